What follows belongs to an exercise in optimizing a design on an open flow for small area, a short achievable clock period and few clock cycles; a production flow would make more cautious choices. RTL that was checked went through simulation tests only; none was proved equivalent to the original. Runs are listed by start time; runs that overlapped did not see each other's results, and the first one shown may already differ from the original design. Some runs may be left out. An edit can pass the tests and still lose a function that they never use. No functional check of the RTL was part of runs 2, 4 and 5. No activity file was given, so power comes from the tool's default toggle rates.

===== flow/config.mk =====
export PLATFORM = sky130hd
export DESIGN_NAME = md5_message_digest
export DESIGN_NICKNAME = md5_message_digest
export VERILOG_FILES = /design/flow/design.v
export SDC_FILE = /design/flow/constraint.sdc
export NUM_CORES = 4
export LEC_CHECK = 0
export CAP_MARGIN = 20
export CORE_MARGIN = 2
export CORE_UTILIZATION = 40
export SLEW_MARGIN = 20

===== flow/constraint.sdc =====
create_clock -name core_clock -period 11.0 [get_ports {clock}]
set_input_delay 2.2000 -clock core_clock [delete_from_list [all_inputs] [get_ports {clock}]]
set_output_delay 2.2000 -clock core_clock [all_outputs]
set_load 0.01 [all_outputs]

===== flow/design.v =====
package md5_pkg;
   localparam int WORD_W       = 32;
   localparam int COUNT_W      = 3;
   localparam int BLOCK_WORDS  = 16;
   localparam int WIDX_W       = 4;
   localparam int FILL_W       = 6;
   localparam int LEN_W        = 61;
   localparam int ROUND_W      = 6;
   localparam int ROT_W        = 5;
   localparam int DIGEST_WORDS = 4;
   localparam int DIDX_W       = 2;
   localparam logic [COUNT_W-1:0] WORD_BYTES  = 3'd4;
   localparam logic [7:0]         PAD_BYTE    = 8'h80;
   localparam logic [ROUND_W-1:0] ROUND_LAST  = 6'd63;
   localparam logic [DIDX_W-1:0]  DIGEST_LAST = 2'd3;
   localparam logic [WIDX_W-1:0]  LEN_LO_IDX  = 4'd14;
   localparam logic [WIDX_W-1:0]  LEN_HI_IDX  = 4'd15;
   localparam logic [1:0] GRP_F = 2'd0;
   localparam logic [1:0] GRP_G = 2'd1;
   localparam logic [1:0] GRP_H = 2'd2;
   localparam logic [1:0] GRP_I = 2'd3;
   localparam logic [WORD_W-1:0] INIT_A = 32'h67452301;
   localparam logic [WORD_W-1:0] INIT_B = 32'hefcdab89;
   localparam logic [WORD_W-1:0] INIT_C = 32'h98badcfe;
   localparam logic [WORD_W-1:0] INIT_D = 32'h10325476;
   typedef enum logic [2:0] {
      ST_IDLE,
      ST_PAD,
      ST_LENGTH,
      ST_LOAD,
      ST_ROUNDS,
      ST_FOLD,
      ST_EMIT
   } md5_state_type;
   typedef enum logic [1:0] {
      PH_DATA,
      PH_PAD,
      PH_FINAL
   } md5_phase_type;
   typedef struct packed {
      logic              load_word;
      logic              pad;
      logic              clear;
      logic              length;
      logic              start;
      logic              round;
      logic              fold;
      logic              restart;
      logic [DIDX_W-1:0] emit_index;
   } md5_cmd_type;
   typedef struct packed {
      logic block_full;
      logic pad_two;
      logic round_last;
   } md5_status_type;
   function automatic logic [WORD_W-1:0] md5_round_add(input logic [ROUND_W-1:0] r);
      case (r)
         6'd0:  md5_round_add = 32'hd76aa478;
         6'd1:  md5_round_add = 32'he8c7b756;
         6'd2:  md5_round_add = 32'h242070db;
         6'd3:  md5_round_add = 32'hc1bdceee;
         6'd4:  md5_round_add = 32'hf57c0faf;
         6'd5:  md5_round_add = 32'h4787c62a;
         6'd6:  md5_round_add = 32'ha8304613;
         6'd7:  md5_round_add = 32'hfd469501;
         6'd8:  md5_round_add = 32'h698098d8;
         6'd9:  md5_round_add = 32'h8b44f7af;
         6'd10: md5_round_add = 32'hffff5bb1;
         6'd11: md5_round_add = 32'h895cd7be;
         6'd12: md5_round_add = 32'h6b901122;
         6'd13: md5_round_add = 32'hfd987193;
         6'd14: md5_round_add = 32'ha679438e;
         6'd15: md5_round_add = 32'h49b40821;
         6'd16: md5_round_add = 32'hf61e2562;
         6'd17: md5_round_add = 32'hc040b340;
         6'd18: md5_round_add = 32'h265e5a51;
         6'd19: md5_round_add = 32'he9b6c7aa;
         6'd20: md5_round_add = 32'hd62f105d;
         6'd21: md5_round_add = 32'h02441453;
         6'd22: md5_round_add = 32'hd8a1e681;
         6'd23: md5_round_add = 32'he7d3fbc8;
         6'd24: md5_round_add = 32'h21e1cde6;
         6'd25: md5_round_add = 32'hc33707d6;
         6'd26: md5_round_add = 32'hf4d50d87;
         6'd27: md5_round_add = 32'h455a14ed;
         6'd28: md5_round_add = 32'ha9e3e905;
         6'd29: md5_round_add = 32'hfcefa3f8;
         6'd30: md5_round_add = 32'h676f02d9;
         6'd31: md5_round_add = 32'h8d2a4c8a;
         6'd32: md5_round_add = 32'hfffa3942;
         6'd33: md5_round_add = 32'h8771f681;
         6'd34: md5_round_add = 32'h6d9d6122;
         6'd35: md5_round_add = 32'hfde5380c;
         6'd36: md5_round_add = 32'ha4beea44;
         6'd37: md5_round_add = 32'h4bdecfa9;
         6'd38: md5_round_add = 32'hf6bb4b60;
         6'd39: md5_round_add = 32'hbebfbc70;
         6'd40: md5_round_add = 32'h289b7ec6;
         6'd41: md5_round_add = 32'heaa127fa;
         6'd42: md5_round_add = 32'hd4ef3085;
         6'd43: md5_round_add = 32'h04881d05;
         6'd44: md5_round_add = 32'hd9d4d039;
         6'd45: md5_round_add = 32'he6db99e5;
         6'd46: md5_round_add = 32'h1fa27cf8;
         6'd47: md5_round_add = 32'hc4ac5665;
         6'd48: md5_round_add = 32'hf4292244;
         6'd49: md5_round_add = 32'h432aff97;
         6'd50: md5_round_add = 32'hab9423a7;
         6'd51: md5_round_add = 32'hfc93a039;
         6'd52: md5_round_add = 32'h655b59c3;
         6'd53: md5_round_add = 32'h8f0ccc92;
         6'd54: md5_round_add = 32'hffeff47d;
         6'd55: md5_round_add = 32'h85845dd1;
         6'd56: md5_round_add = 32'h6fa87e4f;
         6'd57: md5_round_add = 32'hfe2ce6e0;
         6'd58: md5_round_add = 32'ha3014314;
         6'd59: md5_round_add = 32'h4e0811a1;
         6'd60: md5_round_add = 32'hf7537e82;
         6'd61: md5_round_add = 32'hbd3af235;
         6'd62: md5_round_add = 32'h2ad7d2bb;
         default: md5_round_add = 32'heb86d391;
      endcase
   endfunction
   function automatic logic [ROT_W-1:0] md5_rot_amount(input logic [ROUND_W-1:0] r);
      case ({r[5:4], r[1:0]})
         4'd0:  md5_rot_amount = 5'd7;
         4'd1:  md5_rot_amount = 5'd12;
         4'd2:  md5_rot_amount = 5'd17;
         4'd3:  md5_rot_amount = 5'd22;
         4'd4:  md5_rot_amount = 5'd5;
         4'd5:  md5_rot_amount = 5'd9;
         4'd6:  md5_rot_amount = 5'd14;
         4'd7:  md5_rot_amount = 5'd20;
         4'd8:  md5_rot_amount = 5'd4;
         4'd9:  md5_rot_amount = 5'd11;
         4'd10: md5_rot_amount = 5'd16;
         4'd11: md5_rot_amount = 5'd23;
         4'd12: md5_rot_amount = 5'd6;
         4'd13: md5_rot_amount = 5'd10;
         4'd14: md5_rot_amount = 5'd15;
         default: md5_rot_amount = 5'd21;
      endcase
   endfunction
   function automatic logic [WIDX_W-1:0] md5_msg_index(input logic [ROUND_W-1:0] r);
      logic [WIDX_W-1:0] lo;
      lo = r[3:0];
      case (r[5:4])
         GRP_F:   md5_msg_index = lo;
         GRP_G:   md5_msg_index = 4'((lo << 2) + lo + 4'd1);
         GRP_H:   md5_msg_index = 4'((lo << 1) + lo + 4'd5);
         default: md5_msg_index = 4'((lo << 3) - lo);
      endcase
   endfunction
   function automatic logic [WORD_W-1:0] md5_mix(input logic [1:0] grp,
                                                 input logic [WORD_W-1:0] b,
                                                 input logic [WORD_W-1:0] c,
                                                 input logic [WORD_W-1:0] d);
      case (grp)
         GRP_F:   md5_mix = (b & c) | (~b & d);
         GRP_G:   md5_mix = (b & d) | (c & ~d);
         GRP_H:   md5_mix = b ^ c ^ d;
         default: md5_mix = c ^ (b | ~d);
      endcase
   endfunction
   function automatic logic [WORD_W-1:0] md5_rotl(input logic [WORD_W-1:0] v,
                                                  input logic [ROT_W-1:0] s);
      logic [2*WORD_W-1:0] dbl;
      dbl = {v, v} << s;
      md5_rotl = dbl[2*WORD_W-1:WORD_W];
   endfunction
endpackage
module md5_control (
   input  logic                     clock,
   input  logic                     reset,
   input  logic                     req_valid,
   input  logic                     req_last,
   output logic                     req_ready,
   output logic                     rsp_valid,
   input  logic                     rsp_ready,
   input  md5_pkg::md5_status_type  status,
   output md5_pkg::md5_cmd_type     cmd
);
   md5_pkg::md5_state_type      state_ff, state_in;
   md5_pkg::md5_phase_type      phase_ff, phase_in;
   logic                        last_ff, last_in;
   logic [md5_pkg::DIDX_W-1:0]  emit_ff, emit_in;
   always_comb begin
      state_in = state_ff;
      phase_in = phase_ff;
      last_in  = last_ff;
      emit_in  = emit_ff;
      case (state_ff)
         md5_pkg::ST_IDLE: begin
            if (req_valid) begin
               last_in = req_last;
               if (status.block_full) begin
                  phase_in = md5_pkg::PH_DATA;
                  state_in = md5_pkg::ST_LOAD;
               end else if (req_last) begin
                  state_in = md5_pkg::ST_PAD;
               end
            end
         end
         md5_pkg::ST_PAD: begin
            phase_in = status.pad_two ? md5_pkg::PH_PAD : md5_pkg::PH_FINAL;
            state_in = md5_pkg::ST_LOAD;
         end
         md5_pkg::ST_LENGTH: begin
            phase_in = md5_pkg::PH_FINAL;
            state_in = md5_pkg::ST_LOAD;
         end
         md5_pkg::ST_LOAD: begin
            state_in = md5_pkg::ST_ROUNDS;
         end
         md5_pkg::ST_ROUNDS: begin
            if (status.round_last) begin
               state_in = md5_pkg::ST_FOLD;
            end
         end
         md5_pkg::ST_FOLD: begin
            case (phase_ff)
               md5_pkg::PH_DATA:  state_in = last_ff ? md5_pkg::ST_PAD : md5_pkg::ST_IDLE;
               md5_pkg::PH_PAD:   state_in = md5_pkg::ST_LENGTH;
               default: begin
                  emit_in  = '0;
                  state_in = md5_pkg::ST_EMIT;
               end
            endcase
         end
         md5_pkg::ST_EMIT: begin
            if (rsp_ready) begin
               if (emit_ff == md5_pkg::DIGEST_LAST) begin
                  last_in  = 1'b0;
                  state_in = md5_pkg::ST_IDLE;
               end else begin
                  emit_in = emit_ff + 2'd1;
               end
            end
         end
         default: state_in = md5_pkg::ST_IDLE;
      endcase
   end
   always_comb begin
      req_ready      = 1'b0;
      rsp_valid      = 1'b0;
      cmd            = '0;
      cmd.emit_index = emit_ff;
      case (state_ff)
         md5_pkg::ST_IDLE: begin
            req_ready     = 1'b1;
            cmd.load_word = req_valid;
         end
         md5_pkg::ST_PAD: begin
            cmd.pad    = 1'b1;
            cmd.length = !status.pad_two;
         end
         md5_pkg::ST_LENGTH: begin
            cmd.clear  = 1'b1;
            cmd.length = 1'b1;
         end
         md5_pkg::ST_LOAD:   cmd.start = 1'b1;
         md5_pkg::ST_ROUNDS: cmd.round = 1'b1;
         md5_pkg::ST_FOLD:   cmd.fold  = 1'b1;
         md5_pkg::ST_EMIT: begin
            rsp_valid   = 1'b1;
            cmd.restart = rsp_ready && (emit_ff == md5_pkg::DIGEST_LAST);
         end
         default: cmd = '0;
      endcase
   end
   always_ff @(posedge clock) begin
      if (reset) begin
         state_ff <= md5_pkg::ST_IDLE;
         phase_ff <= md5_pkg::PH_DATA;
         last_ff  <= 1'b0;
         emit_ff  <= '0;
      end else begin
         state_ff <= state_in;
         phase_ff <= phase_in;
         last_ff  <= last_in;
         emit_ff  <= emit_in;
      end
   end
endmodule
module md5_datapath (
   input  logic                            clock,
   input  logic                            reset,
   input  md5_pkg::md5_cmd_type            cmd,
   input  logic [md5_pkg::WORD_W-1:0]      message_word,
   input  logic [md5_pkg::COUNT_W-1:0]     valid_bytes,
   input  logic                            last_item,
   output md5_pkg::md5_status_type         status,
   output logic [md5_pkg::WORD_W-1:0]      digest_word
);
   logic [md5_pkg::WORD_W-1:0]  chain_ff [md5_pkg::DIGEST_WORDS];
   logic [md5_pkg::WORD_W-1:0]  chain_in [md5_pkg::DIGEST_WORDS];
   logic [md5_pkg::WORD_W-1:0]  block_ff [md5_pkg::BLOCK_WORDS];
   logic [md5_pkg::WORD_W-1:0]  block_in [md5_pkg::BLOCK_WORDS];
   logic [md5_pkg::FILL_W-1:0]  fill_ff, fill_in;
   logic [md5_pkg::LEN_W-1:0]   len_ff, len_in;
   logic [md5_pkg::ROUND_W-1:0] round_ff, round_in;
   logic [md5_pkg::WORD_W-1:0]  wa_ff, wb_ff, wc_ff, wd_ff;
   logic [md5_pkg::WORD_W-1:0]  wa_in, wb_in, wc_in, wd_in;
   logic [md5_pkg::COUNT_W-1:0] count;
   logic [md5_pkg::FILL_W:0]    fill_sum;
   logic [md5_pkg::WORD_W-1:0]  masked_word;
   logic [md5_pkg::WORD_W-1:0]  pad_word;
   logic [md5_pkg::WIDX_W-1:0]  load_idx;
   logic [md5_pkg::WIDX_W-1:0]  pad_idx;
   logic [1:0]                  pad_lane;
   logic [2*md5_pkg::WORD_W-1:0] bit_len;
   logic [md5_pkg::WORD_W-1:0]  round_sum;
   assign count = (!last_item || valid_bytes > md5_pkg::WORD_BYTES)
                  ? md5_pkg::WORD_BYTES : valid_bytes;
   assign fill_sum = {1'b0, fill_ff} + (md5_pkg::FILL_W+1)'(count);
   assign load_idx = fill_ff[5:2];
   assign pad_idx  = fill_ff[5:2];
   assign pad_lane = fill_ff[1:0];
   assign bit_len  = {len_ff, 3'b000};
   always_comb begin
      for (int j = 0; j < 4; j++) begin
         masked_word[8*j +: 8] = (3'(j) < count) ? message_word[8*j +: 8] : 8'h00;
         if (2'(j) < pad_lane) begin
            pad_word[8*j +: 8] = block_ff[pad_idx][8*j +: 8];
         end else if (2'(j) == pad_lane) begin
            pad_word[8*j +: 8] = md5_pkg::PAD_BYTE;
         end else begin
            pad_word[8*j +: 8] = 8'h00;
         end
      end
   end
   always_comb begin
      for (int k = 0; k < md5_pkg::BLOCK_WORDS; k++) begin
         block_in[k] = block_ff[k];
         if (cmd.load_word && 4'(k) == load_idx) begin
            block_in[k] = masked_word;
         end
         if (cmd.pad) begin
            if (4'(k) == pad_idx) begin
               block_in[k] = pad_word;
            end else if (4'(k) > pad_idx) begin
               block_in[k] = '0;
            end
         end
         if (cmd.clear) begin
            block_in[k] = '0;
         end
         if (cmd.length && 4'(k) == md5_pkg::LEN_LO_IDX) begin
            block_in[k] = bit_len[md5_pkg::WORD_W-1:0];
         end
         if (cmd.length && 4'(k) == md5_pkg::LEN_HI_IDX) begin
            block_in[k] = bit_len[2*md5_pkg::WORD_W-1:md5_pkg::WORD_W];
         end
      end
   end
   always_comb begin
      round_sum = wa_ff
                + md5_pkg::md5_mix(round_ff[5:4], wb_ff, wc_ff, wd_ff)
                + block_ff[md5_pkg::md5_msg_index(round_ff)]
                + md5_pkg::md5_round_add(round_ff);
      wa_in    = wa_ff;
      wb_in    = wb_ff;
      wc_in    = wc_ff;
      wd_in    = wd_ff;
      round_in = round_ff;
      if (cmd.start) begin
         wa_in    = chain_ff[0];
         wb_in    = chain_ff[1];
         wc_in    = chain_ff[2];
         wd_in    = chain_ff[3];
         round_in = '0;
      end else if (cmd.round) begin
         wa_in    = wd_ff;
         wd_in    = wc_ff;
         wc_in    = wb_ff;
         wb_in    = wb_ff + md5_pkg::md5_rotl(round_sum, md5_pkg::md5_rot_amount(round_ff));
         round_in = round_ff + 6'd1;
      end
   end
   always_comb begin
      for (int n = 0; n < md5_pkg::DIGEST_WORDS; n++) chain_in[n] = chain_ff[n];
      fill_in  = fill_ff;
      len_in   = len_ff;
      if (cmd.load_word) begin
         fill_in = fill_sum[md5_pkg::FILL_W-1:0];
         len_in  = len_ff + md5_pkg::LEN_W'(count);
      end
      if (cmd.fold) begin
         chain_in[0] = chain_ff[0] + wa_ff;
         chain_in[1] = chain_ff[1] + wb_ff;
         chain_in[2] = chain_ff[2] + wc_ff;
         chain_in[3] = chain_ff[3] + wd_ff;
      end
      if (cmd.restart) begin
         chain_in[0] = md5_pkg::INIT_A;
         chain_in[1] = md5_pkg::INIT_B;
         chain_in[2] = md5_pkg::INIT_C;
         chain_in[3] = md5_pkg::INIT_D;
         fill_in     = '0;
         len_in      = '0;
      end
   end
   always_ff @(posedge clock) begin
      if (reset) begin
         chain_ff[0] <= md5_pkg::INIT_A;
         chain_ff[1] <= md5_pkg::INIT_B;
         chain_ff[2] <= md5_pkg::INIT_C;
         chain_ff[3] <= md5_pkg::INIT_D;
         fill_ff     <= '0;
         len_ff      <= '0;
         round_ff    <= '0;
      end else begin
         for (int n = 0; n < md5_pkg::DIGEST_WORDS; n++) chain_ff[n] <= chain_in[n];
         fill_ff  <= fill_in;
         len_ff   <= len_in;
         round_ff <= round_in;
      end
   end
   always_ff @(posedge clock) begin
      for (int k = 0; k < md5_pkg::BLOCK_WORDS; k++) block_ff[k] <= block_in[k];
      wa_ff    <= wa_in;
      wb_ff    <= wb_in;
      wc_ff    <= wc_in;
      wd_ff    <= wd_in;
   end
   assign status.block_full = fill_sum[md5_pkg::FILL_W];
   assign status.pad_two    = (fill_ff[5:3] == 3'b111);
   assign status.round_last = (round_ff == md5_pkg::ROUND_LAST);
   assign digest_word       = chain_ff[cmd.emit_index];
endmodule
module md5_message_digest (
   input  logic                            clock,
   input  logic                            reset,
   input  logic                            req_valid,
   output logic                            req_ready,
   input  logic [md5_pkg::WORD_W-1:0]      req_word,
   input  logic [md5_pkg::COUNT_W-1:0]     req_bytes,
   input  logic                            req_last,
   output logic                            rsp_valid,
   input  logic                            rsp_ready,
   output logic [md5_pkg::WORD_W-1:0]      rsp_word,
   output logic [md5_pkg::DIDX_W-1:0]      rsp_index,
   output logic                            rsp_done
);
   md5_pkg::md5_cmd_type    cmd;
   md5_pkg::md5_status_type status;
   md5_control u_control (
      .clock     (clock),
      .reset     (reset),
      .req_valid (req_valid),
      .req_last  (req_last),
      .req_ready (req_ready),
      .rsp_valid (rsp_valid),
      .rsp_ready (rsp_ready),
      .status    (status),
      .cmd       (cmd)
   );
   md5_datapath u_datapath (
      .clock        (clock),
      .reset        (reset),
      .cmd          (cmd),
      .message_word (req_word),
      .valid_bytes  (req_bytes),
      .last_item    (req_last),
      .status       (status),
      .digest_word  (rsp_word)
   );
   assign rsp_index = cmd.emit_index;
   assign rsp_done  = (cmd.emit_index == md5_pkg::DIGEST_LAST);
endmodule

===== flow/run.sh =====
#!/bin/bash
# synth_recipe.tcl (not shown) runs the flow's synth.tcl, then flattens the netlist and writes it again
# the make line also repeats each setting of config.mk as NAME=value (left out here)
make -C /OpenROAD-flow-scripts/flow DESIGN_CONFIG=/design/flow/config.mk WORK_HOME=/design/flow/orfs CLKGATE_MAP_FILE= SYNTH_SCRIPT=/design/flow/synth_recipe.tcl finish

==> flow_summary_export.csv, run 1 <==
group,metric,value,unit
run_status,outcome,"no timing/DRC/antenna violations",
timing,final.min_clock_period,10.80,ns
route,vias_per_cell,6.49,
power,power.leakage,0.0271,uW
setup_path,crit_path_end_kind,"flip-flop",
finish,multi_input_area,0.0380,sq mm
power,clkPwrFrac,24.8,%
route,wl,297000,um
setup_path,critPathKind,"reg -> reg",
global_routing,grt_pass1_vias,60500,
timing,drv_slew,0,
synthesis,ys.flop_type,"dfxtp_1",
synthesis,synthCells,7995,
power,seqPwrFrac,24.8,%
synthesis,ys_types,103,
route,drt_iter0_drc,9507,
finish,postLayoutCellArea,0.0689,sq mm
finish,final_common_cell,"nand2_1",
global_routing,overflow,0,
finish,final_cell_mix,"nand2_1, nor2_1, a21oi_1",
finish,area_growth,15.1,%
route,dr.pass1.iters,11,
finish,drive_gt1_share,10.9,%
cts,cts.sinks,886,
synthesis,synth_nets,8324,
synthesis,synth_top_area_cell,"dfxtp_1",
synthesis,ys_seq_area_share,32.3,%
cts,cts_tree,"done",
timing,relSlewSlack,16.2,%
setup_path,slowest_delay,0.51,ns
power,p_sw_share,39.9,%
setup_path,worst-r2r-setup-slack,0.20,ns
cts,clock_latency,0.78,ns
die,die_x,391,um
synthesis,mappedNetlistArea,0.0599,sq mm
timing,final.setup.tns,0,ns
global_routing,antenna_found_initial,11,
power,ir_drop,196,uV
die,die_y,391,um
global_routing,grt_pass1_wl,423000,um
cts,path_clk_slew,0.06,ns
timing,worstMarginPinSlew,1.25,ns
finish,seqCellArea,0.0193,sq mm
die,initial_core_util,40.4,%
power,p_per_area,220,mW/mm^2
power,p_sw,6050,uW
timing,max_freq,0.0926,GHz
die,dieArea,0.153,sq mm
power,intPower,9140,uW
timing,final-setup-viol-count,0,
finish,nFillCells,14700,
route,drc_errors,0,
cts,cts_hold_buf,0,
cts,cts_buffers,105,
setup_path,crit_path_max_fanout,8,
synthesis,synth_area_leaders,"dfxtp_1, edfxtp_1, nand2_1, nor2_1, a21oi_1",
setup_path,worst_ep_arrival_time,11.36,ns
run,maxCapViolations,0,
place,gp_congestion,1.03,
cts,root_buffer,"clkbuf_16",
setup_path,critPathSlowestCell,"or3b_2",
synthesis,synth_top_cell_area_share,24.3,%
die,io_pins,77,
route,vias,65200,
synthesis,yosysWarnings,6,
synthesis,syn_area_per_cell,7.49,sq um
power,p_comb_share,50.3,%
synthesis,ys_async_sr_fraction,0,%
setup_path,crit_top_cell,"buf_4",
setup_path,cp.required,11.56,ns
die,rows,141,
synthesis,synth_edf_count,160,
route,drtAntennaViolNets,0,
hold_path,hold_class,"reg -> reg",
finish,nets,8352,
timing,worst_clock_skew,0.0690,ns
route,wire_per_inst,29.6,um
cts,htree_levels,3,
place,portBuffers,76,
global_routing,grt_max_degree,192,
timing,fin_crit_sh,98.2,%
setup_path,cp-start-kind,"flip-flop",
place,postPlaceCellArea,0.0644,sq mm
cts,clockBufferDepth,3,
synthesis,ys_ff_latch,886,
global_routing,track_usage,37.4,%
place,dp_hpwl,197000,um
die,coreArea,0.148,sq mm
timing,final_hold_viol_count,0,
worst paths after layout:
path	from	to	cells after the start
setup / recovery	u_datapath.round_ff[1]	u_datapath.wb_ff[31]	47
hold / removal	u_datapath.block_ff[2][30]	u_datapath.block_ff[2][30]	2
setup reg to reg	u_datapath.round_ff[1]	u_datapath.wb_ff[31]	47
hold reg to reg	u_datapath.block_ff[2][30]	u_datapath.block_ff[2][30]	2
power groups by stage:
| stage | logic, uW | registers, uW | clock network [uW] |
|---|---|---|---|
| finish | 7650 | 3770 | 3770 |
| global route | 8200 | 3780 | 3910 |
| CTS | 7290 | 3760 | 3790 |
| detailed placement | 7190 | 3830 | 0 |
| global placement | 7150 | 3830 | 0 |
| floorplan | 4390 | 3760 | 0 |
timing repair:
action / 4_1_cts / 5_1_grt
setup buffers: 23 / 12
hold endpoints to repair: 0 / 0
pin swaps: 11 / 22
setup endpoints to repair: 8 / 11
gates cloned: 4 / 1
resized for setup: 19 / 62
cells in the mapped netlist, types with 114 or more instances:
master and count:
inv_1 271, o21ai_0 646, a22oi_1 342, clkbuf_1 531
edfxtp_1 160, dfxtp_1 726, ha_1 219, o22ai_1 114
a21oi_1 778, nand3_1 170, xor2_1 141, nor2_1 1114
nand2_1 1151
logic make-up after synthesis:
group	count (synthesis)	synth area share, %
buffers and inverters	874	5.55
xor gates and xnor gates	250	3.68
DFF	886	32.3
muxes	105	2.23
and+or+nand+nor	2871	20.3
AOI/OAI and AO/OA	2690	28.5
adders and majority gates	319	7.42
cell type report:
type | count | area share [%]
multi-input cells | 6240 | 55.2
flip-flops and latches | 886 | 28.1
repair buffers | 513 | 6.41
clock buffers | 142 | 4.37
well taps | 1930 | 3.50
inverters | 277 | 1.51
clock inverters | 55 | 0.926
diodes | 3 | 0.0109
flip-flops by register name, summed over array words and instances, names as in the netlist, 2 cells and up, named ones only:
register,flops
u_datapath.wd_ff,32
u_datapath.round_ff,6
u_datapath.fill_ff,6
u_datapath.wb_ff,32
u_control.state_ff,3
u_datapath.len_ff,61
u_datapath.block_ff,512
u_control.emit_ff,2
u_datapath.chain_ff,128
u_control.phase_ff,2
u_datapath.wc_ff,32
u_datapath.wa_ff,32
metal layers:
metal / GRT usage [%] / vias up / routed length (um)
met5: 0 / - / 226
met4: 23.1 / 12 / 22800
li1: - / 28800 / -
met3: 9.91 / 1169 / 34000
met2: 57.2 / 4236 / 127000
met1: 46.9 / 31000 / 113000
through the flow:
stage	util, %	hold slack, ns	cells	setup slack [ns]	power [uW]
floorplan	-	0.434	7995	0.569	8160
global placement	43.5	0.464	9803	-0.407	11000
detailed placement	43.5	0.473	9803	-0.603	11000
CTS	46.2	0.486	10000	0.00980	14800
global route	46.5	0.507	10000	-0.0110	15900
finish	46.5	0.487	10000	0.199	15200
worst max-delay path, delay by kind of cell (launching register included):
family / cells / cell delay (ns)
compound gates: 13 / 2.50
buf+inv: 14 / 2.20
fa+ha+maj: 6 / 2.06
mux: 6 / 1.77
simple gates: 7 / 1.57
flops: 1 / 0.32
xor+xnor: 1 / 0.17
Testbench counts, summed over its fixed seeds: cycles 55,840.
==> run 2, diff against run 1 <==
==> flow/design.v (replaced) <==
package md5_pkg;
   localparam int WORD_W       = 32;
   localparam int COUNT_W      = 3;
   localparam int BLOCK_WORDS  = 16;
   localparam int WIDX_W       = 4;
   localparam int FILL_W       = 6;
   localparam int LEN_W        = 61;
   localparam int ROUND_W      = 6;
   localparam int ROT_W        = 5;
   localparam int DIGEST_WORDS = 4;
   localparam int DIDX_W       = 2;
   localparam logic [COUNT_W-1:0] WORD_BYTES  = 3'd4;
   localparam logic [7:0]         PAD_BYTE    = 8'h80;
   localparam logic [ROUND_W-1:0] ROUND_LAST  = 6'd63;
   localparam logic [DIDX_W-1:0]  DIGEST_LAST = 2'd3;
   localparam logic [WIDX_W-1:0]  LEN_LO_IDX  = 4'd14;
   localparam logic [WIDX_W-1:0]  LEN_HI_IDX  = 4'd15;
   localparam logic [1:0] GRP_F = 2'd0;
   localparam logic [1:0] GRP_G = 2'd1;
   localparam logic [1:0] GRP_H = 2'd2;
   localparam logic [1:0] GRP_I = 2'd3;
   localparam logic [WORD_W-1:0] INIT_A = 32'h67452301;
   localparam logic [WORD_W-1:0] INIT_B = 32'hefcdab89;
   localparam logic [WORD_W-1:0] INIT_C = 32'h98badcfe;
   localparam logic [WORD_W-1:0] INIT_D = 32'h10325476;
   typedef enum logic [2:0] {
      ST_IDLE,
      ST_PAD,
      ST_LENGTH,
      ST_LOAD,
      ST_ROUNDS,
      ST_FOLD,
      ST_EMIT
   } md5_state_type;
   typedef enum logic [1:0] {
      PH_DATA,
      PH_PAD,
      PH_FINAL
   } md5_phase_type;
   typedef struct packed {
      logic              load_word;
      logic              pad;
      logic              clear;
      logic              length;
      logic              start;
      logic              round;
      logic              fold;
      logic              restart;
      logic [DIDX_W-1:0] emit_index;
   } md5_cmd_type;
   typedef struct packed {
      logic block_full;
      logic pad_two;
      logic round_last;
   } md5_status_type;
   function automatic logic [WORD_W-1:0] md5_round_add(input logic [ROUND_W-1:0] r);
      case (r)
         6'd0:  md5_round_add = 32'hd76aa478;
         6'd1:  md5_round_add = 32'he8c7b756;
         6'd2:  md5_round_add = 32'h242070db;
         6'd3:  md5_round_add = 32'hc1bdceee;
         6'd4:  md5_round_add = 32'hf57c0faf;
         6'd5:  md5_round_add = 32'h4787c62a;
         6'd6:  md5_round_add = 32'ha8304613;
         6'd7:  md5_round_add = 32'hfd469501;
         6'd8:  md5_round_add = 32'h698098d8;
         6'd9:  md5_round_add = 32'h8b44f7af;
         6'd10: md5_round_add = 32'hffff5bb1;
         6'd11: md5_round_add = 32'h895cd7be;
         6'd12: md5_round_add = 32'h6b901122;
         6'd13: md5_round_add = 32'hfd987193;
         6'd14: md5_round_add = 32'ha679438e;
         6'd15: md5_round_add = 32'h49b40821;
         6'd16: md5_round_add = 32'hf61e2562;
         6'd17: md5_round_add = 32'hc040b340;
         6'd18: md5_round_add = 32'h265e5a51;
         6'd19: md5_round_add = 32'he9b6c7aa;
         6'd20: md5_round_add = 32'hd62f105d;
         6'd21: md5_round_add = 32'h02441453;
         6'd22: md5_round_add = 32'hd8a1e681;
         6'd23: md5_round_add = 32'he7d3fbc8;
         6'd24: md5_round_add = 32'h21e1cde6;
         6'd25: md5_round_add = 32'hc33707d6;
         6'd26: md5_round_add = 32'hf4d50d87;
         6'd27: md5_round_add = 32'h455a14ed;
         6'd28: md5_round_add = 32'ha9e3e905;
         6'd29: md5_round_add = 32'hfcefa3f8;
         6'd30: md5_round_add = 32'h676f02d9;
         6'd31: md5_round_add = 32'h8d2a4c8a;
         6'd32: md5_round_add = 32'hfffa3942;
         6'd33: md5_round_add = 32'h8771f681;
         6'd34: md5_round_add = 32'h6d9d6122;
         6'd35: md5_round_add = 32'hfde5380c;
         6'd36: md5_round_add = 32'ha4beea44;
         6'd37: md5_round_add = 32'h4bdecfa9;
         6'd38: md5_round_add = 32'hf6bb4b60;
         6'd39: md5_round_add = 32'hbebfbc70;
         6'd40: md5_round_add = 32'h289b7ec6;
         6'd41: md5_round_add = 32'heaa127fa;
         6'd42: md5_round_add = 32'hd4ef3085;
         6'd43: md5_round_add = 32'h04881d05;
         6'd44: md5_round_add = 32'hd9d4d039;
         6'd45: md5_round_add = 32'he6db99e5;
         6'd46: md5_round_add = 32'h1fa27cf8;
         6'd47: md5_round_add = 32'hc4ac5665;
         6'd48: md5_round_add = 32'hf4292244;
         6'd49: md5_round_add = 32'h432aff97;
         6'd50: md5_round_add = 32'hab9423a7;
         6'd51: md5_round_add = 32'hfc93a039;
         6'd52: md5_round_add = 32'h655b59c3;
         6'd53: md5_round_add = 32'h8f0ccc92;
         6'd54: md5_round_add = 32'hffeff47d;
         6'd55: md5_round_add = 32'h85845dd1;
         6'd56: md5_round_add = 32'h6fa87e4f;
         6'd57: md5_round_add = 32'hfe2ce6e0;
         6'd58: md5_round_add = 32'ha3014314;
         6'd59: md5_round_add = 32'h4e0811a1;
         6'd60: md5_round_add = 32'hf7537e82;
         6'd61: md5_round_add = 32'hbd3af235;
         6'd62: md5_round_add = 32'h2ad7d2bb;
         default: md5_round_add = 32'heb86d391;
      endcase
   endfunction
   function automatic logic [ROT_W-1:0] md5_rot_amount(input logic [ROUND_W-1:0] r);
      case ({r[5:4], r[1:0]})
         4'd0:  md5_rot_amount = 5'd7;
         4'd1:  md5_rot_amount = 5'd12;
         4'd2:  md5_rot_amount = 5'd17;
         4'd3:  md5_rot_amount = 5'd22;
         4'd4:  md5_rot_amount = 5'd5;
         4'd5:  md5_rot_amount = 5'd9;
         4'd6:  md5_rot_amount = 5'd14;
         4'd7:  md5_rot_amount = 5'd20;
         4'd8:  md5_rot_amount = 5'd4;
         4'd9:  md5_rot_amount = 5'd11;
         4'd10: md5_rot_amount = 5'd16;
         4'd11: md5_rot_amount = 5'd23;
         4'd12: md5_rot_amount = 5'd6;
         4'd13: md5_rot_amount = 5'd10;
         4'd14: md5_rot_amount = 5'd15;
         default: md5_rot_amount = 5'd21;
      endcase
   endfunction
   function automatic logic [WIDX_W-1:0] md5_msg_index(input logic [ROUND_W-1:0] r);
      logic [WIDX_W-1:0] lo;
      lo = r[3:0];
      case (r[5:4])
         GRP_F:   md5_msg_index = lo;
         GRP_G:   md5_msg_index = 4'((lo << 2) + lo + 4'd1);
         GRP_H:   md5_msg_index = 4'((lo << 1) + lo + 4'd5);
         default: md5_msg_index = 4'((lo << 3) - lo);
      endcase
   endfunction
   function automatic logic [WORD_W-1:0] md5_mix(input logic [1:0] grp,
                                                 input logic [WORD_W-1:0] b,
                                                 input logic [WORD_W-1:0] c,
                                                 input logic [WORD_W-1:0] d);
      case (grp)
         GRP_F:   md5_mix = (b & c) | (~b & d);
         GRP_G:   md5_mix = (b & d) | (c & ~d);
         GRP_H:   md5_mix = b ^ c ^ d;
         default: md5_mix = c ^ (b | ~d);
      endcase
   endfunction
   function automatic logic [WORD_W-1:0] md5_rotl(input logic [WORD_W-1:0] v,
                                                  input logic [ROT_W-1:0] s);
      logic [2*WORD_W-1:0] dbl;
      dbl = {v, v} << s;
      md5_rotl = dbl[2*WORD_W-1:WORD_W];
   endfunction
endpackage
module md5_message_digest (
   input  logic                            clock,
   input  logic                            reset,
   input  logic                            req_valid,
   output logic                            req_ready,
   input  logic [md5_pkg::WORD_W-1:0]      req_word,
   input  logic [md5_pkg::COUNT_W-1:0]     req_bytes,
   input  logic                            req_last,
   output logic                            rsp_valid,
   input  logic                            rsp_ready,
   output logic [md5_pkg::WORD_W-1:0]      rsp_word,
   output logic [md5_pkg::DIDX_W-1:0]      rsp_index,
   output logic                            rsp_done
);
   logic [31:0] ring [16];
   logic [31:0] b_ff, c_ff, d_ff, p_ff, f1_ff, f0_ff;
   logic [31:0] q_ff [4];
   logic [4:0]  widx_ff, widx_n;    
   logic        wnew_ff, wnew_n;    
   logic        wpad_ff, wpad_n;    
   logic        wpend_ff, wpend_n;  
   logic        wlen_ff, wlen_n;    
   logic        wstart_ff, wstart_n;  
   logic        wfirst_ff, wfirst_n;  
   logic [3:0]  base_ff, base_n;    
   logic [58:0] nw_ff, nw_n;        
   logic [1:0]  tail_ff, tail_n;    
   logic        run_ff, run_n;      
   logic        fold_ff, fold_n;    
   logic [5:0]  step_ff, step_n;
   logic        efirst_ff, efirst_n;
   logic        efinal_ff, efinal_n;
   logic        round_ff, round_n;  
   logic        setup_ff, setup_n;  
   logic        pend_ff, pend_n;
   logic [1:0]  eidx_ff, eidx_n;
   logic        ring_free, aligned, can_wr, wr_en, wr_msg, wr_pad;
   logic [3:0]  wi;
   logic [2:0]  cnt;
   logic [31:0] msg_word, pad_word, wr_word;
   logic        len_lo_now, len_hi_now;
   assign ring_free = !run_ff || (step_ff == 6'd63);
   logic        aligned_ff;
   assign aligned   = aligned_ff;
   assign can_wr    = widx_ff[4] ? (ring_free && !wnew_ff) : aligned;
   assign wi        = widx_ff[4] ? 4'd0 : widx_ff[3:0];
   assign req_ready = !wpad_ff && can_wr;
   assign wr_msg    = !wpad_ff && can_wr && req_valid;
   assign wr_pad    = wpad_ff && can_wr;
   assign wr_en     = wr_msg || wr_pad;
   assign cnt = (!req_last || req_bytes[2]) ? 3'd4 : req_bytes;
   always_comb begin
      for (int j = 0; j < 4; j++) begin
         if (3'(j) < cnt)       msg_word[8*j +: 8] = req_word[8*j +: 8];
         else if (3'(j) == cnt) msg_word[8*j +: 8] = md5_pkg::PAD_BYTE;
         else                   msg_word[8*j +: 8] = 8'h00;
      end
   end
   assign len_lo_now = (wi == 4'd14) && !wpend_ff;
   assign len_hi_now = (wi == 4'd15) && wlen_ff;
   always_comb begin
      if (len_lo_now)      pad_word = {nw_ff[26:0], tail_ff, 3'b000};
      else if (len_hi_now) pad_word = nw_ff[58:27];
      else if (wpend_ff)   pad_word = 32'h00000080;
      else                 pad_word = 32'h0;
   end
   assign wr_word = wpad_ff ? pad_word : msg_word;
   always_ff @(posedge clock) begin
      for (int i = 0; i < 15; i++) ring[i] <= ring[i+1];
      ring[15] <= wr_en ? wr_word : ring[0];
   end
   always_comb begin
      widx_n   = widx_ff;
      wnew_n   = wnew_ff;
      wpad_n   = wpad_ff;
      wpend_n  = wpend_ff;
      wlen_n   = wlen_ff;
      wstart_n = wstart_ff;
      wfirst_n = wfirst_ff;
      nw_n     = nw_ff;
      tail_n   = tail_ff;
      base_n   = base_ff - 4'd1;
      if (wr_en) begin
         widx_n = 5'(wi) + 5'd1;
         if (widx_ff[4]) begin
            base_n   = 4'd15;
            wnew_n   = 1'b1;
            wfirst_n = wstart_ff && !wpad_ff;
            if (!wpad_ff) wstart_n = 1'b0;
         end
      end
      if (setup_ff) wnew_n = 1'b0;
      if (wr_msg) begin
         if (cnt[2]) nw_n = nw_ff + 59'd1;
         if (req_last) begin
            wpad_n  = 1'b1;
            wpend_n = cnt[2];
            tail_n  = cnt[1:0];
         end
      end
      if (wr_pad) begin
         if (len_lo_now) begin
            wlen_n = 1'b1;
         end else if (len_hi_now) begin
            wlen_n   = 1'b0;
            wpad_n   = 1'b0;
            wstart_n = 1'b1;
            nw_n     = '0;
            tail_n   = '0;
         end else if (wpend_ff) begin
            wpend_n = 1'b0;
         end
      end
   end
   logic qshift, fold_go;
   assign fold_go = fold_ff && (efinal_ff || wnew_ff);
   assign qshift  = (round_ff && step_ff[5:2] == 4'hf && step_ff[1:0] != 2'd0) || fold_go;
   always_comb begin
      run_n    = run_ff;
      fold_n   = fold_ff;
      step_n   = step_ff;
      efirst_n = efirst_ff;
      efinal_n = efinal_ff;
      pend_n   = pend_ff;
      eidx_n   = eidx_ff;
      if (round_ff) begin
         step_n = step_ff + 6'd1;
         if (step_ff == 6'd63) begin
            run_n  = 1'b0;
            fold_n = 1'b1;
         end
      end
      if (fold_go) begin
         fold_n = 1'b0;
         if (efinal_ff) begin
            pend_n = 1'b1;
            eidx_n = 2'd0;
         end
      end
      if (setup_ff) begin
         run_n    = 1'b1;
         step_n   = '0;
         efirst_n = wfirst_ff;
         efinal_n = 1'b0;
      end
      if (wr_pad && len_lo_now) efinal_n = 1'b1;
      if (pend_ff && rsp_ready) begin
         if (eidx_ff == 2'd3) pend_n = 1'b0;
         eidx_n = eidx_ff + 2'd1;
      end
      round_n = run_n
                && (step_n[5:4] != 2'd0 || step_n[3:0] == 4'd15
                    || (wr_en ? (5'(wi) > 5'(step_n)) : (widx_ff > 5'(step_n) + 5'd1)))
                && !(step_n == 6'd61 && pend_n);
      setup_n = wnew_n && !run_n;
   end
   always_ff @(posedge clock) begin
      if (reset) begin
         widx_ff   <= 5'd16;
         wnew_ff   <= 1'b0;
         wpad_ff   <= 1'b0;
         wpend_ff  <= 1'b0;
         wlen_ff   <= 1'b0;
         wstart_ff <= 1'b1;
         wfirst_ff <= 1'b0;
         nw_ff     <= '0;
         tail_ff   <= '0;
         run_ff    <= 1'b0;
         fold_ff   <= 1'b0;
         step_ff   <= '0;
         efirst_ff <= 1'b0;
         efinal_ff <= 1'b0;
         pend_ff   <= 1'b0;
         eidx_ff   <= '0;
         round_ff  <= 1'b0;
         setup_ff  <= 1'b0;
      end else begin
         widx_ff   <= widx_n;
         wnew_ff   <= wnew_n;
         wpad_ff   <= wpad_n;
         wpend_ff  <= wpend_n;
         wlen_ff   <= wlen_n;
         wstart_ff <= wstart_n;
         wfirst_ff <= wfirst_n;
         nw_ff     <= nw_n;
         tail_ff   <= tail_n;
         run_ff    <= run_n;
         fold_ff   <= fold_n;
         step_ff   <= step_n;
         efirst_ff <= efirst_n;
         efinal_ff <= efinal_n;
         pend_ff   <= pend_n;
         eidx_ff   <= eidx_n;
         round_ff  <= round_n;
         setup_ff  <= setup_n;
      end
      base_ff <= base_n;
      aligned_ff <= wr_en || (4'(base_ff + widx_ff[3:0]) == 4'd1);
   end
   logic [5:0]  pidx_n, pidx_ff;
   logic [3:0]  gidx_n, rpos_ff;
   logic [15:0] rsel_ff;
   function automatic logic [3:0] msg_idx(input logic [5:0] r);
      case (r[5:4])
         2'd0:    msg_idx = r[3:0];
         2'd1:    msg_idx = 4'(r[3:0] * 4'd5 + 4'd1);
         2'd2:    msg_idx = 4'(r[3:0] * 4'd3 + 4'd5);
         default: msg_idx = 4'(r[3:0] * 4'd7);
      endcase
   endfunction
   assign pidx_n = run_n ? 6'(step_n + 6'd1) : 6'd0;
   assign gidx_n = msg_idx(pidx_n);
   always_ff @(posedge clock) begin
      pidx_ff <= pidx_n;
      rpos_ff <= (wr_en && widx_ff[4]) ? 4'd15 + gidx_n : base_ff - 4'd1 + gidx_n;
      rsel_ff <= 16'd1 << {step_n[5:4], step_n[1:0]};
   end
   logic [31:0] mword, kword, pbase, fval, xsum, rot, csel, yval, bkeep, bsum;
   logic [31:0] chain_sum, c_n, d_n, f1_n, f0_n;
   logic        ysf, ysn;
   assign mword = ring[rpos_ff];
   assign kword = md5_pkg::md5_round_add(pidx_ff);
   always_comb begin
      if (!setup_ff)      pbase = d_ff;
      else if (wfirst_ff) pbase = md5_pkg::INIT_A;
      else                pbase = q_ff[1];
   end
   assign fval = (b_ff & f1_ff) | (~b_ff & f0_ff);
   assign xsum = p_ff + fval;
   always_comb begin
      rot = '0;
      for (int k = 0; k < 16; k++)
         rot = rot | ({32{rsel_ff[k]}}
                      & md5_pkg::md5_rotl(xsum, md5_pkg::md5_rot_amount({k[3:2], 2'b00, k[1:0]})));
   end
   always_comb begin
      case (step_ff[1:0])
         2'd1:    csel = efirst_ff ? md5_pkg::INIT_A : q_ff[0];
         2'd2:    csel = efirst_ff ? md5_pkg::INIT_D : q_ff[0];
         2'd3:    csel = efirst_ff ? md5_pkg::INIT_C : q_ff[0];
         default: csel = efirst_ff ? md5_pkg::INIT_B : q_ff[0];
      endcase
   end
   assign chain_sum = csel + b_ff;
   assign ysf   = setup_ff && wfirst_ff;
   assign ysn   = setup_ff && !wfirst_ff;
   assign bkeep = ysf ? 32'h0 : b_ff;
   assign yval  = ({32{round_ff}} & rot) | ({32{ysf}} & md5_pkg::INIT_B) | ({32{ysn}} & csel);
   assign bsum  = bkeep + yval;
   always_comb begin
      c_n = c_ff;
      d_n = d_ff;
      if (round_ff) begin
         c_n = b_ff;
         d_n = c_ff;
      end else if (setup_ff) begin
         c_n = wfirst_ff ? md5_pkg::INIT_C : q_ff[3];
         d_n = wfirst_ff ? md5_pkg::INIT_D : q_ff[2];
      end
      case (step_n[5:4])
         2'd0: begin f1_n = c_n;          f0_n = d_n;           end
         2'd1: begin f1_n = c_n | d_n;    f0_n = c_n & ~d_n;    end
         2'd2: begin f1_n = ~(c_n ^ d_n); f0_n = c_n ^ d_n;     end
         default: begin f1_n = ~c_n;      f0_n = ~(c_n ^ d_n);  end
      endcase
   end
   always_ff @(posedge clock) begin
      b_ff  <= bsum;
      c_ff  <= c_n;
      d_ff  <= d_n;
      f1_ff <= f1_n;
      f0_ff <= f0_n;
      if ((round_ff && step_ff != 6'd63) || setup_ff) p_ff <= pbase + kword + mword;
      if (qshift) begin
         q_ff[0] <= q_ff[1];
         q_ff[1] <= q_ff[2];
         q_ff[2] <= q_ff[3];
         q_ff[3] <= chain_sum;
      end
   end
   assign rsp_valid = pend_ff;
   assign rsp_index = eidx_ff;
   assign rsp_done  = (eidx_ff == 2'd3);
   always_comb begin
      case (eidx_ff)
         2'd0:    rsp_word = q_ff[0];
         2'd1:    rsp_word = q_ff[3];
         2'd2:    rsp_word = q_ff[2];
         default: rsp_word = q_ff[1];
      endcase
   end
endmodule
--- a/flow/config.mk
+++ b/flow/config.mk
@@ -5,7 +5,9 @@
 export SDC_FILE = /design/flow/constraint.sdc
 export NUM_CORES = 4
 export LEC_CHECK = 0
+export ABC_AREA = 1
 export CAP_MARGIN = 20
 export CORE_MARGIN = 2
 export CORE_UTILIZATION = 40
+export SETUP_SLACK_MARGIN = 5
 export SLEW_MARGIN = 20
==> flow_summary_export.csv, run 2 <==
group,metric,value,unit
global_routing,grt_pass1_wl,300000,um
die,dieArea,0.128,sq mm
setup_path,worst-r2r-setup-slack,5.24,ns
finish,top_register,"ring",
setup_path,crit_path_max_fanout,58,
synthesis,ys_types,68,
timing,worstMarginPinSlew,1.07,ns
synthesis,yosysWarnings,3,
hold_path,min_path_cells,0,
global_routing,grt_pass1_vias,44700,
finish,final_cell_mix,"nand2_1, dfxtp_1, inv_1",
timing,fin_crit_sh,53.6,%
setup_path,worst_ep_arrival_time,3.70,ns
timing,final-setup-viol-count,0,
die,die_x,358,um
synthesis,ys_seq_area_share,42.3,%
setup_path,cp.required,8.80,ns
finish,nets,6849,
finish,top_regs,"ring: 512 flops, q_ff: 128 flops, nw_ff: 59 flops",
cts,cts_tree,"done",
setup_path,slowest_delay,0.66,ns
synthesis,synth_common_cells,"nand2_1, dfxtp_1, inv_1",
setup_path,critPathKind,"reg -> out",
setup_path,cp.depth,7,
global_routing,track_usage,31.5,%
setup_path,crit_chain,"ha_2 > buf_6 > inv_1 > o21ai_0 > a221oi_1 > a21oi_1 > clkdlybuf4s50_1",
route,drt_iter0_drc,6502,
route,drc_errors,0,
place,dp_hpwl,150000,um
run,maxCapViolations,0,
timing,relSlewSlack,27.9,%
synthesis,synth_top_area_cell,"dfxtp_1",
run_status,outcome,"no timing/DRC/antenna violations",
route,drtAntennaViolNets,0,
global_routing,grt_max_degree,89,
place,portBuffers,76,
die,initial_core_util,40.4,%
timing,drv_slew,0,
timing,worst_clock_skew,0.0708,ns
global_routing,overflow,0,
synthesis,mappedNetlistArea,0.0500,sq mm
synthesis,ys_async_sr_fraction,0,%
die,coreArea,0.124,sq mm
finish,largest_register_ffs,512,
synthesis,synth_nets,6832,
setup_path,reg2reg_depth,21,
route,wire_per_inst,25.1,um
cts,clock_latency,0.74,ns
cts,cts_buffers,101,
cts,clockBufferDepth,3,
die,die_y,358,um
timing,final.setup.tns,0,ns
synthesis,synth_edf_count,160,
cts,htree_levels,3,
place,gp_congestion,0.993,
route,wl,207000,um
global_routing,antenna_found_initial,10,
die,rows,129,
route,dr.pass1.iters,6,
synthesis,synth.most_common_cell,"nand2_1",
synthesis,ys_ff_latch,976,
die,io_pins,77,
timing,final.min_clock_period,5.90,ns
timing,rsz0062_at_grt,"no",
cts,cts.sinks,976,
setup_path,critical-path-top-delay-family,"buffers and inverters",
synthesis,syn_area_per_cell,7.68,sq um
timing,final_hold_viol_count,0,
setup_path,critPathBufInv,3,
cts,path_clk_slew,0.06,ns
finish,final_common_cell,"nand2_1",
route,vias_per_cell,5.83,
setup_path,crit_path_end_kind,"primary output",
route,vias,48100,
setup_path,critPathSlowestCell,"clkdlybuf4s50_1",
hold_path,hold_class,"reg -> reg",
synthesis,ys.flop_type,"dfxtp_1",
timing,max_freq,0.169,GHz
synthesis,synth_top_cell_area_share,32.7,%
cts,root_buffer,"clkbuf_16",
synthesis,synthCells,6508,
synthesis,synth_area_leaders,"dfxtp_1, nand2_1, edfxtp_1, ha_1, inv_1",
finish,drive_gt1_share,6.28,%
finish,area_growth,12.5,%
setup_path,cp-start-kind,"flip-flop",
[run 2: cell count changes after synthesis, moves of 152 or more]
cell and change:
o21ai_0 -184, a21oi_1 -452, a22oi_1 -314, clkbuf_1 -335, nand2_1 +386, nand3_1 +152, nor2_1 -586, inv_1 +462
[run 2: kinds of logic (layout without fill, tap and decap cells)]
| kind of cell | Yosys count | after routing | share of synthesized area (%) |
|---|---|---|---|
| AO/OA/AOI/OAI | 1376 | 1376 | 17.1 |
| XOR/XNOR | 128 | 128 | 2.24 |
| adder cells (fa/ha/maj) | 284 | 284 | 7.69 |
| buffers and inverters | 1030 | 1130 | 7.88 |
| flip-flops | 976 | 976 | 42.3 |
| other | 0 | 1 | 0 |
| AND/OR/NAND/NOR | 2714 | 2714 | 22.8 |
[run 2: area by class of cell]
cell class | count | area (sq um)
diodes | 1 | 2.50
clock buffers | 140 | 2950
clock inverters | 46 | 593
fillers | 12400 | 67500
inverters | 769 | 2920
multi-input cells | 4502 | 25100
flip-flops and latches | 976 | 21100
well taps | 1637 | 2050
repair buffers | 174 | 1500
repair inverters | 1 | 5.00
[run 2: through the flow]
stage	hold WS [ns]	instance area [sq um]	utilization, %	setup WS, ns	std cells
CTS	0.322	56000	45.3	4.95	8238
floorplan	0.327	50000	-	6.36	6508
detailed placement	0.335	52500	42.4	4.45	8049
global placement	0.332	52500	42.4	4.43	8049
finish	0.322	56300	45.4	5.10	8246
global route	0.320	56200	45.4	5.01	8245
[run 2: layer usage]
metal	share of wire, %	track usage [%]	routed length [um]	vias to the layer above
met4	3.5	11.1	7270	12
met2	40	44.5	83400	2693
met3	11	6.47	22600	398
met1	45	46.9	93300	23000
li1	-	-	-	22000
met5	0.053	0	109	-
[run 2: timing repair]
item                       CTS  global route
setup buffers                3             6
gates resized for setup     14            46
pin swaps                    0             3
hold buffers                 0             0
gates cloned                 0             1
setup endpoints to repair   12            31
[run 2: final timing paths]
path,from,end
worst max-delay path,eidx_ff[1],rsp_word[11]
worst max register to register,round_ff,rpos_ff[3]
worst min-delay path,ring[14][12],ring[13][12]
worst min register to register,ring[14][12],ring[13][12]
Power of run 2 is not shown: the default activity estimate is doubtful for this run.
==> run 3, diff against run 2 <==
--- a/flow/design.v
+++ b/flow/design.v
@@ -369,7 +369,9 @@
       aligned_ff <= wr_en || (4'(base_ff + widx_ff[3:0]) == 4'd1);
    end
    logic [5:0]  pidx_n, pidx_ff;
-   logic [3:0]  gidx_n, rpos_ff;
+   logic [3:0]  gidx_n;
+   logic [3:0]  rpos;
+   logic [31:0] mword_ff;      
    logic [15:0] rsel_ff;
    function automatic logic [3:0] msg_idx(input logic [5:0] r);
       case (r[5:4])
@@ -381,15 +383,50 @@
    endfunction
    assign pidx_n = run_n ? 6'(step_n + 6'd1) : 6'd0;
    assign gidx_n = msg_idx(pidx_n);
+   logic [3:0] posa_ff, posb_ff;
+   always_comb begin
+      if (round_ff)      rpos = (step_ff == 6'd63) ? base_ff : posb_ff;
+      else if (setup_ff) rpos = base_ff + 4'd1;
+      else if (run_ff)   rpos = posa_ff;
+      else               rpos = base_ff;
+   end
    always_ff @(posedge clock) begin
       pidx_ff <= pidx_n;
-      rpos_ff <= (wr_en && widx_ff[4]) ? 4'd15 + gidx_n : base_ff - 4'd1 + gidx_n;
+      posa_ff <= base_n + msg_idx(6'(step_n + 6'd1));
+      posb_ff <= base_n + msg_idx(6'(step_n + 6'd2));
       rsel_ff <= 16'd1 << {step_n[5:4], step_n[1:0]};
+      mword_ff <= (wr_en && wi == gidx_n) ? wr_word : ring[rpos];
    end
+   function automatic logic [31:0] ks_add(input logic [31:0] x, input logic [31:0] z);
+      logic [31:0] g, t, gn, tn;
+      g = x & z;
+      t = x | z;
+      gn = g;
+      tn = t;
+      gn[1] = g[1] | ((t[1] & x[0]) & z[0]);
+      tn[1] = t[1] & t[0];
+      for (int i = 2; i < 32; i++) begin
+         gn[i] = g[i] | (t[i] & g[i-1]);
+         tn[i] = t[i] & t[i-1];
+      end
+      g = gn;
+      t = tn;
+      for (int d = 2; d < 32; d = d * 2) begin
+         gn = g;
+         tn = t;
+         for (int i = d; i < 32; i++) begin
+            gn[i] = g[i] | (t[i] & g[i-d]);
+            tn[i] = t[i] & t[i-d];
+         end
+         g = gn;
+         t = tn;
+      end
+      ks_add = x ^ (z ^ {g[30:0], 1'b0});
+   endfunction
    logic [31:0] mword, kword, pbase, fval, xsum, rot, csel, yval, bkeep, bsum;
    logic [31:0] chain_sum, c_n, d_n, f1_n, f0_n;
    logic        ysf, ysn;
-   assign mword = ring[rpos_ff];
+   assign mword = mword_ff;
    assign kword = md5_pkg::md5_round_add(pidx_ff);
    always_comb begin
       if (!setup_ff)      pbase = d_ff;
@@ -397,7 +434,11 @@
       else                pbase = q_ff[1];
    end
    assign fval = (b_ff & f1_ff) | (~b_ff & f0_ff);
-   assign xsum = p_ff + fval;
+   assign xsum = ks_add(p_ff, fval);
+   logic [31:0] pcs_s, pcs_c, psum;
+   assign pcs_s = pbase ^ kword ^ mword;
+   assign pcs_c = (pbase & kword) | (pbase & mword) | (kword & mword);
+   assign psum  = ks_add(pcs_s, {pcs_c[30:0], 1'b0});
    always_comb begin
       rot = '0;
       for (int k = 0; k < 16; k++)
@@ -417,7 +458,7 @@
    assign ysn   = setup_ff && !wfirst_ff;
    assign bkeep = ysf ? 32'h0 : b_ff;
    assign yval  = ({32{round_ff}} & rot) | ({32{ysf}} & md5_pkg::INIT_B) | ({32{ysn}} & csel);
-   assign bsum  = bkeep + yval;
+   assign bsum  = ks_add(bkeep, yval);
    always_comb begin
       c_n = c_ff;
       d_n = d_ff;
@@ -441,7 +482,7 @@
       d_ff  <= d_n;
       f1_ff <= f1_n;
       f0_ff <= f0_n;
-      if ((round_ff && step_ff != 6'd63) || setup_ff) p_ff <= pbase + kword + mword;
+      if ((round_ff && step_ff != 6'd63) || setup_ff) p_ff <= psum;
       if (qshift) begin
          q_ff[0] <= q_ff[1];
          q_ff[1] <= q_ff[2];
==> flow_summary_export.csv, run 3 <==
group,metric,value,unit
timing,worstMarginPinSlew,1.18,ns
synthesis,ys_types,72,
cts,cts_buffers,104,
setup_path,crit_path_end_kind,"primary output",
cts,cts.sinks,1012,
cts,path_clk_slew,0.06,ns
cts,cts_hold_buf,0,
route,wl,211000,um
timing,final.setup.tns,0,ns
die,initial_core_util,40.2,%
synthesis,synth_nets,7345,
global_routing,overflow,0,
setup_path,critPathBufInv,3,
die,die_y,365,um
die,coreArea,0.129,sq mm
place,gp_congestion,1.01,
synthesis,synth_top_cell_area_share,32.8,%
route,drc_errors,0,
hold_path,hold_class,"reg -> reg",
setup_path,critPathKind,"reg -> out",
finish,largest_register_ffs,512,
cts,clockBufferDepth,3,
timing,rsz0062_at_grt,"no",
synthesis,ys_ff_latch,1012,
die,rows,132,
global_routing,grt_pass1_wl,309000,um
timing,drv_slew,0,
global_routing,antenna_found_initial,7,
route,vias_per_cell,5.63,
place,portBuffers,76,
timing,worst_clock_skew,0.0466,ns
timing,relSlewSlack,20.8,%
setup_path,worst-r2r-setup-slack,5.27,ns
synthesis,syn_area_per_cell,7.33,sq um
route,drtAntennaViolNets,0,
synthesis,ys.flop_type,"dfxtp_1",
cts,root_buffer,"clkbuf_16",
timing,max_freq,0.169,GHz
setup_path,cp.required,8.80,ns
route,vias,50200,
cts,cts_tree,"done",
die,io_pins,77,
setup_path,slowest_delay,0.68,ns
finish,drive_gt1_share,4.92,%
finish,top_register,"ring",
global_routing,grt_max_degree,73,
setup_path,worst_ep_arrival_time,3.71,ns
setup_path,crit_chain,"inv_1 > ha_1 > clkinv_4 > o22ai_1 > a21oi_1 > o21ai_0 > clkdlybuf4s50_1",
synthesis,mappedNetlistArea,0.0520,sq mm
synthesis,synth_common_cells,"nand2_1, inv_1, dfxtp_1",
route,dr.pass1.iters,14,
synthesis,ys_seq_area_share,42.0,%
synthesis,ys_async_sr_fraction,0,%
die,dieArea,0.133,sq mm
global_routing,track_usage,31.1,%
setup_path,critPathSlowestCell,"clkdlybuf4s50_1",
cts,clock_latency,0.74,ns
run_status,outcome,"no timing/DRC/antenna violations",
finish,top_regs,"ring: 512 flops, q_ff: 128 flops, nw_ff: 59 flops",
setup_path,cp-start-kind,"flip-flop",
finish,final_common_cell,"nand2_1",
synthesis,synthCells,7097,
die,die_x,365,um
timing,final-setup-viol-count,0,
finish,nFillCells,13100,
route,drt_iter0_drc,6344,
setup_path,critical-path-top-delay-family,"buffers and inverters",
route,wire_per_inst,23.7,um
setup_path,crit_path_max_fanout,27,
timing,final.min_clock_period,5.91,ns
synthesis,synth_top_area_cell,"dfxtp_1",
finish,area_growth,11.9,%
timing,final_hold_viol_count,0,
synthesis,synth_edf_count,160,
synthesis,synth.most_common_cell,"nand2_1",
finish,nets,7338,
finish,final_cell_mix,"nand2_1, inv_1, dfxtp_1",
global_routing,grt_pass1_vias,46900,
finish,diodes,0,
synthesis,synth_area_leaders,"dfxtp_1, nand2_1, edfxtp_1, inv_1, nor2_1",
cts,htree_levels,3,
timing,fin_crit_sh,53.7,%
run,maxCapViolations,0,
place,dp_hpwl,156000,um
synthesis,yosysWarnings,3,
## run 3: cell count changes in the layout (fill, tap and decap cells not counted), sizes merged, moves of 36 or more
cell,delta
a21oi,-45
a221oi,-58
dfxtp,+36
ha,-77
inv,+131
nand2,+380
nor2,+162
## run 3: cell families after synthesis
group           synth area share [%]
simple gates                    25.9
mux                            0.224
fa+ha+maj                       5.58
compound gates                  15.3
xor+xnor                        2.53
buf+inv                         8.42
flops                           42.0
## run 3: layout make-up
type / count / area [sq um] / area share, %
clock buffers: 146 / 3030 / 5.19
clock inverters: 46 / 607 / 1.04
inverters: 892 / 3360 / 5.76
multi-input cells: 4926 / 25800 / 44.4
flip-flops and latches: 1012 / 21900 / 37.5
well taps: 1742 / 2180 / 3.74
repair buffers: 154 / 1370 / 2.35
## run 3: repair_timing
item | 4_1_cts | 5_1_grt
gates cloned | 0 | 0
setup buffers | 0 | 1
setup endpoints to repair | 47 | 39
pin swaps | 0 | 1
resized for setup | 9 | 7
## run 3: routing by layer
| metal | wire [um] | GRT usage [%] |
|---|---|---|
| met3 | 20700 | 6.02 |
| met1 | 91100 | 43.2 |
| met2 | 89400 | 46.7 |
| met4 | 10200 | 13.9 |
| met5 | 58 | 0 |
## run 3: path summary, 6_finish.rpt
kind / from / to / cells after the start
worst max register to register: round_ff / mword_ff[23] / 16
worst min-delay path: ring[11][28] / ring[10][28] / 0
worst min register to register: ring[11][28] / ring[10][28] / 0
worst max-delay path: eidx_ff[1] / rsp_word[7] / 7
## run 3: worst reg2reg max path, cell delays in order, from the launching register on
cell and delay, ns:
dfxtp_4 0.68, nor2_1 0.16, nor3_4 0.41, inv_2 0.25, ha_1 0.48, inv_1 0.20, nor2_2 0.39, inv_1 0.35
ha_1 0.44, fa_1 0.46, xnor2_1 0.17, xor2_1 0.16, nand2_1 0.07, a32o_1 0.33, o211ai_4 0.18, buf_6 0.38
mux2_2 0.49
## run 3: per-stage QoR
step	util, %	cells	setup slack [ns]	instance area, sq um	hold WS (ns)
2_1_floorplan	-	7097	5.58	52100	0.327
3_3_place_gp	42.2	8725	4.96	54600	0.330
3_5_place_dp	42.2	8725	4.85	54600	0.335
4_1_cts	45.0	8917	4.97	58200	0.321
5_1_grt	45.0	8918	5.00	58300	0.322
6_report	45.0	8918	5.09	58300	0.329
Testbench counts for the RTL of run 3, summed over its fixed seeds: cycles 45,028.
Power of run 3 is not shown: the default activity estimate is doubtful for this run.
==> run 4, diff against run 3 <==
--- a/flow/design.v
+++ b/flow/design.v
@@ -205,6 +205,8 @@
    logic        setup_ff, setup_n;  
    logic        pend_ff, pend_n;
    logic [1:0]  eidx_ff, eidx_n;
+   logic [3:0]  esel_ff, esel_n;   
+   logic        ready_ff, ready_n;
    logic        ring_free, aligned, can_wr, wr_en, wr_msg, wr_pad;
    logic [3:0]  wi;
    logic [2:0]  cnt;
@@ -215,8 +217,8 @@
    assign aligned   = aligned_ff;
    assign can_wr    = widx_ff[4] ? (ring_free && !wnew_ff) : aligned;
    assign wi        = widx_ff[4] ? 4'd0 : widx_ff[3:0];
-   assign req_ready = !wpad_ff && can_wr;
-   assign wr_msg    = !wpad_ff && can_wr && req_valid;
+   assign req_ready = ready_ff;          
+   assign wr_msg    = ready_ff && req_valid;
    assign wr_pad    = wpad_ff && can_wr;
    assign wr_en     = wr_msg || wr_pad;
    assign cnt = (!req_last || req_bytes[2]) ? 3'd4 : req_bytes;
@@ -294,6 +296,7 @@
       efinal_n = efinal_ff;
       pend_n   = pend_ff;
       eidx_n   = eidx_ff;
+      esel_n   = esel_ff;
       if (round_ff) begin
          step_n = step_ff + 6'd1;
          if (step_ff == 6'd63) begin
@@ -306,6 +309,7 @@
          if (efinal_ff) begin
             pend_n = 1'b1;
             eidx_n = 2'd0;
+            esel_n = 4'b0001;
          end
       end
       if (setup_ff) begin
@@ -318,12 +322,15 @@
       if (pend_ff && rsp_ready) begin
          if (eidx_ff == 2'd3) pend_n = 1'b0;
          eidx_n = eidx_ff + 2'd1;
+         esel_n = {esel_ff[2:0], esel_ff[3]};
       end
       round_n = run_n
                 && (step_n[5:4] != 2'd0 || step_n[3:0] == 4'd15
                     || (wr_en ? (5'(wi) > 5'(step_n)) : (widx_ff > 5'(step_n) + 5'd1)))
                 && !(step_n == 6'd61 && pend_n);
       setup_n = wnew_n && !run_n;
+      ready_n = !wpad_n && (widx_n[4] ? ((!run_n || step_n == 6'd63) && !wnew_n)
+                                      : (wr_en || (4'(base_ff + widx_ff[3:0]) == 4'd1)));
    end
    always_ff @(posedge clock) begin
       if (reset) begin
@@ -343,6 +350,8 @@
          efinal_ff <= 1'b0;
          pend_ff   <= 1'b0;
          eidx_ff   <= '0;
+         esel_ff   <= 4'b0001;
+         ready_ff  <= 1'b1;
          round_ff  <= 1'b0;
          setup_ff  <= 1'b0;
       end else begin
@@ -362,6 +371,8 @@
          efinal_ff <= efinal_n;
          pend_ff   <= pend_n;
          eidx_ff   <= eidx_n;
+         esel_ff   <= esel_n;
+         ready_ff  <= ready_n;
          round_ff  <= round_n;
          setup_ff  <= setup_n;
       end
@@ -369,10 +380,13 @@
       aligned_ff <= wr_en || (4'(base_ff + widx_ff[3:0]) == 4'd1);
    end
    logic [5:0]  pidx_n, pidx_ff;
-   logic [3:0]  gidx_n;
    logic [3:0]  rpos;
    logic [31:0] mword_ff;      
-   logic [15:0] rsel_ff;
+   logic        ysf_ff, ysn_ff;
+   logic [3:0]  rlo_ff;            
+   logic [5:0]  rhi_ff;            
+   logic [4:0]  ramt_n;
+   assign ramt_n = md5_pkg::md5_rot_amount(step_n);    
    function automatic logic [3:0] msg_idx(input logic [5:0] r);
       case (r[5:4])
          2'd0:    msg_idx = r[3:0];
@@ -382,7 +396,6 @@
       endcase
    endfunction
    assign pidx_n = run_n ? 6'(step_n + 6'd1) : 6'd0;
-   assign gidx_n = msg_idx(pidx_n);
    logic [3:0] posa_ff, posb_ff;
    always_comb begin
       if (round_ff)      rpos = (step_ff == 6'd63) ? base_ff : posb_ff;
@@ -394,8 +407,11 @@
       pidx_ff <= pidx_n;
       posa_ff <= base_n + msg_idx(6'(step_n + 6'd1));
       posb_ff <= base_n + msg_idx(6'(step_n + 6'd2));
-      rsel_ff <= 16'd1 << {step_n[5:4], step_n[1:0]};
-      mword_ff <= (wr_en && wi == gidx_n) ? wr_word : ring[rpos];
+      rlo_ff  <= 4'd1 << ramt_n[1:0];
+      rhi_ff  <= (round_n && !reset) ? 6'd1 << ramt_n[4:2] : 6'd0;
+      ysf_ff  <= setup_n && wfirst_n && !reset;
+      ysn_ff  <= setup_n && !wfirst_n && !reset;
+      mword_ff <= (wr_en && pidx_n[5:4] == 2'd0 && wi == pidx_n[3:0]) ? wr_word : ring[rpos];
    end
    function automatic logic [31:0] ks_add(input logic [31:0] x, input logic [31:0] z);
       logic [31:0] g, t, gn, tn;
@@ -423,9 +439,8 @@
       end
       ks_add = x ^ (z ^ {g[30:0], 1'b0});
    endfunction
-   logic [31:0] mword, kword, pbase, fval, xsum, rot, csel, yval, bkeep, bsum;
+   logic [31:0] rot1, mword, kword, pbase, fval, xsum, rot, csel, yval, bkeep, bsum;
    logic [31:0] chain_sum, c_n, d_n, f1_n, f0_n;
-   logic        ysf, ysn;
    assign mword = mword_ff;
    assign kword = md5_pkg::md5_round_add(pidx_ff);
    always_comb begin
@@ -440,10 +455,12 @@
    assign pcs_c = (pbase & kword) | (pbase & mword) | (kword & mword);
    assign psum  = ks_add(pcs_s, {pcs_c[30:0], 1'b0});
    always_comb begin
+      rot1 = '0;
+      for (int k = 0; k < 4; k++)
+         rot1 = rot1 | ({32{rlo_ff[k]}} & md5_pkg::md5_rotl(xsum, 5'(k)));
       rot = '0;
-      for (int k = 0; k < 16; k++)
-         rot = rot | ({32{rsel_ff[k]}}
-                      & md5_pkg::md5_rotl(xsum, md5_pkg::md5_rot_amount({k[3:2], 2'b00, k[1:0]})));
+      for (int k = 1; k < 6; k++)
+         rot = rot | ({32{rhi_ff[k]}} & md5_pkg::md5_rotl(rot1, 5'(4 * k)));
    end
    always_comb begin
       case (step_ff[1:0])
@@ -454,10 +471,8 @@
       endcase
    end
    assign chain_sum = csel + b_ff;
-   assign ysf   = setup_ff && wfirst_ff;
-   assign ysn   = setup_ff && !wfirst_ff;
-   assign bkeep = ysf ? 32'h0 : b_ff;
-   assign yval  = ({32{round_ff}} & rot) | ({32{ysf}} & md5_pkg::INIT_B) | ({32{ysn}} & csel);
+   assign bkeep = ysf_ff ? 32'h0 : b_ff;
+   assign yval  = rot | ({32{ysf_ff}} & md5_pkg::INIT_B) | ({32{ysn_ff}} & csel);
    assign bsum  = ks_add(bkeep, yval);
    always_comb begin
       c_n = c_ff;
@@ -492,13 +507,7 @@
    end
    assign rsp_valid = pend_ff;
    assign rsp_index = eidx_ff;
-   assign rsp_done  = (eidx_ff == 2'd3);
-   always_comb begin
-      case (eidx_ff)
-         2'd0:    rsp_word = q_ff[0];
-         2'd1:    rsp_word = q_ff[3];
-         2'd2:    rsp_word = q_ff[2];
-         default: rsp_word = q_ff[1];
-      endcase
-   end
+   assign rsp_done  = esel_ff[3];
+   assign rsp_word  = ({32{esel_ff[0]}} & q_ff[0]) | ({32{esel_ff[1]}} & q_ff[3])
+                    | ({32{esel_ff[2]}} & q_ff[2]) | ({32{esel_ff[3]}} & q_ff[1]);
 endmodule
==> flow/flow/run.sh (new file) <==
#!/bin/bash
# Standard layout with a stronger setup repair target; make's full output goes to orfs_make.log.
set -euo pipefail
bash standard.sh SETUP_SLACK_MARGIN=8 finish > orfs_make.log 2>&1
==> flow/standard.sh (new file) <==
#!/bin/bash
# synth_recipe.tcl (not shown) runs the flow's synth.tcl, then flattens the netlist and writes it again
# the make line also repeats each setting of config.mk as NAME=value (left out here)
make -C /OpenROAD-flow-scripts/flow DESIGN_CONFIG=/design/flow/config.mk WORK_HOME=/design/flow/orfs CLKGATE_MAP_FILE= SYNTH_SCRIPT=/design/flow/synth_recipe.tcl "${@:-finish}"
--- a/flow/config.mk
+++ b/flow/config.mk
@@ -8,6 +8,7 @@
 export ABC_AREA = 1
 export CAP_MARGIN = 20
 export CORE_MARGIN = 2
-export CORE_UTILIZATION = 40
+export CORE_UTILIZATION = 65
 export SETUP_SLACK_MARGIN = 5
 export SLEW_MARGIN = 20
+export TNS_END_PERCENT = 0
removed: flow/run.sh
==> flow_summary_export.csv, run 4 <==
group,metric,value,unit
setup_path,worst-r2r-setup-slack,6.61,ns
timing,worstMarginPinSlew,1.13,ns
timing,worst_clock_skew,0.0449,ns
synthesis,synth_nets,6755,
setup_path,slowest_delay,0.42,ns
synthesis,synth_common_cells,"nand2_1, dfxtp_1, inv_1",
setup_path,critPathKind,"reg -> out",
timing,final-setup-viol-count,0,
timing,final.setup.tns,0,ns
timing,whs,0.341,ns
finish,multi_input_area,0.0257,sq mm
setup_path,crit_chain,"clkinvlp_4 > buf_12 > o21ai_0 > a21oi_1 > o21ai_2 > dlygate4sd2_1",
setup_path,crit_path_end_kind,"primary output",
die,coreArea,0.0775,sq mm
die,dieArea,0.0805,sq mm
finish,largest_register_ffs,512,
finish,top_register,"ring",
timing,drv_slew,0,
global_routing,gr-usage-met3,10.7,%
global_routing,overflow,0,
global_routing,grt_max_degree,77,
setup_path,worst_ep_arrival_time,2.25,ns
cts,clockBufferDepth,3,
setup_path,crit_path_max_fanout,14,
timing,relSlewSlack,24.1,%
route,dr.pass1.iters,6,
synthesis,mappedNetlistArea,0.0509,sq mm
die,io_pins,77,
synthesis,syn_area_per_cell,7.80,sq um
global_routing,track_usage,47.2,%
finish,final_cell_mix,"nand2_1, dfxtp_1, inv_1",
place,dp_hpwl,136000,um
setup_path,critPathBufInv,3,
synthesis,synth_edf_count,160,
die,die_x,284,um
hold_path,hp-start,"ring[7][30]",
synthesis,synth_top_cell_area_share,33.5,%
finish,nFillCells,5724,
die,rows,102,
cts,path_clk_slew,0.07,ns
timing,fin_crit_sh,40.4,%
finish,area_growth,12.9,%
cts,cts_hold_buf,0,
synthesis,ys_async_sr_fraction,0,%
finish,final_common_cell,"nand2_1",
cts,root_buffer,"clkbuf_16",
synthesis,ys_seq_area_share,43.0,%
setup_path,critical-path-top-delay-family,"buffers and inverters",
finish,nets,6833,
synthesis,ys_types,78,
route,vias_per_cell,6.42,
cts,cts.sinks,1012,
synthesis,synth_area_leaders,"dfxtp_1, nand2_1, edfxtp_1, inv_1, o21ai_0",
global_routing,grt_pass1_wl,291000,um
timing,max_freq,0.225,GHz
synthesis,ys.flop_type,"dfxtp_1",
setup_path,startpoint,"esel_ff[2]",
run_status,outcome,"no timing/DRC/antenna violations",
cts,htree_levels,3,
cts,clock_latency,0.71,ns
global_routing,grt_use_met1,54.1,%
finish,drive_gt1_share,11.8,%
setup_path,critPathSlowestCell,"dfxtp_1",
finish,seqCellArea,0.0219,sq mm
route,wl,197000,um
cts,cts_buffers,99,
place,portBuffers,76,
timing,final.min_clock_period,4.45,ns
setup_path,cp.required,8.80,ns
route,wire_per_inst,25.5,um
timing,rsz0062_at_grt,"yes",
global_routing,grt_pass1_vias,47900,
synthesis,synth.most_common_cell,"nand2_1",
synthesis,synth_top_area_cell,"dfxtp_1",
setup_path,cp-start-kind,"flip-flop",
global_routing,globalRouteMet2Util,74.8,%
run,maxCapViolations,0,
timing,final_hold_viol_count,0,
hold_path,hold_class,"reg -> reg",
finish,top_regs,"ring: 512 flops, q_ff: 128 flops, nw_ff: 59 flops",
die,initial_core_util,65.7,%
place,gp_congestion,1.07,
route,drt_iter0_drc,7241,
route,vias,49600,
synthesis,yosysWarnings,3,
die,die_y,284,um
route,drtAntennaViolNets,0,
synthesis,synthCells,6519,
synthesis,ys_ff_latch,1012,
setup_path,regToRegStartpoint,"round_ff",
cts,cts_tree,"done",
route,drc_errors,0,
global_routing,grt_busiest_layer,"met2",
global_routing,antenna_found_initial,6,
[run 4: cells by family (layout without fill, tap and decap cells)]
family / count (synthesis) / count (layout) / share of synthesized area [%]
AOI/OAI and AO/OA: 1264 / 1264 / 15.8
buffers and inverters: 1047 / 1210 / 7.86
other: 0 / 1 / 0
and+or+nand+nor: 2859 / 2859 / 25.5
adders and majority gates: 196 / 196 / 5.38
DFF: 1012 / 1012 / 43.0
xor gates and xnor gates: 141 / 141 / 2.47
[run 4: metal layers]
| metal | wire length (um) | part of all wire, % | vias to the layer above |
|---|---|---|---|
| met2 | 87200 | 44 | 3642 |
| li1 | - | - | 21900 |
| met3 | 21800 | 11 | 1111 |
| met5 | 13 | 0.0066 | - |
| met1 | 66800 | 34 | 23000 |
| met4 | 20700 | 11 | 2 |
[run 4: worst paths after layout]
check            endpoint  cells past startpoint
max reg2reg     rlo_ff[1]                     13
max          rsp_word[11]                      6
min reg2reg   ring[6][30]                      0
min           ring[6][30]                      0
[run 4: area by class of cell]
class	instances	area share, %
sequential	1012	38.1
clock inverter	55	1.12
timing repair inverter	1	0.0131
clock buffer	131	4.81
inverter	810	5.37
antenna	1	0.00436
timing repair buffer	213	3.56
tap	1040	2.27
multi-input combinational	4460	44.7
[run 4: per-stage QoR]
step                      instance area, sq um  util (%)  std cells  setup slack (ns)
final                                    57400      74.1       7723              6.55
after floorplan                          50900         -       6519              6.56
after CTS                                57000      73.6       7702              6.72
after global placement                   52500      67.8       7464              5.36
after global routing                     57400      74.1       7722              6.49
after detailed placement                 52500      67.8       7464              5.06
[run 4: timing repair]
action	in CTS	in global routing
resized for setup	194	56
setup buffers	46	19
pin swaps	25	23
gates cloned	6	1
setup endpoints to repair	452	446
Power of run 4 is not shown: the default activity estimate is doubtful for this run.
==> run 5, diff against run 4 <==
--- a/flow/design.v
+++ b/flow/design.v
@@ -195,6 +195,7 @@
    logic        wfirst_ff, wfirst_n;  
    logic [3:0]  base_ff, base_n;    
    logic [58:0] nw_ff, nw_n;        
+   logic        nwc_ff, nwc_n;      
    logic [1:0]  tail_ff, tail_n;    
    logic        run_ff, run_n;      
    logic        fold_ff, fold_n;    
@@ -251,6 +252,8 @@
       wstart_n = wstart_ff;
       wfirst_n = wfirst_ff;
       nw_n     = nw_ff;
+      nwc_n    = 1'b0;
+      if (nwc_ff) nw_n[58:27] = nw_ff[58:27] + 32'd1;
       tail_n   = tail_ff;
       base_n   = base_ff - 4'd1;
       if (wr_en) begin
@@ -264,7 +267,7 @@
       end
       if (setup_ff) wnew_n = 1'b0;
       if (wr_msg) begin
-         if (cnt[2]) nw_n = nw_ff + 59'd1;
+         if (cnt[2]) {nwc_n, nw_n[26:0]} = {1'b0, nw_ff[26:0]} + 28'd1;
          if (req_last) begin
             wpad_n  = 1'b1;
             wpend_n = cnt[2];
@@ -342,6 +345,7 @@
          wstart_ff <= 1'b1;
          wfirst_ff <= 1'b0;
          nw_ff     <= '0;
+         nwc_ff    <= 1'b0;
          tail_ff   <= '0;
          run_ff    <= 1'b0;
          fold_ff   <= 1'b0;
@@ -363,6 +367,7 @@
          wstart_ff <= wstart_n;
          wfirst_ff <= wfirst_n;
          nw_ff     <= nw_n;
+         nwc_ff    <= nwc_n;
          tail_ff   <= tail_n;
          run_ff    <= run_n;
          fold_ff   <= fold_n;
@@ -405,8 +410,10 @@
    end
    always_ff @(posedge clock) begin
       pidx_ff <= pidx_n;
-      posa_ff <= base_n + msg_idx(6'(step_n + 6'd1));
-      posb_ff <= base_n + msg_idx(6'(step_n + 6'd2));
+      posa_ff <= (wr_en && widx_ff[4]) ? 4'd15 + msg_idx(6'(step_n + 6'd1))
+                                       : base_ff - 4'd1 + msg_idx(6'(step_n + 6'd1));
+      posb_ff <= (wr_en && widx_ff[4]) ? 4'd15 + msg_idx(6'(step_n + 6'd2))
+                                       : base_ff - 4'd1 + msg_idx(6'(step_n + 6'd2));
       rlo_ff  <= 4'd1 << ramt_n[1:0];
       rhi_ff  <= (round_n && !reset) ? 6'd1 << ramt_n[4:2] : 6'd0;
       ysf_ff  <= setup_n && wfirst_n && !reset;
==> flow/flow/run.sh (replaced) <==
#!/bin/bash
# Standard layout with a stronger setup repair target and buf_4 port buffers;
# make's full output goes to orfs_make.log.
set -euo pipefail
bash standard.sh SETUP_SLACK_MARGIN=7 "BUFFER_PORTS_ARGS=-buffer_cell sky130_fd_sc_hd__buf_4" finish > orfs_make.log 2>&1
--- a/flow/config.mk
+++ b/flow/config.mk
@@ -8,7 +8,7 @@
 export ABC_AREA = 1
 export CAP_MARGIN = 20
 export CORE_MARGIN = 2
-export CORE_UTILIZATION = 65
+export CORE_UTILIZATION = 55
 export SETUP_SLACK_MARGIN = 5
 export SLEW_MARGIN = 20
 export TNS_END_PERCENT = 0
==> flow_summary_export.csv, run 5 <==
group,metric,value,unit
run_status,outcome,"no timing/DRC/antenna violations",
synthesis,synth_area_leaders,"dfxtp_1, nand2_1, edfxtp_1, inv_1, o21ai_0",
finish,drive_gt1_share,14.2,%
finish,top_regs,"ring: 512 flops, q_ff: 128 flops, nw_ff: 59 flops",
setup_path,timing.rr.end,"b_ff[15]",
timing,final.min_clock_period,4.21,ns
setup_path,regToRegStartpoint,"b_ff[29]",
finish,largest_register_ffs,512,
route,vias,47000,
route,drc_errors,0,
synthesis,syn_area_per_cell,7.77,sq um
timing,drv_slew,0,
synthesis,synth_nets,6695,
timing,max_freq,0.237,GHz
die,io_pins,77,
cts,path_clk_slew,0.07,ns
die,coreArea,0.0901,sq mm
finish,top_register,"ring",
synthesis,ys.flop_type,"dfxtp_1",
die,initial_core_util,55.6,%
route,wire_per_inst,25.1,um
synthesis,synth_edf_count,160,
finish,nets,6821,
place,dp.cells,7549,
finish,multi_input_area,0.0255,sq mm
cts,cts_tree,"done",
setup_path,cp-start-kind,"flip-flop",
cts,cts_hold_buf,0,
route,wl,197000,um
synthesis,ys_async_sr_fraction,0,%
route,drtAntennaViolNets,0,
die,die_y,306,um
finish,final_cell_mix,"nand2_1, dfxtp_1, inv_1",
finish,seqCellArea,0.0220,sq mm
timing,final-setup-viol-count,0,
timing,fin_crit_sh,38.3,%
cts,htree_levels,3,
global_routing,grt_max_degree,86,
timing,relSlewSlack,28.0,%
timing,final_hold_viol_count,0,
setup_path,reg2reg_depth,27,
cts,root_buffer,"clkbuf_16",
synthesis,synth_top_area_cell,"dfxtp_1",
global_routing,grt_pass1_wl,284000,um
global_routing,overflow,0,
route,top_layer,"met5",
finish,final_common_cell,"nand2_1",
timing,rsz0062_at_grt,"yes",
setup_path,cp.required,11.58,ns
timing,worstMarginPinSlew,1.07,ns
die,dieArea,0.0936,sq mm
route,met3_length,15600,um
setup_path,critPathKind,"reg -> reg",
hold_path,hp-start,"ring[15][28]",
die,die_x,306,um
place,dp_hpwl,144000,um
place,gp_congestion,1.06,
finish,area_growth,14.9,%
setup_path,crit_path_end_kind,"flip-flop",
synthesis,synth.most_common_cell,"nand2_1",
global_routing,antenna_found_initial,3,
timing,worst_clock_skew,0.0680,ns
place,portBuffers,76,
cts,clock_latency,0.74,ns
global_routing,track_usage,41.0,%
synthesis,ys_seq_area_share,43.6,%
synthesis,ys_types,78,
finish,final_cells,7847,
timing,whs,0.330,ns
place,place_ws,5.03,ns
synthesis,ys_ff_latch,1013,
hold_path,hold_end,"ring[14][28]",
synthesis,synthCells,6458,
global_routing,grt_pass1_vias,44300,
cts,clockBufferDepth,3,
cts,cts.sinks,1013,
timing,layout_setup_ws,6.79,ns
run,maxCapViolations,0,
setup_path,worst-r2r-setup-slack,6.79,ns
die,rows,110,
finish,nFillCells,7918,
setup_path,worst_ep_arrival_time,4.79,ns
synthesis,yosysWarnings,3,
route,wl_met1,71100,um
timing,final.setup.tns,0,ns
setup_path,crit_path_max_fanout,5,
route,wl_met2,88700,um
synthesis,synth_common_cells,"nand2_1, dfxtp_1, inv_1",
synthesis,mappedNetlistArea,0.0502,sq mm
route,drt_iter0_drc,5072,
hold_path,min_path_cells,0,
synthesis,synth_top_cell_area_share,34.1,%
cts,cts_buffers,101,
route,dr.pass1.iters,6,
route,vias_per_cell,5.99,
hold_path,hold_class,"reg -> reg",
[run 5: changes by cell type in the layout (fill, tap and decap cells not counted), moves of 18 or more]
cell,previous run,this run
a21oi_1,297,277
buf_4,114,228
clkdlybuf4s50_1,41,0
dfxtp_1,834,814
dlygate4sd2_1,30,0
inv_1,721,686
nand3_1,236,260
nor2_1,504,476
xor2_1,90,108
[run 5: logic make-up after synthesis]
family / count (synthesis) / synth area share [%]
xor+xnor: 150 / 2.63
compound gates: 1248 / 15.6
fa+ha+maj: 197 / 5.48
buf+inv: 1024 / 7.78
simple gates: 2825 / 24.8
mux: 1 / 0.0225
flops: 1013 / 43.6
[run 5: how the worst max path moves through the flow]
stage              from         end  slack (ns)  cells after the start
3_3_place_gp   setup_ff   kword[29]        5.13                     17
4_1_cts        b_ff[18]    b_ff[15]        6.84                     23
3_5_place_dp   round_ff   kword[29]        5.03                     15
5_1_grt        b_ff[29]    b_ff[27]        6.61                     30
6_report       b_ff[29]    b_ff[15]        6.79                     27
2_1_floorplan  round_ff  q_ff[0][0]        5.60                      5
[run 5: timing repair]
| item | 4_1_cts | 5_1_grt |
|---|---|---|
| pin swaps | 16 | 48 |
| gates cloned | 5 | 3 |
| setup buffers | 39 | 61 |
| endpoints found under the setup margin | 268 | 213 |
| gates resized for setup | 179 | 189 |
[run 5: stage by stage]
step / utilization, % / area (sq um)
after detailed placement: 57.6 / 51900
final: 63.9 / 57600
after CTS: 62.6 / 56400
after floorplan: - / 50200
after global placement: 57.6 / 51900
after global routing: 63.9 / 57600
[run 5: worst max-delay path, cell delays in order, from the launching register on]
cell	delay (ns)
dfxtp_2	0.51
clkinvlp_4	0.26
nand2_1	0.10
nand2_1	0.21
nor2_2	0.19
inv_1	0.08
nand2_1	0.14
inv_1	0.05
a21oi_1	0.14
nand2_1	0.08
a21oi_2	0.12
nand2_1	0.06
nand2_1	0.07
nand2_2	0.11
nand2_1	0.09
nand4_1	0.09
buf_4	0.19
buf_4	0.15
nand2_1	0.11
nand4_4	0.16
nand2_2	0.14
inv_1	0.07
nand3_1	0.07
nand2_1	0.17
a21oi_1	0.25
nand2_2	0.18
xor2_2	0.23
inv_1	0.07
[run 5: layout make-up]
| cell class | count | share of cell area (%) |
|---|---|---|
| Clock inverter | 50 | 1.14 |
| Clock buffer | 139 | 4.88 |
| Inverter | 789 | 5.28 |
| Antenna cell | 1 | 0.00434 |
| Timing Repair inverter | 3 | 0.0261 |
| Timing Repair Buffer | 255 | 3.86 |
| Tap cell | 1176 | 2.55 |
| Multi-Input combinational cell | 4421 | 44.2 |
| Sequential cell | 1013 | 38.1 |
[run 5: layer usage]
layer / up-vias / track usage, %
li1: 21700 / -
met1: 22100 / 46.3
met2: 2382 / 65.8
met3: 786 / 7.57
met4: 4 / 37.9
met5: - / 0
Power of run 5 is not shown: the default activity estimate is doubtful for this run.
==> run 6, diff against run 5 <==
--- a/flow/design.v
+++ b/flow/design.v
@@ -207,6 +207,7 @@
    logic        pend_ff, pend_n;
    logic [1:0]  eidx_ff, eidx_n;
    logic [3:0]  esel_ff, esel_n;   
+   logic [31:0] rword_ff;          
    logic        ready_ff, ready_n;
    logic        ring_free, aligned, can_wr, wr_en, wr_msg, wr_pad;
    logic [3:0]  wi;
@@ -401,19 +402,18 @@
       endcase
    endfunction
    assign pidx_n = run_n ? 6'(step_n + 6'd1) : 6'd0;
-   logic [3:0] posa_ff, posb_ff;
+   logic [3:0] posa_ff, posb_ff, posc_ff;
    always_comb begin
-      if (round_ff)      rpos = (step_ff == 6'd63) ? base_ff : posb_ff;
-      else if (setup_ff) rpos = base_ff + 4'd1;
+      if (round_ff)      rpos = posb_ff;
+      else if (setup_ff) rpos = posc_ff;
       else if (run_ff)   rpos = posa_ff;
       else               rpos = base_ff;
    end
    always_ff @(posedge clock) begin
       pidx_ff <= pidx_n;
-      posa_ff <= (wr_en && widx_ff[4]) ? 4'd15 + msg_idx(6'(step_n + 6'd1))
-                                       : base_ff - 4'd1 + msg_idx(6'(step_n + 6'd1));
-      posb_ff <= (wr_en && widx_ff[4]) ? 4'd15 + msg_idx(6'(step_n + 6'd2))
-                                       : base_ff - 4'd1 + msg_idx(6'(step_n + 6'd2));
+      posa_ff <= base_ff - 4'd1 + msg_idx(6'(step_n + 6'd1));
+      posb_ff <= base_ff - 4'd1 + msg_idx(6'(step_n + 6'd2));
+      posc_ff <= base_n + 4'd1;
       rlo_ff  <= 4'd1 << ramt_n[1:0];
       rhi_ff  <= (round_n && !reset) ? 6'd1 << ramt_n[4:2] : 6'd0;
       ysf_ff  <= setup_n && wfirst_n && !reset;
@@ -450,17 +450,15 @@
    logic [31:0] chain_sum, c_n, d_n, f1_n, f0_n;
    assign mword = mword_ff;
    assign kword = md5_pkg::md5_round_add(pidx_ff);
-   always_comb begin
-      if (!setup_ff)      pbase = d_ff;
-      else if (wfirst_ff) pbase = md5_pkg::INIT_A;
-      else                pbase = q_ff[1];
-   end
+   assign pbase = ({32{!setup_ff}} & d_ff) | ({32{ysf_ff}} & md5_pkg::INIT_A) | ({32{ysn_ff}} & q_ff[1]);
    assign fval = (b_ff & f1_ff) | (~b_ff & f0_ff);
    assign xsum = ks_add(p_ff, fval);
    logic [31:0] pcs_s, pcs_c, psum;
    assign pcs_s = pbase ^ kword ^ mword;
    assign pcs_c = (pbase & kword) | (pbase & mword) | (kword & mword);
-   assign psum  = ks_add(pcs_s, {pcs_c[30:0], 1'b0});
+   logic [31:0] psum_hi;
+   assign psum_hi = ks_add({1'b0, pcs_s[31:1]}, {1'b0, pcs_c[30:0]});
+   assign psum    = {psum_hi[30:0], pcs_s[0]};
    always_comb begin
       rot1 = '0;
       for (int k = 0; k < 4; k++)
@@ -469,15 +467,16 @@
       for (int k = 1; k < 6; k++)
          rot = rot | ({32{rhi_ff[k]}} & md5_pkg::md5_rotl(rot1, 5'(4 * k)));
    end
-   always_comb begin
-      case (step_ff[1:0])
-         2'd1:    csel = efirst_ff ? md5_pkg::INIT_A : q_ff[0];
-         2'd2:    csel = efirst_ff ? md5_pkg::INIT_D : q_ff[0];
-         2'd3:    csel = efirst_ff ? md5_pkg::INIT_C : q_ff[0];
-         default: csel = efirst_ff ? md5_pkg::INIT_B : q_ff[0];
-      endcase
+   logic       csq_ff;
+   logic [3:0] csi_ff;
+   always_ff @(posedge clock) begin
+      csq_ff <= !efirst_n;
+      csi_ff <= efirst_n ? 4'd1 << step_n[1:0] : 4'd0;
    end
-   assign chain_sum = csel + b_ff;
+   assign csel = ({32{csq_ff}} & q_ff[0])
+               | ({32{csi_ff[0]}} & md5_pkg::INIT_B) | ({32{csi_ff[1]}} & md5_pkg::INIT_A)
+               | ({32{csi_ff[2]}} & md5_pkg::INIT_D) | ({32{csi_ff[3]}} & md5_pkg::INIT_C);
+   assign chain_sum = ks_add(csel, b_ff);
    assign bkeep = ysf_ff ? 32'h0 : b_ff;
    assign yval  = rot | ({32{ysf_ff}} & md5_pkg::INIT_B) | ({32{ysn_ff}} & csel);
    assign bsum  = ks_add(bkeep, yval);
@@ -515,6 +514,12 @@
    assign rsp_valid = pend_ff;
    assign rsp_index = eidx_ff;
    assign rsp_done  = esel_ff[3];
-   assign rsp_word  = ({32{esel_ff[0]}} & q_ff[0]) | ({32{esel_ff[1]}} & q_ff[3])
-                    | ({32{esel_ff[2]}} & q_ff[2]) | ({32{esel_ff[3]}} & q_ff[1]);
+   assign rsp_word  = rword_ff;
+   always_ff @(posedge clock) begin
+      if (fold_go && efinal_ff)
+         rword_ff <= q_ff[1];
+      else if (pend_ff && rsp_ready)
+         rword_ff <= ({32{esel_ff[0]}} & q_ff[3]) | ({32{esel_ff[1]}} & q_ff[2])
+                   | ({32{esel_ff[2]}} & q_ff[1]);
+   end
 endmodule
==> flow_summary_export.csv, run 6 <==
group,metric,value,unit
run_status,outcome,"no timing/DRC/antenna violations",
setup_path,crit_path_max_fanout,9,
setup_path,critPathBufInv,7,
timing,relSlewSlack,26.1,%
route,vias_per_cell,5.81,
die,initial_core_util,55.5,%
setup_path,worst_ep_arrival_time,4.56,ns
finish,final_cell_mix,"nand2_1, inv_1, dfxtp_1",
setup_path,slowest_delay,0.55,ns
die,coreArea,0.0933,sq mm
route,vias,47800,
setup_path,worst-r2r-setup-slack,6.91,ns
global_routing,antenna_found_initial,3,
cts,cts_buffers,107,
synthesis,synth_top_cell_area_share,33.3,%
synthesis,synthCells,6802,
global_routing,track_usage,39.1,%
synthesis,synth_top_area_cell,"dfxtp_1",
synthesis,synth.most_common_cell,"nand2_1",
synthesis,synth_nets,7004,
die,die_x,311,um
setup_path,cp-start-kind,"flip-flop",
timing,fin_crit_sh,37.2,%
finish,drive_gt1_share,12.0,%
cts,cts_tree,"done",
setup_path,critPathKind,"reg -> reg",
place,gp_congestion,1.06,
global_routing,grt_max_degree,80,
timing,final_hold_viol_count,0,
global_routing,grt_pass1_wl,283000,um
cts,cts.sinks,1054,
timing,max_freq,0.245,GHz
setup_path,crit_top_cell,"buf_12",
die,die_y,311,um
synthesis,syn_area_per_cell,7.62,sq um
route,wire_per_inst,23.7,um
finish,largest_register_ffs,512,
cts,clock_latency,0.72,ns
route,drt_iter0_drc,4910,
finish,nets,7090,
synthesis,ys_async_sr_fraction,0,%
global_routing,grt_pass1_vias,45100,
synthesis,synth_area_leaders,"dfxtp_1, nand2_1, edfxtp_1, inv_1, o21ai_0",
synthesis,mappedNetlistArea,0.0518,sq mm
finish,top_register,"ring",
route,dr.pass1.iters,9,
setup_path,crit_chain,"buf_12 > buf_12 > clkinvlp_4 > buf_12 > o211ai_1 > fa_1 > inv_2 > nor2_1 > inv_1 > a21oi_1 > a211oi_2 > o21ai_2 > a21oi_2 > inv_2 > a21o_1 > a21boi_2 > o21bai_2 > a31oi_4 > o21ai_2 > xor2_1",
die,io_pins,77,
setup_path,critical-path-top-delay-family,"compound AO/OA/AOI/OAI gates",
place,dp_hpwl,142000,um
place,portBuffers,76,
setup_path,crit_path_end_kind,"flip-flop",
cts,path_clk_slew,0.06,ns
timing,drv_slew,0,
timing,final-setup-viol-count,0,
synthesis,ys.flop_type,"dfxtp_1",
route,wl,195000,um
finish,top_regs,"ring: 512 flops, q_ff: 128 flops, nw_ff: 59 flops",
cts,root_buffer,"clkbuf_16",
die,rows,112,
synthesis,synth_edf_count,192,
synthesis,ys_ff_latch,1054,
route,drtAntennaViolNets,0,
synthesis,ys_seq_area_share,44.4,%
route,drc_errors,0,
timing,rsz0062_at_grt,"yes",
setup_path,critPathSlowestCell,"o211ai_1",
finish,final_common_cell,"nand2_1",
setup_path,cp.required,11.47,ns
hold_path,hold_class,"reg -> reg",
run,maxCapViolations,0,
timing,final.setup.tns,0,ns
cts,clockBufferDepth,3,
finish,area_growth,13.8,%
synthesis,ys_types,72,
timing,final.min_clock_period,4.09,ns
cts,htree_levels,3,
die,dieArea,0.0967,sq mm
synthesis,yosysWarnings,3,
synthesis,synth_common_cells,"nand2_1, inv_1, dfxtp_1",
timing,worst_clock_skew,0.0721,ns
global_routing,overflow,0,
timing,worstMarginPinSlew,1.11,ns
run 6: cell count changes in the layout (fill, tap and decap cells not counted), sizes merged, moves of 28 or more:
cell    change
a21oi      -83
a221oi     -28
buf        -51
edfxtp     +32
ha         -33
inv       +172
nand2     +237
nand4      +31
run 6: metrics by stage:
stage / setup WS [ns] / utilization, % / cells / area, sq um / hold slack, ns
2_1_floorplan: 6.52 / - / 6802 / 51900 / 0.327
3_3_place_gp: 5.17 / 57.5 / 7968 / 53700 / 0.332
3_5_place_dp: 5.09 / 57.5 / 7968 / 53700 / 0.335
4_1_cts: 6.70 / 62.0 / 8189 / 57900 / 0.333
5_1_grt: 6.78 / 63.1 / 8232 / 58900 / 0.342
6_report: 6.91 / 63.2 / 8236 / 58900 / 0.344
run 6: cells by family (layout without fill, tap and decap cells):
kind of cell,Yosys count,in the layout,share of synthesized area (%)
AOI/OAI and AO/OA,1156,1156,13.9
and+or+nand+nor,3078,3083,25.8
other,0,4,0
adders and majority gates,162,162,4.43
DFF,1054,1054,44.4
buffers and inverters,1190,1361,8.68
xor gates and xnor gates,162,162,2.74
run 6: worst reg2reg max path, stage by stage, from the launching register on:
cell and delay (ns):
dfxtp_4 0.36, buf_12 0.12, buf_12 0.15, clkinvlp_4 0.12
buf_12 0.16, o211ai_1 0.55, fa_1 0.54, inv_2 0.08
nor2_1 0.07, inv_1 0.09, a21oi_1 0.08, a211oi_2 0.23
o21ai_2 0.14, a21oi_2 0.20, inv_2 0.07, a21o_1 0.18
a21boi_2 0.19, o21bai_2 0.12, a31oi_4 0.17, o21ai_2 0.07
xor2_1 0.14
run 6: what timing repair did:
item / CTS / global route
hold buffers: 0 / 0
setup buffers: 11 / 38
endpoints found under the hold margin: 0 / 0
pin swaps: 12 / 23
endpoints found under the setup margin: 248 / 156
gates cloned: 11 / 3
resized for setup: 82 / 174
run 6: metal layers:
layer	track usage [%]	routed length, um
met1	44.6	71200
met2	64.5	89700
met3	6.41	14600
met4	32.6	19300
met5	0	13
run 6: area by class of cell:
| cell class | count | area (sq um) |
|---|---|---|
| timing repair buffer | 208 | 1930 |
| clock inverter | 52 | 553 |
| clock buffer | 147 | 3040 |
| fill | 8498 | 34400 |
| tap | 1254 | 1570 |
| timing repair inverter | 1 | 5.00 |
| sequential | 1054 | 23100 |
| antenna | 4 | 10.0 |
| multi-input combinational | 4563 | 25100 |
| inverter | 953 | 3650 |
run 6: worst paths after layout:
| check | from | to | depth (start not counted) |
|---|---|---|---|
| max | ysn_ff | p_ff[31] | 20 |
| min | ring[6][13] | ring[5][13] | 0 |
| max reg2reg | ysn_ff | p_ff[31] | 20 |
| min reg2reg | ring[6][13] | ring[5][13] | 0 |
Testbench counts for the RTL of run 6, summed over its fixed seeds: cycles 45,028.
Power of run 6 is not shown: the default activity estimate is doubtful for this run.
==> run 7, diff against run 6 <==
==> flow/flow/run.sh (replaced) <==
#!/bin/bash
# Standard layout with a stronger setup repair target and buf_4 port buffers;
# make's full output goes to orfs_make.log.
set -euo pipefail
bash standard.sh SETUP_SLACK_MARGIN=8 "BUFFER_PORTS_ARGS=-buffer_cell sky130_fd_sc_hd__buf_4" finish > orfs_make.log 2>&1
==> flow_summary_export.csv, run 7 <==
group,metric,value,unit
run_status,outcome,"no timing/DRC/antenna violations",
setup_path,crit_top_cell,"buf_12",
synthesis,synth_top_cell_area_share,33.3,%
synthesis,yosysWarnings,3,
setup_path,crit_path_max_fanout,5,
cts,path_clk_slew,0.07,ns
die,dieArea,0.0967,sq mm
timing,rsz0062_at_grt,"yes",
hold_path,min_path_cells,0,
finish,area_growth,13.5,%
place,gp_congestion,1.06,
cts,cts.sinks,1054,
route,drtAntennaViolNets,0,
finish,nFillCells,8485,
synthesis,synth_comb_area_leader,"simple AND/OR/NAND/NOR gates",
cts,clockBufferDepth,3,
route,vias_per_cell,5.81,
setup_path,slowest_delay,0.66,ns
synthesis,syn_area_per_cell,7.62,sq um
place,postPlaceCellArea,0.0537,sq mm
cts,htree_levels,3,
finish,final_cells,8232,
setup_path,critPathKind,"reg -> reg",
die,rows,112,
synthesis,synthSimpleGateAreaFrac,25.8,%
finish,fin_util,63.0,%
setup_path,cp-start-kind,"flip-flop",
synthesis,synth_edf_count,192,
global_routing,antenna_found_initial,3,
finish,largest_register_ffs,512,
finish,top_regs,"ring: 512 flops, q_ff: 128 flops, nw_ff: 59 flops",
global_routing,grt_max_degree,80,
hold_path,hold_class,"reg -> reg",
timing,relSlewSlack,23.1,%
finish,nets,7086,
setup_path,worst-r2r-setup-slack,6.87,ns
route,drt_iter0_drc,5065,
global_routing,track_usage,39.3,%
timing,final.setup.tns,0,ns
setup_path,crit_path_end_kind,"flip-flop",
synthesis,synth_nets,7004,
hold_path,hold_end,"ring[0][4]",
setup_path,cp.required,11.47,ns
finish,final_cell_mix,"nand2_1, inv_1, dfxtp_1",
finish,final_common_cell,"nand2_1",
timing,final.min_clock_period,4.13,ns
die,initial_core_util,55.5,%
finish,drive_gt1_share,11.9,%
run,maxCapViolations,0,
route,dr.pass1.iters,9,
setup_path,crit_chain,"buf_12 > buf_12 > clkinvlp_4 > buf_12 > buf_4 > o211ai_1 > fa_1 > inv_1 > nand2_1 > a21oi_1 > o21ai_0 > a21oi_2 > inv_2 > a21o_1 > a21boi_2 > o21bai_1 > a31oi_1 > o21ai_1 > xor2_1",
timing,final_hold_viol_count,0,
setup_path,critPathSlowestCell,"o211ai_1",
synthesis,ys_types,72,
global_routing,overflow,0,
timing,max_freq,0.242,GHz
synthesis,ys_ff_latch,1054,
cts,cts_tree,"done",
place,dp.cells,7968,
finish,top_register,"ring",
timing,worstMarginPinSlew,1.15,ns
synthesis,synthXorXnorAreaFrac,2.74,%
setup_path,worst_ep_arrival_time,4.60,ns
cts,cts_buffers,107,
die,die_x,311,um
cts,clock_latency,0.73,ns
synthesis,synthAdderAreaFrac,4.43,%
finish,postLayoutCellArea,0.0588,sq mm
global_routing,grt_pass1_wl,284000,um
timing,drv_slew,0,
synthesis,ys_seq_area_share,44.4,%
synthesis,synth.most_common_cell,"nand2_1",
setup_path,timing.rr.end,"p_ff[31]",
synthesis,synth_top_area_cell,"dfxtp_1",
die,die_y,311,um
synthesis,mappedNetlistArea,0.0518,sq mm
setup_path,reg2reg_depth,19,
place,portBuffers,76,
place,dp_hpwl,142000,um
synthesis,synth_common_cells,"nand2_1, inv_1, dfxtp_1",
synthesis,ys_async_sr_fraction,0,%
cts,root_buffer,"clkbuf_16",
timing,fin_crit_sh,37.6,%
timing,final-setup-viol-count,0,
route,wl,195000,um
die,coreArea,0.0933,sq mm
route,drc_errors,0,
synthesis,synth_compound_area_share,13.9,%
synthesis,ys.flop_type,"dfxtp_1",
die,io_pins,77,
setup_path,regToRegStartpoint,"ysn_ff",
timing,worst_clock_skew,0.0735,ns
route,vias,47800,
hold_path,hp-start,"ring[1][4]",
global_routing,grt_pass1_vias,45200,
route,wire_per_inst,23.7,um
synthesis,synthCells,6802,
synthesis,synth_area_leaders,"dfxtp_1, nand2_1, edfxtp_1, inv_1, o21ai_0",
synthesis,synthMuxAreaShare,0,%
[run 7: worst max path at each step]
stage / from / to / cells after the start
after floorplan: round_ff / q_ff[0][0] / 5
after global placement: round_ff / kword[26] / 17
after detailed placement: round_ff / kword[26] / 17
after CTS: ysf_ff / p_ff[31] / 19
after global routing: ysf_ff / p_ff[31] / 19
final: ysn_ff / p_ff[31] / 19
[run 7: cell type report]
type	instances	area, sq um	area share [%]
sequential	1054	23100	39.2
clock buffer	147	3040	5.17
multi-input combinational	4563	25000	42.6
tap	1254	1570	2.67
antenna	4	10.0	0.0170
inverter	953	3630	6.18
timing repair buffer	204	1890	3.21
timing repair inverter	1	5.00	0.00851
clock inverter	52	553	0.940
[run 7: cell families (layout without fill, tap and decap cells)]
group | Yosys count | after routing
buffers and inverters | 1190 | 1357
other | 0 | 4
AO/OA/AOI/OAI | 1156 | 1156
AND/OR/NAND/NOR | 3078 | 3083
adder cells (fa/ha/maj) | 162 | 162
flip-flops | 1054 | 1054
XOR/XNOR | 162 | 162
[run 7: critical path: cells and delay by family, from the launching register on]
| family | cells | cell delay [ns] |
|---|---|---|
| fa+ha+maj | 1 | 0.53 |
| simple gates | 1 | 0.11 |
| buf+inv | 7 | 0.79 |
| compound gates | 9 | 1.95 |
| xor+xnor | 1 | 0.15 |
| flops | 1 | 0.36 |
[run 7: timing repair]
action / in CTS / in global routing
setup endpoints to repair: 507 / 441
hold buffers: 0 / 0
gates cloned: 12 / 2
setup buffers: 23 / 22
resized for setup: 111 / 122
hold endpoints to repair: 0 / 0
pin swaps: 20 / 29
[run 7: metrics by stage]
stage | hold slack, ns | setup slack [ns]
2_1_floorplan | 0.327 | 6.52
4_1_cts | 0.333 | 6.88
5_1_grt | 0.342 | 6.79
3_5_place_dp | 0.335 | 5.09
3_3_place_gp | 0.332 | 5.17
6_report | 0.337 | 6.87
[run 7: metal layers]
layer | track usage [%] | share of wire [%]
met2 | 64.2 | 46
met4 | 34.1 | 10
met3 | 6.31 | 7.4
met1 | 44.8 | 37
met5 | 0 | 0.0067
Power of run 7 is not shown: the default activity estimate is doubtful for this run.
==> run 8, diff against run 7 <==
--- a/flow/config.mk
+++ b/flow/config.mk
@@ -8,7 +8,8 @@
 export ABC_AREA = 1
 export CAP_MARGIN = 20
 export CORE_MARGIN = 2
-export CORE_UTILIZATION = 55
+export CORE_UTILIZATION = 65
+export PLACE_DENSITY = 0.75
 export SETUP_SLACK_MARGIN = 5
 export SLEW_MARGIN = 20
 export TNS_END_PERCENT = 0
==> flow_summary_export.csv, run 8 <==
group,metric,value,unit
run_status,outcome,"no timing/DRC/antenna violations",
die,initial_core_util,65.6,%
setup_path,cp-start-kind,"flip-flop",
place,postPlaceCellArea,0.0534,sq mm
finish,nets,7089,
synthesis,synth_common_cells,"nand2_1, inv_1, dfxtp_1",
hold_path,hold_class,"reg -> reg",
cts,cts_hold_buf,0,
finish,fin_util,74.4,%
finish,area_growth,13.4,%
synthesis,mappedNetlistArea,0.0518,sq mm
place,dp_hpwl,141000,um
setup_path,critPathSlowestCell,"o211ai_1",
timing,drv_slew,0,
cts,cts_tree,"done",
global_routing,grt_pass1_vias,48100,
synthesis,synth.most_common_cell,"nand2_1",
route,drc_errors,0,
cts,clockBufferDepth,3,
route,wl,203000,um
setup_path,critPathKind,"reg -> reg",
die,dieArea,0.0820,sq mm
run,maxCapViolations,0,
route,vias_per_cell,6.27,
timing,final-setup-viol-count,0,
finish,nFillCells,5900,
synthesis,synth_top_area_cell,"dfxtp_1",
timing,relSlewSlack,14.8,%
setup_path,worst_ep_arrival_time,4.55,ns
synthesis,ys_ff_latch,1054,
cts,path_clk_slew,0.06,ns
timing,final.setup.tns,0,ns
timing,fin_crit_sh,37.7,%
place,gp_congestion,1.08,
synthesis,ys_seq_area_share,44.4,%
timing,final.min_clock_period,4.15,ns
finish,postLayoutCellArea,0.0588,sq mm
cts,htree_levels,3,
setup_path,slowest_delay,0.95,ns
synthesis,ys_types,72,
timing,final_hold_viol_count,0,
route,drt_iter0_drc,6268,
finish,top_regs,"ring: 512 flops, q_ff: 128 flops, nw_ff: 59 flops",
finish,top_register,"ring",
finish,final_cell_mix,"nand2_1, inv_1, dfxtp_1",
synthesis,synthCells,6802,
global_routing,overflow,0,
finish,final_common_cell,"nand2_1",
finish,largest_register_ffs,512,
synthesis,ys.flop_type,"dfxtp_1",
synthesis,synth_area_leaders,"dfxtp_1, nand2_1, edfxtp_1, inv_1, o21ai_0",
synthesis,synth_nets,7004,
synthesis,synth_top_cell_area_share,33.3,%
setup_path,crit_chain,"buf_12 > clkinvlp_4 > buf_6 > o211ai_1 > fa_1 > nor2_1 > inv_2 > nand2_2 > nor3b_1 > a21oi_2 > inv_1 > a21o_1 > a21boi_2 > o21bai_2 > a31oi_2 > o21ai_1 > xor2_1",
timing,max_freq,0.241,GHz
cts,cts_buffers,101,
setup_path,crit_path_max_fanout,3,
synthesis,syn_area_per_cell,7.62,sq um
cts,root_buffer,"clkbuf_16",
setup_path,cp.required,11.40,ns
die,coreArea,0.0790,sq mm
route,drtAntennaViolNets,0,
route,vias,50300,
global_routing,antenna_found_initial,18,
timing,whs,0.298,ns
die,die_x,286,um
synthesis,synth_edf_count,192,
setup_path,crit_path_end_kind,"flip-flop",
synthesis,yosysWarnings,3,
die,io_pins,77,
synthesis,ys_async_sr_fraction,0,%
global_routing,grt_pass1_wl,298000,um
timing,worstMarginPinSlew,1.26,ns
die,die_y,286,um
route,dr.pass1.iters,6,
route,wire_per_inst,25.3,um
cts,clock_latency,0.74,ns
global_routing,grt_max_degree,94,
place,portBuffers,76,
timing,rsz0062_at_grt,"yes",
timing,worst_clock_skew,0.0865,ns
global_routing,track_usage,48.9,%
cts,cts.sinks,1054,
die,rows,103,
finish,drive_gt1_share,12.2,%
[run 8: cell count changes in the layout (fill, tap and decap cells not counted), moves of 5 or more]
cell	change
xor2_2	+7
a21oi_2	+5
a21oi_1	-5
xor2_1	-8
clkbuf_16	-6
clkinv_2	-5
buf_4	+10
nor2_1	-7
[run 8: worst max-delay path, delay by kind of cell, from the launching register on]
family                     cells  cell delay (ns)
AOI/OAI and AO/OA              7             1.93
adders and majority gates      1             0.60
buffers and inverters          5             0.54
DFF                            1             0.37
and+or+nand+nor                3             0.25
xor gates and xnor gates       1             0.14
[run 8: final timing paths]
kind | startpoint | end | slack [ns] | cells after the start
hold reg to reg | ring[1][31] | ring[0][31] | 0.30 | 0
hold / removal | ring[1][31] | ring[0][31] | 0.30 | 0
setup / recovery | ysn_ff | p_ff[31] | 6.85 | 17
setup reg to reg | ysn_ff | p_ff[31] | 6.85 | 17
[run 8: layout make-up]
class                      count  area [sq um]  share of cell area, %
multi-input combinational   4561         25100                   42.8
sequential                  1054         23100                   39.3
inverter                     953          3660                   6.22
clock buffer                 145          2990                   5.09
timing repair buffer         214          1980                   3.38
tap                         1050          1310                   2.24
clock inverter                40           574                  0.977
antenna                        7          17.5                 0.0298
timing repair inverter         2          13.8                 0.0234
[run 8: per-stage QoR]
| step | worst slack [ns] | instances |
|---|---|---|
| final | 6.85 | 8026 |
| after global routing | 6.83 | 8021 |
| after CTS | 7.21 | 7998 |
| after detailed placement | 5.67 | 7760 |
| after global placement | 5.74 | 7760 |
| after floorplan | 6.52 | 6802 |
[run 8: repair_timing]
action	4_1_cts	5_1_grt
hold endpoints to repair	0	0
endpoints found under the setup margin	478	430
pin swaps	29	18
cloned	14	0
setup buffers	39	16
gates resized for setup	204	70
[run 8: cells by family (layout without fill, tap and decap cells)]
group | after synthesis | count (layout) | share of synthesized area, %
buffers and inverters | 1190 | 1354 | 8.68
XOR/XNOR | 162 | 162 | 2.74
flip-flops | 1054 | 1054 | 44.4
other | 0 | 7 | 0
AND/OR/NAND/NOR | 3078 | 3081 | 25.8
adder cells (fa/ha/maj) | 162 | 162 | 4.43
AO/OA/AOI/OAI | 1156 | 1156 | 13.9
[run 8: per-layer routing]
metal / global-route usage, % / vias to the layer above / share of wire [%] / wire length, um
met5: 0.233 / - / 0.091 / 184
met4: 46.8 / 18 / 12 / 24100
met3: 13.7 / 1122 / 11 / 22300
met2: 74.5 / 3442 / 43 / 87400
met1: 55.0 / 23300 / 34 / 68800
li1: - / 22400 / - / -
Power of run 8 is not shown: the default activity estimate is doubtful for this run.
==> run 9, diff against run 8 <==
--- a/flow/design.v
+++ b/flow/design.v
@@ -196,10 +196,13 @@
    logic [3:0]  base_ff, base_n;    
    logic [58:0] nw_ff, nw_n;        
    logic        nwc_ff, nwc_n;      
+   logic        ninc_ff, ninc_n;    
    logic [1:0]  tail_ff, tail_n;    
    logic        run_ff, run_n;      
    logic        fold_ff, fold_n;    
    logic [5:0]  step_ff, step_n;
+   logic [5:0]  stp1_ff, stp2_ff;   
+   logic [5:0]  stp1_n;             
    logic        efirst_ff, efirst_n;
    logic        efinal_ff, efinal_n;
    logic        round_ff, round_n;  
@@ -226,9 +229,8 @@
    assign cnt = (!req_last || req_bytes[2]) ? 3'd4 : req_bytes;
    always_comb begin
       for (int j = 0; j < 4; j++) begin
-         if (3'(j) < cnt)       msg_word[8*j +: 8] = req_word[8*j +: 8];
-         else if (3'(j) == cnt) msg_word[8*j +: 8] = md5_pkg::PAD_BYTE;
-         else                   msg_word[8*j +: 8] = 8'h00;
+         msg_word[8*j +: 8] = ({8{cnt[2] || 2'(j) < req_bytes[1:0]}} & req_word[8*j +: 8])
+                            | ({8{!cnt[2] && 2'(j) == req_bytes[1:0]}} & md5_pkg::PAD_BYTE);
       end
    end
    assign len_lo_now = (wi == 4'd14) && !wpend_ff;
@@ -254,6 +256,8 @@
       wfirst_n = wfirst_ff;
       nw_n     = nw_ff;
       nwc_n    = 1'b0;
+      ninc_n   = 1'b0;
+      if (ninc_ff) {nwc_n, nw_n[26:0]} = {1'b0, nw_ff[26:0]} + 28'd1;
       if (nwc_ff) nw_n[58:27] = nw_ff[58:27] + 32'd1;
       tail_n   = tail_ff;
       base_n   = base_ff - 4'd1;
@@ -268,7 +272,7 @@
       end
       if (setup_ff) wnew_n = 1'b0;
       if (wr_msg) begin
-         if (cnt[2]) {nwc_n, nw_n[26:0]} = {1'b0, nw_ff[26:0]} + 28'd1;
+         ninc_n = cnt[2];
          if (req_last) begin
             wpad_n  = 1'b1;
             wpend_n = cnt[2];
@@ -302,7 +306,7 @@
       eidx_n   = eidx_ff;
       esel_n   = esel_ff;
       if (round_ff) begin
-         step_n = step_ff + 6'd1;
+         step_n = stp1_ff;
          if (step_ff == 6'd63) begin
             run_n  = 1'b0;
             fold_n = 1'b1;
@@ -347,10 +351,13 @@
          wfirst_ff <= 1'b0;
          nw_ff     <= '0;
          nwc_ff    <= 1'b0;
+         ninc_ff   <= 1'b0;
          tail_ff   <= '0;
          run_ff    <= 1'b0;
          fold_ff   <= 1'b0;
          step_ff   <= '0;
+         stp1_ff   <= 6'd1;
+         stp2_ff   <= 6'd2;
          efirst_ff <= 1'b0;
          efinal_ff <= 1'b0;
          pend_ff   <= 1'b0;
@@ -369,10 +376,13 @@
          wfirst_ff <= wfirst_n;
          nw_ff     <= nw_n;
          nwc_ff    <= nwc_n;
+         ninc_ff   <= ninc_n;
          tail_ff   <= tail_n;
          run_ff    <= run_n;
          fold_ff   <= fold_n;
          step_ff   <= step_n;
+         stp1_ff   <= stp1_n;
+         stp2_ff   <= setup_ff ? 6'd2 : round_ff ? stp2_ff + 6'd1 : stp2_ff;
          efirst_ff <= efirst_n;
          efinal_ff <= efinal_n;
          pend_ff   <= pend_n;
@@ -388,11 +398,11 @@
    logic [5:0]  pidx_n, pidx_ff;
    logic [3:0]  rpos;
    logic [31:0] mword_ff;      
-   logic        ysf_ff, ysn_ff;
+   logic        ysf_ff, ysn_ff;    
    logic [3:0]  rlo_ff;            
    logic [5:0]  rhi_ff;            
    logic [4:0]  ramt_n;
-   assign ramt_n = md5_pkg::md5_rot_amount(step_n);    
+   assign ramt_n = md5_pkg::md5_rot_amount(step_n);
    function automatic logic [3:0] msg_idx(input logic [5:0] r);
       case (r[5:4])
          2'd0:    msg_idx = r[3:0];
@@ -401,7 +411,8 @@
          default: msg_idx = 4'(r[3:0] * 4'd7);
       endcase
    endfunction
-   assign pidx_n = run_n ? 6'(step_n + 6'd1) : 6'd0;
+   assign stp1_n = setup_ff ? 6'd1 : round_ff ? stp2_ff : stp1_ff;
+   assign pidx_n = run_n ? stp1_n : 6'd0;
    logic [3:0] posa_ff, posb_ff, posc_ff;
    always_comb begin
       if (round_ff)      rpos = posb_ff;
@@ -411,8 +422,16 @@
    end
    always_ff @(posedge clock) begin
       pidx_ff <= pidx_n;
-      posa_ff <= base_ff - 4'd1 + msg_idx(6'(step_n + 6'd1));
-      posb_ff <= base_ff - 4'd1 + msg_idx(6'(step_n + 6'd2));
+      if (round_ff) begin
+         posa_ff <= posb_ff - 4'd1;
+         posb_ff <= base_ff - 4'd1 + msg_idx(6'(stp2_ff + 6'd1));
+      end else if (setup_ff) begin
+         posa_ff <= base_ff;             
+         posb_ff <= base_ff + 4'd1;      
+      end else begin
+         posa_ff <= posa_ff - 4'd1;
+         posb_ff <= posb_ff - 4'd1;
+      end
       posc_ff <= base_n + 4'd1;
       rlo_ff  <= 4'd1 << ramt_n[1:0];
       rhi_ff  <= (round_n && !reset) ? 6'd1 << ramt_n[4:2] : 6'd0;
@@ -450,7 +469,7 @@
    logic [31:0] chain_sum, c_n, d_n, f1_n, f0_n;
    assign mword = mword_ff;
    assign kword = md5_pkg::md5_round_add(pidx_ff);
-   assign pbase = ({32{!setup_ff}} & d_ff) | ({32{ysf_ff}} & md5_pkg::INIT_A) | ({32{ysn_ff}} & q_ff[1]);
+   assign pbase = d_ff;
    assign fval = (b_ff & f1_ff) | (~b_ff & f0_ff);
    assign xsum = ks_add(p_ff, fval);
    logic [31:0] pcs_s, pcs_c, psum;
@@ -485,10 +504,14 @@
       d_n = d_ff;
       if (round_ff) begin
          c_n = b_ff;
-         d_n = c_ff;
+         if (step_ff != 6'd63) d_n = c_ff;
+         else if (efinal_ff)   d_n = md5_pkg::INIT_A;
+         else                  d_n = q_ff[2];
       end else if (setup_ff) begin
          c_n = wfirst_ff ? md5_pkg::INIT_C : q_ff[3];
          d_n = wfirst_ff ? md5_pkg::INIT_D : q_ff[2];
+      end else if (!run_ff && !fold_ff) begin
+         d_n = md5_pkg::INIT_A;      
       end
       case (step_n[5:4])
          2'd0: begin f1_n = c_n;          f0_n = d_n;           end
==> flow/flow/run.sh (replaced) <==
#!/bin/bash
# Standard layout with a stronger setup repair target and buf_4 port buffers;
# make's full output goes to orfs_make.log.
set -euo pipefail
bash standard.sh SETUP_SLACK_MARGIN=7 "BUFFER_PORTS_ARGS=-buffer_cell sky130_fd_sc_hd__buf_4" finish > orfs_make.log 2>&1
--- a/flow/config.mk
+++ b/flow/config.mk
@@ -8,8 +8,7 @@
 export ABC_AREA = 1
 export CAP_MARGIN = 20
 export CORE_MARGIN = 2
-export CORE_UTILIZATION = 65
-export PLACE_DENSITY = 0.75
+export CORE_UTILIZATION = 55
 export SETUP_SLACK_MARGIN = 5
 export SLEW_MARGIN = 20
 export TNS_END_PERCENT = 0
==> flow_summary_export.csv, run 9 <==
group,metric,value,unit
route,wl_met1,75800,um
timing,layout_setup_ws,6.62,ns
route,drtAntennaViolNets,0,
synthesis,synthSimpleGateAreaFrac,24.4,%
setup_path,cp.required,11.60,ns
synthesis,synth_edf_count,192,
setup_path,critPathKind,"reg -> reg",
route,drt_iter0_drc,5849,
setup_path,timing.rr.end,"b_ff[28]",
synthesis,ys_ff_latch,1067,
hold_path,min_path_cells,0,
synthesis,synth_top_area_cell,"dfxtp_1",
die,die_y,310,um
die,rows,112,
cts,cts_hold_buf,0,
route,dr.pass1.iters,8,
synthesis,ys.flop_type,"dfxtp_1",
place,dp_hpwl,147000,um
finish,drive_gt1_share,9.37,%
die,die_x,310,um
cts,htree_levels,3,
finish,top_register,"ring",
setup_path,crit_path_max_fanout,5,
cts,path_clk_slew,0.06,ns
synthesis,yosysWarnings,3,
route,met3_length,18200,um
synthesis,synthCells,6593,
hold_path,hp-start,"ring[15][31]",
setup_path,cp-start-kind,"flip-flop",
run_status,outcome,"no timing/DRC/antenna violations",
timing,drv_slew,0,
finish,top_regs,"ring: 512 flops, q_ff: 128 flops, nw_ff: 59 flops",
timing,final-setup-viol-count,0,
hold_path,hold_class,"reg -> reg",
finish,final_common_cell,"nand2_1",
route,drc_errors,0,
global_routing,grt_pass1_vias,44800,
timing,worst_clock_skew,0.0762,ns
route,vias_per_cell,5.98,
timing,relSlewSlack,13.1,%
timing,fin_crit_sh,39.8,%
place,gp_congestion,1.04,
route,wl_met2,87500,um
route,wl,199000,um
synthesis,synthAdderAreaFrac,4.26,%
cts,cts.sinks,1067,
global_routing,overflow,0,
place,portBuffers,76,
synthesis,synthXorXnorAreaFrac,2.52,%
timing,max_freq,0.229,GHz
die,initial_core_util,55.3,%
synthesis,ys_async_sr_fraction,0,%
die,io_pins,77,
cts,clock_latency,0.73,ns
timing,worstMarginPinSlew,1.29,ns
finish,largest_register_ffs,512,
timing,final.min_clock_period,4.38,ns
global_routing,track_usage,40.9,%
cts,clockBufferDepth,3,
hold_path,hold_end,"ring[14][31]",
setup_path,worst-r2r-setup-slack,6.62,ns
cts,cts_buffers,106,
setup_path,worst_ep_arrival_time,4.98,ns
global_routing,grt_pass1_wl,289000,um
finish,area_growth,10.8,%
setup_path,reg2reg_depth,27,
die,dieArea,0.0959,sq mm
timing,rsz0062_at_grt,"yes",
global_routing,grt_max_degree,78,
route,vias,47600,
route,top_layer,"met4",
route,wire_per_inst,25.0,um
timing,final.setup.tns,0,ns
synthesis,ys_seq_area_share,45.3,%
finish,final_cell_mix,"nand2_1, dfxtp_1, inv_1",
die,coreArea,0.0929,sq mm
synthesis,synth_top_cell_area_share,34.1,%
setup_path,regToRegStartpoint,"b_ff[26]",
synthesis,synth.most_common_cell,"nand2_1",
synthesis,synthMuxAreaShare,0.0219,%
timing,final_hold_viol_count,0,
place,place_ws,6.40,ns
synthesis,mappedNetlistArea,0.0514,sq mm
global_routing,antenna_found_initial,0,
synthesis,synth_nets,6788,
cts,cts_tree,"done",
synthesis,syn_area_per_cell,7.79,sq um
synthesis,ys_types,75,
run,maxCapViolations,0,
cts,root_buffer,"clkbuf_16",
finish,nets,6811,
synthesis,synth_common_cells,"nand2_1, dfxtp_1, inv_1",
synthesis,synth_compound_area_share,15.5,%
setup_path,crit_path_end_kind,"flip-flop",
synthesis,synth_comb_area_leader,"simple AND/OR/NAND/NOR gates",
synthesis,synth_area_leaders,"dfxtp_1, nand2_1, edfxtp_1, inv_1, nor2_1",
[run 9: changes by cell type after synthesis, sizes merged, moves of 18 or more]
cell / change
a21boi: +27
o21ai: -61
nand3: +27
a21oi: +76
o21a: -18
a221oi: +61
a32o: +49
nand4: -38
inv: -87
nand2: -207
[run 9: layer usage]
metal / up-vias / global-route usage, %
li1: 21900 / -
met1: 22300 / 50.4
met2: 2605 / 63.7
met3: 741 / 7.95
met4: 0 / 30.8
met5: - / 0
[run 9: worst max-delay path by stage]
stage	from	to	cells past startpoint
after floorplan	round_ff	q_ff[0][0]	8
after global placement	req_valid	mword_ff[14]	10
after detailed placement	req_valid	mword_ff[14]	10
after CTS	round_ff	rhi_ff[5]	15
after global routing	mword_ff[4]	p_ff[29]	19
final	b_ff[26]	b_ff[28]	27
[run 9: cell families after synthesis]
logic type / count (synthesis)
adder cells (fa/ha/maj): 155
multiplexers: 1
XOR/XNOR: 147
flip-flops: 1067
AO/OA/AOI/OAI: 1240
AND/OR/NAND/NOR: 2885
buffers and inverters: 1098
[run 9: area by class of cell]
type / instances / area, sq um
inverter: 862 / 3260
clock buffer: 144 / 2970
timing repair buffer: 151 / 1140
tap: 1254 / 1570
multi-input combinational: 4428 / 24100
antenna: 3 / 7.51
fill: 8415 / 36000
clock inverter: 52 / 597
sequential: 1067 / 23300
[run 9: timing repair]
item	4_1_cts	5_1_grt
gates resized for setup	16	15
pin swaps	0	1
setup buffers	4	3
setup endpoints to repair	117	222
[run 9: metrics by stage]
| step | area [sq um] | hold WS, ns | utilization, % | instances |
|---|---|---|---|---|
| 2_1_floorplan | 51400 | 0.327 | - | 6593 |
| 3_3_place_gp | 53200 | 0.333 | 57.3 | 7755 |
| 3_5_place_dp | 53200 | 0.335 | 57.3 | 7755 |
| 4_1_cts | 56800 | 0.309 | 61.2 | 7955 |
| 5_1_grt | 56900 | 0.315 | 61.3 | 7958 |
| 6_report | 56900 | 0.309 | 61.3 | 7961 |
[run 9: worst max-delay path, cell delays in order (launching register included)]
cell and delay, ns:
dfxtp_1 0.61, inv_1 0.30, nand2_1 0.16, nand3b_1 0.27
nand2_1 0.24, o21ai_1 0.15, inv_1 0.08, nand2_1 0.06
a21oi_1 0.16, nand2_1 0.07, nand2_1 0.08, nand2_2 0.10
nand2_1 0.10, nand3_1 0.09, nor2_2 0.15, nor2_1 0.07
nor2_2 0.12, nand3b_2 0.15, nand3_1 0.10, nand2_1 0.24
nand2_1 0.16, nand2_2 0.13, nand2_1 0.09, nand3_1 0.20
nand2_1 0.17, nand3_1 0.08, nand2_1 0.08, inv_1 0.03
Testbench counts for the RTL of run 9, summed over its fixed seeds: cycles 45,028.
Power of run 9 is not shown: the default activity estimate is doubtful for this run.
==> run 10, diff against run 9 <==
--- a/flow/design.v
+++ b/flow/design.v
@@ -472,12 +472,9 @@
    assign pbase = d_ff;
    assign fval = (b_ff & f1_ff) | (~b_ff & f0_ff);
    assign xsum = ks_add(p_ff, fval);
-   logic [31:0] pcs_s, pcs_c, psum;
-   assign pcs_s = pbase ^ kword ^ mword;
-   assign pcs_c = (pbase & kword) | (pbase & mword) | (kword & mword);
-   logic [31:0] psum_hi;
-   assign psum_hi = ks_add({1'b0, pcs_s[31:1]}, {1'b0, pcs_c[30:0]});
-   assign psum    = {psum_hi[30:0], pcs_s[0]};
+   logic [31:0] kmsum, psum;
+   assign kmsum = ks_add(kword, mword);
+   assign psum  = ks_add(pbase, kmsum);
    always_comb begin
       rot1 = '0;
       for (int k = 0; k < 4; k++)
==> flow_summary_export.csv, run 10 <==
group,metric,value,unit
run_status,outcome,"no timing/DRC/antenna violations",
setup_path,worst-r2r-setup-slack,6.77,ns
synthesis,syn_area_per_cell,7.45,sq um
route,drc_errors,0,
finish,nFillCells,8822,
die,coreArea,0.0963,sq mm
die,die_x,315,um
cts,root_buffer,"clkbuf_16",
synthesis,synth_edf_count,192,
setup_path,startpoint,"setup_ff",
hold_path,hp-start,"ring[3][28]",
die,die_y,315,um
setup_path,worst_ep_arrival_time,4.77,ns
timing,worst_clock_skew,0.114,ns
synthesis,synth_nets,7304,
synthesis,ys_async_sr_fraction,0,%
route,vias_per_cell,5.95,
synthesis,synth_top_cell_area_share,32.9,%
timing,drv_slew,0,
setup_path,timing.rr.end,"mword_ff[10]",
timing,worstMarginPinSlew,1.09,ns
setup_path,reg2reg_depth,13,
route,vias,50900,
global_routing,overflow,0,
route,wire_per_inst,24.0,um
place,portBuffers,76,
timing,relSlewSlack,27.2,%
synthesis,synth_top_area_cell,"dfxtp_1",
timing,max_freq,0.236,GHz
global_routing,track_usage,40.6,%
timing,final_hold_viol_count,0,
cts,clock_latency,0.77,ns
setup_path,cp-start-kind,"flip-flop",
synthesis,synth_area_leaders,"dfxtp_1, nand2_1, edfxtp_1, inv_1, nor2_1",
synthesis,ys_seq_area_share,43.8,%
synthesis,mappedNetlistArea,0.0532,sq mm
finish,drive_gt1_share,9.54,%
finish,area_growth,11.5,%
synthesis,ys_types,77,
place,dp_hpwl,155000,um
finish,largest_register_ffs,512,
cts,clockBufferDepth,3,
global_routing,grt_max_degree,77,
timing,final-setup-viol-count,0,
setup_path,crit_path_end_kind,"flip-flop",
route,dr.pass1.iters,8,
die,initial_core_util,55.3,%
die,rows,114,
hold_path,min_path_cells,0,
run,maxCapViolations,0,
synthesis,synthCells,7138,
setup_path,crit_path_max_fanout,38,
route,drtAntennaViolNets,0,
finish,top_regs,"ring: 512 flops, q_ff: 128 flops, nw_ff: 59 flops",
hold_path,hold_class,"reg -> reg",
cts,htree_levels,3,
cts,cts.sinks,1067,
synthesis,yosysWarnings,3,
timing,fin_crit_sh,38.4,%
global_routing,grt_pass1_wl,301000,um
setup_path,cp.required,11.54,ns
synthesis,ys_ff_latch,1067,
cts,path_clk_slew,0.06,ns
synthesis,synth_common_cells,"nand2_1, inv_1, dfxtp_1",
timing,final.min_clock_period,4.23,ns
route,drt_iter0_drc,6030,
cts,cts_buffers,108,
cts,cts_tree,"done",
timing,rsz0062_at_grt,"yes",
cts,cts_hold_buf,0,
timing,final.setup.tns,0,ns
setup_path,critPathKind,"reg -> reg",
global_routing,antenna_found_initial,3,
synthesis,synth.most_common_cell,"nand2_1",
die,dieArea,0.0993,sq mm
synthesis,ys.flop_type,"dfxtp_1",
die,io_pins,77,
route,wl,206000,um
place,gp_congestion,1.07,
global_routing,grt_pass1_vias,48000,
setup_path,regToRegStartpoint,"setup_ff",
finish,nets,7356,
finish,final_common_cell,"nand2_1",
setup_path,endpoint,"mword_ff[10]",
finish,top_register,"ring",
finish,final_cell_mix,"nand2_1, inv_1, dfxtp_1",
==> run 10: area by class of cell <==
cell class / instances / area [sq um] / share of cell area, %
multi-input combinational: 4857 / 25500 / 43.0
sequential: 1067 / 23300 / 39.3
inverter: 992 / 3750 / 6.33
clock buffer: 146 / 3070 / 5.17
tap: 1276 / 1600 / 2.69
timing repair buffer: 163 / 1230 / 2.07
clock inverter: 57 / 881 / 1.48
timing repair inverter: 1 / 5.00 / 0.00843
antenna: 2 / 5.00 / 0.00843
==> run 10: routing by layer <==
layer	up-vias	global-route usage (%)	share of wire (%)
met2	2725	64.1	44
met5	-	0	0.0058
met4	2	30.9	9.0
met3	771	6.93	8.8
met1	23900	49.6	38
li1	23600	-	-
==> run 10: repair_timing <==
action,CTS,global route
gates resized for setup,10,53
endpoints found under the hold margin,0,0
pin swaps,1,4
cloned,1,1
setup endpoints to repair,147,169
setup buffers,1,9
==> run 10: worst max-delay path: stages (launching register included) <==
cell      delay [ns]
dfxtp_1         0.31
inv_1           0.05
buf_4           0.41
o211ai_1        0.17
a31oi_1         0.67
nor2_1          0.27
nand2_1         0.11
inv_1           0.31
buf_4           0.39
a22o_1          0.25
a221oi_1        0.21
nand4_1         0.11
o41ai_1         0.50
o21ai_0         0.25
==> run 10: worst min-delay path by stage <==
stage                        endpoint
final                     ring[2][28]
after global routing      ring[2][28]
after CTS                 ring[2][28]
after detailed placement   ring[3][2]
after global placement    ring[8][10]
after floorplan           ring[0][11]
==> run 10: logic make-up after synthesis <==
kind of cell | synth area share, %
muxes | 0.0188
adders and majority gates | 3.00
and+or+nand+nor | 26.8
AOI/OAI and AO/OA | 15.0
xor gates and xnor gates | 2.86
buffers and inverters | 8.64
DFF | 43.8
==> run 10: stage by stage <==
step | setup WS, ns | utilization [%] | instances | area, sq um | hold slack [ns]
2_1_floorplan | 7.06 | - | 7138 | 53200 | 0.331
3_3_place_gp | 6.49 | 57.3 | 8344 | 55100 | 0.332
3_5_place_dp | 6.43 | 57.3 | 8344 | 55100 | 0.335
4_1_cts | 6.69 | 61.4 | 8549 | 59100 | 0.324
5_1_grt | 6.75 | 61.6 | 8559 | 59300 | 0.327
6_report | 6.77 | 61.6 | 8561 | 59300 | 0.320
Testbench counts for the RTL of run 10, summed over its fixed seeds: cycles 45,028.
Power of run 10 is not shown: the default activity estimate is doubtful for this run.
==> run 11, diff against run 10 <==
--- a/flow/design.v
+++ b/flow/design.v
@@ -396,8 +396,12 @@
       aligned_ff <= wr_en || (4'(base_ff + widx_ff[3:0]) == 4'd1);
    end
    logic [5:0]  pidx_n, pidx_ff;
-   logic [3:0]  rpos;
    logic [31:0] mword_ff;      
+   logic [31:0] ring_rd;
+   always_comb begin
+      ring_rd = '0;
+      for (int k = 0; k < 16; k++) ring_rd = ring_rd | ({32{rsel_ff[k]}} & ring[k]);
+   end
    logic        ysf_ff, ysn_ff;    
    logic [3:0]  rlo_ff;            
    logic [5:0]  rhi_ff;            
@@ -413,31 +417,36 @@
    endfunction
    assign stp1_n = setup_ff ? 6'd1 : round_ff ? stp2_ff : stp1_ff;
    assign pidx_n = run_n ? stp1_n : 6'd0;
-   logic [3:0] posa_ff, posb_ff, posc_ff;
+   logic [3:0]  posa_ff, posb_ff, posc_ff, posa_n, posb_n, posc_n, rpos_n;
+   logic [15:0] rsel_ff;
    always_comb begin
-      if (round_ff)      rpos = posb_ff;
-      else if (setup_ff) rpos = posc_ff;
-      else if (run_ff)   rpos = posa_ff;
-      else               rpos = base_ff;
-   end
-   always_ff @(posedge clock) begin
-      pidx_ff <= pidx_n;
       if (round_ff) begin
-         posa_ff <= posb_ff - 4'd1;
-         posb_ff <= base_ff - 4'd1 + msg_idx(6'(stp2_ff + 6'd1));
+         posa_n = posb_ff - 4'd1;
+         posb_n = base_ff - 4'd1 + msg_idx(6'(stp2_ff + 6'd1));
       end else if (setup_ff) begin
-         posa_ff <= base_ff;             
-         posb_ff <= base_ff + 4'd1;      
+         posa_n = base_ff;               
+         posb_n = base_ff + 4'd1;        
       end else begin
-         posa_ff <= posa_ff - 4'd1;
-         posb_ff <= posb_ff - 4'd1;
+         posa_n = posa_ff - 4'd1;
+         posb_n = posb_ff - 4'd1;
       end
-      posc_ff <= base_n + 4'd1;
+      posc_n = base_n + 4'd1;
+      if (round_n)      rpos_n = posb_n;
+      else if (setup_n) rpos_n = posc_n;
+      else if (run_n)   rpos_n = posa_n;
+      else              rpos_n = base_n;
+   end
+   always_ff @(posedge clock) begin
+      pidx_ff <= pidx_n;
+      posa_ff <= posa_n;
+      posb_ff <= posb_n;
+      posc_ff <= posc_n;
+      rsel_ff <= 16'd1 << rpos_n;
       rlo_ff  <= 4'd1 << ramt_n[1:0];
       rhi_ff  <= (round_n && !reset) ? 6'd1 << ramt_n[4:2] : 6'd0;
       ysf_ff  <= setup_n && wfirst_n && !reset;
       ysn_ff  <= setup_n && !wfirst_n && !reset;
-      mword_ff <= (wr_en && pidx_n[5:4] == 2'd0 && wi == pidx_n[3:0]) ? wr_word : ring[rpos];
+      mword_ff <= (wr_en && pidx_n[5:4] == 2'd0 && wi == pidx_n[3:0]) ? wr_word : ring_rd;
    end
    function automatic logic [31:0] ks_add(input logic [31:0] x, input logic [31:0] z);
       logic [31:0] g, t, gn, tn;
==> flow_summary_export.csv, run 11 <==
group,metric,value,unit
synthesis,ys.flop_type,"dfxtp_1",
place,portBuffers,76,
cts,root_buffer,"clkbuf_16",
place,gp_congestion,1.07,
synthesis,mappedNetlistArea,0.0532,sq mm
cts,cts_buffers,106,
synthesis,synth.most_common_cell,"nand2_1",
place,dp_hpwl,150000,um
die,rows,114,
cts,path_clk_slew,0.07,ns
global_routing,grt_busiest_layer,"met2",
finish,seqCellArea,0.0236,sq mm
synthesis,ys_ff_latch,1079,
finish,top_register,"ring",
synthesis,syn_area_per_cell,7.41,sq um
cts,clockBufferDepth,3,
cts,clock_latency,0.76,ns
cts,cts_hold_buf,0,
synthesis,ys_seq_area_share,44.2,%
global_routing,antenna_found_initial,6,
synthesis,synth_nets,7343,
timing,worstMarginPinSlew,1.22,ns
die,io_pins,77,
cts,cts_tree,"done",
global_routing,grt_pass1_vias,47800,
global_routing,overflow,0,
setup_path,crit_top_cell,"nand2_1",
synthesis,synthCells,7177,
route,vias,50400,
route,dr.pass1.iters,6,
run,maxCapViolations,0,
finish,final_common_cell,"nand2_1",
route,wire_per_inst,23.4,um
cts,htree_levels,3,
synthesis,ys_types,78,
global_routing,grt_max_degree,82,
die,die_y,315,um
finish,top_regs,"ring: 512 flops, q_ff: 128 flops, nw_ff: 59 flops",
die,die_x,315,um
timing,max_freq,0.247,GHz
finish,nFillCells,8819,
die,coreArea,0.0963,sq mm
timing,final-setup-viol-count,0,
global_routing,globalRouteMet2Util,65.2,%
route,drt_iter0_drc,5841,
synthesis,synth_area_leaders,"dfxtp_1, nand2_1, edfxtp_1, inv_1, nor2_1",
setup_path,slowest_delay,0.44,ns
timing,rsz0062_at_grt,"yes",
finish,area_growth,11.6,%
synthesis,ys_async_sr_fraction,0,%
route,drc_errors,0,
timing,final.min_clock_period,4.05,ns
global_routing,grt_use_met1,46.4,%
synthesis,synth_edf_count,192,
finish,final_cell_mix,"nand2_1, inv_1, dfxtp_1",
synthesis,synth_top_area_cell,"dfxtp_1",
global_routing,track_usage,39.8,%
setup_path,worst-r2r-setup-slack,6.95,ns
route,wl,201000,um
timing,fin_crit_sh,36.8,%
global_routing,grt_pass1_wl,296000,um
setup_path,critPathKind,"reg -> reg",
setup_path,cp.required,11.49,ns
route,drtAntennaViolNets,0,
synthesis,synth_common_cells,"nand2_1, dfxtp_1, inv_1",
cts,cts.sinks,1079,
finish,drive_gt1_share,9.69,%
global_routing,gr-usage-met3,7.08,%
die,initial_core_util,55.3,%
synthesis,yosysWarnings,3,
route,vias_per_cell,5.86,
run_status,outcome,"no timing/DRC/antenna violations",
timing,drv_slew,0,
die,dieArea,0.0992,sq mm
finish,multi_input_area,0.0255,sq mm
finish,largest_register_ffs,512,
timing,final.setup.tns,0,ns
timing,final_hold_viol_count,0,
timing,relSlewSlack,17.8,%
setup_path,crit_path_end_kind,"flip-flop",
finish,nets,7395,
setup_path,cp-start-kind,"flip-flop",
setup_path,crit_path_max_fanout,5,
timing,worst_clock_skew,0.0791,ns
setup_path,worst_ep_arrival_time,4.54,ns
setup_path,critPathSlowestCell,"dfxtp_1",
synthesis,synth_top_cell_area_share,33.4,%
hold_path,hold_class,"reg -> reg",
run 11: final timing paths:
check	endpoint	from	depth (start not counted)
worst max-delay path	b_ff[17]	b_ff[7]	27
worst min-delay path	ring[4][1]	ring[5][1]	0
worst max register to register	b_ff[17]	b_ff[7]	27
worst min register to register	ring[4][1]	ring[5][1]	0
run 11: metal layers:
layer  vias to the layer above  routed length (um)  part of all wire (%)
li1                      23700                   -                     -
met1                     23500               74200                    37
met2                      2450               92100                    46
met3                       747               16100                   8.0
met4                         2               18500                   9.2
met5                         -                  19                0.0095
run 11: metrics by stage:
stage	cell area (sq um)	utilization, %	worst slack, ns	hold WS, ns	instances
finish	59400	61.7	6.95	0.294	8599
global route	59400	61.6	6.77	0.295	8596
CTS	58900	61.2	6.89	0.288	8577
detailed placement	55100	57.2	6.05	0.335	8378
global placement	55100	57.2	6.04	0.332	8378
floorplan	53200	-	6.98	0.331	7177
run 11: logic make-up (layout without fill, tap and decap cells):
group	count (synthesis)	after routing	synth area share, %
flip-flops	1079	1079	44.2
AO/OA/AOI/OAI	1220	1220	14.0
XOR/XNOR	161	161	2.68
buffers and inverters	1190	1333	8.42
multiplexers	1	1	0.0188
AND/OR/NAND/NOR	3400	3400	27.6
other	0	3	0
adder cells (fa/ha/maj)	126	126	2.99
run 11: critical path, delay by kind of cell, from the launching register on:
kind                   cells  cell delay, ns
flip-flops                 1            0.44
AO/OA/AOI/OAI              3            0.49
buffers and inverters      5            0.58
AND/OR/NAND/NOR           19            2.32
run 11: final cells by class:
class                   count  area share, %
multi-input cells        4908           42.9
flip-flops and latches   1079           39.7
inverters                 971           6.20
clock buffers             146           5.07
well taps                1276           2.69
repair buffers            162           2.09
clock inverters            53           1.36
diodes                      3         0.0126
repair inverters            1        0.00843
run 11: timing repair:
| action | in CTS | in global routing |
|---|---|---|
| cloned | 0 | 1 |
| setup buffers | 0 | 16 |
| hold endpoints to repair | 0 | 0 |
| pin swaps | 0 | 14 |
| endpoints found under the setup margin | 101 | 260 |
| gates resized for setup | 15 | 98 |
Testbench counts for the RTL of run 11, summed over its fixed seeds: cycles 45,028.
Power of run 11 is not shown: the default activity estimate is doubtful for this run.
==> run 12, diff against run 11 <==
--- a/flow/config.mk
+++ b/flow/config.mk
@@ -11,4 +11,4 @@
 export CORE_UTILIZATION = 55
 export SETUP_SLACK_MARGIN = 5
 export SLEW_MARGIN = 20
-export TNS_END_PERCENT = 0
+export TNS_END_PERCENT = 10
==> flow_summary_export.csv, run 12 <==
group,metric,value,unit
run,maxCapViolations,0,
synthesis,synth_nets,7343,
route,vias,50600,
cts,cts.sinks,1079,
cts,clockBufferDepth,3,
synthesis,synthCells,7177,
finish,drive_gt1_share,11.4,%
cts,htree_levels,3,
finish,top_register,"ring",
route,drtAntennaViolNets,0,
synthesis,synth.most_common_cell,"nand2_1",
route,drc_errors,0,
cts,cts_buffers,110,
synthesis,ys_seq_area_share,44.2,%
synthesis,ys_ff_latch,1079,
global_routing,grt_max_degree,76,
die,io_pins,77,
timing,final-setup-viol-count,0,
synthesis,ys.flop_type,"dfxtp_1",
hold_path,hp-start,"ring[3][5]",
route,wl,201000,um
timing,max_freq,0.253,GHz
place,portBuffers,76,
global_routing,grt_pass1_wl,293000,um
die,dieArea,0.0992,sq mm
cts,path_clk_slew,0.06,ns
finish,top_regs,"ring: 512 flops, q_ff: 128 flops, nw_ff: 59 flops",
route,drt_iter0_drc,5850,
route,dr.pass1.iters,9,
run_status,outcome,"no timing/DRC/antenna violations",
setup_path,crit_path_end_kind,"flip-flop",
global_routing,antenna_found_initial,2,
timing,worst_clock_skew,0.0620,ns
global_routing,overflow,0,
timing,relSlewSlack,23.4,%
synthesis,ys_types,78,
synthesis,ys_async_sr_fraction,0,%
die,rows,114,
hold_path,min_path_cells,0,
setup_path,worst_ep_arrival_time,4.52,ns
setup_path,crit_path_max_fanout,6,
die,die_x,315,um
die,coreArea,0.0963,sq mm
die,die_y,315,um
synthesis,synth_top_area_cell,"dfxtp_1",
setup_path,cp.required,11.57,ns
synthesis,syn_area_per_cell,7.41,sq um
timing,final.setup.tns,0,ns
place,gp_congestion,1.09,
cts,cts_tree,"done",
setup_path,timing.rr.end,"b_ff[10]",
synthesis,synth_top_cell_area_share,33.4,%
finish,nets,7420,
die,initial_core_util,55.3,%
setup_path,critPathKind,"reg -> reg",
timing,worstMarginPinSlew,1.14,ns
setup_path,worst-r2r-setup-slack,7.05,ns
setup_path,startpoint,"b_ff[23]",
timing,final_hold_viol_count,0,
synthesis,synth_area_leaders,"dfxtp_1, nand2_1, edfxtp_1, inv_1, nor2_1",
cts,root_buffer,"clkbuf_16",
synthesis,synth_edf_count,192,
synthesis,synth_common_cells,"nand2_1, dfxtp_1, inv_1",
timing,final.min_clock_period,3.95,ns
cts,clock_latency,0.75,ns
finish,largest_register_ffs,512,
synthesis,mappedNetlistArea,0.0532,sq mm
place,dp_hpwl,148000,um
route,wire_per_inst,23.3,um
hold_path,hold_end,"ring[2][5]",
synthesis,yosysWarnings,3,
finish,final_common_cell,"nand2_1",
timing,drv_slew,0,
global_routing,grt_pass1_vias,47200,
timing,fin_crit_sh,35.9,%
setup_path,regToRegStartpoint,"b_ff[23]",
cts,cts_hold_buf,0,
hold_path,hold_class,"reg -> reg",
finish,final_cell_mix,"nand2_1, inv_1, dfxtp_1",
finish,area_growth,13.2,%
timing,rsz0062_at_grt,"yes",
global_routing,track_usage,39.4,%
finish,diodes,0,
route,vias_per_cell,5.86,
setup_path,cp-start-kind,"flip-flop",
setup_path,reg2reg_depth,24,
[run 12: changes by cell type in the layout (fill, tap and decap cells not counted), sizes merged]
cell      before  now
buf          161  183
bufinv        14   15
clkbuf       147  140
clkinv        41   52
clkinvlp       8    9
diode          3    0
inv          962  963
[run 12: logic make-up (layout without fill, tap and decap cells)]
| kind of cell | after synthesis | count (layout) | synth area share, % |
|---|---|---|---|
| and+or+nand+nor | 3400 | 3400 | 27.6 |
| AOI/OAI and AO/OA | 1220 | 1220 | 14.0 |
| buffers and inverters | 1190 | 1362 | 8.42 |
| DFF | 1079 | 1079 | 44.2 |
| xor gates and xnor gates | 161 | 161 | 2.68 |
| adders and majority gates | 126 | 126 | 2.99 |
| muxes | 1 | 1 | 0.0188 |
[run 12: timing repair]
action	4_1_cts	5_1_grt
setup endpoints to repair	125	174
endpoints found under the hold margin	0	0
pin swaps	1	27
resized for setup	21	237
gates cloned	0	1
setup buffers	0	39
[run 12: critical path: stages, from the launching register on]
cell      delay (ns)
dfxtp_2         0.41
inv_4           0.10
nand2_1         0.14
nand3b_1        0.24
buf_4           0.23
nand2_1         0.12
inv_2           0.05
nand2_1         0.09
inv_1           0.07
a21oi_1         0.25
nand4_1         0.21
nand3_1         0.13
nand4_2         0.21
nand2_1         0.15
nand2_1         0.05
nor2_1          0.17
nand4_4         0.16
nand2_2         0.15
inv_2           0.03
nand3_1         0.06
nand2_1         0.11
inv_1           0.10
nand3_2         0.12
xor2_1          0.38
inv_1           0.08
[run 12: cell type report]
type | instances | area [sq um]
multi-input combinational | 4908 | 25900
clock inverter | 68 | 916
clock buffer | 139 | 3000
fill | 8674 | 36100
tap | 1276 | 1600
timing repair buffer | 184 | 1440
sequential | 1079 | 23600
inverter | 971 | 3700
[run 12: through the flow]
stage | std cells | cell area [sq um] | hold WS, ns | utilization, % | setup slack [ns]
after global placement | 8377 | 55100 | 0.333 | 57.2 | 6.09
after CTS | 8585 | 59100 | 0.296 | 61.4 | 6.81
after floorplan | 7177 | 53200 | 0.331 | - | 7.01
after global routing | 8625 | 60200 | 0.298 | 62.5 | 6.93
final | 8625 | 60200 | 0.300 | 62.5 | 7.05
after detailed placement | 8378 | 55100 | 0.335 | 57.2 | 6.01
[run 12: worst max-delay path by stage]
stage               slack [ns]     endpoint
floorplan                 7.01   q_ff[0][0]
CTS                       6.81     b_ff[19]
detailed placement        6.01  rsel_ff[11]
finish                    7.05     b_ff[10]
global placement          6.09  rsel_ff[11]
global route              6.93     b_ff[10]
[run 12: metal layers]
metal | track usage [%] | vias to the layer above | share of wire [%]
met1 | 46.3 | 23500 | 37
met3 | 7.60 | 792 | 8.3
met4 | 31.9 | 4 | 9.8
met2 | 62.9 | 2577 | 45
li1 | - | 23700 | -
met5 | 0 | - | 0.014
Power of run 12 is not shown: the default activity estimate is doubtful for this run.
==> run 13, diff against run 12 <==
==> flow/design.v: back to that of run 6 <==
==> flow_summary_export.csv, run 13 <==
group,metric,value,unit
run_status,outcome,"no timing/DRC/antenna violations",
cts,clockBufferDepth,3,
global_routing,antenna_found_initial,2,
timing,max_freq,0.241,GHz
setup_path,worst_ep_arrival_time,4.61,ns
die,coreArea,0.0933,sq mm
die,dieArea,0.0967,sq mm
die,initial_core_util,55.5,%
synthesis,synth_edf_count,192,
timing,rsz0062_at_grt,"yes",
global_routing,track_usage,39.1,%
route,vias_per_cell,5.83,
place,postPlaceCellArea,0.0537,sq mm
synthesis,synth_common_cells,"nand2_1, inv_1, dfxtp_1",
finish,nFillCells,8440,
route,drt_iter0_drc,4790,
synthesis,synth_nets,7004,
route,dr.pass1.iters,8,
finish,top_regs,"ring: 512 flops, q_ff: 128 flops, nw_ff: 59 flops",
place,dp_hpwl,142000,um
timing,fin_crit_sh,37.7,%
die,io_pins,77,
setup_path,cp.required,11.47,ns
place,gp_congestion,1.06,
die,die_x,311,um
setup_path,crit_path_max_fanout,6,
hold_path,hold_class,"reg -> reg",
setup_path,crit_chain,"buf_12 > buf_12 > clkinvlp_4 > buf_12 > o211ai_1 > fa_1 > inv_2 > nor2_2 > inv_1 > a21oi_1 > a211oi_2 > o21ai_2 > a21oi_2 > inv_2 > a21o_1 > a21boi_2 > o21bai_2 > a31oi_4 > o21ai_2 > xor2_1",
finish,final_common_cell,"nand2_1",
finish,diodes,0,
setup_path,crit_path_end_kind,"flip-flop",
run,maxCapViolations,0,
timing,final_hold_viol_count,0,
synthesis,ys_seq_area_share,44.4,%
setup_path,crit_top_cell,"buf_12",
finish,postLayoutCellArea,0.0594,sq mm
synthesis,ys_ff_latch,1054,
route,drc_errors,0,
cts,htree_levels,3,
finish,final_cell_mix,"nand2_1, inv_1, dfxtp_1",
synthesis,synth_area_leaders,"dfxtp_1, nand2_1, edfxtp_1, inv_1, o21ai_0",
route,vias,48100,
cts,cts_tree,"done",
synthesis,synth_top_cell_area_share,33.3,%
synthesis,yosysWarnings,3,
finish,final_cells,8250,
setup_path,critPathKind,"reg -> reg",
cts,cts_buffers,107,
synthesis,mappedNetlistArea,0.0518,sq mm
setup_path,reg2reg_depth,20,
synthesis,ys_types,72,
global_routing,globalRouteMet2Util,64.4,%
route,wire_per_inst,23.8,um
synthesis,syn_area_per_cell,7.62,sq um
timing,drv_slew,0,
hold_path,min_path_cells,0,
global_routing,grt_pass1_wl,284000,um
global_routing,gr-usage-met3,6.17,%
finish,multi_input_area,0.0254,sq mm
finish,nets,7108,
route,drtAntennaViolNets,0,
finish,seqCellArea,0.0231,sq mm
synthesis,synth.most_common_cell,"nand2_1",
route,wl,196000,um
finish,largest_register_ffs,512,
global_routing,grt_use_met1,44.6,%
global_routing,grt_busiest_layer,"met2",
global_routing,overflow,0,
timing,final.min_clock_period,4.14,ns
cts,clock_latency,0.73,ns
finish,top_register,"ring",
cts,root_buffer,"clkbuf_16",
synthesis,ys_async_sr_fraction,0,%
setup_path,critPathSlowestCell,"o211ai_1",
cts,cts_hold_buf,0,
setup_path,cp-start-kind,"flip-flop",
cts,cts.sinks,1054,
finish,area_growth,14.6,%
die,rows,112,
place,portBuffers,76,
setup_path,slowest_delay,0.59,ns
timing,final-setup-viol-count,0,
synthesis,synth_top_area_cell,"dfxtp_1",
synthesis,synthCells,6802,
timing,worst_clock_skew,0.0704,ns
timing,worstMarginPinSlew,1.23,ns
cts,path_clk_slew,0.07,ns
finish,drive_gt1_share,12.8,%
global_routing,grt_max_degree,80,
timing,final.setup.tns,0,ns
synthesis,ys.flop_type,"dfxtp_1",
timing,relSlewSlack,18.0,%
die,die_y,311,um
global_routing,grt_pass1_vias,45100,
place,dp.cells,7968,
timing,whs,0.342,ns
[run 13: final timing paths]
kind                      to  slack [ns]  startpoint
hold / removal    ring[0][4]        0.34  ring[1][4]
setup reg to reg    p_ff[31]        6.86      ysn_ff
hold reg to reg   ring[0][4]        0.34  ring[1][4]
setup / recovery    p_ff[31]        6.86      ysn_ff
[run 13: layout make-up]
type                       count  area share (%)
timing repair buffer         226            3.49
clock buffer                 147            5.12
tap                         1254            2.64
sequential                  1054            38.9
inverter                     953            6.16
clock inverter                52           0.932
timing repair inverter         1         0.00843
multi-input combinational   4563            42.8
[run 13: cell families after synthesis]
family	synth area share (%)
compound gates	13.9
xor+xnor	2.74
fa+ha+maj	4.43
buf+inv	8.68
flops	44.4
simple gates	25.8
[run 13: repair_timing]
item | in CTS | in global routing
setup buffers | 20 | 46
gates resized for setup | 85 | 240
cloned | 11 | 5
endpoints found under the setup margin | 248 | 157
pin swaps | 14 | 47
[run 13: layer usage]
layer | wire, um | vias to the layer above
met4 | 19700 | 4
met5 | 23 | -
li1 | - | 22500
met2 | 90300 | 2302
met1 | 71500 | 22600
met3 | 14700 | 742
[run 13: worst max-delay path: cells and delay by family (launching register included)]
family	cells	cell delay (ns)
compound gates	10	2.00
buf+inv	7	0.78
fa+ha+maj	1	0.55
flops	1	0.36
xor+xnor	1	0.14
simple gates	1	0.06
[run 13: through the flow]
stage | utilization [%] | setup WS (ns)
final | 63.6 | 6.86
after global routing | 63.6 | 6.77
after CTS | 62.1 | 6.70
after detailed placement | 57.5 | 5.09
after global placement | 57.5 | 5.17
after floorplan | - | 6.52
Testbench counts for the RTL of run 13, summed over its fixed seeds: cycles 45,028.
Power of run 13 is not shown: the default activity estimate is doubtful for this run.
==> run 14, diff against run 13 <==
==> flow/design.v: back to that of run 11 <==
--- a/flow/config.mk
+++ b/flow/config.mk
@@ -11,4 +11,4 @@
 export CORE_UTILIZATION = 55
 export SETUP_SLACK_MARGIN = 5
 export SLEW_MARGIN = 20
-export TNS_END_PERCENT = 10
+export TNS_END_PERCENT = 25
==> flow_summary_export.csv, run 14 <==
group,metric,value,unit
setup_path,crit_path_max_fanout,22,
synthesis,ys_seq_area_share,44.2,%
synthesis,syn_area_per_cell,7.41,sq um
timing,final.min_clock_period,3.99,ns
place,dp_hpwl,148000,um
setup_path,crit_path_end_kind,"flip-flop",
synthesis,synth_nets,7343,
finish,top_regs,"ring: 512 flops, q_ff: 128 flops, nw_ff: 59 flops",
finish,largest_register_ffs,512,
place,portBuffers,76,
global_routing,overflow,0,
route,vias_per_cell,5.87,
route,drc_errors,0,
synthesis,synth_edf_count,192,
global_routing,track_usage,39.5,%
run_status,outcome,"no timing/DRC/antenna violations",
timing,fin_crit_sh,36.3,%
route,drtAntennaViolNets,0,
cts,htree_levels,3,
route,wire_per_inst,23.4,um
setup_path,cp-start-kind,"flip-flop",
cts,clock_latency,0.75,ns
setup_path,critPathKind,"reg -> reg",
synthesis,synth_top_cell_area_share,33.4,%
finish,drive_gt1_share,11.4,%
global_routing,grt_max_degree,76,
die,io_pins,77,
finish,top_register,"ring",
synthesis,synth_common_cells,"nand2_1, dfxtp_1, inv_1",
route,wl,201000,um
timing,max_freq,0.250,GHz
global_routing,grt_pass1_wl,294000,um
timing,layout_setup_ws,7.01,ns
die,initial_core_util,55.3,%
synthesis,ys.flop_type,"dfxtp_1",
finish,final_common_cell,"nand2_1",
synthesis,ys_types,78,
setup_path,worst_ep_arrival_time,4.47,ns
cts,clockBufferDepth,3,
synthesis,yosysWarnings,3,
finish,diodes,0,
timing,whs,0.302,ns
timing,rsz0062_at_grt,"yes",
timing,final.setup.tns,0,ns
place,dp.cells,8378,
finish,final_cells,8622,
timing,final-setup-viol-count,0,
synthesis,synth_top_area_cell,"dfxtp_1",
cts,path_clk_slew,0.06,ns
timing,worstMarginPinSlew,1.27,ns
synthesis,mappedNetlistArea,0.0532,sq mm
die,dieArea,0.0992,sq mm
place,place_ws,6.01,ns
finish,area_growth,13.2,%
synthesis,ys_ff_latch,1079,
synthesis,ys_async_sr_fraction,0,%
finish,final_cell_mix,"nand2_1, inv_1, dfxtp_1",
synthesis,synthCells,7177,
route,dr.pass1.iters,8,
run,maxCapViolations,0,
synthesis,synth.most_common_cell,"nand2_1",
cts,cts.sinks,1079,
cts,root_buffer,"clkbuf_16",
timing,drv_slew,0,
route,vias,50600,
route,drt_iter0_drc,5633,
timing,worst_clock_skew,0.0657,ns
timing,relSlewSlack,14.6,%
global_routing,grt_pass1_vias,47300,
place,gp_congestion,1.09,
setup_path,cp.required,11.48,ns
die,die_y,315,um
die,coreArea,0.0963,sq mm
synthesis,synth_area_leaders,"dfxtp_1, nand2_1, edfxtp_1, inv_1, nor2_1",
hold_path,hold_class,"reg -> reg",
cts,cts_tree,"done",
finish,nets,7417,
timing,final_hold_viol_count,0,
cts,cts_buffers,110,
die,rows,114,
die,die_x,315,um
global_routing,antenna_found_initial,2,
[run 14: cell types whose count changed in the layout (fill, tap and decap cells not counted), moves of 22 or more]
cell,change
o211ai_1,-22
nor3_1,+27
fa_1,-32
nand2_1,+123
a22o_1,-41
a221oi_1,+66
buf_4,-25
nand3_1,+104
o22ai_1,+23
a21oi_1,+90
nor2_1,+109
[run 14: kinds of logic after synthesis]
family	share of synthesized area [%]
simple gates	27.6
compound gates	14.0
buf+inv	8.42
flops	44.2
xor+xnor	2.68
fa+ha+maj	2.99
mux	0.0188
[run 14: critical path, stage by stage, from the launching register on]
cell and delay [ns]:
dfxtp_4 0.44, inv_4 0.14, o21ai_0 1.01, nor2_1 0.41, o31ai_1 0.42, a21oi_1 0.12, o211ai_1 0.45, nand3_1 0.13
o311ai_1 0.31, xor2_1 0.18, inv_1 0.10
[run 14: worst paths after layout]
path | depth (start not counted) | slack (ns) | from | to
worst min register to register | 0 | 0.30 | ring[14][5] | ring[13][5]
worst max register to register | 10 | 7.01 | csq_ff | q_ff[3][30]
worst min-delay path | 0 | 0.30 | ring[14][5] | ring[13][5]
worst max-delay path | 10 | 7.01 | csq_ff | q_ff[3][30]
[run 14: per-layer routing]
layer / share of wire [%] / global-route usage (%)
met1: 38 / 46.8
met2: 45 / 63.1
met5: 0.0079 / 0
met4: 9.6 / 31.5
met3: 8.2 / 7.22
[run 14: final cells by class]
type / count / area, sq um
Fill cell: 8665 / 36100
Multi-Input combinational cell: 4908 / 26000
Sequential cell: 1079 / 23600
Inverter: 971 / 3690
Clock buffer: 139 / 3000
Tap cell: 1276 / 1600
Timing Repair Buffer: 181 / 1420
Clock inverter: 68 / 916
[run 14: timing repair]
item	in CTS	in global routing
endpoints found under the setup margin	125	138
pin swaps	3	31
gates cloned	0	1
gates resized for setup	35	218
hold buffers	0	0
setup buffers	3	33
[run 14: stage by stage]
stage / util [%] / cell area, sq um
finish: 62.5 / 60200
global route: 62.5 / 60200
CTS: 61.4 / 59100
detailed placement: 57.2 / 55100
global placement: 57.2 / 55100
floorplan: - / 53200
Testbench counts for the RTL of run 14, summed over its fixed seeds: cycles 45,028.
Power of run 14 is not shown: the default activity estimate is doubtful for this run.

-- afterwards: timing with drivers on the ports --
Ports are ideal in the flow. The routed layouts listed here were re-timed in OpenROAD. Step 1, drivers: a clkbuf_16 drives clock and a buf_2 each remaining input, both assumed. Step 2 also shifts input and output timing later by t, the mid clock arrival at the registers, as if the neighbouring blocks saw the same clock. Three values: no drivers, after step 1, after step 2; two values: the first two.
run | t (ns) | setup WS [ns] | worst setup path at the end | worst register clock-pin slew, ns | pins driven straight from the clock port
run 1 | 0.833 | 0.199 / 0.199 / 0.199 | register to register | 0.08 / 0.08 | 1
run 2 | 0.787 | 5.099 / 5.024 / 5.223 | input to register | 0.07 / 0.07 | 1
run 3 | 0.792 | 5.091 / 5.017 / 5.274 | register to register | 0.07 / 0.07 | 1
run 4 | 0.756 | 6.553 / 6.484 / 6.032 | input to register | 0.07 / 0.07 | 1
run 5 | 0.777 | 6.786 / 6.727 / 6.299 | input to register | 0.08 / 0.08 | 1
run 6 | 0.762 | 6.912 / 6.912 / 6.210 | input to register | 0.07 / 0.07 | 1
run 7 | 0.771 | 6.869 / 6.869 / 6.216 | input to register | 0.07 / 0.07 | 1
run 8 | 0.770 | 6.854 / 6.854 / 6.389 | input to register | 0.07 / 0.07 | 1
run 9 | 0.768 | 6.624 / 6.624 / 6.312 | input to register | 0.07 / 0.07 | 1
run 10 | 0.785 | 6.771 / 6.771 / 6.518 | input to register | 0.08 / 0.08 | 1
run 11 | 0.788 | 6.953 / 6.953 / 6.380 | input to register | 0.07 / 0.07 | 1
run 12 | 0.797 | 7.046 / 7.046 / 6.440 | input to register | 0.07 / 0.07 | 1
run 13 | 0.776 | 6.857 / 6.857 / 6.182 | input to register | 0.07 / 0.07 | 1
run 14 | 0.791 | 7.007 / 7.007 / 6.480 | input to register | 0.07 / 0.07 | 1
After both steps every run listed still meets setup and hold. For run 6, which loses most, drivers alone change the setup slack by 0.000 ns; drivers and shift together by -0.702 ns.
